What follows belongs to an exercise in optimizing a design on an open flow for small area; a production flow would make more cautious choices. At most, simulation tests tie the RTL to the original design; equivalence was not proved. Order is by start time. A run may have started before the one above it ended, and the first run may already hold edits. Some runs may be left out. An edit can pass the tests and still lose a function that they never use. Only the layout flow was run in runs 3, 4, 6 and 7; the RTL was not checked for function there. Power figures rest on the tool's default switching activity, not on a simulated workload.

==> design.v <==
package vision_pkg;
    typedef logic [9:0] coord_t;
    typedef logic [7:0] chroma_t;
    typedef logic [6:0] luma_t;
    typedef logic [21:0] area_t;
    typedef logic [15:0] thresh_t;
    typedef enum logic {
        OVERLAY_OFF = 1'b0,
        OVERLAY_RED = 1'b1
    } overlay_mode_e;
    localparam int FRAME_W = 640;
    localparam int FRAME_H = 480;
    localparam int REGION_SIZE  = 160;
    localparam int REGION_COLS  = 4;
    localparam int REGION_ROWS  = 3;
    localparam int REGION_COUNT = REGION_COLS * REGION_ROWS;
    localparam coord_t COORD_EMPTY = 10'd641;
    localparam int SAMPLE_PERIOD = 5;
    localparam int CHROMA_TOL = 16;
    localparam thresh_t AREA_THRESH_DEFAULT = 16'd16;
endpackage
module skin_pixel_capture (
    input  logic               clk,
    input  logic               reset,
    input  logic               vsync_i,
    input  logic               href_i,
    input  logic               pix_stb_i,
    input  vision_pkg::chroma_t u_i,
    input  vision_pkg::chroma_t v_i,
    input  vision_pkg::chroma_t u_ref_i,
    input  vision_pkg::chroma_t v_ref_i,
    output logic               hit_stb_o,
    output logic               frame_end_o,
    output vision_pkg::coord_t  hit_x_o,
    output vision_pkg::coord_t  hit_y_o
);
    logic   href_q;
    logic   vsync_q;
    logic   href_fall;
    logic   vsync_rise;
    vision_pkg::coord_t x_cnt;
    vision_pkg::coord_t y_cnt;
    logic   chroma_match;
    logic   in_frame;
    logic   pix_hit;
    function automatic vision_pkg::chroma_t abs_diff(input vision_pkg::chroma_t a, input vision_pkg::chroma_t b);
        abs_diff = (a >= b) ? (a - b) : (b - a);
    endfunction
    assign href_fall  = href_q & ~href_i;
    assign vsync_rise = vsync_i & ~vsync_q;
    assign chroma_match = (abs_diff(u_i, u_ref_i) <= vision_pkg::CHROMA_TOL) &&
                          (abs_diff(v_i, v_ref_i) <= vision_pkg::CHROMA_TOL);
    assign in_frame = (x_cnt < vision_pkg::FRAME_W) && (y_cnt < vision_pkg::FRAME_H);
    assign pix_hit  = pix_stb_i && href_i && in_frame && chroma_match;
    always_ff @(posedge clk or posedge reset) begin
        if (reset) begin
            href_q      <= 1'b0;
            vsync_q     <= 1'b0;
            x_cnt       <= '0;
            y_cnt       <= '0;
            hit_stb_o   <= 1'b0;
            frame_end_o <= 1'b0;
        end else begin
            href_q      <= href_i;
            vsync_q     <= vsync_i;
            hit_stb_o   <= pix_hit;
            frame_end_o <= vsync_rise;
            if (href_fall) begin
                x_cnt <= '0;
            end else if (pix_stb_i && href_i && (x_cnt < vision_pkg::FRAME_W)) begin
                x_cnt <= x_cnt + 1'b1;
            end
            if (vsync_rise) begin
                y_cnt <= '0;
            end else if (href_fall && (y_cnt < vision_pkg::FRAME_H)) begin
                y_cnt <= y_cnt + 1'b1;
            end
        end
    end
    always_ff @(posedge clk) begin
        hit_x_o <= x_cnt;
        hit_y_o <= y_cnt;
    end
endmodule
module region_box_tracker (
    input  logic              clk,
    input  logic              reset,
    input  logic              hit_stb_i,
    input  logic              frame_end_i,
    input  vision_pkg::coord_t hit_x_i,
    input  vision_pkg::coord_t hit_y_i,
    output vision_pkg::coord_t [vision_pkg::REGION_COUNT-1:0] min_x_o,
    output vision_pkg::coord_t [vision_pkg::REGION_COUNT-1:0] max_x_o,
    output vision_pkg::coord_t [vision_pkg::REGION_COUNT-1:0] min_y_o,
    output vision_pkg::coord_t [vision_pkg::REGION_COUNT-1:0] max_y_o
);
    logic [1:0] hit_col;
    logic [1:0] hit_row;
    logic [3:0] region_idx;
    assign hit_col    = 2'(hit_x_i / vision_pkg::REGION_SIZE);
    assign hit_row    = 2'(hit_y_i / vision_pkg::REGION_SIZE);
    assign region_idx = 4'(hit_row * vision_pkg::REGION_COLS + hit_col);
    always_ff @(posedge clk or posedge reset) begin
        if (reset) begin
            for (int r = 0; r < vision_pkg::REGION_COUNT; r++) begin
                min_x_o[r] <= vision_pkg::COORD_EMPTY;
                max_x_o[r] <= '0;
                min_y_o[r] <= vision_pkg::COORD_EMPTY;
                max_y_o[r] <= '0;
            end
        end else if (frame_end_i) begin
            for (int r = 0; r < vision_pkg::REGION_COUNT; r++) begin
                min_x_o[r] <= vision_pkg::COORD_EMPTY;
                max_x_o[r] <= '0;
                min_y_o[r] <= vision_pkg::COORD_EMPTY;
                max_y_o[r] <= '0;
            end
        end else if (hit_stb_i) begin
            if (hit_x_i < min_x_o[region_idx]) begin
                min_x_o[region_idx] <= hit_x_i;
            end
            if (hit_x_i > max_x_o[region_idx]) begin
                max_x_o[region_idx] <= hit_x_i;
            end
            if (hit_y_i < min_y_o[region_idx]) begin
                min_y_o[region_idx] <= hit_y_i;
            end
            if (hit_y_i > max_y_o[region_idx]) begin
                max_y_o[region_idx] <= hit_y_i;
            end
        end
    end
endmodule
module box_sampler (
    input  logic              clk,
    input  logic              reset,
    input  logic              frame_end_i,
    input  vision_pkg::coord_t [vision_pkg::REGION_COUNT-1:0] min_x_i,
    input  vision_pkg::coord_t [vision_pkg::REGION_COUNT-1:0] max_x_i,
    input  vision_pkg::coord_t [vision_pkg::REGION_COUNT-1:0] min_y_i,
    input  vision_pkg::coord_t [vision_pkg::REGION_COUNT-1:0] max_y_i,
    output vision_pkg::coord_t [vision_pkg::REGION_COUNT-1:0] min_x_o,
    output vision_pkg::coord_t [vision_pkg::REGION_COUNT-1:0] max_x_o,
    output vision_pkg::coord_t [vision_pkg::REGION_COUNT-1:0] min_y_o,
    output vision_pkg::coord_t [vision_pkg::REGION_COUNT-1:0] max_y_o
);
    logic [2:0] frame_cnt;
    logic       latch_now;
    assign latch_now = frame_end_i && (frame_cnt == 3'(vision_pkg::SAMPLE_PERIOD - 1));
    always_ff @(posedge clk or posedge reset) begin
        if (reset) begin
            frame_cnt <= '0;
            for (int r = 0; r < vision_pkg::REGION_COUNT; r++) begin
                min_x_o[r] <= vision_pkg::COORD_EMPTY;
                max_x_o[r] <= '0;
                min_y_o[r] <= vision_pkg::COORD_EMPTY;
                max_y_o[r] <= '0;
            end
        end else if (latch_now) begin
            frame_cnt <= '0;
            min_x_o   <= min_x_i;
            max_x_o   <= max_x_i;
            min_y_o   <= min_y_i;
            max_y_o   <= max_y_i;
        end else if (frame_end_i) begin
            frame_cnt <= frame_cnt + 1'b1;
        end
    end
endmodule
module box_area_filter (
    input  logic               clk,
    input  logic               reset,
    input  vision_pkg::thresh_t area_thresh_i,
    input  vision_pkg::coord_t [vision_pkg::REGION_COUNT-1:0]  min_x_i,
    input  vision_pkg::coord_t [vision_pkg::REGION_COUNT-1:0]  max_x_i,
    input  vision_pkg::coord_t [vision_pkg::REGION_COUNT-1:0]  min_y_i,
    input  vision_pkg::coord_t [vision_pkg::REGION_COUNT-1:0]  max_y_i,
    output vision_pkg::coord_t [vision_pkg::REGION_COUNT-1:0]  min_x_o,
    output vision_pkg::coord_t [vision_pkg::REGION_COUNT-1:0]  max_x_o,
    output vision_pkg::coord_t [vision_pkg::REGION_COUNT-1:0]  min_y_o,
    output vision_pkg::coord_t [vision_pkg::REGION_COUNT-1:0]  max_y_o,
    output logic [vision_pkg::REGION_COUNT-1:0]               box_valid_o
);
    vision_pkg::thresh_t     thresh_eff;
    logic [vision_pkg::REGION_COUNT-1:0][10:0] box_w;
    logic [vision_pkg::REGION_COUNT-1:0][10:0] box_h;
    vision_pkg::area_t [vision_pkg::REGION_COUNT-1:0]       box_area;
    logic [vision_pkg::REGION_COUNT-1:0]        box_exists;
    logic [vision_pkg::REGION_COUNT-1:0]        box_keep;
    assign thresh_eff = (area_thresh_i == '0) ? vision_pkg::AREA_THRESH_DEFAULT : area_thresh_i;
    always_comb begin
        for (int r = 0; r < vision_pkg::REGION_COUNT; r++) begin
            box_exists[r] = (min_x_i[r] != vision_pkg::COORD_EMPTY) && (min_y_i[r] != vision_pkg::COORD_EMPTY) &&
                            (max_x_i[r] >= min_x_i[r]) && (max_y_i[r] >= min_y_i[r]);
            box_w[r]    = 11'(max_x_i[r]) - 11'(min_x_i[r]) + 11'd1;
            box_h[r]    = 11'(max_y_i[r]) - 11'(min_y_i[r]) + 11'd1;
            box_area[r] = vision_pkg::area_t'(box_w[r]) * vision_pkg::area_t'(box_h[r]);
            box_keep[r] = box_exists[r] && (box_area[r] >= vision_pkg::area_t'(thresh_eff));
        end
    end
    always_ff @(posedge clk or posedge reset) begin
        if (reset) begin
            for (int r = 0; r < vision_pkg::REGION_COUNT; r++) begin
                min_x_o[r]     <= vision_pkg::COORD_EMPTY;
                max_x_o[r]     <= '0;
                min_y_o[r]     <= vision_pkg::COORD_EMPTY;
                max_y_o[r]     <= '0;
                box_valid_o[r] <= 1'b0;
            end
        end else begin
            min_x_o     <= min_x_i;
            max_x_o     <= max_x_i;
            min_y_o     <= min_y_i;
            max_y_o     <= max_y_i;
            box_valid_o <= box_keep;
        end
    end
endmodule
module box_overlay (
    input  logic                     clk,
    input  logic                     reset,
    input  vision_pkg::overlay_mode_e mode_i,
    input  vision_pkg::coord_t        draw_x_i,
    input  vision_pkg::coord_t        draw_y_i,
    input  vision_pkg::luma_t         luma_i,
    input  vision_pkg::coord_t [vision_pkg::REGION_COUNT-1:0]        min_x_i,
    input  vision_pkg::coord_t [vision_pkg::REGION_COUNT-1:0]        max_x_i,
    input  vision_pkg::coord_t [vision_pkg::REGION_COUNT-1:0]        min_y_i,
    input  vision_pkg::coord_t [vision_pkg::REGION_COUNT-1:0]        max_y_i,
    input  logic [vision_pkg::REGION_COUNT-1:0]                     box_valid_i,
    output vision_pkg::luma_t         red_o,
    output vision_pkg::luma_t         green_o,
    output vision_pkg::luma_t         blue_o
);
    logic [vision_pkg::REGION_COUNT-1:0] span_x;
    logic [vision_pkg::REGION_COUNT-1:0] span_y;
    logic [vision_pkg::REGION_COUNT-1:0] edge_hit;
    logic on_edge;
    logic paint;
    always_comb begin
        on_edge = 1'b0;
        for (int r = 0; r < vision_pkg::REGION_COUNT; r++) begin
            span_x[r] = (draw_x_i >= min_x_i[r]) && (draw_x_i <= max_x_i[r]);
            span_y[r] = (draw_y_i >= min_y_i[r]) && (draw_y_i <= max_y_i[r]);
            edge_hit[r] = box_valid_i[r] &&
                          ((((draw_y_i == min_y_i[r]) || (draw_y_i == max_y_i[r])) && span_x[r]) ||
                           (((draw_x_i == min_x_i[r]) || (draw_x_i == max_x_i[r])) && span_y[r]));
            on_edge = on_edge | edge_hit[r];
        end
    end
    assign paint = on_edge && (mode_i == vision_pkg::OVERLAY_RED);
    always_ff @(posedge clk or posedge reset) begin
        if (reset) begin
            red_o   <= '0;
            green_o <= '0;
            blue_o  <= '0;
        end else if (paint) begin
            red_o   <= '1;
            green_o <= '0;
            blue_o  <= '0;
        end else begin
            red_o   <= luma_i;
            green_o <= luma_i;
            blue_o  <= luma_i;
        end
    end
endmodule
module skin_box_overlay_top (
    input  logic                     clk,
    input  logic                     reset,
    input  logic                     vsync_i,
    input  logic                     href_i,
    input  logic                     pix_stb_i,
    input  vision_pkg::chroma_t       u_i,
    input  vision_pkg::chroma_t       v_i,
    input  vision_pkg::chroma_t       u_ref_i,
    input  vision_pkg::chroma_t       v_ref_i,
    input  vision_pkg::thresh_t       area_thresh_i,
    input  vision_pkg::overlay_mode_e mode_i,
    input  vision_pkg::coord_t        draw_x_i,
    input  vision_pkg::coord_t        draw_y_i,
    input  vision_pkg::luma_t         luma_i,
    output vision_pkg::luma_t         red_o,
    output vision_pkg::luma_t         green_o,
    output vision_pkg::luma_t         blue_o
);
    logic   hit_stb;
    logic   frame_end_stb;
    vision_pkg::coord_t hit_x;
    vision_pkg::coord_t hit_y;
    vision_pkg::coord_t [vision_pkg::REGION_COUNT-1:0] trk_min_x;
    vision_pkg::coord_t [vision_pkg::REGION_COUNT-1:0] trk_max_x;
    vision_pkg::coord_t [vision_pkg::REGION_COUNT-1:0] trk_min_y;
    vision_pkg::coord_t [vision_pkg::REGION_COUNT-1:0] trk_max_y;
    vision_pkg::coord_t [vision_pkg::REGION_COUNT-1:0] smp_min_x;
    vision_pkg::coord_t [vision_pkg::REGION_COUNT-1:0] smp_max_x;
    vision_pkg::coord_t [vision_pkg::REGION_COUNT-1:0] smp_min_y;
    vision_pkg::coord_t [vision_pkg::REGION_COUNT-1:0] smp_max_y;
    vision_pkg::coord_t [vision_pkg::REGION_COUNT-1:0] flt_min_x;
    vision_pkg::coord_t [vision_pkg::REGION_COUNT-1:0] flt_max_x;
    vision_pkg::coord_t [vision_pkg::REGION_COUNT-1:0] flt_min_y;
    vision_pkg::coord_t [vision_pkg::REGION_COUNT-1:0] flt_max_y;
    logic [vision_pkg::REGION_COUNT-1:0]   box_valid;
    skin_pixel_capture capture_i (
        .clk(clk), .reset(reset),
        .vsync_i(vsync_i), .href_i(href_i), .pix_stb_i(pix_stb_i),
        .u_i(u_i), .v_i(v_i), .u_ref_i(u_ref_i), .v_ref_i(v_ref_i),
        .hit_stb_o(hit_stb), .frame_end_o(frame_end_stb),
        .hit_x_o(hit_x), .hit_y_o(hit_y)
    );
    region_box_tracker tracker_i (
        .clk(clk), .reset(reset),
        .hit_stb_i(hit_stb), .frame_end_i(frame_end_stb),
        .hit_x_i(hit_x), .hit_y_i(hit_y),
        .min_x_o(trk_min_x), .max_x_o(trk_max_x),
        .min_y_o(trk_min_y), .max_y_o(trk_max_y)
    );
    box_sampler sampler_i (
        .clk(clk), .reset(reset), .frame_end_i(frame_end_stb),
        .min_x_i(trk_min_x), .max_x_i(trk_max_x),
        .min_y_i(trk_min_y), .max_y_i(trk_max_y),
        .min_x_o(smp_min_x), .max_x_o(smp_max_x),
        .min_y_o(smp_min_y), .max_y_o(smp_max_y)
    );
    box_area_filter filter_i (
        .clk(clk), .reset(reset), .area_thresh_i(area_thresh_i),
        .min_x_i(smp_min_x), .max_x_i(smp_max_x),
        .min_y_i(smp_min_y), .max_y_i(smp_max_y),
        .min_x_o(flt_min_x), .max_x_o(flt_max_x),
        .min_y_o(flt_min_y), .max_y_o(flt_max_y),
        .box_valid_o(box_valid)
    );
    box_overlay overlay_i (
        .clk(clk), .reset(reset), .mode_i(mode_i),
        .draw_x_i(draw_x_i), .draw_y_i(draw_y_i), .luma_i(luma_i),
        .min_x_i(flt_min_x), .max_x_i(flt_max_x),
        .min_y_i(flt_min_y), .max_y_i(flt_max_y),
        .box_valid_i(box_valid),
        .red_o(red_o), .green_o(green_o), .blue_o(blue_o)
    );
endmodule
==> run.sh <==
#!/bin/bash
# synth_recipe.tcl (not shown) runs the flow's synth.tcl, then flattens the netlist and writes it again
# the make line also repeats each setting of config.mk as NAME=value (left out here)
make -C /OpenROAD-flow-scripts/flow DESIGN_CONFIG=/design/flow/config.mk WORK_HOME=/design/flow/orfs CLKGATE_MAP_FILE= SYNTH_SCRIPT=/design/flow/synth_recipe.tcl finish
==> config.mk <==
export PLATFORM = sky130hd
export DESIGN_NAME = skin_box_overlay_top
export DESIGN_NICKNAME = skin_box_overlay_top
export VERILOG_FILES = /design/flow/design.v
export SDC_FILE = /design/flow/constraint.sdc
export NUM_CORES = 4
export LEC_CHECK = 0
export CAP_MARGIN = 20
export CORE_MARGIN = 2
export CORE_UTILIZATION = 30
export SLEW_MARGIN = 20
==> constraint.sdc <==
create_clock -name core_clock -period 10.0 [get_ports {clk}]
set_input_delay 2.0000 -clock core_clock [delete_from_list [all_inputs] [get_ports {clk}]]
set_output_delay 2.0000 -clock core_clock [all_outputs]
set_load 0.01 [all_outputs]
==> results of run 1 <==
[per-layer routing]
metal / vias to the layer above / GRT usage / part of all wire
met5: - / 0 / 0.00049
li1: 50300 / - / -
met3: 1035 / 0.0505 / 0.085
met2: 4403 / 0.338 / 0.43
met1: 56800 / 0.296 / 0.42
met4: 38 / 0.112 / 0.062
[where the power goes]
part / switching [uW] / internal [uW] / leakage, uW
Combinational: 9500 / 7020 / 0.0522
Clock: 2860 / 4080 / 0.00302
Sequential: 331 / 6670 / 0.0202
Total: 12700 / 17800 / 0.0755
[registers in the layout, summed over array words and instances, names as in the netlist]
register,flops
filter_i.max_x_o,120
filter_i.max_y_o,120
filter_i.min_x_o,120
filter_i.min_y_o,120
sampler_i.max_x_o,120
sampler_i.max_y_o,120
sampler_i.min_x_o,120
sampler_i.min_y_o,120
tracker_i.max_x_o,120
tracker_i.max_y_o,120
tracker_i.min_x_o,120
tracker_i.min_y_o,120
filter_i.box_valid_o,12
capture_i.hit_x_o,10
capture_i.hit_y_o,10
capture_i.x_cnt,10
capture_i.y_cnt,10
overlay_i.green_o,7
overlay_i.red_o,7
sampler_i.frame_cnt,3
capture_i.frame_end_o,1
capture_i.hit_stb_o,1
capture_i.href_q,1
capture_i.vsync_q,1
[synthesized netlist by cell type, drive strengths merged, types with 40 or more instances]
library cell / n
a211oi: 88
a21o: 211
a21oi: 628
a221o: 41
a22oi: 244
a31oi: 80
and2: 483
and3: 40
buf: 96
clkbuf: 517
dfrtp: 1277
dfstp: 216
fa: 1081
ha: 1978
inv: 2237
mux2: 481
mux2i: 44
nand2: 1908
nand2b: 156
nand3: 432
nand4: 153
nor2: 631
nor2b: 222
nor3: 150
nor4: 61
o211ai: 56
o21a: 68
o21ai: 549
o21bai: 94
o22ai: 41
xnor2: 200
xor2: 162
[stage by stage]
| step | hold slack (ps) | instance area, sq um | setup WS, ps |
|---|---|---|---|
| after CTS | 359 | 156000 | 784 |
| after global routing | 371 | 156000 | 175 |
| after detailed placement | 372 | 150000 | 860 |
| after floorplan | 359 | 140000 | -12500 |
| final | 364 | 156000 | 812 |
| after global placement | 366 | 150000 | 772 |
[worst reg2reg max path: cells and delay by family (launching register included)]
family,cells,cell delay [ps]
flops,1,570
xor+xnor,2,560
buf+inv,2,120
compound gates,12,2590
simple gates,10,1250
fa+ha+maj,10,4010
[logic make-up after synthesis]
kind of cell | Yosys count | synth area share
adders and majority gates | 3059 | 0.330
xor gates and xnor gates | 362 | 0.0226
AOI/OAI and AO/OA | 2449 | 0.114
and+or+nand+nor | 4340 | 0.144
DFF | 1513 | 0.271
muxes | 525 | 0.0417
buffers and inverters | 2851 | 0.0769
[layout make-up]
| cell class | count | area, sq um | area share |
|---|---|---|---|
| diodes | 42 | 105 | 0.000672 |
| clock inverters | 70 | 1030 | 0.00659 |
| multi-input cells | 10700 | 92100 | 0.588 |
| inverters | 2238 | 8420 | 0.0538 |
| flip-flops and latches | 1513 | 38000 | 0.243 |
| clock buffers | 258 | 5150 | 0.0329 |
| repair buffers | 461 | 3900 | 0.0249 |
| well taps | 6198 | 7750 | 0.0496 |
[worst paths after layout]
check                                             startpoint                           endpoint  slack (ps)  cells past startpoint
setup / recovery            sampler_i.min_y_o[0]$_DFFE_PP1P_  filter_i.box_valid_o[0]$_DFF_PP0_         810                     36
setup reg to reg            sampler_i.min_y_o[0]$_DFFE_PP1P_  filter_i.box_valid_o[0]$_DFF_PP0_         810                     36
min in group asynchronous                              reset        capture_i.vsync_q$_DFF_PP0_        1630                      3
hold / removal             sampler_i.min_x_o[10]$_DFFE_PP1P_     filter_i.min_x_o[10]$_DFF_PP1_         360                      0
max in group asynchronous                              reset     filter_i.max_y_o[45]$_DFF_PP0_        6180                      5
hold reg to reg            sampler_i.min_x_o[10]$_DFFE_PP1P_     filter_i.min_x_o[10]$_DFF_PP1_         360                      0
==> results.txt, run 1 <==
sequential area share after synthesis 0.271; hold buffers post-CTS 0; arrival time reported for the critical path endpoint 9980 ps; area of the core region 467000 sq um; post-synthesis net count 18200; Yosys warning count 5; leading cell type in the layout, fill and taps excluded inv_1; CP max stage cell o311ai_0; relative slew slack 0.0756; Sinks on Clock Net 1513; Max Fanout on Critical Path 11; share of synthesized flip-flops with an asynchronous set or reset 0.987; total global routing overflow 0; final critical path time including I/O delays and setup 9190 ps; via count of the first global-routing pass 111000; Required @ worst endpoint 10790 ps; clock slew at reported path FFs 70 ps; commonest cells after routing, fill and taps aside 2215 x inv_1, 1978 x ha_1, 1905 x nand2_1, 1276 x dfrtp_1, 1081 x fa_1; Synth Instances 15100; Critical path buffers and inverters 2; total of max-cap violations 0; maximum operating frequency 109 MHz; maximum cell stage delay along the critical path 590 ps; average cell area after synthesis 9.30 sq um; cell taking the most area after synthesis dfrtp_1; share of post-route cells with drive strength above 1 0.0987; total power density per cell area 195 nW/um^2; full die area 474000 sq um; leak pwr 0.0755 uW; number of nets at the end of the flow 18300; Post-CTS Setup Inserts 0; worst hold path type flip-flop to flip-flop; number of DRC violations after detailed-routing iteration 0 11200; starting density of the core 0.301; number of standard cells in the layout, taps in and fillers out 21500; area share of the leading cell type in the synthesized netlist 0.228; detailed-route vias per instance 5.23; die height 688 um; weighted congestion at the end of routability-driven global placement 1.11; half-perimeter wire length after detailed placement 424000 um; kind of launch point of the worst setup path flip-flop; number of antenna violations at the first check in global routing 74; number of synthesized flops with an enable pin 0; number of H-tree branching levels 4; Max Buffers Root-to-Sink 4; fraction of the cycle the final worst path needs 0.919; count of endpoints failing hold in the final timing report 0; number of DRC violations after detailed routing 0; run status finished clean; capturing element type of the critical path flip-flop; TritonCTS clock tree done; number of placement rows 251; #FFs+latches synth 1513; largest cells by area after synthesis dfrtp_1 23%, ha_1 18%, fa_1 15%; count of buffers inserted at the top-level ports 101; horizontal die dimension 688 um; Slew @ Worst Pin 1390 ps; Total Routing Usage GR 0.222; number of fill cells 48000; kind of cell with the highest combined delay on the critical path adder cells; wire length reported by the detailed router 533000 um; Layout Utilization 0.335; wire length of the first global-routing pass 772000 um; detailed-route wire length per cell 24.8 um; IR Drop Worst-Case VDD 263 uV; Top FF cell, synth dfrtp_1; most common cell type on the critical path fa_1; final total negative setup slack 0 ps; post-CTS resize count 0; area overhead of the layout relative to synthesis 11.4%; Fin Clk Skew 90.1 ps; largest net degree at the start of global routing 180; kind of critical path flip-flop to flip-flop; total via count in the routed design 113000; latest clock arrival within the worst-skew pair 920 ps; number of slew-limit violations in the final report 0; router iterations before antenna repair 9; Total Power Consumption 30500 uW; antenna-violating nets left 0; Cell variety after synth 105; number of placed instances with taps included 21100; setup repair after global routing missed its margin no; Clock Root Buffer clkbuf_16; Mapped Area 140000 sq um; number of I/O pins 102; number of buffers inserted during clock tree synthesis 178; Setup-failing EPs final 0
==> run 2, diff against run 1 <==
==> design.v (replaced) <==
module skin_box_overlay_top (
    input  logic        clk,
    input  logic        reset,
    input  logic        vsync_i,
    input  logic        href_i,
    input  logic        pix_stb_i,
    input  logic [7:0]  u_i,
    input  logic [7:0]  v_i,
    input  logic [7:0]  u_ref_i,
    input  logic [7:0]  v_ref_i,
    input  logic [15:0] area_thresh_i,
    input  logic        mode_i,
    input  logic [9:0]  draw_x_i,
    input  logic [9:0]  draw_y_i,
    input  logic [6:0]  luma_i,
    output logic [6:0]  red_o,
    output logic [6:0]  green_o,
    output logic [6:0]  blue_o
);
    logic       href_q, vsync_q;
    logic [1:0] xc;
    logic [7:0] xo;
    logic [1:0] yr;
    logic [7:0] yo;
    logic       hit_stb, fe, stale, latch;
    logic [2:0] fcnt;
    logic href_fall, vsync_rise, x_in, y_in, pix_cnt, chroma_match, pix_hit;
    logic [8:0] du, dv;
    assign href_fall  = href_q & ~href_i;
    assign vsync_rise = vsync_i & ~vsync_q;
    assign x_in       = ~((xc == 2'd3) && (xo == 8'd159));
    assign y_in       = (yr != 2'd3);
    assign pix_cnt    = pix_stb_i & href_i & x_in;
    assign du = {1'b0, u_i} - {1'b0, u_ref_i};
    assign dv = {1'b0, v_i} - {1'b0, v_ref_i};
    assign chroma_match = ((du[8] ? (~du[7:0] + 8'd1) : du[7:0]) <= 8'd16) &&
                          ((dv[8] ? (~dv[7:0] + 8'd1) : dv[7:0]) <= 8'd16);
    assign pix_hit = pix_cnt & y_in & chroma_match;
    always_ff @(posedge clk or posedge reset) begin
        if (reset) begin
            href_q  <= 1'b0;
            vsync_q <= 1'b0;
            xc      <= 2'd0;
            xo      <= 8'd255;
            yr      <= 2'd0;
            yo      <= 8'd0;
            hit_stb <= 1'b0;
            fe      <= 1'b0;
            stale   <= 1'b0;
            latch   <= 1'b0;
            fcnt    <= 3'd0;
        end else begin
            href_q  <= href_i;
            vsync_q <= vsync_i;
            hit_stb <= pix_hit;
            fe      <= vsync_rise;
            stale   <= fe;
            latch   <= fe && (fcnt == 3'd4);
            if (fe) fcnt <= (fcnt == 3'd4) ? 3'd0 : fcnt + 3'd1;
            if (href_fall) begin
                xc <= 2'd0;
                xo <= 8'd255;
            end else if (pix_cnt) begin
                if (xo == 8'd159) begin
                    xc <= xc + 2'd1;
                    xo <= 8'd0;
                end else begin
                    xo <= xo + 8'd1;
                end
            end
            if (vsync_rise) begin
                yr <= 2'd0;
                yo <= 8'd0;
            end else if (href_fall && y_in) begin
                if (yo == 8'd159) begin
                    yr <= yr + 2'd1;
                    yo <= 8'd0;
                end else begin
                    yo <= yo + 8'd1;
                end
            end
        end
    end
    logic [1:0]      k;
    logic [3:0]      act_v, a_v, b_v;
    logic [3:0][7:0] act_mnx, act_mxx, act_mny, act_mxy;
    logic [3:0][7:0] a_mnx, a_mxx, a_mny, a_mxy;
    logic [3:0][7:0] b_mnx, b_mxx, b_mny, b_mxy;
    logic       shift;
    logic       upd;
    logic       empty_sel;
    logic [7:0] cur_mnx, cur_mxx;
    logic       lt_x, gt_x;
    assign shift     = ~fe & ~stale & y_in & (yr != k);
    assign upd       = hit_stb & ~fe;
    assign empty_sel = ~act_v[xc] | stale;
    assign cur_mnx   = act_mnx[xc];
    assign cur_mxx   = act_mxx[xc];
    assign lt_x      = xo < cur_mnx;
    assign gt_x      = xo > cur_mxx;
    always_ff @(posedge clk or posedge reset) begin
        if (reset) begin
            k     <= 2'd0;
            act_v <= 4'd0;
            a_v   <= 4'd0;
            b_v   <= 4'd0;
        end else if (stale) begin
            k     <= 2'd0;
            a_v   <= 4'd0;
            b_v   <= 4'd0;
            act_v <= 4'd0;
            if (hit_stb) act_v[xc] <= 1'b1;
        end else if (shift) begin
            k     <= k + 2'd1;
            a_v   <= act_v;
            b_v   <= a_v;
            act_v <= 4'd0;
        end else if (upd) begin
            act_v[xc] <= 1'b1;
        end
    end
    always_ff @(posedge clk) begin
        if (shift) begin
            a_mnx <= act_mnx;
            a_mxx <= act_mxx;
            a_mny <= act_mny;
            a_mxy <= act_mxy;
            b_mnx <= a_mnx;
            b_mxx <= a_mxx;
            b_mny <= a_mny;
            b_mxy <= a_mxy;
        end
        if (upd) begin
            if (empty_sel || lt_x) act_mnx[xc] <= xo;
            if (empty_sel || gt_x) act_mxx[xc] <= xo;
            if (empty_sel)         act_mny[xc] <= yo;
            act_mxy[xc] <= yo;
        end
    end
    logic [1:0]           s_k;
    logic [2:0][3:0]      s_v;
    logic [2:0][3:0][7:0] s_mnx, s_mxx, s_mny, s_mxy;
    always_ff @(posedge clk or posedge reset) begin
        if (reset) begin
            s_k <= 2'd0;
            s_v <= '0;
        end else if (latch) begin
            s_k <= k;
            s_v <= {b_v, a_v, act_v};
        end
    end
    always_ff @(posedge clk) begin
        if (latch) begin
            s_mnx <= {b_mnx, a_mnx, act_mnx};
            s_mxx <= {b_mxx, a_mxx, act_mxx};
            s_mny <= {b_mny, a_mny, act_mny};
            s_mxy <= {b_mxy, a_mxy, act_mxy};
        end
    end
    logic [15:0] thr_q;
    always_ff @(posedge clk) thr_q <= area_thresh_i;
    logic [4:0] dxh, dyh;
    logic [2:0] dcol;
    logic [2:0] drow;
    logic [2:0] dxo_hi, dyo_hi;
    logic [7:0] dx, dy;
    logic [1:0] p;
    logic       d_in;
    assign dxh = draw_x_i[9:5];
    assign dyh = draw_y_i[9:5];
    assign dcol   = 3'(dxh / 5'd5);
    assign dxo_hi = 3'(dxh % 5'd5);
    assign drow   = 3'(dyh / 5'd5);
    assign dyo_hi = 3'(dyh % 5'd5);
    assign dx = {dxo_hi, draw_x_i[4:0]};
    assign dy = {dyo_hi, draw_y_i[4:0]};
    assign p  = s_k - drow[1:0];
    assign d_in = (dcol < 3'd4) && (drow < 3'd3) && (p != 2'd3);
    logic       bv;
    logic [7:0] mnx, mxx, mny, mxy;
    always_comb begin
        bv  = 1'b0;
        mnx = '0;
        mxx = '0;
        mny = '0;
        mxy = '0;
        if (p != 2'd3) begin
            bv  = s_v[p][dcol[1:0]];
            mnx = s_mnx[p][dcol[1:0]];
            mxx = s_mxx[p][dcol[1:0]];
            mny = s_mny[p][dcol[1:0]];
            mxy = s_mxy[p][dcol[1:0]];
        end
    end
    logic [7:0]  bw, bh;
    logic [15:0] barea;
    logic [15:0] thr_eff;
    logic        keep, on_edge, paint;
    assign bw      = mxx - mnx + 8'd1;
    assign bh      = mxy - mny + 8'd1;
    assign barea   = bw * bh;
    assign thr_eff = (thr_q == 16'd0) ? 16'd16 : thr_q;
    assign keep    = barea >= thr_eff;
    assign on_edge = (((dy == mny) || (dy == mxy)) && (dx >= mnx) && (dx <= mxx)) ||
                     (((dx == mnx) || (dx == mxx)) && (dy >= mny) && (dy <= mxy));
    assign paint   = mode_i & d_in & bv & keep & on_edge;
    logic [6:0] g_q;
    logic       paint_q;
    always_ff @(posedge clk or posedge reset) begin
        if (reset) begin
            g_q     <= 7'd0;
            paint_q <= 1'b0;
        end else begin
            g_q     <= paint ? 7'd0 : luma_i;
            paint_q <= paint;
        end
    end
    assign red_o   = g_q | {7{paint_q}};
    assign green_o = g_q;
    assign blue_o  = g_q;
endmodule
==> run 2 against run 1 <==
Now fails the layout checks on setup timing. Critical path depth rose by 37. Setup slack worse by 2000 ps. Clock skew fell by 63 ps. Synthesized cell count fell by 80%. Sequential cell count fell by 664. Critical path type is now primary input to flip-flop. Highest routed layer unchanged.
==> results.txt, run 2 <==
run status failed layout checks (was finished clean); layout violations setup timing; full die area 129000 sq um (was 474000 sq um); most instantiated library cell after synthesis edfxtp_1 (was inv_1); maximum operating frequency 89.2 MHz (was 109 MHz); number of synthesized flops with an enable pin 768 (was 0); capturing element type of the critical path flip-flop (unchanged); via count of the first global-routing pass 24300 (was 111000); wire length reported by the detailed router 94900 um (was 533000 um); largest cells by area after synthesis edfxtp_1 61%, ha_1 5.1%, nand2_1 4.6% (was dfrtp_1 23%, ha_1 18%, fa_1 15%); CP max stage cell a311o_1 (was o311ai_0); total global routing overflow 0 (unchanged); Slew @ Worst Pin 1210 ps (was 1390 ps); Sinks on Clock Net 849 (was 1513); setup slack after layout -1210 ps (was 812 ps); cell taking the most area after synthesis edfxtp_1 (was dfrtp_1); beginning of the critical path draw_y_i[6] (was sampler_i.min_y_o[0]$_DFFE_PP1P_); largest net degree at the start of global routing 181 (was 180); number of I/O pins 102 (unchanged); average cell area after synthesis 12.9 sq um (was 9.30 sq um); final critical path time including I/O delays and setup 11210 ps (was 9190 ps); fraction of the cycle the final worst path needs 1.12 (was 0.919); Top FF cell, synth edfxtp_1 (was dfrtp_1); number of antenna violations at the first check in global routing 2 (was 74); area of the core region 126000 sq um (was 467000 sq um); Synth Instances 2953 (was 15100); relative slew slack 0.190 (was 0.0756); hold_sp b_mny[15]$_DFFE_PP_ (was sampler_i.min_x_o[10]$_DFFE_PP1P_); count of endpoints failing hold in the final timing report 0 (unchanged); Setup Slack @ Placement -2320 ps (was 860 ps); number of placed instances with taps included 4780 (was 21100); Cell variety after synth 85 (was 105); most numerous cell types in the synthesized netlist 768 x edfxtp_1, 467 x nand2_1, 266 x inv_1 (was 2234 x inv_1, 1978 x ha_1, 1907 x nand2_1); wire length of the first global-routing pass 146000 um (was 772000 um); kind of launch point of the worst setup path primary input (was flip-flop); Setup-failing EPs final 8 (was 0); kind of critical path primary input to flip-flop (was flip-flop to flip-flop); setup repair after global routing missed its margin yes (was no); number of DRC violations after detailed routing 0 (unchanged); half-perimeter wire length after detailed placement 60200 um (was 424000 um); Global Route met2 Usage 0.232 (was 0.338); total of max-cap violations 0 (unchanged); router iterations before antenna repair 6 (was 9); leading cell type in the layout, fill and taps excluded edfxtp_1 (was inv_1); number of DRC violations after detailed-routing iteration 0 2295 (was 11200); global routing usage on met3 0.0233 (was 0.0505); arrival time reported for the critical path endpoint 11780 ps (was 9980 ps); starting density of the core 0.302 (was 0.301); clock slew at reported path FFs 60 ps (was 70 ps); weighted congestion at the end of routability-driven global placement 0.820 (was 1.11); Max Fanout on Critical Path 8 (was 11); detailed-route wire length per cell 18.9 um (was 24.8 um); TritonCTS clock tree done (unchanged); Max Buffers Root-to-Sink 3 (was 4); detailed-route vias per instance 4.85 (was 5.23); Clock Root Buffer clkbuf_16 (unchanged); latest clock arrival within the worst-skew pair 660 ps (was 920 ps); antenna cell count 0 (was 42); number of nets at the end of the flow 3569 (was 18300); Fin Clk Skew 26.7 ps (was 90.1 ps); #FFs+latches synth 849 (was 1513); Hold Worst Slack 406 ps (was 364 ps); number of H-tree branching levels 3 (was 4); FF-to-FF path depth 64 (was 36); antenna-violating nets left 0 (unchanged); Crit Reg-Reg Startpoint s_k[0]$_DFFE_PP0P_ (was sampler_i.min_y_o[0]$_DFFE_PP1P_); count of buffers inserted at the top-level ports 101 (unchanged); number of buffers inserted during clock tree synthesis 88 (was 178); post-synthesis net count 3230 (was 18200); worst hold path type flip-flop to flip-flop (unchanged); Required @ worst endpoint 10570 ps (was 10790 ps); Total Routing Usage GR 0.144 (was 0.222); most common cell type on the critical path buf_4 (was fa_1); Layout Utilization 0.371 (was 0.335); Mapped Area 38000 sq um (was 140000 sq um); total via count in the routed design 24300 (was 113000); horizontal die dimension 360 um (was 688 um); maximum cell stage delay along the critical path 330 ps (was 590 ps); fraction of met1 tracks used by global routing 0.201 (was 0.296); busiest layer in global routing met2 (unchanged); die height 360 um (was 688 um); share of synthesized flip-flops with an asynchronous set or reset 0.0766 (was 0.987); share of post-route cells with drive strength above 1 0.171 (was 0.0987); sequential area share after synthesis 0.659 (was 0.271); setup slack on the worst flop-to-flop path 1000 ps (was 810 ps); count of cells along the worst hold path 0 (unchanged); number of standard cells in the layout, taps in and fillers out 5016 (was 21500); area share of the leading cell type in the synthesized netlist 0.607 (was 0.228); commonest cells after routing, fill and taps aside 768 x edfxtp_1, 465 x nand2_1, 260 x inv_1, 252 x buf_4, 197 x nand3_1 (was 2215 x inv_1, 1978 x ha_1, 1905 x nand2_1, 1276 x dfrtp_1, 1081 x fa_1); number of slew-limit violations in the final report 0 (unchanged); Yosys warning count 1 (was 5); number of placement rows 130 (was 251); area overhead of the layout relative to synthesis 22.6% (was 11.4%)
==> run 2: cell types whose count changed after synthesis, sizes merged, moves of 465 or more <==
cell / before / now
mux2: 481 / 16
edfxtp: 0 / 768
dfrtp: 1277 / 57
ha: 1978 / 156
fa: 1081 / 40
a21oi: 628 / 53
nand2: 1908 / 468
nor2: 631 / 52
inv: 2237 / 266
==> run 2: area by class of cell <==
cell class | instances | area (sq um)
clock inverter | 62 | 714
multi-input combinational | 1699 | 11900
fill | 12000 | 79000
timing repair buffer | 388 | 3550
sequential | 849 | 25000
clock buffer | 102 | 2300
tap | 1650 | 2060
inverter | 266 | 998
==> run 2: final timing paths <==
check,end
min,s_mny[79]$_DFFE_PP_
min in group asynchronous,g_q[0]$_DFF_PP0_
max in group asynchronous,latch$_DFF_PP0_
min reg2reg,s_mny[79]$_DFFE_PP_
max reg2reg,g_q[1]$_DFF_PP0_
max,g_q[1]$_DFF_PP0_
==> run 2: cells by family after synthesis <==
family	share of synthesized area
buffers and inverters	0.0415
adder cells (fa/ha/maj)	0.0725
flip-flops	0.659
multiplexers	0.0183
XOR/XNOR	0.0136
AND/OR/NAND/NOR	0.109
AO/OA/AOI/OAI	0.0859
==> run 2: worst max-delay path, delay by kind of cell <==
kind | cells | cell delay, ps
buffers and inverters | 51 | 6310
XOR/XNOR | 2 | 340
adder cells (fa/ha/maj) | 3 | 690
AND/OR/NAND/NOR | 7 | 680
AO/OA/AOI/OAI | 10 | 1700
==> run 2: per-stage QoR <==
step                cell area, sq um  setup TNS (ps)
floorplan                      38200          -10980
global placement               42500          -16650
detailed placement             42500          -18380
CTS                            46300           -8100
global route                   46500          -11390
finish                         46500           -9580
==> run 2: routing by layer <==
layer | vias to the layer above | routed length, um
met5 | - | 16
li1 | 11400 | -
met1 | 12000 | 42800
met3 | 164 | 5700
met4 | 2 | 2410
met2 | 767 | 44000
==> run 2: repair_timing <==
action	in CTS	in global routing
resized for setup	80	41
pin swaps	47	54
setup buffers	60	9
hold buffers	0	0
endpoints found under the hold margin	0	0
cloned	1	1
setup endpoints to repair	8	8
Power of run 2 is not shown: default switching activity piles up to over one toggle a cycle in this logic, so the estimate is an artifact.
==> run 3, diff against run 2 <==
--- a/design.v
+++ b/design.v
@@ -1,3 +1,226 @@
+module skin_hold (input logic e, en, d, q, output logic y);
+    assign y = (e & d) | (en & q);
+endmodule
+module skin_area_cmp (
+    input  logic [7:0]  w,
+    input  logic [7:0]  h,
+    input  logic [15:0] t,
+    output logic        keep
+);
+    logic [7:0][7:0] pp;
+    assign pp[0] = ~(h & {8{w[0]}});
+    assign pp[1] = ~(h & {8{w[1]}});
+    assign pp[2] = ~(h & {8{w[2]}});
+    assign pp[3] = ~(h & {8{w[3]}});
+    assign pp[4] = ~(h & {8{w[4]}});
+    assign pp[5] = ~(h & {8{w[5]}});
+    assign pp[6] = ~(h & {8{w[6]}});
+    assign pp[7] = ~(h & {8{w[7]}});
+    logic s0_h;
+    logic c0_h;
+    logic s0_f;
+    logic c0_f;
+    logic s1_h;
+    logic c1_h;
+    logic s1_f;
+    logic c1_f;
+    logic s2_f;
+    logic c2_f;
+    logic s2_h;
+    logic c2_h;
+    logic s3_f;
+    logic c3_f;
+    logic s4_f;
+    logic c4_f;
+    logic s3_h;
+    logic c3_h;
+    logic s5_f;
+    logic c5_f;
+    logic s6_f;
+    logic c6_f;
+    logic s7_f;
+    logic c7_f;
+    logic s4_h;
+    logic c4_h;
+    logic s8_f;
+    logic c8_f;
+    logic s5_h;
+    logic c5_h;
+    logic s9_f;
+    logic c9_f;
+    logic s10_f;
+    logic c10_f;
+    logic s11_f;
+    logic c11_f;
+    logic s12_f;
+    logic c12_f;
+    logic s13_f;
+    logic c13_f;
+    logic s14_f;
+    logic c14_f;
+    logic s15_f;
+    logic c15_f;
+    logic s16_f;
+    logic c16_f;
+    logic s17_f;
+    logic c17_f;
+    logic s18_f;
+    logic c18_f;
+    logic s19_f;
+    logic c19_f;
+    logic s20_f;
+    logic c20_f;
+    logic s21_f;
+    logic c21_f;
+    logic s22_f;
+    logic c22_f;
+    logic s23_f;
+    logic c23_f;
+    logic s6_h;
+    logic c6_h;
+    logic s24_f;
+    logic c24_f;
+    logic s25_f;
+    logic c25_f;
+    logic s26_f;
+    logic c26_f;
+    logic s27_f;
+    logic c27_f;
+    logic s28_f;
+    logic c28_f;
+    logic s29_f;
+    logic c29_f;
+    logic s30_f;
+    logic c30_f;
+    logic s31_f;
+    logic c31_f;
+    logic s32_f;
+    logic c32_f;
+    logic s33_f;
+    logic c33_f;
+    logic s34_f;
+    logic c34_f;
+    logic s7_h;
+    logic c7_h;
+    logic s35_f;
+    logic c35_f;
+    logic s36_f;
+    logic c36_f;
+    logic s37_f;
+    logic c37_f;
+    logic s38_f;
+    logic c38_f;
+    logic s39_f;
+    logic c39_f;
+    logic s40_f;
+    logic c40_f;
+    logic s41_f;
+    logic c41_f;
+    logic s42_f;
+    logic c42_f;
+    logic s43_f;
+    logic c43_f;
+    logic s44_f;
+    logic c44_f;
+    logic s45_f;
+    logic c45_f;
+    logic s46_f;
+    logic c46_f;
+    logic s47_f;
+    logic c47_f;
+    skin_fa1 ha0 (.a(pp[0][5]), .b(pp[1][4]), .s(s0_h), .co(c0_h));
+    skin_fa fa0 (.a(pp[0][6]), .b(pp[1][5]), .c(pp[2][4]), .s(s0_f), .co(c0_f));
+    skin_fa1 ha1 (.a(pp[3][3]), .b(pp[4][2]), .s(s1_h), .co(c1_h));
+    skin_fa fa1 (.a(pp[0][7]), .b(pp[1][6]), .c(pp[2][5]), .s(s1_f), .co(c1_f));
+    skin_fa fa2 (.a(pp[3][4]), .b(pp[4][3]), .c(pp[5][2]), .s(s2_f), .co(c2_f));
+    skin_fa1 ha2 (.a(pp[6][1]), .b(pp[7][0]), .s(s2_h), .co(c2_h));
+    skin_fa fa3 (.a(pp[1][7]), .b(pp[2][6]), .c(pp[3][5]), .s(s3_f), .co(c3_f));
+    skin_fa fa4 (.a(pp[4][4]), .b(pp[5][3]), .c(pp[6][2]), .s(s4_f), .co(c4_f));
+    skin_fa1 ha3 (.a(pp[7][1]), .b(t[8]), .s(s3_h), .co(c3_h));
+    skin_fa fa5 (.a(pp[2][7]), .b(pp[3][6]), .c(pp[4][5]), .s(s5_f), .co(c5_f));
+    skin_fa fa6 (.a(pp[5][4]), .b(pp[6][3]), .c(pp[7][2]), .s(s6_f), .co(c6_f));
+    skin_fa fa7 (.a(pp[3][7]), .b(pp[4][6]), .c(pp[5][5]), .s(s7_f), .co(c7_f));
+    skin_fa1 ha4 (.a(pp[0][3]), .b(pp[1][2]), .s(s4_h), .co(c4_h));
+    skin_fa fa8 (.a(pp[0][4]), .b(pp[1][3]), .c(pp[2][2]), .s(s8_f), .co(c8_f));
+    skin_fa1 ha5 (.a(pp[3][1]), .b(pp[4][0]), .s(s5_h), .co(c5_h));
+    skin_fa fa9 (.a(s0_h), .b(pp[2][3]), .c(pp[3][2]), .s(s9_f), .co(c9_f));
+    skin_fa fa10 (.a(pp[4][1]), .b(pp[5][0]), .c(t[5]), .s(s10_f), .co(c10_f));
+    skin_fa fa11 (.a(s0_f), .b(s1_h), .c(pp[5][1]), .s(s11_f), .co(c11_f));
+    skin_fa fa12 (.a(pp[6][0]), .b(t[6]), .c(c0_h), .s(s12_f), .co(c12_f));
+    skin_fa fa13 (.a(s1_f), .b(s2_f), .c(s2_h), .s(s13_f), .co(c13_f));
+    skin_fa fa14 (.a(t[7]), .b(c0_f), .c(c1_h), .s(s14_f), .co(c14_f));
+    skin_fa fa15 (.a(s3_f), .b(s4_f), .c(s3_h), .s(s15_f), .co(c15_f));
+    skin_fa fa16 (.a(c1_f), .b(c2_f), .c(c2_h), .s(s16_f), .co(c16_f));
+    skin_fa fa17 (.a(s5_f), .b(s6_f), .c(t[9]), .s(s17_f), .co(c17_f));
+    skin_fa fa18 (.a(c3_f), .b(c4_f), .c(c3_h), .s(s18_f), .co(c18_f));
+    skin_fa fa19 (.a(s7_f), .b(pp[6][4]), .c(pp[7][3]), .s(s19_f), .co(c19_f));
+    skin_fa fa20 (.a(t[10]), .b(c5_f), .c(c6_f), .s(s20_f), .co(c20_f));
+    skin_fa fa21 (.a(pp[4][7]), .b(pp[5][6]), .c(pp[6][5]), .s(s21_f), .co(c21_f));
+    skin_fa fa22 (.a(pp[7][4]), .b(t[11]), .c(c7_f), .s(s22_f), .co(c22_f));
+    skin_fa fa23 (.a(pp[5][7]), .b(pp[6][6]), .c(pp[7][5]), .s(s23_f), .co(c23_f));
+    skin_fa1 ha6 (.a(pp[0][2]), .b(pp[1][1]), .s(s6_h), .co(c6_h));
+    skin_fa fa24 (.a(s4_h), .b(pp[2][1]), .c(pp[3][0]), .s(s24_f), .co(c24_f));
+    skin_fa fa25 (.a(s8_f), .b(s5_h), .c(t[4]), .s(s25_f), .co(c25_f));
+    skin_fa fa26 (.a(s9_f), .b(s10_f), .c(c8_f), .s(s26_f), .co(c26_f));
+    skin_fa fa27 (.a(s11_f), .b(s12_f), .c(c9_f), .s(s27_f), .co(c27_f));
+    skin_fa fa28 (.a(s13_f), .b(s14_f), .c(c11_f), .s(s28_f), .co(c28_f));
+    skin_fa fa29 (.a(s15_f), .b(s16_f), .c(c13_f), .s(s29_f), .co(c29_f));
+    skin_fa fa30 (.a(s17_f), .b(s18_f), .c(c15_f), .s(s30_f), .co(c30_f));
+    skin_fa fa31 (.a(s19_f), .b(s20_f), .c(c17_f), .s(s31_f), .co(c31_f));
+    skin_fa fa32 (.a(s21_f), .b(s22_f), .c(c19_f), .s(s32_f), .co(c32_f));
+    skin_fa fa33 (.a(s23_f), .b(t[12]), .c(c21_f), .s(s33_f), .co(c33_f));
+    skin_fa fa34 (.a(pp[6][7]), .b(pp[7][6]), .c(t[13]), .s(s34_f), .co(c34_f));
+    skin_fa1 ha7 (.a(pp[0][1]), .b(pp[1][0]), .s(s7_h), .co(c7_h));
+    skin_fa fa35 (.a(s6_h), .b(pp[2][0]), .c(t[2]), .s(s35_f), .co(c35_f));
+    skin_fa fa36 (.a(s24_f), .b(t[3]), .c(c6_h), .s(s36_f), .co(c36_f));
+    skin_fa fa37 (.a(s25_f), .b(c4_h), .c(c24_f), .s(s37_f), .co(c37_f));
+    skin_fa fa38 (.a(s26_f), .b(c5_h), .c(c25_f), .s(s38_f), .co(c38_f));
+    skin_fa fa39 (.a(s27_f), .b(c10_f), .c(c26_f), .s(s39_f), .co(c39_f));
+    skin_fa fa40 (.a(s28_f), .b(c12_f), .c(c27_f), .s(s40_f), .co(c40_f));
+    skin_fa fa41 (.a(s29_f), .b(c14_f), .c(c28_f), .s(s41_f), .co(c41_f));
+    skin_fa fa42 (.a(s30_f), .b(c16_f), .c(c29_f), .s(s42_f), .co(c42_f));
+    skin_fa fa43 (.a(s31_f), .b(c18_f), .c(c30_f), .s(s43_f), .co(c43_f));
+    skin_fa fa44 (.a(s32_f), .b(c20_f), .c(c31_f), .s(s44_f), .co(c44_f));
+    skin_fa fa45 (.a(s33_f), .b(c22_f), .c(c32_f), .s(s45_f), .co(c45_f));
+    skin_fa fa46 (.a(s34_f), .b(c23_f), .c(c33_f), .s(s46_f), .co(c46_f));
+    skin_fa fa47 (.a(pp[7][7]), .b(t[14]), .c(c34_f), .s(s47_f), .co(c47_f));
+    logic [15:0] ra, rb;
+    assign ra = {t[15], s47_f, s46_f, s45_f, s44_f, s43_f, s42_f, s41_f, s40_f, s39_f, s38_f, s37_f, s36_f, s35_f, s7_h, pp[0][0]};
+    assign rb = {c47_f, c46_f, c45_f, c44_f, c43_f, c42_f, c41_f, c40_f, c39_f, c38_f, c37_f, c36_f, c35_f, c7_h, t[1], t[0]};
+    logic co16n;
+    skin_carry16n fin (.a(ra), .b(rb), .con(co16n));
+    assign keep = co16n;
+endmodule
+module skin_fa (input logic a, b, c, output logic s, co);
+    assign s  = a ^ b ^ c;
+    assign co = (a & b) | (a & c) | (b & c);
+endmodule
+module skin_xnor2 (input logic a, b, output logic y);
+    assign y = ~(a ^ b);
+endmodule
+module skin_or2 (input logic a, b, output logic y);
+    assign y = a | b;
+endmodule
+module skin_fa1 (input logic a, b, output logic s, co);
+    skin_xnor2 u_s (.a(a), .b(b), .y(s));
+    skin_or2   u_c (.a(a), .b(b), .y(co));
+endmodule
+module skin_carry16n (input logic [15:0] a, b, output logic con);
+    logic [16:0] s;
+    assign s   = {1'b0, a} + {1'b0, b};
+    assign con = ~s[16];
+endmodule
+module skin_ao222n (input logic a1, a2, b1, b2, c1, c2, output logic y);
+    assign y = ~((a1 & a2) | (b1 & b2) | (c1 & c2));
+endmodule
+module skin_sel12 (input logic [11:0] s, input logic [11:0] d, output logic y);
+    logic [3:0] n;
+    for (genvar g = 0; g < 4; g++) begin : grp
+        skin_ao222n u (.a1(s[3*g]), .a2(d[3*g]), .b1(s[3*g+1]), .b2(d[3*g+1]),
+                       .c1(s[3*g+2]), .c2(d[3*g+2]), .y(n[g]));
+    end
+    assign y = ~&n;
+endmodule
 module skin_box_overlay_top (
     input  logic        clk,
     input  logic        reset,
@@ -119,24 +342,52 @@
             act_v[xc] <= 1'b1;
         end
     end
-    always_ff @(posedge clk) begin
-        if (shift) begin
-            a_mnx <= act_mnx;
-            a_mxx <= act_mxx;
-            a_mny <= act_mny;
-            a_mxy <= act_mxy;
-            b_mnx <= a_mnx;
-            b_mxx <= a_mxx;
-            b_mny <= a_mny;
-            b_mxy <= a_mxy;
-        end
-        if (upd) begin
-            if (empty_sel || lt_x) act_mnx[xc] <= xo;
-            if (empty_sel || gt_x) act_mxx[xc] <= xo;
-            if (empty_sel)         act_mny[xc] <= yo;
-            act_mxy[xc] <= yo;
+    logic [3:0] csel;
+    logic [3:0] we_mnx, we_mxx, we_mny, we_mxy;
+    always_comb begin
+        for (int r = 0; r < 4; r++) begin
+            csel[r]   = upd && (xc == 2'(r));
+            we_mnx[r] = csel[r] & (empty_sel | lt_x);
+            we_mxx[r] = csel[r] & (empty_sel | gt_x);
+            we_mny[r] = csel[r] & empty_sel;
+            we_mxy[r] = csel[r];
         end
     end
+    logic [3:0][7:0] act_mnx_d, act_mxx_d, act_mny_d, act_mxy_d;
+    logic [3:0][7:0] a_mnx_d, a_mxx_d, a_mny_d, a_mxy_d;
+    logic [3:0][7:0] b_mnx_d, b_mxx_d, b_mny_d, b_mxy_d;
+    logic shift_n;
+    assign shift_n = ~shift;
+    for (genvar r = 0; r < 4; r++) begin : trk_r
+        for (genvar i = 0; i < 8; i++) begin : trk_b
+            skin_hold h_amnx (.e(we_mnx[r]), .en(~we_mnx[r]), .d(xo[i]), .q(act_mnx[r][i]), .y(act_mnx_d[r][i]));
+            skin_hold h_amxx (.e(we_mxx[r]), .en(~we_mxx[r]), .d(xo[i]), .q(act_mxx[r][i]), .y(act_mxx_d[r][i]));
+            skin_hold h_amny (.e(we_mny[r]), .en(~we_mny[r]), .d(yo[i]), .q(act_mny[r][i]), .y(act_mny_d[r][i]));
+            skin_hold h_amxy (.e(we_mxy[r]), .en(~we_mxy[r]), .d(yo[i]), .q(act_mxy[r][i]), .y(act_mxy_d[r][i]));
+            skin_hold h_rmnx (.e(shift), .en(shift_n), .d(act_mnx[r][i]), .q(a_mnx[r][i]), .y(a_mnx_d[r][i]));
+            skin_hold h_rmxx (.e(shift), .en(shift_n), .d(act_mxx[r][i]), .q(a_mxx[r][i]), .y(a_mxx_d[r][i]));
+            skin_hold h_rmny (.e(shift), .en(shift_n), .d(act_mny[r][i]), .q(a_mny[r][i]), .y(a_mny_d[r][i]));
+            skin_hold h_rmxy (.e(shift), .en(shift_n), .d(act_mxy[r][i]), .q(a_mxy[r][i]), .y(a_mxy_d[r][i]));
+            skin_hold h_bmnx (.e(shift), .en(shift_n), .d(a_mnx[r][i]), .q(b_mnx[r][i]), .y(b_mnx_d[r][i]));
+            skin_hold h_bmxx (.e(shift), .en(shift_n), .d(a_mxx[r][i]), .q(b_mxx[r][i]), .y(b_mxx_d[r][i]));
+            skin_hold h_bmny (.e(shift), .en(shift_n), .d(a_mny[r][i]), .q(b_mny[r][i]), .y(b_mny_d[r][i]));
+            skin_hold h_bmxy (.e(shift), .en(shift_n), .d(a_mxy[r][i]), .q(b_mxy[r][i]), .y(b_mxy_d[r][i]));
+        end
+    end
+    always_ff @(posedge clk) begin
+        act_mnx <= act_mnx_d;
+        act_mxx <= act_mxx_d;
+        act_mny <= act_mny_d;
+        act_mxy <= act_mxy_d;
+        a_mnx   <= a_mnx_d;
+        a_mxx   <= a_mxx_d;
+        a_mny   <= a_mny_d;
+        a_mxy   <= a_mxy_d;
+        b_mnx   <= b_mnx_d;
+        b_mxx   <= b_mxx_d;
+        b_mny   <= b_mny_d;
+        b_mxy   <= b_mxy_d;
+    end
     logic [1:0]           s_k;
     logic [2:0][3:0]      s_v;
     logic [2:0][3:0][7:0] s_mnx, s_mxx, s_mny, s_mxy;
@@ -149,16 +400,30 @@
             s_v <= {b_v, a_v, act_v};
         end
     end
-    always_ff @(posedge clk) begin
-        if (latch) begin
-            s_mnx <= {b_mnx, a_mnx, act_mnx};
-            s_mxx <= {b_mxx, a_mxx, act_mxx};
-            s_mny <= {b_mny, a_mny, act_mny};
-            s_mxy <= {b_mxy, a_mxy, act_mxy};
+    logic [2:0][3:0][7:0] t_mnx, t_mxx, t_mny, t_mxy;
+    logic [2:0][3:0][7:0] s_mnx_d, s_mxx_d, s_mny_d, s_mxy_d;
+    logic latch_n;
+    assign latch_n = ~latch;
+    assign t_mnx = {b_mnx, a_mnx, act_mnx};
+    assign t_mxx = {b_mxx, a_mxx, act_mxx};
+    assign t_mny = {b_mny, a_mny, act_mny};
+    assign t_mxy = {b_mxy, a_mxy, act_mxy};
+    for (genvar r = 0; r < 12; r++) begin : smp_r
+        for (genvar i = 0; i < 8; i++) begin : smp_b
+            skin_hold h_mnx (.e(latch), .en(latch_n), .d(t_mnx[r/4][r%4][i]), .q(s_mnx[r/4][r%4][i]), .y(s_mnx_d[r/4][r%4][i]));
+            skin_hold h_mxx (.e(latch), .en(latch_n), .d(t_mxx[r/4][r%4][i]), .q(s_mxx[r/4][r%4][i]), .y(s_mxx_d[r/4][r%4][i]));
+            skin_hold h_mny (.e(latch), .en(latch_n), .d(t_mny[r/4][r%4][i]), .q(s_mny[r/4][r%4][i]), .y(s_mny_d[r/4][r%4][i]));
+            skin_hold h_mxy (.e(latch), .en(latch_n), .d(t_mxy[r/4][r%4][i]), .q(s_mxy[r/4][r%4][i]), .y(s_mxy_d[r/4][r%4][i]));
         end
     end
+    always_ff @(posedge clk) begin
+        s_mnx <= s_mnx_d;
+        s_mxx <= s_mxx_d;
+        s_mny <= s_mny_d;
+        s_mxy <= s_mxy_d;
+    end
     logic [15:0] thr_q;
-    always_ff @(posedge clk) thr_q <= area_thresh_i;
+    always_ff @(posedge clk) thr_q <= {area_thresh_i[15:5], area_thresh_i[4] | (area_thresh_i == 16'd0), area_thresh_i[3:0]};
     logic [4:0] dxh, dyh;
     logic [2:0] dcol;
     logic [2:0] drow;
@@ -176,34 +441,36 @@
     assign dy = {dyo_hi, draw_y_i[4:0]};
     assign p  = s_k - drow[1:0];
     assign d_in = (dcol < 3'd4) && (drow < 3'd3) && (p != 2'd3);
+    logic [11:0] osel;
+    always_comb begin
+        for (int i = 0; i < 3; i++)
+            for (int j = 0; j < 4; j++)
+                osel[4*i+j] = d_in && (p == 2'(i)) && (dcol[1:0] == 2'(j));
+    end
     logic       bv;
     logic [7:0] mnx, mxx, mny, mxy;
-    always_comb begin
-        bv  = 1'b0;
-        mnx = '0;
-        mxx = '0;
-        mny = '0;
-        mxy = '0;
-        if (p != 2'd3) begin
-            bv  = s_v[p][dcol[1:0]];
-            mnx = s_mnx[p][dcol[1:0]];
-            mxx = s_mxx[p][dcol[1:0]];
-            mny = s_mny[p][dcol[1:0]];
-            mxy = s_mxy[p][dcol[1:0]];
+    skin_sel12 u_sel_v (.s(osel), .d(s_v), .y(bv));
+    for (genvar i = 0; i < 8; i++) begin : ov_b
+        logic [11:0] dmnx, dmxx, dmny, dmxy;
+        for (genvar r = 0; r < 12; r++) begin : ov_r
+            assign dmnx[r] = s_mnx[r/4][r%4][i];
+            assign dmxx[r] = s_mxx[r/4][r%4][i];
+            assign dmny[r] = s_mny[r/4][r%4][i];
+            assign dmxy[r] = s_mxy[r/4][r%4][i];
         end
+        skin_sel12 u_mnx (.s(osel), .d(dmnx), .y(mnx[i]));
+        skin_sel12 u_mxx (.s(osel), .d(dmxx), .y(mxx[i]));
+        skin_sel12 u_mny (.s(osel), .d(dmny), .y(mny[i]));
+        skin_sel12 u_mxy (.s(osel), .d(dmxy), .y(mxy[i]));
     end
     logic [7:0]  bw, bh;
-    logic [15:0] barea;
-    logic [15:0] thr_eff;
     logic        keep, on_edge, paint;
     assign bw      = mxx - mnx + 8'd1;
     assign bh      = mxy - mny + 8'd1;
-    assign barea   = bw * bh;
-    assign thr_eff = (thr_q == 16'd0) ? 16'd16 : thr_q;
-    assign keep    = barea >= thr_eff;
+    skin_area_cmp u_area (.w(bw), .h(bh), .t(thr_q), .keep(keep));
     assign on_edge = (((dy == mny) || (dy == mxy)) && (dx >= mnx) && (dx <= mxx)) ||
                      (((dx == mnx) || (dx == mxx)) && (dy >= mny) && (dy <= mxy));
-    assign paint   = mode_i & d_in & bv & keep & on_edge;
+    assign paint   = mode_i & bv & keep & on_edge;
     logic [6:0] g_q;
     logic       paint_q;
     always_ff @(posedge clk or posedge reset) begin
--- a/config.mk
+++ b/config.mk
@@ -7,5 +7,7 @@
 export LEC_CHECK = 0
 export CAP_MARGIN = 20
 export CORE_MARGIN = 2
-export CORE_UTILIZATION = 30
+export CORE_UTILIZATION = 50
 export SLEW_MARGIN = 20
+export SYNTH_HIERARCHICAL = 1
+export SYNTH_MINIMUM_KEEP_SIZE = 0
==> run 3 against run 2 <==
The layout still fails its checks (setup timing). Clock-buffer cell count increased by 36. Routed wire length increased by 6.4%. Critical path depth decreased by 28. Worst hold slack improved by 51 ps. Global-route usage increased by 15 points. Final cell count decreased by 20%. Non-clock buffer count decreased by 18. Setup slack improved by 1000 ps. Sequential cell count unchanged. Critical endpoint is now g_q[5]$_DFF_PP0_. Highest routed layer unchanged.
==> results.txt, run 3 <==
Slew @ Worst Pin 1140 ps (was 1210 ps); count of endpoints failing hold in the final timing report 0 (unchanged); wire length of the first global-routing pass 154000 um (was 146000 um); number of buffers inserted during clock tree synthesis 89 (was 88); antenna-violating nets left 0 (unchanged); leak pwr 0.0160 uW; area overhead of the layout relative to synthesis 23.6% (was 22.6%); number of nets at the end of the flow 3350 (was 3569); count of cells along the worst hold path 1 (was 0); number of DRC violations after detailed routing 0 (unchanged); area share of the leading cell type in the synthesized netlist 0.483 (was 0.607); kind of critical path primary input to flip-flop (unchanged); Fin Clk Skew 26.4 ps (was 26.7 ps); router iterations before antenna repair 7 (was 6); maximum cell stage delay along the critical path 590 ps (was 330 ps); total via count in the routed design 25700 (was 24300); Sinks on Clock Net 849 (unchanged); Top FF cell, synth dfxtp_1 (was edfxtp_1); Critical path buffers and inverters 10 (was 51); Hold Crit Endpoint s_mnx[81]$_DFF_P_ (was s_mny[79]$_DFFE_PP_); share of post-route cells with drive strength above 1 0.179 (was 0.171); largest net degree at the start of global routing 214 (was 181); clock slew at reported path FFs 60 ps (about the same); Crit Reg-Reg Startpoint s_k[0]$_DFFE_PP0P_ (unchanged); cell taking the most area after synthesis dfxtp_1 (was edfxtp_1); run status failed layout checks (unchanged); wire length reported by the detailed router 101000 um (was 94900 um); Cell variety after synth 65 (was 85); Synth Instances 2673 (was 2953); fraction of the cycle the final worst path needs 1.02 (was 1.12); weighted congestion at the end of routability-driven global placement 0.924 (was 0.820); latest clock arrival within the worst-skew pair 660 ps (about the same); layout violations setup timing (unchanged); number of antenna violations at the first check in global routing 1 (was 2); IR Drop Worst-Case VDD 265 uV; leading cell type in the layout, fill and taps excluded dfxtp_1 (was edfxtp_1); hold_sp b_mnx[17]$_DFF_P_ (was b_mny[15]$_DFFE_PP_); #FFs+latches synth 849 (unchanged); setup slack after layout -199 ps (was -1210 ps); number of placement rows 93 (was 130); FF-to-FF path depth 38 (was 64); half-perimeter wire length after detailed placement 62600 um (was 60200 um); kind of launch point of the worst setup path primary input (unchanged); commonest cells after routing, fill and taps aside 784 x dfxtp_1, 772 x a22o_1, 240 x buf_4, 132 x a222oi_1, 113 x nand2_1 (was 768 x edfxtp_1, 465 x nand2_1, 260 x inv_1, 252 x buf_4, 197 x nand3_1); total of max-cap violations 0 (unchanged); final total negative setup slack -1390 ps (was -9580 ps); final critical path time including I/O delays and setup 10200 ps (was 11210 ps); TritonCTS clock tree done (unchanged); count of buffers inserted at the top-level ports 101 (unchanged); capturing element type of the critical path flip-flop (unchanged); maximum operating frequency 98.0 MHz (was 89.2 MHz); number of synthesized flops with an enable pin 0 (was 768); arrival time reported for the critical path endpoint 10730 ps (was 11780 ps); largest cells by area after synthesis dfxtp_1 48%, a22o_1 21%, ha_1 4.6% (was edfxtp_1 61%, ha_1 5.1%, nand2_1 4.6%); CP max stage cell fa_2 (was a311o_1); number of I/O pins 102 (unchanged); Layout Utilization 0.624 (was 0.371); detailed-route wire length per cell 25.1 um (was 18.9 um); number of H-tree branching levels 3 (unchanged); Yosys warning count 7 (was 1); relative slew slack 0.238 (was 0.190); Mapped Area 32500 sq um (was 38000 sq um); via count of the first global-routing pass 25100 (was 24300); kind of cell with the highest combined delay on the critical path adder cells (was buffers and inverters); number of slew-limit violations in the final report 0 (unchanged); starting density of the core 0.505 (was 0.302); Clock Root Buffer clkbuf_16 (unchanged); setup slack on the worst flop-to-flop path 2020 ps (was 1000 ps); most numerous cell types in the synthesized netlist 784 x dfxtp_1, 772 x a22o_1, 132 x a222oi_1 (was 768 x edfxtp_1, 467 x nand2_1, 266 x inv_1); post-synthesis net count 2925 (was 3230); worst hold path type flip-flop to flip-flop (unchanged); Max Fanout on Critical Path 8 (unchanged); die height 259 um (was 360 um); Setup-failing EPs final 8 (unchanged); detailed-route vias per instance 6.38 (was 4.85); Required @ worst endpoint 10530 ps (was 10570 ps); share of synthesized flip-flops with an asynchronous set or reset 0.0766 (unchanged); end of the worst register-to-register path g_q[5]$_DFF_PP0_ (was g_q[1]$_DFF_PP0_); Total Routing Usage GR 0.294 (was 0.144); sequential area share after synthesis 0.533 (was 0.659); number of DRC violations after detailed-routing iteration 0 3043 (was 2295); average cell area after synthesis 12.2 sq um (was 12.9 sq um); setup repair after global routing missed its margin yes (unchanged); area of the core region 64300 sq um (was 126000 sq um); antenna cell count 0 (unchanged); full die area 67000 sq um (was 129000 sq um); total power density per cell area 206 nW/um^2; number of fill cells 5108 (was 12000); Max Buffers Root-to-Sink 3 (unchanged); horizontal die dimension 259 um (was 360 um); total global routing overflow 0 (unchanged); most instantiated library cell after synthesis dfxtp_1 (was edfxtp_1)
-- run 3: cell count changes after synthesis, moves of 132 or more --
cell and change:
a222oi_1 +132, a22o_1 +758, dfxtp_1 +768, edfxtp_1 -768
inv_1 -154, nand2_1 -348, nand3_1 -186
-- run 3: through the flow --
stage / cells / area (sq um) / worst slack [ps] / total power (uW) / hold WS [ps]
final: 4024 / 40100 / -199 / 8280 / 457
after global routing: 4024 / 40100 / -465 / 8570 / 478
after CTS: 4008 / 39800 / -96.3 / 8290 / 468
after detailed placement: 3784 / 36100 / -1810 / 4950 / 453
after global placement: 3784 / 36100 / -1790 / 4920 / 451
after floorplan: 2673 / 32700 / -17.8 / 4400 / 352
-- run 3: modules after synthesis (local to each module, per instance), a selection --
module / cell area, sq um / times used
skin_sel12: 6.26 / 33
skin_area_cmp: 420 / 1
skin_hold: 8.76 / 768
skin_box_overlay_top: 22400 / 1
skin_xnor2: 8.76 / 8
skin_fa: 20.0 / 48
skin_or2: 6.26 / 8
skin_carry16n: 312 / 1
skin_ao222n: 10.0 / 132
-- run 3: layout make-up --
cell class | count | area (sq um) | area share
Inverter | 112 | 440 | 0.0110
Sequential cell | 849 | 17300 | 0.432
Clock inverter | 24 | 260 | 0.00648
Timing Repair Buffer | 370 | 3340 | 0.0831
Clock buffer | 138 | 2700 | 0.0674
Multi-Input combinational cell | 1676 | 15000 | 0.374
Tap cell | 855 | 1070 | 0.0266
-- run 3: worst max-delay path by stage --
stage | start | to | slack, ps | cells past startpoint
CTS | draw_y_i[8] | g_q[5]$_DFF_PP0_ | -100 | 45
floorplan | draw_y_i[8] | g_q[0]$_DFF_PP0_ | -20 | 42
global placement | draw_y_i[8] | g_q[0]$_DFF_PP0_ | -1790 | 41
global route | draw_y_i[9] | g_q[4]$_DFF_PP0_ | -460 | 44
finish | draw_y_i[9] | g_q[5]$_DFF_PP0_ | -200 | 45
detailed placement | draw_y_i[6] | g_q[1]$_DFF_PP0_ | -1810 | 42
-- run 3: repair_timing --
action / CTS / global route
gates cloned: 3 / 1
gates resized for setup: 60 / 48
endpoints found under the setup margin: 8 / 8
hold buffers: 0 / 0
setup buffers: 59 / 18
pin swaps: 55 / 61
-- run 3: metal layers --
layer,up-vias,wire length [um],track usage
met2,989,46700,0.467
li1,11600,-,-
met1,12900,43900,0.410
met5,-,9,0
met4,2,3700,0.111
met3,228,6700,0.0399
-- run 3: cell families (layout without fill, tap and decap cells) --
family / after synthesis / in the layout / synth area share
buffers and inverters: 148 / 644 / 0.0217
flip-flops: 849 / 849 / 0.533
AND/OR/NAND/NOR: 355 / 355 / 0.0548
multiplexers: 36 / 36 / 0.0178
AO/OA/AOI/OAI: 1060 / 1060 / 0.280
XOR/XNOR: 54 / 54 / 0.0148
adder cells (fa/ha/maj): 171 / 171 / 0.0779
-- run 3: where the power goes --
| group | internal [uW] | leakage, uW | total [uW] | switching (uW) |
|---|---|---|---|---|
| Combinational | 396 | 0.00740 | 1280 | 882 |
| Sequential | 3520 | 0.00716 | 3680 | 153 |
| Clock | 1940 | 0.00146 | 3320 | 1380 |
==> run 4, diff against run 3 <==
--- a/config.mk
+++ b/config.mk
@@ -7,7 +7,7 @@
 export LEC_CHECK = 0
 export CAP_MARGIN = 20
 export CORE_MARGIN = 2
-export CORE_UTILIZATION = 50
+export CORE_UTILIZATION = 65
 export SLEW_MARGIN = 20
 export SYNTH_HIERARCHICAL = 1
 export SYNTH_MINIMUM_KEEP_SIZE = 0
==> run 4 against run 3 <==
The layout still fails its checks (setup timing). Sequential cell count unchanged. Setup slack worse by 270 ps. Core utilization rose by 18 points. Die area down 23%.
==> results.txt, run 4 <==
number of standard cells in the layout, taps in and fillers out 3812 (was 4024); detailed-route vias per instance 6.95 (was 6.38); Sinks on Clock Net 849 (unchanged); total via count in the routed design 26500 (was 25700); #FFs+latches synth 849 (unchanged); Max Fanout on Critical Path 8 (unchanged); CP max stage cell a222oi_1 (was fa_2); leak pwr 0.0158 uW (was 0.0160 uW); antenna-violating nets left 0 (unchanged); cell taking the most area after synthesis dfxtp_1 (unchanged); maximum operating frequency 95.5 MHz (was 98.0 MHz); post-synthesis net count 2925 (unchanged); Total Routing Usage GR 0.372 (was 0.294); run status failed layout checks (unchanged); share of post-route cells with drive strength above 1 0.172 (was 0.179); setup repair after global routing missed its margin yes (unchanged); Setup Slack @ Placement -1870 ps (was -1810 ps); total power density per cell area 207 nW/um^2 (was 206 nW/um^2); router iterations before antenna repair 10 (was 7); number of buffers inserted during clock tree synthesis 82 (was 89); TritonCTS clock tree done (unchanged); hold buffers post-CTS 0 (unchanged); sequential area share after synthesis 0.533 (unchanged); weighted congestion at the end of routability-driven global placement 0.924 (about the same); Mapped Area 32500 sq um (unchanged); area of the core region 49200 sq um (was 64300 sq um); Fin Clk Skew 15.6 ps (was 26.4 ps); area overhead of the layout relative to synthesis 21.8% (was 23.6%); area share of the leading cell type in the synthesized netlist 0.483 (unchanged); Layout Utilization 0.805 (was 0.624); number of placement rows 81 (was 93); Required @ worst endpoint 10510 ps (was 10530 ps); count of endpoints failing hold in the final timing report 0 (unchanged); worst hold path type flip-flop to flip-flop (unchanged); number of slew-limit violations in the final report 0 (unchanged); count of buffers inserted at the top-level ports 101 (unchanged); Cell variety after synth 65 (unchanged); leading cell type in the layout, fill and taps excluded dfxtp_1 (unchanged); largest cells by area after synthesis dfxtp_1 48%, a22o_1 21%, ha_1 4.6% (unchanged); largest net degree at the start of global routing 214 (unchanged); number of H-tree branching levels 3 (unchanged); via count of the first global-routing pass 25900 (was 25100); kind of critical path primary input to flip-flop (unchanged); share of synthesized flip-flops with an asynchronous set or reset 0.0766 (unchanged); most numerous cell types in the synthesized netlist 784 x dfxtp_1, 772 x a22o_1, 132 x a222oi_1 (unchanged); horizontal die dimension 228 um (was 259 um); Yosys warning count 7 (unchanged); final total negative setup slack -3610 ps (was -1390 ps); Top FF cell, synth dfxtp_1 (unchanged); Setup-failing EPs final 8 (unchanged); full die area 51800 sq um (was 67000 sq um); Slew @ Worst Pin 1220 ps (was 1140 ps); final critical path time including I/O delays and setup 10470 ps (was 10200 ps); number of DRC violations after detailed routing 0 (unchanged); IR Drop Worst-Case VDD 244 uV (was 265 uV); placed instance area 35800 sq um (was 36100 sq um); relative slew slack 0.184 (was 0.238); capturing element type of the critical path flip-flop (unchanged); number of nets at the end of the flow 3332 (was 3350); commonest cells after routing, fill and taps aside 784 x dfxtp_1, 772 x a22o_1, 226 x buf_4, 132 x a222oi_1, 112 x nand2_1 (was 784 x dfxtp_1, 772 x a22o_1, 240 x buf_4, 132 x a222oi_1, 113 x nand2_1); wire length reported by the detailed router 97700 um (was 101000 um); starting density of the core 0.661 (was 0.505); total of max-cap violations 0 (unchanged); wire length of the first global-routing pass 150000 um (was 154000 um); setup slack after layout -466 ps (was -199 ps); Synth Instances 2673 (unchanged); number of synthesized flops with an enable pin 0 (unchanged); number of antenna violations at the first check in global routing 1 (unchanged); detailed-route wire length per cell 25.6 um (was 25.1 um); layout violations setup timing (unchanged); fraction of the cycle the final worst path needs 1.05 (was 1.02); most common cell type on the critical path buf_4; clock slew at reported path FFs 60 ps (about the same); number of DRC violations after detailed-routing iteration 0 4008 (was 3043); total global routing overflow 0 (unchanged); average cell area after synthesis 12.2 sq um (unchanged); number of I/O pins 102 (unchanged); Clock Root Buffer clkbuf_16 (unchanged); half-perimeter wire length after detailed placement 61000 um (was 62600 um); kind of launch point of the worst setup path primary input (unchanged); most instantiated library cell after synthesis dfxtp_1 (unchanged); die height 228 um (was 259 um); maximum cell stage delay along the critical path 560 ps (was 590 ps); number of fill cells 2947 (was 5108); Final Instance Area 39600 sq um (was 40100 sq um); number of placed instances with taps included 3586 (was 3784); arrival time reported for the critical path endpoint 10980 ps (was 10730 ps); latest clock arrival within the worst-skew pair 630 ps (was 660 ps); Max Buffers Root-to-Sink 3 (unchanged)
-- run 4: metrics by stage --
| step | hold slack [ps] | total power [uW] |
|---|---|---|
| floorplan | 352 | 4400 |
| global placement | 450 | 4880 |
| detailed placement | 452 | 4920 |
| CTS | 472 | 8150 |
| global route | 485 | 8440 |
| finish | 471 | 8180 |
-- run 4: timing repair --
| item | in CTS | in global routing |
|---|---|---|
| endpoints found under the setup margin | 8 | 8 |
| resized for setup | 62 | 44 |
| cloned | 1 | 0 |
| pin swaps | 61 | 80 |
| setup buffers | 62 | 13 |
-- run 4: worst paths after layout --
kind                                     from                end  slack, ps  cells past startpoint
setup / recovery                  draw_y_i[8]   g_q[0]$_DFF_PP0_       -470                     60
setup reg to reg           s_k[0]$_DFFE_PP0P_   g_q[0]$_DFF_PP0_       1710                     52
hold reg to reg             b_mnx[23]$_DFF_P_  b_mnx[23]$_DFF_P_        470                      1
min in group asynchronous               reset   g_q[6]$_DFF_PP0_       1940                      3
max in group asynchronous               reset    latch$_DFF_PP0_       7440                      3
hold / removal              b_mnx[23]$_DFF_P_  b_mnx[23]$_DFF_P_        470                      1
-- run 4: kinds of logic (layout without fill, tap and decap cells) --
group	Yosys count	count (layout)	share of synthesized area
xor+xnor	54	54	0.0148
fa+ha+maj	171	171	0.0779
buf+inv	148	622	0.0217
flops	849	849	0.533
other cells	0	1	0
mux	36	36	0.0178
compound gates	1060	1060	0.280
simple gates	355	355	0.0548
-- run 4: critical path, delay by kind of cell --
family,cells,cell delay [ps]
buffers and inverters,38,4760
AND/OR/NAND/NOR,10,1640
XOR/XNOR,2,350
AO/OA/AOI/OAI,7,1620
adder cells (fa/ha/maj),3,590
-- run 4: Yosys stat by module (local to each module, per instance), excerpt --
module / flip-flops and latches / area (sq um) / cells inside / times used
skin_carry16n: 0 / 312 / 36 / 1
skin_area_cmp: 0 / 420 / 80 / 1
skin_hold: 0 / 8.76 / 1 / 768
skin_sel12: 0 / 6.26 / 1 / 33
skin_fa: 0 / 20.0 / 1 / 48
skin_xnor2: 0 / 8.76 / 1 / 8
skin_box_overlay_top: 849 / 22400 / 1560 / 1
skin_ao222n: 0 / 10.0 / 1 / 132
skin_or2: 0 / 6.26 / 1 / 8
-- run 4: layout make-up --
cell class                 count  area (sq um)  area share
antenna                        1          2.50   0.0000632
clock buffer                 121          2440      0.0617
clock inverter                30           430      0.0109
inverter                     112           440      0.0111
multi-input combinational   1676         14900       0.376
sequential                   849         17300       0.438
tap                          664           831      0.0210
timing repair buffer         359          3210      0.0812
-- run 4: layer usage --
layer | track usage | wire length [um] | vias up
met5 | 0 | 0 | -
met4 | 0.166 | 4300 | 0
met3 | 0.0644 | 8960 | 282
met2 | 0.572 | 44200 | 1478
met1 | 0.517 | 40300 | 13200
li1 | - | - | 11600
-- run 4: power by group --
group	switching [uW]	internal [uW]
Sequential	161	3520
Clock	1320	1930
Combinational	862	380
==> run 5, diff against run 4 <==
--- a/design.v
+++ b/design.v
@@ -249,6 +249,9 @@
     logic [2:0] fcnt;
     logic href_fall, vsync_rise, x_in, y_in, pix_cnt, chroma_match, pix_hit;
     logic [8:0] du, dv;
+    logic [7:0] xo_inc, yo_inc;
+    assign xo_inc = xo + 8'd1;
+    assign yo_inc = yo + 8'd1;
     assign href_fall  = href_q & ~href_i;
     assign vsync_rise = vsync_i & ~vsync_q;
     assign x_in       = ~((xc == 2'd3) && (xo == 8'd159));
@@ -288,7 +291,7 @@
                     xc <= xc + 2'd1;
                     xo <= 8'd0;
                 end else begin
-                    xo <= xo + 8'd1;
+                    xo <= xo_inc;
                 end
             end
             if (vsync_rise) begin
@@ -299,7 +302,7 @@
                     yr <= yr + 2'd1;
                     yo <= 8'd0;
                 end else begin
-                    yo <= yo + 8'd1;
+                    yo <= yo_inc;
                 end
             end
         end
@@ -320,7 +323,7 @@
     assign cur_mnx   = act_mnx[xc];
     assign cur_mxx   = act_mxx[xc];
     assign lt_x      = xo < cur_mnx;
-    assign gt_x      = xo > cur_mxx;
+    assign gt_x      = xo >= cur_mxx;
     always_ff @(posedge clk or posedge reset) begin
         if (reset) begin
             k     <= 2'd0;
@@ -361,9 +364,9 @@
     for (genvar r = 0; r < 4; r++) begin : trk_r
         for (genvar i = 0; i < 8; i++) begin : trk_b
             skin_hold h_amnx (.e(we_mnx[r]), .en(~we_mnx[r]), .d(xo[i]), .q(act_mnx[r][i]), .y(act_mnx_d[r][i]));
-            skin_hold h_amxx (.e(we_mxx[r]), .en(~we_mxx[r]), .d(xo[i]), .q(act_mxx[r][i]), .y(act_mxx_d[r][i]));
+            skin_hold h_amxx (.e(we_mxx[r]), .en(~we_mxx[r]), .d(xo_inc[i]), .q(act_mxx[r][i]), .y(act_mxx_d[r][i]));
             skin_hold h_amny (.e(we_mny[r]), .en(~we_mny[r]), .d(yo[i]), .q(act_mny[r][i]), .y(act_mny_d[r][i]));
-            skin_hold h_amxy (.e(we_mxy[r]), .en(~we_mxy[r]), .d(yo[i]), .q(act_mxy[r][i]), .y(act_mxy_d[r][i]));
+            skin_hold h_amxy (.e(we_mxy[r]), .en(~we_mxy[r]), .d(yo_inc[i]), .q(act_mxy[r][i]), .y(act_mxy_d[r][i]));
             skin_hold h_rmnx (.e(shift), .en(shift_n), .d(act_mnx[r][i]), .q(a_mnx[r][i]), .y(a_mnx_d[r][i]));
             skin_hold h_rmxx (.e(shift), .en(shift_n), .d(act_mxx[r][i]), .q(a_mxx[r][i]), .y(a_mxx_d[r][i]));
             skin_hold h_rmny (.e(shift), .en(shift_n), .d(act_mny[r][i]), .q(a_mny[r][i]), .y(a_mny_d[r][i]));
@@ -425,27 +428,35 @@
     logic [15:0] thr_q;
     always_ff @(posedge clk) thr_q <= {area_thresh_i[15:5], area_thresh_i[4] | (area_thresh_i == 16'd0), area_thresh_i[3:0]};
     logic [4:0] dxh, dyh;
-    logic [2:0] dcol;
-    logic [2:0] drow;
+    logic [3:0] dcol_oh;
+    logic [2:0] drow_oh;
     logic [2:0] dxo_hi, dyo_hi;
-    logic [7:0] dx, dy;
-    logic [1:0] p;
-    logic       d_in;
+    logic [7:0] dx, dy, dx1, dy1;
     assign dxh = draw_x_i[9:5];
     assign dyh = draw_y_i[9:5];
-    assign dcol   = 3'(dxh / 5'd5);
+    always_comb begin
+        for (int j = 0; j < 4; j++) dcol_oh[j] = (dxh >= 5'(5*j)) && (dxh < 5'(5*j+5));
+        for (int i = 0; i < 3; i++) drow_oh[i] = (dyh >= 5'(5*i)) && (dyh < 5'(5*i+5));
+    end
     assign dxo_hi = 3'(dxh % 5'd5);
-    assign drow   = 3'(dyh / 5'd5);
     assign dyo_hi = 3'(dyh % 5'd5);
-    assign dx = {dxo_hi, draw_x_i[4:0]};
-    assign dy = {dyo_hi, draw_y_i[4:0]};
-    assign p  = s_k - drow[1:0];
-    assign d_in = (dcol < 3'd4) && (drow < 3'd3) && (p != 2'd3);
+    assign dx  = {dxo_hi, draw_x_i[4:0]};
+    assign dy  = {dyo_hi, draw_y_i[4:0]};
+    assign dx1 = dx + 8'd1;
+    assign dy1 = dy + 8'd1;
+    logic [2:0] ksel;
+    logic [2:0] psel;
+    always_comb begin
+        for (int i = 0; i < 3; i++) ksel[i] = (s_k == 2'(i));
+        psel[0] = (ksel[0] & drow_oh[0]) | (ksel[1] & drow_oh[1]) | (ksel[2] & drow_oh[2]);
+        psel[1] = (ksel[1] & drow_oh[0]) | (ksel[2] & drow_oh[1]);
+        psel[2] = (ksel[2] & drow_oh[0]);
+    end
     logic [11:0] osel;
     always_comb begin
         for (int i = 0; i < 3; i++)
             for (int j = 0; j < 4; j++)
-                osel[4*i+j] = d_in && (p == 2'(i)) && (dcol[1:0] == 2'(j));
+                osel[4*i+j] = psel[i] & dcol_oh[j];
     end
     logic       bv;
     logic [7:0] mnx, mxx, mny, mxy;
@@ -465,11 +476,11 @@
     end
     logic [7:0]  bw, bh;
     logic        keep, on_edge, paint;
-    assign bw      = mxx - mnx + 8'd1;
-    assign bh      = mxy - mny + 8'd1;
+    assign bw      = mxx - mnx;
+    assign bh      = mxy - mny;
     skin_area_cmp u_area (.w(bw), .h(bh), .t(thr_q), .keep(keep));
-    assign on_edge = (((dy == mny) || (dy == mxy)) && (dx >= mnx) && (dx <= mxx)) ||
-                     (((dx == mnx) || (dx == mxx)) && (dy >= mny) && (dy <= mxy));
+    assign on_edge = (((dy == mny) || (dy1 == mxy)) && (dx >= mnx) && (dx < mxx)) ||
+                     (((dx == mnx) || (dx1 == mxx)) && (dy >= mny) && (dy < mxy));
     assign paint   = mode_i & bv & keep & on_edge;
     logic [6:0] g_q;
     logic       paint_q;
--- a/config.mk
+++ b/config.mk
@@ -7,7 +7,7 @@
 export LEC_CHECK = 0
 export CAP_MARGIN = 20
 export CORE_MARGIN = 2
-export CORE_UTILIZATION = 65
+export CORE_UTILIZATION = 55
 export SLEW_MARGIN = 20
 export SYNTH_HIERARCHICAL = 1
 export SYNTH_MINIMUM_KEEP_SIZE = 0
==> run 5 against run 4 <==
Via count fell by 1.2%. Worst hold slack barely moved. The run now finishes clean. First-iteration DRC count fell by 24%. Non-clock buffer count fell by 34. Sequential cell count did not move. Final cell count rose by 5.5%. Maximum frequency rose by 9.4%. Cell area rose by 1.4%. Core utilization fell by 14 points.
==> results.txt, run 5 <==
run status finished clean (was failed layout checks); final critical path time including I/O delays and setup 9560 ps (was 10470 ps); half-perimeter wire length after detailed placement 63900 um (was 61000 um); cell internal pwr 5630 uW (was 5840 uW); total power density per cell area 183 nW/um^2 (was 207 nW/um^2); number of I/O pins 102 (unchanged); maximum cell stage delay along the critical path 520 ps (was 560 ps); via count of the first global-routing pass 25500 (was 25900); #FFs+latches synth 849 (unchanged); total of max-cap violations 0 (unchanged); part of the power in the clock network 0.461 (was 0.398); kind of cell with the highest combined delay on the critical path adder cells (was buffers and inverters); number of buffers inserted during clock tree synthesis 87 (was 82); kind of launch point of the worst setup path primary input (unchanged); Synth Instances 2798 (was 2673); worst hold path type flip-flop to flip-flop (unchanged); commonest cells after routing, fill and taps aside 784 x dfxtp_1, 773 x a22o_1, 201 x buf_4, 143 x nand2_1, 132 x a222oi_1 (was 784 x dfxtp_1, 772 x a22o_1, 226 x buf_4, 132 x a222oi_1, 112 x nand2_1); Setup Slack @ Placement -1060 ps (was -1870 ps); relative slew slack 0.161 (was 0.184); wire length reported by the detailed router 97400 um (was 97700 um); Total Routing Usage GR 0.307 (was 0.372); Top FF cell, synth dfxtp_1 (unchanged); Slew @ Worst Pin 1260 ps (was 1220 ps); Max Buffers Root-to-Sink 3 (unchanged); setup slack after layout 436 ps (was -466 ps); Cell variety after synth 79 (was 65); Setup-failing EPs final 0 (was 8); largest cells by area after synthesis dfxtp_1 47%, a22o_1 20%, dfrtp_1 4.3% (was dfxtp_1 48%, a22o_1 21%, ha_1 4.6%); arrival time reported for the critical path endpoint 10090 ps (was 10980 ps); Fin Clk Skew 17.5 ps (was 15.6 ps); antenna-violating nets left 0 (unchanged); maximum operating frequency 105 MHz (was 95.5 MHz); total net switching power 1720 uW (was 2350 uW); Required @ worst endpoint 10520 ps (was 10510 ps); share of synthesized flip-flops with an asynchronous set or reset 0.0766 (unchanged); Critical path buffers and inverters 10 (was 38); Mapped Area 33200 sq um (was 32500 sq um); full die area 62400 sq um (was 51800 sq um); sequential area share after synthesis 0.522 (was 0.533); kind of critical path primary input to flip-flop (unchanged); most instantiated library cell after synthesis dfxtp_1 (unchanged); clock slew at reported path FFs 60 ps (about the same); sequential group share of total power 0.475 (was 0.450); TritonCTS clock tree done (unchanged); total global routing overflow 0 (unchanged); number of DRC violations after detailed-routing iteration 0 3042 (was 4008); largest net degree at the start of global routing 235 (was 214); most numerous cell types in the synthesized netlist 784 x dfxtp_1, 773 x a22o_1, 143 x nand2_1 (was 784 x dfxtp_1, 772 x a22o_1, 132 x a222oi_1); area share of the leading cell type in the synthesized netlist 0.472 (was 0.483); final total negative setup slack 0 ps (was -3610 ps); number of nets at the end of the flow 3406 (was 3332); capturing element type of the critical path flip-flop (unchanged); detailed-route vias per instance 6.51 (was 6.95); Max Fanout on Critical Path 8 (unchanged); wire length of the first global-routing pass 151000 um (was 150000 um); multi-input combinational cell area 15400 sq um (was 14900 sq um); area of the core region 60000 sq um (was 49200 sq um); number of slew-limit violations in the final report 0 (unchanged); number of H-tree branching levels 3 (unchanged); post-synthesis net count 3039 (was 2925); Clock Root Buffer clkbuf_16 (unchanged); area overhead of the layout relative to synthesis 20.8% (was 21.8%); IR Drop Worst-Case VDD 164 uV (was 244 uV); latest clock arrival within the worst-skew pair 640 ps (was 630 ps); number of synthesized flops with an enable pin 0 (unchanged); proportion of power drawn by combinational gates 0.064 (was 0.152); number of DRC violations after detailed routing 0 (unchanged); starting density of the core 0.554 (was 0.661); router iterations before antenna repair 7 (was 10); CP max stage cell fa_1 (was a222oi_1); number of placement rows 90 (was 81); cell taking the most area after synthesis dfxtp_1 (unchanged); die height 250 um (was 228 um); sw frac 0.234 (was 0.287); average cell area after synthesis 11.9 sq um (was 12.2 sq um); fraction of the cycle the final worst path needs 0.956 (was 1.05); leading cell type in the layout, fill and taps excluded dfxtp_1 (unchanged); Yosys warning count 7 (unchanged); total via count in the routed design 26200 (was 26500); Sinks on Clock Net 849 (unchanged); leak pwr 0.0158 uW (about the same); most common cell type on the critical path buf_4 (unchanged); count of buffers inserted at the top-level ports 101 (unchanged); area occupied by registers 17300 sq um (unchanged); number of fill cells 4571 (was 2947); number of antenna violations at the first check in global routing 1 (unchanged); weighted congestion at the end of routability-driven global placement 0.902 (was 0.924); share of post-route cells with drive strength above 1 0.146 (was 0.172); antenna cell count 0 (was 1); count of endpoints failing hold in the final timing report 0 (unchanged); horizontal die dimension 250 um (was 228 um); detailed-route wire length per cell 24.2 um (was 25.6 um)
run 5: cell types whose count changed in the layout (fill, tap and decap cells not counted), sizes merged, moves of 10 or more:
cell	change
buf	-37
o21ai	+27
nand2	+24
nor2	+22
ha	-11
xnor2	+10
run 5: final cells by class:
cell class | instances | area share
Multi-Input combinational cell | 1800 | 0.383
Sequential cell | 849 | 0.432
Inverter | 102 | 0.0100
Tap cell | 782 | 0.0244
Timing Repair Buffer | 325 | 0.0741
Clock buffer | 123 | 0.0637
Clock inverter | 39 | 0.0123
run 5: cell families after synthesis:
kind of cell | after synthesis | synth area share
multiplexers | 38 | 0.0185
AND/OR/NAND/NOR | 424 | 0.0636
buffers and inverters | 149 | 0.0222
adder cells (fa/ha/maj) | 160 | 0.0720
AO/OA/AOI/OAI | 1110 | 0.284
flip-flops | 849 | 0.522
XOR/XNOR | 68 | 0.0183
run 5: worst paths after layout:
path / startpoint / to / slack, ps / cells past startpoint
max: draw_y_i[5] / g_q[2]$_DFF_PP0_ / 440 / 38
min: b_mny[16]$_DFF_P_ / b_mny[16]$_DFF_P_ / 470 / 1
max in group asynchronous: reset / latch$_DFF_PP0_ / 7280 / 3
max reg2reg: s_k[1]$_DFFE_PP0P_ / g_q[2]$_DFF_PP0_ / 2060 / 34
min reg2reg: b_mny[16]$_DFF_P_ / b_mny[16]$_DFF_P_ / 470 / 1
min in group asynchronous: reset / href_q$_DFF_PP0_ / 1940 / 3
run 5: modules after synthesis (local to each module, per instance), excerpt:
module                times used  area, sq um
skin_hold                    768         8.76
skin_sel12                    33         6.26
skin_area_cmp                  1          420
skin_box_overlay_top           1        23200
skin_ao222n                  132         10.0
skin_fa                       48         20.0
skin_or2                       8         6.26
skin_carry16n                  1          312
skin_xnor2                     8         8.76
run 5: per-stage QoR:
| stage | utilization | hold WS, ps | std cells | total power [uW] | cell area, sq um |
|---|---|---|---|---|---|
| CTS | 0.663 | 471 | 4003 | 7380 | 39800 |
| detailed placement | 0.611 | 452 | 3837 | 4030 | 36700 |
| global route | 0.668 | 479 | 4020 | 7590 | 40100 |
| global placement | 0.611 | 451 | 3837 | 4010 | 36700 |
| finish | 0.668 | 471 | 4020 | 7350 | 40100 |
| floorplan | - | 352 | 2798 | 3840 | 33200 |
run 5: per-layer routing:
metal  routed length (um)  up-vias  global-route usage
met4                 2710        2              0.0964
li1                     -    12000                   -
met3                 7190      155              0.0464
met2                44900      997               0.482
met1                42500    13100               0.436
met5                   13        -                   0
run 5: timing repair:
| action | in CTS | in global routing |
|---|---|---|
| resized for setup | 2 | 29 |
| setup endpoints to repair | 8 | 8 |
| pin swaps | 1 | 27 |
| setup buffers | 4 | 17 |
| hold buffers | 0 | 0 |
run 5: power groups by stage:
stage          Combinational (uW)  Clock (uW)  Sequential, uW
2_1_floorplan                 284           0            3560
3_3_place_gp                  447           0            3560
3_5_place_dp                  461           0            3570
4_1_cts                       464        3430            3490
5_1_grt                       524        3570            3500
6_report                      472        3390            3490
==> run 6, diff against run 5 <==
--- a/design.v
+++ b/design.v
@@ -210,6 +210,35 @@
     assign s   = {1'b0, a} + {1'b0, b};
     assign con = ~s[16];
 endmodule
+module skin_bor (input logic a, b, c, output logic y);
+    assign y = (~a & b) | (~a & c) | (b & c);
+endmodule
+module skin_lt #(parameter int N = 8) (input logic [N-1:0] a, b, output logic y);
+    logic [N:0] c;
+    assign c[1] = ~a[0] & b[0];
+    for (genvar i = 1; i < N; i++) begin : s
+        skin_bor u (.a(a[i]), .b(b[i]), .c(c[i]), .y(c[i+1]));
+    end
+    assign y = c[N];
+endmodule
+module skin_eq #(parameter int N = 8) (input logic [N-1:0] a, b, output logic y);
+    assign y = (a == b);
+endmodule
+module skin_near16 (input logic [7:0] u, r, output logic y);
+    logic       eq_lo;
+    logic [4:0] c;
+    logic [7:4] s;
+    skin_eq #(4) u_eq (.a(u[3:0]), .b(r[3:0]), .y(eq_lo));
+    skin_lt #(4) u_lt (.a(r[3:0]), .b(u[3:0]), .y(c[0]));
+    for (genvar i = 0; i < 4; i++) begin : hi
+        skin_fa u_fa (.a(u[4+i]), .b(~r[4+i]), .c(c[i]), .s(s[4+i]), .co(c[i+1]));
+    end
+    assign y = (~c[4] & s[7] & s[6] & s[5] & (s[4] | eq_lo)) |
+               ( c[4] & ~s[7] & ~s[6] & ~s[5] & ~s[4]);
+endmodule
+module skin_sel4 (input logic [3:0] s, input logic [3:0] d, output logic y);
+    assign y = (s[0] & d[0]) | (s[1] & d[1]) | (s[2] & d[2]) | (s[3] & d[3]);
+endmodule
 module skin_ao222n (input logic a1, a2, b1, b2, c1, c2, output logic y);
     assign y = ~((a1 & a2) | (b1 & b2) | (c1 & c2));
 endmodule
@@ -248,7 +277,6 @@
     logic       hit_stb, fe, stale, latch;
     logic [2:0] fcnt;
     logic href_fall, vsync_rise, x_in, y_in, pix_cnt, chroma_match, pix_hit;
-    logic [8:0] du, dv;
     logic [7:0] xo_inc, yo_inc;
     assign xo_inc = xo + 8'd1;
     assign yo_inc = yo + 8'd1;
@@ -257,10 +285,10 @@
     assign x_in       = ~((xc == 2'd3) && (xo == 8'd159));
     assign y_in       = (yr != 2'd3);
     assign pix_cnt    = pix_stb_i & href_i & x_in;
-    assign du = {1'b0, u_i} - {1'b0, u_ref_i};
-    assign dv = {1'b0, v_i} - {1'b0, v_ref_i};
-    assign chroma_match = ((du[8] ? (~du[7:0] + 8'd1) : du[7:0]) <= 8'd16) &&
-                          ((dv[8] ? (~dv[7:0] + 8'd1) : dv[7:0]) <= 8'd16);
+    logic u_near, v_near;
+    skin_near16 u_nu (.u(u_i), .r(u_ref_i), .y(u_near));
+    skin_near16 u_nv (.u(v_i), .r(v_ref_i), .y(v_near));
+    assign chroma_match = u_near & v_near;
     assign pix_hit = pix_cnt & y_in & chroma_match;
     always_ff @(posedge clk or posedge reset) begin
         if (reset) begin
@@ -320,10 +348,16 @@
     assign shift     = ~fe & ~stale & y_in & (yr != k);
     assign upd       = hit_stb & ~fe;
     assign empty_sel = ~act_v[xc] | stale;
-    assign cur_mnx   = act_mnx[xc];
-    assign cur_mxx   = act_mxx[xc];
-    assign lt_x      = xo < cur_mnx;
-    assign gt_x      = xo >= cur_mxx;
+    logic [3:0] xsel;
+    logic       ge_x;
+    always_comb for (int r = 0; r < 4; r++) xsel[r] = (xc == 2'(r));
+    for (genvar i = 0; i < 8; i++) begin : cur_b
+        skin_sel4 u_mn (.s(xsel), .d({act_mnx[3][i], act_mnx[2][i], act_mnx[1][i], act_mnx[0][i]}), .y(cur_mnx[i]));
+        skin_sel4 u_mx (.s(xsel), .d({act_mxx[3][i], act_mxx[2][i], act_mxx[1][i], act_mxx[0][i]}), .y(cur_mxx[i]));
+    end
+    skin_lt #(8) u_ltx (.a(xo), .b(cur_mnx), .y(lt_x));
+    skin_lt #(8) u_gex (.a(xo), .b(cur_mxx), .y(ge_x));
+    assign gt_x = ~ge_x;
     always_ff @(posedge clk or posedge reset) begin
         if (reset) begin
             k     <= 2'd0;
@@ -479,8 +513,17 @@
     assign bw      = mxx - mnx;
     assign bh      = mxy - mny;
     skin_area_cmp u_area (.w(bw), .h(bh), .t(thr_q), .keep(keep));
-    assign on_edge = (((dy == mny) || (dy1 == mxy)) && (dx >= mnx) && (dx < mxx)) ||
-                     (((dx == mnx) || (dx1 == mxx)) && (dy >= mny) && (dy < mxy));
+    logic ltx_mn, ltx_mx, eqx_mn, eqx_mx, lty_mn, lty_mx, eqy_mn, eqy_mx;
+    skin_lt #(8) u_e1 (.a(dx),  .b(mnx), .y(ltx_mn));
+    skin_lt #(8) u_e2 (.a(dx),  .b(mxx), .y(ltx_mx));
+    skin_eq #(8) u_e3 (.a(dx),  .b(mnx), .y(eqx_mn));
+    skin_eq #(8) u_e4 (.a(dx1), .b(mxx), .y(eqx_mx));
+    skin_lt #(8) u_e5 (.a(dy),  .b(mny), .y(lty_mn));
+    skin_lt #(8) u_e6 (.a(dy),  .b(mxy), .y(lty_mx));
+    skin_eq #(8) u_e7 (.a(dy),  .b(mny), .y(eqy_mn));
+    skin_eq #(8) u_e8 (.a(dy1), .b(mxy), .y(eqy_mx));
+    assign on_edge = ((eqy_mn | eqy_mx) & ~ltx_mn & ltx_mx) |
+                     ((eqx_mn | eqx_mx) & ~lty_mn & lty_mx);
     assign paint   = mode_i & bv & keep & on_edge;
     logic [6:0] g_q;
     logic       paint_q;
--- a/config.mk
+++ b/config.mk
@@ -8,6 +8,9 @@
 export CAP_MARGIN = 20
 export CORE_MARGIN = 2
 export CORE_UTILIZATION = 55
+export CTS_BUF_LIST = sky130_fd_sc_hd__clkbuf_16
+export CTS_CLUSTER_DIAMETER = 80
+export CTS_CLUSTER_SIZE = 24
 export SLEW_MARGIN = 20
 export SYNTH_HIERARCHICAL = 1
 export SYNTH_MINIMUM_KEEP_SIZE = 0
==> run 6 against run 5 <==
Clock skew up 24 ps. Clock-buffer cell count decreased by 79. Synthesized cell count shrank 4.0%. Total power fell by 21%. Global-route usage is 0.62 points lower. Worst hold slack got worse by 5.9 ps. Area after synthesis is 2.5% lower. Cell area fell by 9.2%.
==> results.txt, run 6 <==
run status finished clean (unchanged); most numerous cell types in the synthesized netlist 784 x dfxtp_1, 772 x a22o_1, 145 x nand2_1 (was 784 x dfxtp_1, 773 x a22o_1, 143 x nand2_1); total global routing overflow 0 (unchanged); Cell variety after synth 74 (was 79); total of max-cap violations 0 (unchanged); area overhead of the layout relative to synthesis 12.4% (was 20.8%); number of DRC violations after detailed-routing iteration 0 2909 (was 3042); number of slew-limit violations in the final report 0 (unchanged); Top FF cell, synth dfxtp_1 (unchanged); cell internal pwr 4380 uW (was 5630 uW); CP max stage cell fa_1 (unchanged); setup slack on the worst flop-to-flop path 2280 ps (was 2060 ps); area share of the leading cell type in the synthesized netlist 0.485 (was 0.472); count of endpoints failing hold in the final timing report 0 (unchanged); Setup-failing EPs final 0 (unchanged); horizontal die dimension 247 um (was 250 um); weighted congestion at the end of routability-driven global placement 0.886 (was 0.902); maximum operating frequency 106 MHz (was 105 MHz); total net switching power 1410 uW (was 1720 uW); commonest cells after routing, fill and taps aside 784 x dfxtp_1, 772 x a22o_1, 145 x nand2_1, 132 x a222oi_1, 121 x inv_1 (was 784 x dfxtp_1, 773 x a22o_1, 201 x buf_4, 143 x nand2_1, 132 x a222oi_1); area of the core region 57900 sq um (was 60000 sq um); wire length reported by the detailed router 94500 um (was 97400 um); #FFs+latches synth 849 (unchanged); sw frac 0.243 (was 0.234); starting density of the core 0.559 (was 0.554); number of nets at the end of the flow 3096 (was 3406); Max Fanout on Critical Path 10 (was 8); count of cells along the worst hold path 1 (unchanged); cell taking the most area after synthesis dfxtp_1 (unchanged); leading cell type in the layout, fill and taps excluded dfxtp_1 (unchanged); average cell area after synthesis 12.1 sq um (was 11.9 sq um); most instantiated library cell after synthesis dfxtp_1 (unchanged); Yosys warning count 7 (unchanged); share of synthesized flip-flops with an asynchronous set or reset 0.0766 (unchanged); clock slew at reported path FFs 90 ps (was 60 ps); Slew @ Worst Pin 1280 ps (was 1260 ps); Sinks on Clock Net 849 (unchanged); die height 247 um (was 250 um); maximum cell stage delay along the critical path 520 ps (about the same); relative slew slack 0.146 (was 0.161); number of synthesized flops with an enable pin 0 (unchanged); number of standard cells in the layout, taps in and fillers out 3691 (was 4020); hold buffers post-CTS 0 (unchanged); IR Drop Worst-Case VDD 178 uV (was 164 uV); full die area 60800 sq um (was 62400 sq um); post-synthesis net count 2871 (was 3039); share of post-route cells with drive strength above 1 0.100 (was 0.146); fraction of the cycle the final worst path needs 0.944 (was 0.956); Layout Utilization 0.629 (was 0.668); count of buffers inserted at the top-level ports 101 (unchanged); hold_sp b_mxx[25]$_DFF_P_ (was b_mny[16]$_DFF_P_); router iterations before antenna repair 6 (was 7); Required @ worst endpoint 10520 ps (about the same); Total Routing Usage GR 0.300 (was 0.307); via count of the first global-routing pass 23700 (was 25500); Hold Crit Endpoint s_mxx[89]$_DFF_P_ (was b_mny[16]$_DFF_P_); detailed-route wire length per cell 25.6 um (was 24.2 um); most common cell type on the critical path buf_4 (unchanged); Fin Clk Skew 41.9 ps (was 17.5 ps); TritonCTS clock tree done (unchanged); antenna-violating nets left 0 (unchanged); number of H-tree branching levels 2 (was 3); number of DRC violations after detailed routing 0 (unchanged); half-perimeter wire length after detailed placement 59700 um (was 63900 um); Synth Instances 2685 (was 2798); number of I/O pins 102 (unchanged); detailed-route vias per instance 6.71 (was 6.51); end of the worst register-to-register path g_q[3]$_DFF_PP0_ (was g_q[2]$_DFF_PP0_); total power density per cell area 159 nW/um^2 (was 183 nW/um^2); Mapped Area 32400 sq um (was 33200 sq um); final critical path time including I/O delays and setup 9440 ps (was 9560 ps); latest clock arrival within the worst-skew pair 630 ps (was 640 ps); worst hold path type flip-flop to flip-flop (unchanged); final total negative setup slack 0 ps (unchanged); sequential area share after synthesis 0.535 (was 0.522); largest cells by area after synthesis dfxtp_1 48%, a22o_1 21%, dfrtp_1 4.4% (was dfxtp_1 47%, a22o_1 20%, dfrtp_1 4.3%); beginning of the critical path draw_y_i[8] (was draw_y_i[5]); kind of critical path primary input to flip-flop (unchanged); Crit Reg-Reg Startpoint s_k[1]$_DFFE_PP0P_ (unchanged); arrival time reported for the critical path endpoint 9960 ps (was 10090 ps); total via count in the routed design 24800 (was 26200); Max Buffers Root-to-Sink 3 (unchanged); number of antenna violations at the first check in global routing 2 (was 1); number of placement rows 88 (was 90); sequential group share of total power 0.601 (was 0.475); capturing element type of the critical path flip-flop (unchanged); Clock Root Buffer clkbuf_16 (unchanged); proportion of power drawn by combinational gates 0.068 (was 0.064); FF-to-FF path depth 28 (was 34); wire length of the first global-routing pass 143000 um (was 151000 um); leak pwr 0.0142 uW (was 0.0158 uW); largest net degree at the start of global routing 193 (was 235); kind of launch point of the worst setup path primary input (unchanged); part of the power in the clock network 0.332 (was 0.461); number of placed instances with taps included 3610 (was 3837); antenna cell count 0 (unchanged); number of buffers inserted during clock tree synthesis 43 (was 87)
[run 6: cell types whose count changed in the layout (fill, tap and decap cells not counted), moves of 21 or more]
| cell | before | now |
|---|---|---|
| ha_1 | 104 | 47 |
| xnor2_1 | 40 | 63 |
| clkbuf_16 | 89 | 44 |
| o21ai_0 | 55 | 20 |
| inv_1 | 97 | 121 |
| maj3_2 | 0 | 48 |
| buf_4 | 201 | 105 |
| nor2_1 | 67 | 46 |
| a22oi_1 | 0 | 35 |
[run 6: layout make-up]
cell class,count,area (sq um)
clock buffer,44,1100
clock inverter,17,133
fill,4678,21500
inverter,116,450
multi-input combinational,1686,14500
sequential,849,17300
tap,765,957
timing repair buffer,214,1950
[run 6: per-module statistics from Yosys, one instance, submodules excluded, a selection]
module	cells	cell area [sq um]	copies in the design
skin_or2	1	6.26	8
skin_ao222n	1	10.0	132
skin_carry16n	36	312	1
skin_fa	1	20.0	56
skin_hold	1	8.76	768
skin_bor	2	15.0	48
skin_sel12	1	6.26	33
skin_area_cmp	80	420	1
skin_near16	8	50.0	2
skin_xnor2	1	8.76	8
skin_sel4	3	18.8	16
skin_box_overlay_top	1342	20500	1
[run 6: worst max-delay path: cells and delay by family]
family	cells	cell delay (ps)
buffers and inverters	8	1630
XOR/XNOR	1	300
AND/OR/NAND/NOR	8	1100
adder cells (fa/ha/maj)	7	2840
AO/OA/AOI/OAI	11	2070
[run 6: through the flow]
stage               hold slack [ps]  power (uW)  worst slack, ps  cell area, sq um
CTS                             457        5800              247             36200
floorplan                       352        3760              692             32400
finish                          465        5790              558             36400
global placement                450        3920             -273             35000
detailed placement              453        3940             -380             35000
global route                    475        5970            -30.0             36400
[run 6: repair_timing]
item / in CTS / in global routing
resized for setup: 0 / 6
setup buffers: 0 / 16
setup endpoints to repair: 0 / 8
[run 6: kinds of logic (layout without fill, tap and decap cells)]
kind of cell,count (synthesis),count (layout),synth area share
XOR/XNOR,96,96,0.0260
multiplexers,20,20,0.00676
AND/OR/NAND/NOR,370,374,0.0586
AO/OA/AOI/OAI,1043,1043,0.280
adder cells (fa/ha/maj),153,153,0.0707
buffers and inverters,154,391,0.0228
flip-flops,849,849,0.535
[run 6: worst max-delay path by stage]
stage,endpoint,slack [ps],cells past startpoint
floorplan,g_q[0]$_DFF_PP0_,690,32
global placement,g_q[1]$_DFF_PP0_,-270,35
detailed placement,g_q[3]$_DFF_PP0_,-380,34
CTS,g_q[3]$_DFF_PP0_,250,34
global route,g_q[4]$_DFF_PP0_,-30,35
finish,g_q[3]$_DFF_PP0_,560,35
[run 6: power groups by stage]
stage               combinational, uW  sequential (uW)  clock (uW)
floorplan                         213             3550           0
CTS                               386             3470        1940
detailed placement                384             3550           0
global placement                  372             3550           0
global route                      425             3480        2060
finish                            392             3480        1920
[run 6: layer usage]
layer	share of wire	GRT usage	vias up
met4	0.030	0.0930	2
met3	0.072	0.0345	153
met5	0.00013	0	-
met2	0.46	0.477	995
met1	0.44	0.430	12500
li1	-	-	11100
==> run 7, diff against run 6 <==
--- a/config.mk
+++ b/config.mk
@@ -8,9 +8,9 @@
 export CAP_MARGIN = 20
 export CORE_MARGIN = 2
 export CORE_UTILIZATION = 55
-export CTS_BUF_LIST = sky130_fd_sc_hd__clkbuf_16
-export CTS_CLUSTER_DIAMETER = 80
-export CTS_CLUSTER_SIZE = 24
+export CTS_BUF_LIST = sky130_fd_sc_hd__clkbuf_8
+export CTS_CLUSTER_DIAMETER = 60
+export CTS_CLUSTER_SIZE = 16
 export SLEW_MARGIN = 20
 export SYNTH_HIERARCHICAL = 1
 export SYNTH_MINIMUM_KEEP_SIZE = 0
==> run 7 against run 6 <==
Synthesized cell count unchanged. Total power shrank 4.1%. Routed wire length barely moved. Largest cell class unchanged. Critical path type unchanged.
==> results.txt, run 7 <==
area of the core region 57900 sq um (unchanged); relative slew slack 0.129 (was 0.146); Setup-failing EPs final 0 (unchanged); maximum operating frequency 106 MHz (about the same); total power density per cell area 154 nW/um^2 (was 159 nW/um^2); busiest layer in global routing met2 (unchanged); Cell variety after synth 74 (unchanged); global routing usage on met3 0.0393 (was 0.0345); cell taking the most area after synthesis dfxtp_1 (unchanged); final total negative setup slack 0 ps (unchanged); number of buffers inserted during clock tree synthesis 61 (was 43); number of standard cells in the layout, taps in and fillers out 3699 (was 3691); arrival time reported for the critical path endpoint 10080 ps (was 9960 ps); number of antenna violations at the first check in global routing 3 (was 2); total of max-cap violations 0 (unchanged); die height 247 um (unchanged); CP max stage cell fa_1 (unchanged); area share of the leading cell type in the synthesized netlist 0.485 (unchanged); setup repair after global routing missed its margin no; post-synthesis net count 2871 (unchanged); Mapped Area 32400 sq um (unchanged); number of placement rows 88 (unchanged); count of endpoints failing hold in the final timing report 0 (unchanged); detailed-route wire length per cell 25.5 um (was 25.6 um); horizontal die dimension 247 um (unchanged); number of H-tree branching levels 2 (unchanged); wire length reported by the detailed router 94500 um (about the same); Fin Clk Skew 41.8 ps (was 41.9 ps); Synth Instances 2685 (unchanged); weighted congestion at the end of routability-driven global placement 0.886 (unchanged); half-perimeter wire length after detailed placement 59700 um (unchanged); antenna-violating nets left 0 (unchanged); fraction of met1 tracks used by global routing 0.431 (was 0.430); IR Drop Worst-Case VDD 142 uV (was 178 uV); leading cell type in the layout, fill and taps excluded dfxtp_1 (unchanged); Global Route met2 Usage 0.480 (was 0.477); number of placed instances with taps included 3610 (unchanged); Hold Worst Slack 479 ps (was 465 ps); number of DRC violations after detailed-routing iteration 0 2837 (was 2909); share of synthesized flip-flops with an asynchronous set or reset 0.0766 (unchanged); maximum cell stage delay along the critical path 520 ps (about the same); number of nets at the end of the flow 3100 (was 3096); area overhead of the layout relative to synthesis 11.2% (was 12.4%); number of synthesized flops with an enable pin 0 (unchanged); sequential area share after synthesis 0.535 (unchanged); count of buffers inserted at the top-level ports 101 (unchanged); Clock Root Buffer clkbuf_8 (was clkbuf_16); capturing element type of the critical path flip-flop (unchanged); Total Routing Usage GR 0.303 (was 0.300); Required @ worst endpoint 10630 ps (was 10520 ps); worst hold path type flip-flop to flip-flop (unchanged); number of I/O pins 102 (unchanged); wire length of the first global-routing pass 144000 um (was 143000 um); full die area 60800 sq um (unchanged); fraction of the cycle the final worst path needs 0.945 (was 0.944); Layout Utilization 0.622 (was 0.629); hold buffers post-CTS 0 (unchanged); run status finished clean (unchanged); total via count in the routed design 24700 (was 24800); detailed-route vias per instance 6.66 (was 6.71); number of DRC violations after detailed routing 0 (unchanged); Sinks on Clock Net 849 (unchanged); Top FF cell, synth dfxtp_1 (unchanged); most instantiated library cell after synthesis dfxtp_1 (unchanged); largest cells by area after synthesis dfxtp_1 48%, a22o_1 21%, dfrtp_1 4.4% (unchanged); Max Fanout on Critical Path 10 (unchanged); router iterations before antenna repair 9 (was 6); number of slew-limit violations in the final report 0 (unchanged); via count of the first global-routing pass 23900 (was 23700); starting density of the core 0.559 (unchanged); largest net degree at the start of global routing 193 (unchanged); Yosys warning count 7 (unchanged); share of post-route cells with drive strength above 1 0.101 (was 0.100); Max Buffers Root-to-Sink 3 (unchanged); average cell area after synthesis 12.1 sq um (unchanged); most numerous cell types in the synthesized netlist 784 x dfxtp_1, 772 x a22o_1, 145 x nand2_1 (unchanged); total global routing overflow 0 (unchanged); Slew @ Worst Pin 1310 ps (was 1280 ps); final critical path time including I/O delays and setup 9450 ps (was 9440 ps); commonest cells after routing, fill and taps aside 784 x dfxtp_1, 772 x a22o_1, 145 x nand2_1, 132 x a222oi_1, 123 x inv_1 (was 784 x dfxtp_1, 772 x a22o_1, 145 x nand2_1, 132 x a222oi_1, 121 x inv_1); TritonCTS clock tree done (unchanged); #FFs+latches synth 849 (unchanged); Total Power Consumption 5550 uW (was 5790 uW); latest clock arrival within the worst-skew pair 740 ps (was 630 ps); kind of critical path primary input to flip-flop (unchanged); kind of launch point of the worst setup path primary input (unchanged); leak pwr 0.0141 uW (was 0.0142 uW); clock slew at reported path FFs 100 ps (was 90 ps)
==> run 7: power by group <==
part           internal, uW  switching (uW)
registers              3420            56.0
logic                   144             246
clock network           595            1090
total                  4160            1390
==> run 7: layout make-up <==
class	instances	area, sq um
Multi-Input combinational cell	1685	14500
Sequential cell	849	17300
Tap cell	765	957
Clock buffer	65	895
Timing Repair Buffer	201	1820
Inverter	116	450
Clock inverter	17	101
Fill cell	4765	21900
Antenna cell	1	2.50
==> run 7: per-module statistics from Yosys, one instance, submodules excluded, excerpt <==
module / flip-flops and latches / area, sq um
skin_near16: 0 / 50.0
skin_or2: 0 / 6.26
skin_area_cmp: 0 / 420
skin_sel12: 0 / 6.26
skin_xnor2: 0 / 8.76
skin_carry16n: 0 / 312
skin_bor: 0 / 15.0
skin_sel4: 0 / 18.8
skin_box_overlay_top: 849 / 20500
skin_ao222n: 0 / 10.0
skin_hold: 0 / 8.76
skin_fa: 0 / 20.0
==> run 7: timing repair <==
action                     in CTS  in global routing
resized for setup               0                  4
setup endpoints to repair       0                  8
setup buffers                   0                  3
==> run 7: cells by family (layout without fill, tap and decap cells) <==
kind of cell | count (synthesis) | count (layout) | synth area share
multiplexers | 20 | 20 | 0.00676
other | 0 | 1 | 0
adder cells (fa/ha/maj) | 153 | 153 | 0.0707
XOR/XNOR | 96 | 96 | 0.0260
flip-flops | 849 | 849 | 0.535
AO/OA/AOI/OAI | 1043 | 1043 | 0.280
buffers and inverters | 154 | 399 | 0.0228
AND/OR/NAND/NOR | 370 | 373 | 0.0586
==> run 7: stage by stage <==
step                      setup slack (ps)  instance area (sq um)
after global placement                -273                  35000
final                                  549                  36000
after CTS                              380                  35900
after floorplan                        692                  32400
after global routing                  5.57                  36000
after detailed placement              -380                  35000
==> run 7: path summary, 6_finish.rpt <==
check	from	end	slack, ps	cells past startpoint
worst max-delay path	draw_y_i[8]	g_q[3]$_DFF_PP0_	550	34
worst min-delay path	b_mnx[7]$_DFF_P_	b_mnx[7]$_DFF_P_	480	1
worst max register to register	s_k[0]$_DFFE_PP0P_	g_q[3]$_DFF_PP0_	2150	27
worst min register to register	b_mnx[7]$_DFF_P_	b_mnx[7]$_DFF_P_	480	1
max in group asynchronous	reset	latch$_DFF_PP0_	7520	3
min in group asynchronous	reset	g_q[1]$_DFF_PP0_	1830	3
==> run 7: routing by layer <==
metal  part of all wire  vias up
met5            0.00016        -
met4              0.031        2
met3              0.069      185
met2               0.46      942
met1               0.44    12400
li1                   -    11100
==> run 7: worst max-delay path: cells and delay by family <==
kind / cells / cell delay (ps)
compound gates: 11 / 2090
xor+xnor: 1 / 290
fa+ha+maj: 7 / 2860
buf+inv: 7 / 1520
simple gates: 8 / 1320
==> run 8, diff against run 7 <==
--- a/design.v
+++ b/design.v
@@ -7,15 +7,112 @@
     input  logic [15:0] t,
     output logic        keep
 );
-    logic [7:0][7:0] pp;
-    assign pp[0] = ~(h & {8{w[0]}});
-    assign pp[1] = ~(h & {8{w[1]}});
-    assign pp[2] = ~(h & {8{w[2]}});
-    assign pp[3] = ~(h & {8{w[3]}});
-    assign pp[4] = ~(h & {8{w[4]}});
-    assign pp[5] = ~(h & {8{w[5]}});
-    assign pp[6] = ~(h & {8{w[6]}});
-    assign pp[7] = ~(h & {8{w[7]}});
+    logic pp0;
+    assign pp0 = ~((w[0] & h[0]));
+    logic pp1;
+    assign pp1 = ~((w[0] & h[1]));
+    logic pp2;
+    assign pp2 = ~((w[0] & h[2]));
+    logic pp3;
+    assign pp3 = ~((w[0] & h[3]));
+    logic pp4;
+    assign pp4 = ~((w[0] & h[4]));
+    logic pp5;
+    assign pp5 = ~((w[0] & h[5]));
+    logic pp6;
+    assign pp6 = ~((w[1] & h[0]));
+    logic pp7;
+    assign pp7 = ~((w[1] & h[1]));
+    logic pp8;
+    assign pp8 = ~((w[1] & h[2]));
+    logic pp9;
+    assign pp9 = ~((w[1] & h[3]));
+    logic pp10;
+    assign pp10 = ~((w[1] & h[4]));
+    logic pp11;
+    assign pp11 = ~((w[1] & h[5]));
+    logic pp12;
+    assign pp12 = ~((w[2] & h[0]));
+    logic pp13;
+    assign pp13 = ~((w[2] & h[1]));
+    logic pp14;
+    assign pp14 = ~((w[2] & h[2]));
+    logic pp15;
+    assign pp15 = ~((w[2] & h[3]));
+    logic pp16;
+    assign pp16 = ~((w[2] & h[4]));
+    logic pp17;
+    assign pp17 = ~((w[2] & h[5]));
+    logic pp18;
+    assign pp18 = ~((w[3] & h[0]));
+    logic pp19;
+    assign pp19 = ~((w[3] & h[1]));
+    logic pp20;
+    assign pp20 = ~((w[3] & h[2]));
+    logic pp21;
+    assign pp21 = ~((w[3] & h[3]));
+    logic pp22;
+    assign pp22 = ~((w[3] & h[4]));
+    logic pp23;
+    assign pp23 = ~((w[3] & h[5]));
+    logic pp24;
+    assign pp24 = ~((w[4] & h[0]));
+    logic pp25;
+    assign pp25 = ~((w[4] & h[1]));
+    logic pp26;
+    assign pp26 = ~((w[4] & h[2]));
+    logic pp27;
+    assign pp27 = ~((w[4] & h[3]));
+    logic pp28;
+    assign pp28 = ~((w[4] & h[4]));
+    logic pp29;
+    assign pp29 = ~((w[4] & h[5]));
+    logic pp30;
+    assign pp30 = ~((w[5] & h[0]));
+    logic pp31;
+    assign pp31 = ~((w[5] & h[1]));
+    logic pp32;
+    assign pp32 = ~((w[5] & h[2]));
+    logic pp33;
+    assign pp33 = ~((w[5] & h[3]));
+    logic pp34;
+    assign pp34 = ~((w[5] & h[4]));
+    logic pp35;
+    assign pp35 = ~((w[5] & h[5]));
+    logic pp36;
+    assign pp36 = ~((w[6] & h[0]));
+    logic pp37;
+    assign pp37 = ~((h[6] & w[0]));
+    logic pp38;
+    assign pp38 = ~((w[6] & h[1]) | (w[7] & h[0]));
+    logic pp39;
+    assign pp39 = ~((h[6] & w[1]) | (h[7] & w[0]));
+    logic pp40;
+    assign pp40 = ~((w[6] & h[2]) | (w[7] & h[1]));
+    logic pp41;
+    assign pp41 = ~((h[6] & w[2]) | (h[7] & w[1]));
+    logic pp42;
+    assign pp42 = ~((w[6] & h[3]) | (w[7] & h[2]));
+    logic pp43;
+    assign pp43 = ~((h[6] & w[3]) | (h[7] & w[2]));
+    logic pp44;
+    assign pp44 = ~((w[6] & h[4]) | (w[7] & h[3]));
+    logic pp45;
+    assign pp45 = ~((h[6] & w[4]) | (h[7] & w[3]));
+    logic pp46;
+    assign pp46 = ~((w[6] & h[5]) | (w[7] & h[4]));
+    logic pp47;
+    assign pp47 = ~((h[6] & w[5]) | (h[7] & w[4]));
+    logic pp48;
+    assign pp48 = ~((w[7] & h[5]));
+    logic pp49;
+    assign pp49 = ~((h[7] & w[5]));
+    logic pp50;
+    assign pp50 = ~((w[6] & h[6]));
+    logic pp51;
+    assign pp51 = ~((w[6] & h[7]) | (w[7] & h[6]));
+    logic pp52;
+    assign pp52 = ~((w[7] & h[7]));
     logic s0_h;
     logic c0_h;
     logic s0_f;
@@ -24,28 +121,26 @@
     logic c1_h;
     logic s1_f;
     logic c1_f;
-    logic s2_f;
-    logic c2_f;
     logic s2_h;
     logic c2_h;
+    logic s2_f;
+    logic c2_f;
+    logic s3_h;
+    logic c3_h;
     logic s3_f;
     logic c3_f;
+    logic s4_h;
+    logic c4_h;
     logic s4_f;
     logic c4_f;
-    logic s3_h;
-    logic c3_h;
     logic s5_f;
     logic c5_f;
     logic s6_f;
     logic c6_f;
     logic s7_f;
     logic c7_f;
-    logic s4_h;
-    logic c4_h;
     logic s8_f;
     logic c8_f;
-    logic s5_h;
-    logic c5_h;
     logic s9_f;
     logic c9_f;
     logic s10_f;
@@ -58,6 +153,8 @@
     logic c13_f;
     logic s14_f;
     logic c14_f;
+    logic s5_h;
+    logic c5_h;
     logic s15_f;
     logic c15_f;
     logic s16_f;
@@ -76,10 +173,10 @@
     logic c22_f;
     logic s23_f;
     logic c23_f;
-    logic s6_h;
-    logic c6_h;
     logic s24_f;
     logic c24_f;
+    logic s6_h;
+    logic c6_h;
     logic s25_f;
     logic c25_f;
     logic s26_f;
@@ -100,93 +197,60 @@
     logic c33_f;
     logic s34_f;
     logic c34_f;
-    logic s7_h;
-    logic c7_h;
     logic s35_f;
     logic c35_f;
     logic s36_f;
     logic c36_f;
-    logic s37_f;
-    logic c37_f;
-    logic s38_f;
-    logic c38_f;
-    logic s39_f;
-    logic c39_f;
-    logic s40_f;
-    logic c40_f;
-    logic s41_f;
-    logic c41_f;
-    logic s42_f;
-    logic c42_f;
-    logic s43_f;
-    logic c43_f;
-    logic s44_f;
-    logic c44_f;
-    logic s45_f;
-    logic c45_f;
-    logic s46_f;
-    logic c46_f;
-    logic s47_f;
-    logic c47_f;
-    skin_fa1 ha0 (.a(pp[0][5]), .b(pp[1][4]), .s(s0_h), .co(c0_h));
-    skin_fa fa0 (.a(pp[0][6]), .b(pp[1][5]), .c(pp[2][4]), .s(s0_f), .co(c0_f));
-    skin_fa1 ha1 (.a(pp[3][3]), .b(pp[4][2]), .s(s1_h), .co(c1_h));
-    skin_fa fa1 (.a(pp[0][7]), .b(pp[1][6]), .c(pp[2][5]), .s(s1_f), .co(c1_f));
-    skin_fa fa2 (.a(pp[3][4]), .b(pp[4][3]), .c(pp[5][2]), .s(s2_f), .co(c2_f));
-    skin_fa1 ha2 (.a(pp[6][1]), .b(pp[7][0]), .s(s2_h), .co(c2_h));
-    skin_fa fa3 (.a(pp[1][7]), .b(pp[2][6]), .c(pp[3][5]), .s(s3_f), .co(c3_f));
-    skin_fa fa4 (.a(pp[4][4]), .b(pp[5][3]), .c(pp[6][2]), .s(s4_f), .co(c4_f));
-    skin_fa1 ha3 (.a(pp[7][1]), .b(t[8]), .s(s3_h), .co(c3_h));
-    skin_fa fa5 (.a(pp[2][7]), .b(pp[3][6]), .c(pp[4][5]), .s(s5_f), .co(c5_f));
-    skin_fa fa6 (.a(pp[5][4]), .b(pp[6][3]), .c(pp[7][2]), .s(s6_f), .co(c6_f));
-    skin_fa fa7 (.a(pp[3][7]), .b(pp[4][6]), .c(pp[5][5]), .s(s7_f), .co(c7_f));
-    skin_fa1 ha4 (.a(pp[0][3]), .b(pp[1][2]), .s(s4_h), .co(c4_h));
-    skin_fa fa8 (.a(pp[0][4]), .b(pp[1][3]), .c(pp[2][2]), .s(s8_f), .co(c8_f));
-    skin_fa1 ha5 (.a(pp[3][1]), .b(pp[4][0]), .s(s5_h), .co(c5_h));
-    skin_fa fa9 (.a(s0_h), .b(pp[2][3]), .c(pp[3][2]), .s(s9_f), .co(c9_f));
-    skin_fa fa10 (.a(pp[4][1]), .b(pp[5][0]), .c(t[5]), .s(s10_f), .co(c10_f));
-    skin_fa fa11 (.a(s0_f), .b(s1_h), .c(pp[5][1]), .s(s11_f), .co(c11_f));
-    skin_fa fa12 (.a(pp[6][0]), .b(t[6]), .c(c0_h), .s(s12_f), .co(c12_f));
-    skin_fa fa13 (.a(s1_f), .b(s2_f), .c(s2_h), .s(s13_f), .co(c13_f));
-    skin_fa fa14 (.a(t[7]), .b(c0_f), .c(c1_h), .s(s14_f), .co(c14_f));
-    skin_fa fa15 (.a(s3_f), .b(s4_f), .c(s3_h), .s(s15_f), .co(c15_f));
-    skin_fa fa16 (.a(c1_f), .b(c2_f), .c(c2_h), .s(s16_f), .co(c16_f));
-    skin_fa fa17 (.a(s5_f), .b(s6_f), .c(t[9]), .s(s17_f), .co(c17_f));
-    skin_fa fa18 (.a(c3_f), .b(c4_f), .c(c3_h), .s(s18_f), .co(c18_f));
-    skin_fa fa19 (.a(s7_f), .b(pp[6][4]), .c(pp[7][3]), .s(s19_f), .co(c19_f));
-    skin_fa fa20 (.a(t[10]), .b(c5_f), .c(c6_f), .s(s20_f), .co(c20_f));
-    skin_fa fa21 (.a(pp[4][7]), .b(pp[5][6]), .c(pp[6][5]), .s(s21_f), .co(c21_f));
-    skin_fa fa22 (.a(pp[7][4]), .b(t[11]), .c(c7_f), .s(s22_f), .co(c22_f));
-    skin_fa fa23 (.a(pp[5][7]), .b(pp[6][6]), .c(pp[7][5]), .s(s23_f), .co(c23_f));
-    skin_fa1 ha6 (.a(pp[0][2]), .b(pp[1][1]), .s(s6_h), .co(c6_h));
-    skin_fa fa24 (.a(s4_h), .b(pp[2][1]), .c(pp[3][0]), .s(s24_f), .co(c24_f));
-    skin_fa fa25 (.a(s8_f), .b(s5_h), .c(t[4]), .s(s25_f), .co(c25_f));
-    skin_fa fa26 (.a(s9_f), .b(s10_f), .c(c8_f), .s(s26_f), .co(c26_f));
-    skin_fa fa27 (.a(s11_f), .b(s12_f), .c(c9_f), .s(s27_f), .co(c27_f));
-    skin_fa fa28 (.a(s13_f), .b(s14_f), .c(c11_f), .s(s28_f), .co(c28_f));
-    skin_fa fa29 (.a(s15_f), .b(s16_f), .c(c13_f), .s(s29_f), .co(c29_f));
-    skin_fa fa30 (.a(s17_f), .b(s18_f), .c(c15_f), .s(s30_f), .co(c30_f));
-    skin_fa fa31 (.a(s19_f), .b(s20_f), .c(c17_f), .s(s31_f), .co(c31_f));
-    skin_fa fa32 (.a(s21_f), .b(s22_f), .c(c19_f), .s(s32_f), .co(c32_f));
-    skin_fa fa33 (.a(s23_f), .b(t[12]), .c(c21_f), .s(s33_f), .co(c33_f));
-    skin_fa fa34 (.a(pp[6][7]), .b(pp[7][6]), .c(t[13]), .s(s34_f), .co(c34_f));
-    skin_fa1 ha7 (.a(pp[0][1]), .b(pp[1][0]), .s(s7_h), .co(c7_h));
-    skin_fa fa35 (.a(s6_h), .b(pp[2][0]), .c(t[2]), .s(s35_f), .co(c35_f));
-    skin_fa fa36 (.a(s24_f), .b(t[3]), .c(c6_h), .s(s36_f), .co(c36_f));
-    skin_fa fa37 (.a(s25_f), .b(c4_h), .c(c24_f), .s(s37_f), .co(c37_f));
-    skin_fa fa38 (.a(s26_f), .b(c5_h), .c(c25_f), .s(s38_f), .co(c38_f));
-    skin_fa fa39 (.a(s27_f), .b(c10_f), .c(c26_f), .s(s39_f), .co(c39_f));
-    skin_fa fa40 (.a(s28_f), .b(c12_f), .c(c27_f), .s(s40_f), .co(c40_f));
-    skin_fa fa41 (.a(s29_f), .b(c14_f), .c(c28_f), .s(s41_f), .co(c41_f));
-    skin_fa fa42 (.a(s30_f), .b(c16_f), .c(c29_f), .s(s42_f), .co(c42_f));
-    skin_fa fa43 (.a(s31_f), .b(c18_f), .c(c30_f), .s(s43_f), .co(c43_f));
-    skin_fa fa44 (.a(s32_f), .b(c20_f), .c(c31_f), .s(s44_f), .co(c44_f));
-    skin_fa fa45 (.a(s33_f), .b(c22_f), .c(c32_f), .s(s45_f), .co(c45_f));
-    skin_fa fa46 (.a(s34_f), .b(c23_f), .c(c33_f), .s(s46_f), .co(c46_f));
-    skin_fa fa47 (.a(pp[7][7]), .b(t[14]), .c(c34_f), .s(s47_f), .co(c47_f));
+    logic s7_h;
+    logic c7_h;
+    skin_fa1 ha0 (.a(pp5), .b(pp10), .s(s0_h), .co(c0_h));
+    skin_fa fa0 (.a(pp11), .b(pp16), .c(pp21), .s(s0_f), .co(c0_f));
+    skin_fa1 ha1 (.a(pp26), .b(pp31), .s(s1_h), .co(c1_h));
+    skin_fa fa1 (.a(pp17), .b(pp22), .c(pp27), .s(s1_f), .co(c1_f));
+    skin_fa1 ha2 (.a(pp32), .b(pp38), .s(s2_h), .co(c2_h));
+    skin_fa fa2 (.a(pp23), .b(pp28), .c(pp33), .s(s2_f), .co(c2_f));
+    skin_fa1 ha3 (.a(pp3), .b(pp8), .s(s3_h), .co(c3_h));
+    skin_fa fa3 (.a(pp4), .b(pp9), .c(pp14), .s(s3_f), .co(c3_f));
+    skin_fa1 ha4 (.a(pp19), .b(pp24), .s(s4_h), .co(c4_h));
+    skin_fa fa4 (.a(s0_h), .b(pp15), .c(pp20), .s(s4_f), .co(c4_f));
+    skin_fa fa5 (.a(pp25), .b(pp30), .c(t[5]), .s(s5_f), .co(c5_f));
+    skin_fa fa6 (.a(s0_f), .b(s1_h), .c(pp36), .s(s6_f), .co(c6_f));
+    skin_fa fa7 (.a(pp37), .b(t[6]), .c(c0_h), .s(s7_f), .co(c7_f));
+    skin_fa fa8 (.a(s1_f), .b(s2_h), .c(pp39), .s(s8_f), .co(c8_f));
+    skin_fa fa9 (.a(t[7]), .b(c0_f), .c(c1_h), .s(s9_f), .co(c9_f));
+    skin_fa fa10 (.a(s2_f), .b(pp40), .c(pp41), .s(s10_f), .co(c10_f));
+    skin_fa fa11 (.a(t[8]), .b(c1_f), .c(c2_h), .s(s11_f), .co(c11_f));
+    skin_fa fa12 (.a(pp29), .b(pp34), .c(pp42), .s(s12_f), .co(c12_f));
+    skin_fa fa13 (.a(pp43), .b(t[9]), .c(c2_f), .s(s13_f), .co(c13_f));
+    skin_fa fa14 (.a(pp35), .b(pp44), .c(pp45), .s(s14_f), .co(c14_f));
+    skin_fa1 ha5 (.a(pp2), .b(pp7), .s(s5_h), .co(c5_h));
+    skin_fa fa15 (.a(s3_h), .b(pp13), .c(pp18), .s(s15_f), .co(c15_f));
+    skin_fa fa16 (.a(s3_f), .b(s4_h), .c(t[4]), .s(s16_f), .co(c16_f));
+    skin_fa fa17 (.a(s4_f), .b(s5_f), .c(c3_f), .s(s17_f), .co(c17_f));
+    skin_fa fa18 (.a(s6_f), .b(s7_f), .c(c4_f), .s(s18_f), .co(c18_f));
+    skin_fa fa19 (.a(s8_f), .b(s9_f), .c(c6_f), .s(s19_f), .co(c19_f));
+    skin_fa fa20 (.a(s10_f), .b(s11_f), .c(c8_f), .s(s20_f), .co(c20_f));
+    skin_fa fa21 (.a(s12_f), .b(s13_f), .c(c10_f), .s(s21_f), .co(c21_f));
+    skin_fa fa22 (.a(s14_f), .b(t[10]), .c(c12_f), .s(s22_f), .co(c22_f));
+    skin_fa fa23 (.a(pp46), .b(pp47), .c(t[11]), .s(s23_f), .co(c23_f));
+    skin_fa fa24 (.a(pp48), .b(pp49), .c(pp50), .s(s24_f), .co(c24_f));
+    skin_fa1 ha6 (.a(pp1), .b(pp6), .s(s6_h), .co(c6_h));
+    skin_fa fa25 (.a(s5_h), .b(pp12), .c(t[2]), .s(s25_f), .co(c25_f));
+    skin_fa fa26 (.a(s15_f), .b(t[3]), .c(c5_h), .s(s26_f), .co(c26_f));
+    skin_fa fa27 (.a(s16_f), .b(c3_h), .c(c15_f), .s(s27_f), .co(c27_f));
+    skin_fa fa28 (.a(s17_f), .b(c4_h), .c(c16_f), .s(s28_f), .co(c28_f));
+    skin_fa fa29 (.a(s18_f), .b(c5_f), .c(c17_f), .s(s29_f), .co(c29_f));
+    skin_fa fa30 (.a(s19_f), .b(c7_f), .c(c18_f), .s(s30_f), .co(c30_f));
+    skin_fa fa31 (.a(s20_f), .b(c9_f), .c(c19_f), .s(s31_f), .co(c31_f));
+    skin_fa fa32 (.a(s21_f), .b(c11_f), .c(c20_f), .s(s32_f), .co(c32_f));
+    skin_fa fa33 (.a(s22_f), .b(c13_f), .c(c21_f), .s(s33_f), .co(c33_f));
+    skin_fa fa34 (.a(s23_f), .b(c14_f), .c(c22_f), .s(s34_f), .co(c34_f));
+    skin_fa fa35 (.a(s24_f), .b(t[12]), .c(c23_f), .s(s35_f), .co(c35_f));
+    skin_fa fa36 (.a(pp51), .b(t[13]), .c(c24_f), .s(s36_f), .co(c36_f));
+    skin_fa1 ha7 (.a(pp52), .b(t[14]), .s(s7_h), .co(c7_h));
     logic [15:0] ra, rb;
-    assign ra = {t[15], s47_f, s46_f, s45_f, s44_f, s43_f, s42_f, s41_f, s40_f, s39_f, s38_f, s37_f, s36_f, s35_f, s7_h, pp[0][0]};
-    assign rb = {c47_f, c46_f, c45_f, c44_f, c43_f, c42_f, c41_f, c40_f, c39_f, c38_f, c37_f, c36_f, c35_f, c7_h, t[1], t[0]};
+    assign ra = {t[15], s7_h, s36_f, s35_f, s34_f, s33_f, s32_f, s31_f, s30_f, s29_f, s28_f, s27_f, s26_f, s25_f, s6_h, pp0};
+    assign rb = {c7_h, c36_f, c35_f, c34_f, c33_f, c32_f, c31_f, c30_f, c29_f, c28_f, c27_f, c26_f, c25_f, c6_h, t[1], t[0]};
     logic co16n;
     skin_carry16n fin (.a(ra), .b(rb), .con(co16n));
     assign keep = co16n;
==> run 8 against run 7 <==
Highest routed layer is now met4. Combinational power decreased by 4%. Clock-buffer cell count decreased by 3. Sequential power about the same. Still clean. Area after synthesis decreased by 0.59%. Largest power group unchanged. Total power decreased by 0.73%. Final cell count decreased by 1.3%.
==> results.txt, run 8 <==
run status finished clean (unchanged); area share of the leading cell type in the synthesized netlist 0.487 (was 0.485); weighted congestion at the end of routability-driven global placement 0.892 (was 0.886); #FFs+latches synth 849 (unchanged); number of DRC violations after detailed routing 0 (unchanged); area of the core region 57800 sq um (was 57900 sq um); Crit Reg-Reg Startpoint s_k[1]$_DFFE_PP0P_ (was s_k[0]$_DFFE_PP0P_); share of synthesized flip-flops with an asynchronous set or reset 0.0766 (unchanged); Post-CTS Setup Inserts 0 (unchanged); number of synthesized flops with an enable pin 0 (unchanged); number of I/O pins 102 (unchanged); post-synthesis net count 2838 (was 2871); leak pwr 0.0139 uW (was 0.0141 uW); kind of launch point of the worst setup path primary input (unchanged); Synth Instances 2663 (was 2685); share of post-route cells with drive strength above 1 0.0967 (was 0.101); maximum cell stage delay along the critical path 950 ps (was 520 ps); arrival time reported for the critical path endpoint 10180 ps (was 10080 ps); kind of critical path primary input to flip-flop (unchanged); count of buffers inserted at the top-level ports 101 (unchanged); total global routing overflow 0 (unchanged); most common cell type on the critical path fa_1; IR Drop Worst-Case VDD 153 uV (was 142 uV); Max Buffers Root-to-Sink 3 (unchanged); number of placed instances with taps included 3563 (was 3610); capturing element type of the critical path flip-flop (unchanged); Total Power Consumption 5510 uW (was 5550 uW); sequential area share after synthesis 0.538 (was 0.535); Setup-failing EPs final 0 (unchanged); total via count in the routed design 24400 (was 24700); commonest cells after routing, fill and taps aside 784 x dfxtp_1, 772 x a22o_1, 132 x a222oi_1, 126 x inv_1, 123 x nand2_1 (was 784 x dfxtp_1, 772 x a22o_1, 145 x nand2_1, 132 x a222oi_1, 123 x inv_1); worst hold path type flip-flop to flip-flop (unchanged); Layout Utilization 0.618 (was 0.622); number of standard cells in the layout, taps in and fillers out 3651 (was 3699); most instantiated library cell after synthesis dfxtp_1 (unchanged); die height 246 um (was 247 um); latest clock arrival within the worst-skew pair 750 ps (was 740 ps); Top FF cell, synth dfxtp_1 (unchanged); number of placement rows 88 (unchanged); Clock Root Buffer clkbuf_8 (unchanged); number of antenna violations at the first check in global routing 1 (was 3); average cell area after synthesis 12.1 sq um (about the same); Slew @ Worst Pin 1260 ps (was 1310 ps); antenna-violating nets left 0 (unchanged); number of nets at the end of the flow 3040 (was 3100); Hold Worst Slack 474 ps (was 479 ps); hold_sp b_mnx[13]$_DFF_P_ (was b_mnx[7]$_DFF_P_); horizontal die dimension 246 um (was 247 um); number of H-tree branching levels 2 (unchanged); final critical path time including I/O delays and setup 9550 ps (was 9450 ps); most numerous cell types in the synthesized netlist 784 x dfxtp_1, 772 x a22o_1, 132 x a222oi_1 (was 784 x dfxtp_1, 772 x a22o_1, 145 x nand2_1); half-perimeter wire length after detailed placement 59700 um (about the same); detailed-route vias per instance 6.68 (was 6.66); total of max-cap violations 0 (unchanged); relative slew slack 0.157 (was 0.129); setup repair after global routing missed its margin no (unchanged); Required @ worst endpoint 10630 ps (about the same); number of fill cells 4755 (was 4765); TritonCTS clock tree done (unchanged); via count of the first global-routing pass 24000 (was 23900); largest net degree at the start of global routing 194 (was 193); Sinks on Clock Net 849 (unchanged); CP max stage cell nor2_4 (was fa_1); largest cells by area after synthesis dfxtp_1 49%, a22o_1 21%, dfrtp_1 4.4% (was dfxtp_1 48%, a22o_1 21%, dfrtp_1 4.4%); Yosys warning count 7 (unchanged); maximum operating frequency 105 MHz (was 106 MHz); area overhead of the layout relative to synthesis 10.9% (was 11.2%); detailed-route wire length per cell 25.6 um (was 25.5 um); router iterations before antenna repair 8 (was 9); cell taking the most area after synthesis dfxtp_1 (unchanged); Mapped Area 32200 sq um (was 32400 sq um); Max Fanout on Critical Path 23 (was 10); Cell variety after synth 75 (was 74); number of DRC violations after detailed-routing iteration 0 2647 (was 2837); number of slew-limit violations in the final report 0 (unchanged); leading cell type in the layout, fill and taps excluded dfxtp_1 (unchanged); Total Routing Usage GR 0.304 (was 0.303); wire length reported by the detailed router 93400 um (was 94500 um); wire length of the first global-routing pass 144000 um (about the same); number of buffers inserted during clock tree synthesis 61 (unchanged); beginning of the critical path draw_x_i[8] (was draw_y_i[8]); final total negative setup slack 0 ps (unchanged); Fin Clk Skew 32.0 ps (was 41.8 ps); full die area 60500 sq um (was 60800 sq um); starting density of the core 0.557 (was 0.559); count of endpoints failing hold in the final timing report 0 (unchanged); total power density per cell area 154 nW/um^2 (about the same); clock slew at reported path FFs 90 ps (was 100 ps); fraction of the cycle the final worst path needs 0.955 (was 0.945)
==> run 8: cell types whose count changed in the layout (fill, tap and decap cells not counted), sizes merged <==
cell / previous run / this run
buf: 100 / 76
clkbuf: 65 / 62
clkinv: 3 / 4
nor2: 62 / 59
clkinvlp: 1 / 3
a22oi: 35 / 46
fa: 58 / 47
nand2: 147 / 125
inv: 129 / 130
==> run 8: worst paths after layout <==
path	end	slack (ps)	cells after the start
max reg2reg	g_q[5]$_DFF_PP0_	2140	27
min	b_mnx[13]$_DFF_P_	470	1
max	g_q[5]$_DFF_PP0_	450	29
min in group asynchronous	yo[6]$_DFFE_PP0P_	1840	3
min reg2reg	b_mnx[13]$_DFF_P_	470	1
max in group asynchronous	latch$_DFF_PP0_	7510	3
==> run 8: power breakdown <==
group / total [uW] / internal [uW] / switching [uW] / leakage, uW
clock: 1660 / 573 / 1090 / 0.000543
combinational: 374 / 141 / 233 / 0.00621
sequential: 3480 / 3420 / 58.1 / 0.00717
total: 5510 / 4130 / 1380 / 0.0139
==> run 8: routing by layer <==
layer	share of wire	vias up	GRT usage	wire, um
li1	-	11000	-	-
met3	0.068	184	0.0346	6310
met4	0.036	0	0.114	3350
met1	0.44	12300	0.432	40900
met2	0.46	982	0.477	42800
met5	0	-	0	0
==> run 8: final cells by class <==
| cell class | count | area [sq um] | share of cell area |
|---|---|---|---|
| flip-flops and latches | 849 | 17300 | 0.485 |
| multi-input cells | 1660 | 14300 | 0.400 |
| repair buffers | 177 | 1720 | 0.0481 |
| well taps | 765 | 957 | 0.0268 |
| clock buffers | 62 | 853 | 0.0239 |
| inverters | 116 | 450 | 0.0126 |
| clock inverters | 21 | 121 | 0.00340 |
| diodes | 1 | 2.50 | 0.0000701 |
==> run 8: kinds of logic after synthesis <==
kind of cell,count (synthesis),synth area share
buffers and inverters,154,0.0222
adders and majority gates,142,0.0643
xor gates and xnor gates,96,0.0261
DFF,849,0.538
muxes,20,0.00680
and+or+nand+nor,348,0.0564
AOI/OAI and AO/OA,1054,0.286
==> run 8: timing repair <==
| action | 4_1_cts | 5_1_grt |
|---|---|---|
| hold buffers | 0 | 0 |
| endpoints found under the setup margin | 0 | 8 |
| resized for setup | 0 | 3 |
==> run 8: per-stage QoR <==
step	setup slack, ps	cell area [sq um]
after floorplan	897	32200
after global placement	-228	34600
after detailed placement	-365	34600
after CTS	420	35600
after global routing	96.2	35700
final	453	35700
==> run 8: critical path: cells and delay by family <==
family,cells,cell delay (ps)
adder cells (fa/ha/maj),7,2960
AND/OR/NAND/NOR,10,2530
AO/OA/AOI/OAI,6,790
buffers and inverters,5,1600
XOR/XNOR,1,280
==> run 8: Yosys stat by module, one instance, submodules excluded, excerpt <==
module / copies in the design / area (sq um) / flops+latches
skin_carry16n: 1 / 312 / 0
skin_sel12: 33 / 6.26 / 0
skin_sel4: 16 / 18.8 / 0
skin_or2: 8 / 6.26 / 0
skin_area_cmp: 1 / 450 / 0
skin_bor: 48 / 15.0 / 0
skin_ao222n: 132 / 10.0 / 0
skin_xnor2: 8 / 8.76 / 0
skin_box_overlay_top: 1 / 20500 / 849
skin_hold: 768 / 8.76 / 0
skin_near16: 2 / 50.0 / 0
skin_fa: 45 / 20.0 / 0
==> run 9, diff against run 8 <==
--- a/config.mk
+++ b/config.mk
@@ -5,12 +5,13 @@
 export SDC_FILE = /design/flow/constraint.sdc
 export NUM_CORES = 4
 export LEC_CHECK = 0
-export CAP_MARGIN = 20
+export CAP_MARGIN = 0
 export CORE_MARGIN = 2
 export CORE_UTILIZATION = 55
 export CTS_BUF_LIST = sky130_fd_sc_hd__clkbuf_8
 export CTS_CLUSTER_DIAMETER = 60
 export CTS_CLUSTER_SIZE = 16
-export SLEW_MARGIN = 20
+export GPL_TIMING_DRIVEN = 0
+export SLEW_MARGIN = 0
 export SYNTH_HIERARCHICAL = 1
 export SYNTH_MINIMUM_KEEP_SIZE = 0
==> run 9 against run 8 <==
Still clean. Die area unchanged. First-iteration DRC count up 1.5%. Register-to-register slack about the same. Via count up 0.63%. Clock power up 9.6%. Setup slack worse by 190 ps. Clock-buffer cell count up 12. Sequential cell count unchanged. Routed wire length down 1.7%.
==> results.txt, run 9 <==
final critical path time including I/O delays and setup 9740 ps (was 9550 ps); kind of launch point of the worst setup path primary input (unchanged); #FFs+latches synth 849 (unchanged); largest cells by area after synthesis dfxtp_1 49%, a22o_1 21%, dfrtp_1 4.4% (unchanged); Mapped Area 32200 sq um (unchanged); number of DRC violations after detailed routing 0 (unchanged); die height 246 um (unchanged); average cell area after synthesis 12.1 sq um (unchanged); horizontal die dimension 246 um (unchanged); number of fill cells 4538 (was 4755); highest signal layer in the routed design met4 (unchanged); met1 layer wirelength in the final routing 40200 um (was 40900 um); leak pwr 0.0144 uW (was 0.0139 uW); total of max-cap violations 0 (unchanged); leading cell type in the layout, fill and taps excluded dfxtp_1 (unchanged); Yosys warning count 7 (unchanged); largest net degree at the start of global routing 158 (was 194); Max Fanout on Critical Path 12 (was 23); IR Drop Worst-Case VDD 114 uV (was 153 uV); full die area 60500 sq um (unchanged); share of post-route cells with drive strength above 1 0.115 (was 0.0967); Sinks on Clock Net 849 (unchanged); total global routing overflow 0 (unchanged); TritonCTS clock tree done (unchanged); arrival time reported for the critical path endpoint 10300 ps (was 10180 ps); most numerous cell types in the synthesized netlist 784 x dfxtp_1, 772 x a22o_1, 132 x a222oi_1 (unchanged); most instantiated library cell after synthesis dfxtp_1 (unchanged); router iterations before antenna repair 7 (was 8); number of H-tree branching levels 3 (was 2); area of the core region 57800 sq um (unchanged); detailed-route wire length per cell 24.8 um (was 25.6 um); cell taking the most area after synthesis dfxtp_1 (unchanged); total via count in the routed design 24600 (was 24400); setup slack on the worst flop-to-flop path 2140 ps (about the same); number of synthesized flops with an enable pin 0 (unchanged); latest clock arrival within the worst-skew pair 680 ps (was 750 ps); number of slew-limit violations in the final report 0 (unchanged); maximum cell stage delay along the critical path 540 ps (was 950 ps); wire length on met3 6270 um (was 6310 um); count of buffers inserted at the top-level ports 98 (was 101); total length of routed met2 wires 42700 um (was 42800 um); weighted congestion at the end of routability-driven global placement 0.871 (was 0.892); Hold Worst Slack 386 ps (was 474 ps); most common cell type on the critical path fa_1 (unchanged); Final Instance Area 36900 sq um (was 35700 sq um); clock slew at reported path FFs 100 ps (was 90 ps); area occupied by registers 17300 sq um (unchanged); placed instance area 35200 sq um (was 34600 sq um); starting density of the core 0.557 (unchanged); Cell variety after synth 75 (unchanged); run status finished clean (unchanged); total power density per cell area 154 nW/um^2 (about the same); number of nets at the end of the flow 3092 (was 3040); number of placement rows 88 (unchanged); via count of the first global-routing pass 24100 (was 24000); Top FF cell, synth dfxtp_1 (unchanged); wire length reported by the detailed router 91800 um (was 93400 um); Total Routing Usage GR 0.295 (was 0.304); wire length of the first global-routing pass 140000 um (was 144000 um); share of synthesized flip-flops with an asynchronous set or reset 0.0766 (unchanged); area share of the leading cell type in the synthesized netlist 0.487 (unchanged); post-synthesis net count 2838 (unchanged); Setup-failing EPs final 0 (unchanged); number of buffers inserted during clock tree synthesis 66 (was 61); hold buffers post-CTS 0 (unchanged); Required @ worst endpoint 10570 ps (was 10630 ps); area overhead of the layout relative to synthesis 14.5% (was 10.9%); Fin Clk Skew 29.4 ps (was 32.0 ps); number of I/O pins 102 (unchanged); multi-input combinational cell area 14300 sq um (about the same); half-perimeter wire length after detailed placement 57800 um (was 59700 um); fraction of the cycle the final worst path needs 0.974 (was 0.955); worst hold path type flip-flop to flip-flop (unchanged); CP max stage cell clkdlybuf4s50_1 (was nor2_4); detailed-route vias per instance 6.62 (was 6.68); maximum operating frequency 103 MHz (was 105 MHz); Max Buffers Root-to-Sink 3 (unchanged); antenna cell count 0 (was 1); sequential area share after synthesis 0.538 (unchanged); number of DRC violations after detailed-routing iteration 0 2687 (was 2647); number of antenna violations at the first check in global routing 0 (was 1); Clock Root Buffer clkbuf_8 (unchanged); commonest cells after routing, fill and taps aside 784 x dfxtp_1, 772 x a22o_1, 132 x a222oi_1, 127 x inv_1, 123 x nand2_1 (was 784 x dfxtp_1, 772 x a22o_1, 132 x a222oi_1, 126 x inv_1, 123 x nand2_1); relative slew slack 0.158 (was 0.157); Slew @ Worst Pin 1260 ps (about the same); Synth Instances 2663 (unchanged); antenna-violating nets left 0 (unchanged); capturing element type of the critical path flip-flop (unchanged); count of endpoints failing hold in the final timing report 0 (unchanged); kind of critical path primary input to flip-flop (unchanged)
[run 9: path summary, 6_finish.rpt]
check                              startpoint           endpoint  cells after the start
max                               draw_y_i[5]   g_q[3]$_DFF_PP0_                     32
min                              fe$_DFF_PP0_    stale$_DFF_PP0_                      0
max reg2reg                s_k[1]$_DFFE_PP0P_   g_q[3]$_DFF_PP0_                     27
min reg2reg                      fe$_DFF_PP0_    stale$_DFF_PP0_                      0
max in group asynchronous               reset  xo[2]$_DFFE_PP1P_                      3
min in group asynchronous               reset   g_q[5]$_DFF_PP0_                      2
[run 9: area by class of cell]
type,instances,share of cell area
sequential,849,0.470
multi-input combinational,1662,0.389
timing repair buffer,184,0.0632
clock buffer,74,0.0276
tap,765,0.0260
inverter,116,0.0120
buffer,38,0.00791
clock inverter,23,0.00414
[run 9: stage by stage]
step | power (uW) | TNS (ps) | setup slack, ps | utilization | instances
4_1_cts | 5710 | 0 | 6.80 | 0.630 | 3662
3_5_place_dp | 3930 | -16440 | -2090 | 0.608 | 3563
3_3_place_gp | 3890 | -1816520 | -4520 | 0.591 | 3526
6_report | 5680 | 0 | 262 | 0.638 | 3711
2_1_floorplan | 3760 | 0 | 897 | - | 2663
5_1_grt | 5890 | -243 | -46.8 | 0.638 | 3711
[run 9: worst max-delay path, delay by kind of cell]
family | cells | cell delay (ps)
adders and majority gates | 6 | 2650
and+or+nand+nor | 8 | 2170
buffers and inverters | 8 | 1780
AOI/OAI and AO/OA | 9 | 1510
xor gates and xnor gates | 1 | 150
[run 9: Yosys stat by module, one instance, submodules excluded, a selection]
| module | cells | times used | flops+latches | area [sq um] |
|---|---|---|---|---|
| skin_sel4 | 3 | 16 | 0 | 18.8 |
| skin_near16 | 8 | 2 | 0 | 50.0 |
| skin_area_cmp | 69 | 1 | 0 | 450 |
| skin_or2 | 1 | 8 | 0 | 6.26 |
| skin_sel12 | 1 | 33 | 0 | 6.26 |
| skin_fa | 1 | 45 | 0 | 20.0 |
| skin_ao222n | 1 | 132 | 0 | 10.0 |
| skin_bor | 2 | 48 | 0 | 15.0 |
| skin_hold | 1 | 768 | 0 | 8.76 |
| skin_carry16n | 36 | 1 | 0 | 312 |
| skin_xnor2 | 1 | 8 | 0 | 8.76 |
[run 9: power breakdown]
part	switching, uW	internal (uW)
clock	1110	710
sequential	51.7	3420
combinational	237	151
[run 9: kinds of logic after synthesis]
kind of cell | Yosys count | synth area share
flops | 849 | 0.538
mux | 20 | 0.00680
simple gates | 348 | 0.0564
buf+inv | 154 | 0.0222
compound gates | 1054 | 0.286
fa+ha+maj | 142 | 0.0643
xor+xnor | 96 | 0.0261
[run 9: what timing repair did]
| item | in CTS | in global routing |
|---|---|---|
| setup buffers | 2 | 46 |
| resized for setup | 8 | 10 |
| setup endpoints to repair | 8 | 8 |
| pin swaps | 2 | 20 |
| gates cloned | 0 | 3 |
[run 9: layer usage]
metal | GRT usage | vias up
met4 | 0.0911 | 0
met1 | 0.410 | 12400
met3 | 0.0483 | 164
met5 | 0 | -
li1 | - | 11100
met2 | 0.473 | 898
==> run 10, diff against run 9 <==
==> flow/run.sh (new file) <==
#!/bin/bash
# The standard layout (standard.sh, standard synthesis unchanged), with two
# changes: ports are buffered with the smallest buffer (buf_1) instead of
# clkdlybuf4s50_1, and clock tree synthesis runs without dummy loads.
# Every port still gets its own buffer and the clock still reaches every register
# through the clock tree. make's full output goes to flow_make.log here; each ORFS
# step also keeps its own log under orfs/logs/.
set -euo pipefail
export BUFFER_PORTS_ARGS="-buffer_cell sky130_fd_sc_hd__buf_1"
export CTS_ARGS="-sink_clustering_enable -repair_clock_nets -dont_use_dummy_load -buf_list sky130_fd_sc_hd__clkbuf_8 -sink_clustering_size 16 -sink_clustering_max_diameter 60"
bash standard.sh > flow_make.log 2>&1
==> standard.sh (new file) <==
#!/bin/bash
# synth_recipe.tcl (not shown) runs the flow's synth.tcl, then flattens the netlist and writes it again
# the make line also repeats each setting of config.mk as NAME=value (left out here)
make -C /OpenROAD-flow-scripts/flow DESIGN_CONFIG=/design/flow/config.mk WORK_HOME=/design/flow/orfs CLKGATE_MAP_FILE= SYNTH_SCRIPT=/design/flow/synth_recipe.tcl "${@:-finish}"
--- a/config.mk
+++ b/config.mk
@@ -5,13 +5,12 @@
 export SDC_FILE = /design/flow/constraint.sdc
 export NUM_CORES = 4
 export LEC_CHECK = 0
-export CAP_MARGIN = 0
+export CAP_MARGIN = 20
 export CORE_MARGIN = 2
 export CORE_UTILIZATION = 55
 export CTS_BUF_LIST = sky130_fd_sc_hd__clkbuf_8
 export CTS_CLUSTER_DIAMETER = 60
 export CTS_CLUSTER_SIZE = 16
-export GPL_TIMING_DRIVEN = 0
-export SLEW_MARGIN = 0
+export SLEW_MARGIN = 20
 export SYNTH_HIERARCHICAL = 1
 export SYNTH_MINIMUM_KEEP_SIZE = 0
removed: run.sh
==> run 10 against run 9 <==
Clock power decreased by 9%. Critical path depth shrank 6. Largest power group unchanged. Highest routed layer is now met5. Worst hold slack improved by 55 ps.
==> results.txt, run 10 <==
#FFs+latches synth 849 (unchanged); number of slew-limit violations in the final report 0 (unchanged); number of synthesized flops with an enable pin 0 (unchanged); Hold Worst Slack 441 ps (was 386 ps); number of placed instances with taps included 3547 (was 3563); Yosys warning count 7 (unchanged); area overhead of the layout relative to synthesis 8.22% (was 14.5%); clock slew at reported path FFs 100 ps (about the same); wire length reported by the detailed router 94900 um (was 91800 um); leading cell type in the layout, fill and taps excluded dfxtp_1 (unchanged); capturing element type of the critical path flip-flop (unchanged); worst hold path type flip-flop to flip-flop (unchanged); Total Power Consumption 5480 uW (was 5680 uW); half-perimeter wire length after detailed placement 59600 um (was 57800 um); Sinks on Clock Net 849 (unchanged); number of I/O pins 102 (unchanged); number of nets at the end of the flow 3032 (was 3092); Max Buffers Root-to-Sink 3 (unchanged); total length of routed met2 wires 43400 um (was 42700 um); TritonCTS clock tree done (unchanged); kind of launch point of the worst setup path primary input (unchanged); share of post-route cells with drive strength above 1 0.0921 (was 0.115); number of standard cells in the layout, taps in and fillers out 3623 (was 3711); weighted congestion at the end of routability-driven global placement 0.878 (was 0.871); maximum operating frequency 104 MHz (was 103 MHz); number of antenna violations at the first check in global routing 8 (was 0); largest net degree at the start of global routing 222 (was 158); router iterations before antenna repair 7 (unchanged); most numerous cell types in the synthesized netlist 784 x dfxtp_1, 772 x a22o_1, 132 x a222oi_1 (unchanged); Final Instance Area 34800 sq um (was 36900 sq um); share of synthesized flip-flops with an asynchronous set or reset 0.0766 (unchanged); via count of the first global-routing pass 23900 (was 24100); number of DRC violations after detailed routing 0 (unchanged); wire length of the first global-routing pass 145000 um (was 140000 um); commonest cells after routing, fill and taps aside 784 x dfxtp_1, 772 x a22o_1, 132 x a222oi_1, 123 x nand2_1, 112 x inv_1 (was 784 x dfxtp_1, 772 x a22o_1, 132 x a222oi_1, 127 x inv_1, 123 x nand2_1); post-synthesis net count 2838 (unchanged); setup repair after global routing missed its margin no; wire length on met3 7700 um (was 6270 um); detailed-route vias per instance 6.74 (was 6.62); die height 246 um (unchanged); starting density of the core 0.557 (unchanged); average cell area after synthesis 12.1 sq um (unchanged); sequential area share after synthesis 0.538 (unchanged); Setup-failing EPs final 0 (unchanged); total via count in the routed design 24400 (was 24600); IR Drop Worst-Case VDD 134 uV (was 114 uV); area of the core region 57800 sq um (unchanged); antenna-violating nets left 0 (unchanged); largest cells by area after synthesis dfxtp_1 49%, a22o_1 21%, dfrtp_1 4.4% (unchanged); count of buffers inserted at the top-level ports 101 (was 98); hold buffers post-CTS 0 (unchanged); number of DRC violations after detailed-routing iteration 0 3276 (was 2687); count of endpoints failing hold in the final timing report 0 (unchanged); total of max-cap violations 0 (unchanged); arrival time reported for the critical path endpoint 10160 ps (was 10300 ps); met1 layer wirelength in the final routing 41400 um (was 40200 um); kind of critical path primary input to flip-flop (unchanged); Top FF cell, synth dfxtp_1 (unchanged); Required @ worst endpoint 10580 ps (was 10570 ps); most instantiated library cell after synthesis dfxtp_1 (unchanged); detailed-route wire length per cell 26.2 um (was 24.8 um); relative slew slack 0.171 (was 0.158); fraction of the cycle the final worst path needs 0.958 (was 0.974); Setup Slack @ Placement -358 ps (was -2090 ps); Slew @ Worst Pin 1240 ps (was 1260 ps); run status finished clean (unchanged); Fin Clk Skew 61.7 ps (was 29.4 ps); total power density per cell area 157 nW/um^2 (was 154 nW/um^2); area share of the leading cell type in the synthesized netlist 0.487 (unchanged); leak pwr 0.0135 uW (was 0.0144 uW); full die area 60500 sq um (unchanged); Cell variety after synth 75 (unchanged); number of placement rows 88 (unchanged); Total Routing Usage GR 0.305 (was 0.295); Clock Root Buffer clkbuf_8 (unchanged); Mapped Area 32200 sq um (unchanged); number of H-tree branching levels 3 (unchanged); Max Fanout on Critical Path 23 (was 12); horizontal die dimension 246 um (unchanged); Synth Instances 2663 (unchanged); highest signal layer in the routed design met5 (was met4); cell taking the most area after synthesis dfxtp_1 (unchanged); setup slack after layout 421 ps (was 262 ps); latest clock arrival within the worst-skew pair 690 ps (was 680 ps); final critical path time including I/O delays and setup 9580 ps (was 9740 ps); placed instance area 33800 sq um (was 35200 sq um); number of buffers inserted during clock tree synthesis 66 (unchanged); total global routing overflow 0 (unchanged); setup slack on the worst flop-to-flop path 1910 ps (was 2140 ps)
## run 10: layer usage
metal | global-route usage | up-vias
met5 | 0 | -
met4 | 0.0816 | 10
met3 | 0.0530 | 164
met2 | 0.479 | 1014
met1 | 0.435 | 12300
li1 | - | 11000
## run 10: Yosys stat by module (local to each module, per instance), a selection
module	flip-flops and latches	copies in the design
skin_area_cmp	0	1
skin_sel12	0	33
skin_sel4	0	16
skin_carry16n	0	1
skin_xnor2	0	8
skin_ao222n	0	132
skin_or2	0	8
skin_bor	0	48
skin_box_overlay_top	849	1
skin_fa	0	45
skin_hold	0	768
skin_near16	0	2
## run 10: power breakdown
group | switching (uW) | internal, uW | total [uW]
combinational | 235 | 112 | 346
clock | 1060 | 595 | 1650
sequential | 56.8 | 3420 | 3480
## run 10: layout make-up
| type | instances | area, sq um |
|---|---|---|
| diodes | 3 | 7.51 |
| clock buffers | 66 | 908 |
| fillers | 4803 | 23000 |
| inverters | 116 | 450 |
| multi-input cells | 1664 | 14300 |
| flip-flops and latches | 849 | 17300 |
| well taps | 765 | 957 |
| repair buffers | 160 | 888 |
## run 10: per-stage QoR
step           setup TNS (ps)  utilization
6_report                    0        0.603
5_1_grt                     0        0.603
4_1_cts                     0        0.601
3_5_place_dp            -2570        0.585
3_3_place_gp            -2000        0.585
2_1_floorplan               0            -
## run 10: final timing paths
| check | endpoint | from | depth (start not counted) |
|---|---|---|---|
| max | g_q[3]$_DFF_PP0_ | draw_x_i[8] | 26 |
| min | s_mxy[74]$_DFF_P_ | b_mxy[10]$_DFF_P_ | 1 |
| max reg2reg | g_q[3]$_DFF_PP0_ | s_k[1]$_DFFE_PP0P_ | 23 |
| min reg2reg | s_mxy[74]$_DFF_P_ | b_mxy[10]$_DFF_P_ | 1 |
| max in group asynchronous | latch$_DFF_PP0_ | reset | 3 |
| min in group asynchronous | g_q[5]$_DFF_PP0_ | reset | 3 |
## run 10: repair_timing
item                                    4_1_cts  5_1_grt
endpoints found under the setup margin        0        8
setup buffers                                 0        3
gates resized for setup                       0        3
## run 10: cells by family (layout without fill, tap and decap cells)
logic type / after synthesis / after routing / share of synthesized area
compound gates: 1054 / 1054 / 0.286
flops: 849 / 849 / 0.538
other cells: 0 / 3 / 0
xor+xnor: 96 / 96 / 0.0261
mux: 20 / 20 / 0.00680
simple gates: 348 / 352 / 0.0564
fa+ha+maj: 142 / 142 / 0.0643
buf+inv: 154 / 342 / 0.0222
## run 10: critical path, cell delays in order
cell and delay (ps):
buf_1 260, nor2b_1 290, o211ai_1 480, nor2_4 1010, a222oi_1 290, nand4_1 250, inv_1 70, ha_1 220
fa_1 410, nor2b_1 110, o21ai_0 90, nand2b_1 120, xor2_1 540, nand2_1 160, fa_1 510, fa_1 510
fa_1 520, fa_1 430, ha_1 290, a21o_1 180, nand3_1 70, a21oi_1 60, nor4_1 290, buf_4 180
o2111ai_1 430, and2_1 360
==> run 11, diff against run 10 <==
--- a/config.mk
+++ b/config.mk
@@ -7,7 +7,7 @@
 export LEC_CHECK = 0
 export CAP_MARGIN = 20
 export CORE_MARGIN = 2
-export CORE_UTILIZATION = 55
+export CORE_UTILIZATION = 70
 export CTS_BUF_LIST = sky130_fd_sc_hd__clkbuf_8
 export CTS_CLUSTER_DIAMETER = 60
 export CTS_CLUSTER_SIZE = 16
==> run 11 against run 10 <==
Non-clock buffer count increased by 2. Core utilization increased by 16 points. Die area decreased by 21%. Routed wire length decreased by 5.1%. Critical path depth increased by 2. Via count increased by 2.1%. Highest routed layer unchanged. Area after synthesis unchanged. Final cell count decreased by 4.6%. Combinational power decreased by 3%. Global-route usage increased by 6.6 points. Total power decreased by 0.58%.
==> results.txt, run 11 <==
run status finished clean (unchanged); Total Routing Usage GR 0.372 (was 0.305); Max Fanout on Critical Path 24 (was 23); antenna-violating nets left 0 (unchanged); number of buffers inserted during clock tree synthesis 66 (unchanged); maximum cell stage delay along the critical path 790 ps (was 1010 ps); die height 218 um (was 246 um); largest net degree at the start of global routing 185 (was 222); number of DRC violations after detailed routing 0 (unchanged); proportion of power drawn by combinational gates 0.062 (was 0.063); Required @ worst endpoint 10560 ps (was 10580 ps); starting density of the core 0.709 (was 0.557); leading cell type in the layout, fill and taps excluded dfxtp_1 (unchanged); half-perimeter wire length after detailed placement 57500 um (was 59600 um); relative slew slack 0.226 (was 0.171); number of antenna violations at the first check in global routing 10 (was 8); most instantiated library cell after synthesis dfxtp_1 (unchanged); Clock Root Buffer clkbuf_8 (unchanged); count of endpoints failing hold in the final timing report 0 (unchanged); share of synthesized flip-flops with an asynchronous set or reset 0.0766 (unchanged); largest cells by area after synthesis dfxtp_1 49%, a22o_1 21%, dfrtp_1 4.4% (unchanged); #FFs+latches synth 849 (unchanged); average cell area after synthesis 12.1 sq um (unchanged); count of buffers inserted at the top-level ports 101 (unchanged); total via count in the routed design 24900 (was 24400); Layout Utilization 0.765 (was 0.603); beginning of the critical path draw_y_i[7] (was draw_x_i[8]); setup slack on the worst flop-to-flop path 1770 ps (was 1910 ps); TritonCTS clock tree done (unchanged); cell taking the most area after synthesis dfxtp_1 (unchanged); maximum operating frequency 104 MHz (about the same); number of synthesized flops with an enable pin 0 (unchanged); number of fill cells 3134 (was 4803); Top FF cell, synth dfxtp_1 (unchanged); number of placement rows 78 (was 88); detailed-route vias per instance 7.21 (was 6.74); horizontal die dimension 218 um (was 246 um); CP max stage cell nor2_4 (unchanged); Synth Instances 2663 (unchanged); Fin Clk Skew 78.1 ps (was 61.7 ps); Yosys warning count 7 (unchanged); cell internal pwr 4130 uW (about the same); setup repair after global routing missed its margin no (unchanged); post-synthesis net count 2838 (unchanged); sequential area share after synthesis 0.538 (unchanged); router iterations before antenna repair 6 (was 7); total of max-cap violations 0 (unchanged); Cell variety after synth 75 (unchanged); number of I/O pins 102 (unchanged); part of the power in the clock network 0.300 (was 0.302); Post-CTS Setup Inserts 0 (unchanged); worst hold path type flip-flop to flip-flop (unchanged); kind of launch point of the worst setup path primary input (unchanged); sw frac 0.242 (was 0.247); arrival time reported for the critical path endpoint 10210 ps (was 10160 ps); Setup Slack @ Placement -1060 ps (was -358 ps); number of nets at the end of the flow 3030 (was 3032); latest clock arrival within the worst-skew pair 680 ps (was 690 ps); wire length of the first global-routing pass 139000 um (was 145000 um); final critical path time including I/O delays and setup 9650 ps (was 9580 ps); total net switching power 1320 uW (was 1350 uW); most common cell type on the critical path fa_1 (unchanged); weighted congestion at the end of routability-driven global placement 0.943 (was 0.878); area of the core region 45400 sq um (was 57800 sq um); detailed-route wire length per cell 26.1 um (was 26.2 um); IR Drop Worst-Case VDD 183 uV (was 134 uV); share of post-route cells with drive strength above 1 0.0918 (was 0.0921); most numerous cell types in the synthesized netlist 784 x dfxtp_1, 772 x a22o_1, 132 x a222oi_1 (unchanged); capturing element type of the critical path flip-flop (unchanged); number of H-tree branching levels 3 (unchanged); number of DRC violations after detailed-routing iteration 0 3612 (was 3276); total global routing overflow 0 (unchanged); commonest cells after routing, fill and taps aside 784 x dfxtp_1, 772 x a22o_1, 132 x a222oi_1, 123 x nand2_1, 112 x inv_1 (unchanged); setup slack after layout 352 ps (was 421 ps); sequential group share of total power 0.638 (was 0.635); leak pwr 0.0135 uW (about the same); Hold Worst Slack 440 ps (was 441 ps); area overhead of the layout relative to synthesis 7.76% (was 8.22%); Setup-failing EPs final 0 (unchanged); full die area 47700 sq um (was 60500 sq um); Sinks on Clock Net 849 (unchanged); total power density per cell area 157 nW/um^2 (about the same); kind of critical path primary input to flip-flop (unchanged); fraction of the cycle the final worst path needs 0.965 (was 0.958); area share of the leading cell type in the synthesized netlist 0.487 (unchanged); Mapped Area 32200 sq um (unchanged); number of slew-limit violations in the final report 0 (unchanged); wire length reported by the detailed router 90000 um (was 94900 um); hold_sp act_mxy[6]$_DFF_P_ (was b_mxy[10]$_DFF_P_); Max Buffers Root-to-Sink 3 (unchanged); clock slew at reported path FFs 100 ps (about the same); Slew @ Worst Pin 1160 ps (was 1240 ps); via count of the first global-routing pass 24400 (was 23900); Crit Reg-Reg Startpoint s_k[1]$_DFFE_PP0P_ (unchanged)
run 11: cell count changes in the layout (fill, tap and decap cells not counted), sizes merged:
cell and change:
nor2 -4, buf +2
run 11: cells by family (layout without fill, tap and decap cells):
kind of cell | count (synthesis) | count (layout) | share of synthesized area
AO/OA/AOI/OAI | 1054 | 1054 | 0.286
flip-flops | 849 | 849 | 0.538
AND/OR/NAND/NOR | 348 | 348 | 0.0564
buffers and inverters | 154 | 344 | 0.0222
adder cells (fa/ha/maj) | 142 | 142 | 0.0643
XOR/XNOR | 96 | 96 | 0.0261
multiplexers | 20 | 20 | 0.00680
other | 0 | 3 | 0
run 11: worst paths after layout:
check / endpoint / cells past startpoint
setup / recovery: g_q[2]$_DFF_PP0_ / 28
max in group asynchronous: latch$_DFF_PP0_ / 3
hold / removal: s_mxy[6]$_DFF_P_ / 1
min in group asynchronous: s_v[11]$_DFFE_PP0P_ / 3
hold reg to reg: s_mxy[6]$_DFF_P_ / 1
setup reg to reg: g_q[2]$_DFF_PP0_ / 23
run 11: area by class of cell:
type	count	area, sq um	area share
repair buffers	162	958	0.0276
flip-flops and latches	849	17300	0.500
well taps	600	751	0.0216
clock buffers	66	908	0.0262
inverters	116	450	0.0130
multi-input cells	1660	14300	0.412
diodes	3	7.51	0.000216
run 11: routing by layer:
layer | vias up | wire (um) | GRT usage
met1 | 12400 | 35900 | 0.488
met3 | 273 | 8400 | 0.0828
li1 | 10900 | - | -
met5 | - | 97 | 0
met2 | 1261 | 41600 | 0.588
met4 | 14 | 4050 | 0.171
run 11: power groups by stage:
stage | clock, uW | sequential [uW] | combinational, uW
2_1_floorplan | 0 | 3550 | 213
3_3_place_gp | 0 | 3550 | 314
3_5_place_dp | 0 | 3550 | 330
4_1_cts | 1640 | 3470 | 332
5_1_grt | 1760 | 3480 | 370
6_report | 1630 | 3480 | 337
run 11: per-module statistics from Yosys (local to each module, per instance), a selection:
module	cell area [sq um]	flops+latches	cells inside	copies in the design
skin_sel12	6.26	0	1	33
skin_fa	20.0	0	1	45
skin_near16	50.0	0	8	2
skin_sel4	18.8	0	3	16
skin_hold	8.76	0	1	768
skin_bor	15.0	0	2	48
skin_carry16n	312	0	36	1
run 11: timing repair:
item,in CTS,in global routing
gates resized for setup,2,3
endpoints found under the setup margin,8,8
hold buffers,0,0
run 11: per-stage QoR:
step | setup TNS [ps] | total power, uW | instances | cell area, sq um
2_1_floorplan | 0 | 3760 | 2663 | 32200
3_3_place_gp | -5660 | 3860 | 3383 | 33600
3_5_place_dp | -8160 | 3880 | 3384 | 33700
4_1_cts | 0 | 5450 | 3450 | 34600
5_1_grt | 0 | 5610 | 3455 | 34700
6_report | 0 | 5450 | 3456 | 34700
run 11: critical path, delay by kind of cell:
kind	cells	cell delay, ps
adder cells (fa/ha/maj)	7	2940
XOR/XNOR	1	700
AND/OR/NAND/NOR	8	2510
AO/OA/AOI/OAI	10	1650
buffers and inverters	2	370
==> run 12, diff against run 11 <==
--- a/flow/run.sh
+++ b/flow/run.sh
@@ -7,5 +7,5 @@
 # step also keeps its own log under orfs/logs/.
 set -euo pipefail
 export BUFFER_PORTS_ARGS="-buffer_cell sky130_fd_sc_hd__buf_1"
-export CTS_ARGS="-sink_clustering_enable -repair_clock_nets -dont_use_dummy_load -buf_list sky130_fd_sc_hd__clkbuf_8 -sink_clustering_size 16 -sink_clustering_max_diameter 60"
+export CTS_ARGS='-sink_clustering_enable -repair_clock_nets -dont_use_dummy_load -buf_list {sky130_fd_sc_hd__clkbuf_4 sky130_fd_sc_hd__clkbuf_8} -sink_clustering_size 16 -sink_clustering_max_diameter 60'
 bash standard.sh > flow_make.log 2>&1
--- a/config.mk
+++ b/config.mk
@@ -7,7 +7,7 @@
 export LEC_CHECK = 0
 export CAP_MARGIN = 20
 export CORE_MARGIN = 2
-export CORE_UTILIZATION = 70
+export CORE_UTILIZATION = 55
 export CTS_BUF_LIST = sky130_fd_sc_hd__clkbuf_8
 export CTS_CLUSTER_DIAMETER = 60
 export CTS_CLUSTER_SIZE = 16
==> run 12 against run 11 <==
Via count shrank 2.0%. Total power grew 0.59%. Combinational power grew 3%. First-iteration DRC count shrank 9.3%. Clock skew shrank 16 ps. Clock-buffer cell count is the same. Worst hold slack gained 1.4 ps. Setup slack gained 69 ps. Area after synthesis is the same. Cell area grew 0.43%. Routed wire length grew 5.4%. Synthesized cell count is the same. Critical endpoint is now g_q[3]$_DFF_PP0_. Largest power group unchanged. Highest routed layer unchanged.
==> results.txt, run 12 <==
run status finished clean (unchanged); Mapped Area 32200 sq um (unchanged); fraction of the cycle the final worst path needs 0.958 (was 0.965); Critical path buffers and inverters 3 (was 2); weighted congestion at the end of routability-driven global placement 0.878 (was 0.943); count of endpoints failing hold in the final timing report 0 (unchanged); full die area 60500 sq um (was 47700 sq um); most instantiated library cell after synthesis dfxtp_1 (unchanged); count of buffers inserted at the top-level ports 101 (unchanged); worst hold path type flip-flop to flip-flop (unchanged); largest cells by area after synthesis dfxtp_1 49%, a22o_1 21%, dfrtp_1 4.4% (unchanged); share of synthesized flip-flops with an asynchronous set or reset 0.0766 (unchanged); Final Instance Area 34800 sq um (was 34700 sq um); number of synthesized flops with an enable pin 0 (unchanged); relative slew slack 0.171 (was 0.226); die height 246 um (was 218 um); area of the core region 57800 sq um (was 45400 sq um); TritonCTS clock tree done (unchanged); number of antenna violations at the first check in global routing 8 (was 10); number of placement rows 88 (was 78); largest family of logic cells by synthesized area compound AO/OA/AOI/OAI gates (unchanged); leak pwr 0.0135 uW (about the same); via count of the first global-routing pass 23900 (was 24400); Slew @ Worst Pin 1240 ps (was 1160 ps); simple-gate portion of the synthesized area 0.0564 (unchanged); total via count in the routed design 24400 (was 24900); Clock Root Buffer clkbuf_8 (unchanged); placed instance area 33800 sq um (was 33700 sq um); number of slew-limit violations in the final report 0 (unchanged); Synth Instances 2663 (unchanged); number of DRC violations after detailed routing 0 (unchanged); starting density of the core 0.557 (was 0.709); most numerous cell types in the synthesized netlist 784 x dfxtp_1, 772 x a22o_1, 132 x a222oi_1 (unchanged); mux cell area share after synthesis 0.00680 (unchanged); area share of xor/xnor cells in the synthesized design 0.0261 (unchanged); total of max-cap violations 0 (unchanged); wire length of the first global-routing pass 145000 um (was 139000 um); number of I/O pins 102 (unchanged); number of DRC violations after detailed-routing iteration 0 3276 (was 3612); router iterations before antenna repair 7 (was 6); average cell area after synthesis 12.1 sq um (unchanged); wire length reported by the detailed router 94900 um (was 90000 um); final critical path time including I/O delays and setup 9580 ps (was 9650 ps); most common cell type on the critical path fa_1 (unchanged); horizontal die dimension 246 um (was 218 um); kind of critical path primary input to flip-flop (unchanged); capturing element type of the critical path flip-flop (unchanged); Required @ worst endpoint 10580 ps (was 10560 ps); Fin Clk Skew 61.7 ps (was 78.1 ps); cell taking the most area after synthesis dfxtp_1 (unchanged); antenna-violating nets left 0 (unchanged); number of fill cells 4803 (was 3134); detailed-route wire length per cell 26.2 um (was 26.1 um); final total negative setup slack 0 ps (unchanged); maximum operating frequency 104 MHz (about the same); Setup-failing EPs final 0 (unchanged); synthesized-area fraction occupied by ao, oa, aoi and oai cells 0.286 (unchanged); half-perimeter wire length after detailed placement 59600 um (was 57500 um); commonest cells after routing, fill and taps aside 784 x dfxtp_1, 772 x a22o_1, 132 x a222oi_1, 123 x nand2_1, 112 x inv_1 (unchanged); number of nets at the end of the flow 3032 (was 3030); kind of cell with the highest combined delay on the critical path adder cells (unchanged); setup repair after global routing missed its margin no (unchanged); Cell variety after synth 75 (unchanged); arrival time reported for the critical path endpoint 10160 ps (was 10210 ps); area overhead of the layout relative to synthesis 8.22% (was 7.76%); IR Drop Worst-Case VDD 134 uV (was 183 uV); Total Routing Usage GR 0.305 (was 0.372); Sinks on Clock Net 849 (unchanged); number of H-tree branching levels 3 (unchanged); area share of the leading cell type in the synthesized netlist 0.487 (unchanged); sequential area share after synthesis 0.538 (unchanged); maximum cell stage delay along the critical path 1010 ps (was 790 ps); CP max stage cell nor2_4 (unchanged); largest net degree at the start of global routing 222 (was 185); clock slew at reported path FFs 100 ps (about the same); Top FF cell, synth dfxtp_1 (unchanged); Hold Worst Slack 441 ps (was 440 ps); Yosys warning count 7 (unchanged); Max Fanout on Critical Path 23 (was 24); total power density per cell area 157 nW/um^2 (about the same); share of post-route cells with drive strength above 1 0.0921 (was 0.0918); leading cell type in the layout, fill and taps excluded dfxtp_1 (unchanged); number of buffers inserted during clock tree synthesis 66 (unchanged); Setup Slack @ Placement -358 ps (was -1060 ps); Max Buffers Root-to-Sink 3 (unchanged); detailed-route vias per instance 6.74 (was 7.21); kind of launch point of the worst setup path primary input (unchanged); #FFs+latches synth 849 (unchanged); total global routing overflow 0 (unchanged); latest clock arrival within the worst-skew pair 690 ps (was 680 ps); setup slack after layout 421 ps (was 352 ps); adder-cell share of the synthesized area 0.0643 (unchanged); post-synthesis net count 2838 (unchanged)
-- run 12: final timing paths --
kind                                          from                 to  slack [ps]  cells past startpoint
worst min register to register   b_mxy[10]$_DFF_P_  s_mxy[74]$_DFF_P_         440                      1
min in group asynchronous                    reset   g_q[5]$_DFF_PP0_        1530                      3
max in group asynchronous                    reset    latch$_DFF_PP0_        7820                      3
worst max register to register  s_k[1]$_DFFE_PP0P_   g_q[3]$_DFF_PP0_        1910                     23
worst min-delay path             b_mxy[10]$_DFF_P_  s_mxy[74]$_DFF_P_         440                      1
worst max-delay path                   draw_x_i[8]   g_q[3]$_DFF_PP0_         420                     26
-- run 12: cell families (layout without fill, tap and decap cells) --
| family | after synthesis | in the layout |
|---|---|---|
| adder cells (fa/ha/maj) | 142 | 142 |
| flip-flops | 849 | 849 |
| AO/OA/AOI/OAI | 1054 | 1054 |
| XOR/XNOR | 96 | 96 |
| AND/OR/NAND/NOR | 348 | 352 |
| multiplexers | 20 | 20 |
| other | 0 | 3 |
| buffers and inverters | 154 | 342 |
-- run 12: per-module statistics from Yosys (local to each module, per instance), excerpt --
module                cells  area, sq um  flops+latches
skin_xnor2                1         8.76              0
skin_sel12                1         6.26              0
skin_fa                   1         20.0              0
skin_near16               8         50.0              0
skin_area_cmp            69          450              0
skin_carry16n            36          312              0
skin_hold                 1         8.76              0
skin_box_overlay_top   1342        20500            849
skin_bor                  2         15.0              0
skin_sel4                 3         18.8              0
skin_ao222n               1         10.0              0
skin_or2                  1         6.26              0
-- run 12: metal layers --
layer	vias up	track usage	routed length, um
met5	-	0	59
li1	11000	-	-
met2	1014	0.479	43400
met1	12300	0.435	41400
met4	10	0.0816	2360
met3	164	0.0530	7700
-- run 12: timing repair --
| action | 4_1_cts | 5_1_grt |
|---|---|---|
| endpoints found under the setup margin | 0 | 8 |
| setup buffers | 0 | 3 |
| hold buffers | 0 | 0 |
| gates resized for setup | 0 | 3 |
-- run 12: metrics by stage --
stage               total power (uW)  instances   util
detailed placement              3890       3547  0.585
finish                          5480       3623  0.603
floorplan                       3760       2663      -
CTS                             5500       3613  0.601
global route                    5670       3621  0.603
global placement                3880       3547  0.585
-- run 12: cell type report --
class	instances	area (sq um)	share of cell area
Antenna cell	3	7.51	0.000215
Clock buffer	66	908	0.0261
Inverter	116	450	0.0129
Multi-Input combinational cell	1664	14300	0.410
Sequential cell	849	17300	0.498
Tap cell	765	957	0.0275
Timing Repair Buffer	160	888	0.0255
-- run 12: report_power, final --
group	leakage, uW	total (uW)	internal [uW]	switching (uW)
Combinational	0.00584	346	112	235
Clock	0.000475	1650	595	1060
Sequential	0.00717	3480	3420	56.8
==> run 13, diff against run 12 <==
--- a/flow/run.sh
+++ b/flow/run.sh
@@ -7,5 +7,5 @@
 # step also keeps its own log under orfs/logs/.
 set -euo pipefail
 export BUFFER_PORTS_ARGS="-buffer_cell sky130_fd_sc_hd__buf_1"
-export CTS_ARGS='-sink_clustering_enable -repair_clock_nets -dont_use_dummy_load -buf_list {sky130_fd_sc_hd__clkbuf_4 sky130_fd_sc_hd__clkbuf_8} -sink_clustering_size 16 -sink_clustering_max_diameter 60'
+export CTS_ARGS='-sink_clustering_enable -repair_clock_nets -dont_use_dummy_load -buf_list sky130_fd_sc_hd__clkbuf_8 -sink_clustering_size 20 -sink_clustering_max_diameter 50'
 bash standard.sh > flow_make.log 2>&1
==> run 13 against run 12 <==
Still clean. Routed wire length is 0.24% lower. Critical path depth up 2. Clock skew grew 14 ps. Clock-buffer cell count grew 7. Critical endpoint is now g_q[1]$_DFF_PP0_.
==> results.txt, run 13 <==
total via count in the routed design 24500 (was 24400); kind of cell with the highest combined delay on the critical path adder cells (unchanged); TritonCTS clock tree done (unchanged); Setup Slack @ Placement -358 ps (unchanged); kind of critical path primary input to flip-flop (unchanged); number of placement rows 88 (unchanged); total power density per cell area 159 nW/um^2 (was 157 nW/um^2); run status finished clean (unchanged); area of the core region 57800 sq um (unchanged); number of fill cells 4789 (was 4803); Clock Root Buffer clkbuf_8 (unchanged); cell internal pwr 4190 uW (was 4130 uW); total of max-cap violations 0 (unchanged); Required @ worst endpoint 10560 ps (was 10580 ps); part of the power in the clock network 0.311 (was 0.302); Synth Instances 2663 (unchanged); CP max stage cell a41oi_2 (was nor2_4); setup slack after layout 487 ps (was 421 ps); clock slew at reported path FFs 120 ps (was 100 ps); largest net degree at the start of global routing 222 (unchanged); number of I/O pins 102 (unchanged); average cell area after synthesis 12.1 sq um (unchanged); setup repair after global routing missed its margin no (unchanged); Sinks on Clock Net 849 (unchanged); full die area 60500 sq um (unchanged); most common cell type on the critical path fa_1 (unchanged); post-synthesis net count 2838 (unchanged); leak pwr 0.0135 uW (about the same); total number of cells along the worst setup path 28 (was 26); number of antenna violations at the first check in global routing 9 (was 8); wire length of the first global-routing pass 145000 um (unchanged); detailed-route wire length per cell 26.1 um (was 26.2 um); Slew @ Worst Pin 1200 ps (was 1240 ps); number of slew-limit violations in the final report 0 (unchanged); starting density of the core 0.557 (unchanged); relative slew slack 0.199 (was 0.171); Setup-failing EPs final 0 (unchanged); latest clock arrival within the worst-skew pair 710 ps (was 690 ps); Max Buffers Root-to-Sink 3 (unchanged); number of synthesized flops with an enable pin 0 (unchanged); count of cells along the worst hold path 1 (unchanged); Top FF cell, synth dfxtp_1 (unchanged); Total Power Consumption 5550 uW (was 5480 uW); IR Drop Worst-Case VDD 117 uV (was 134 uV); number of DRC violations after detailed routing 0 (unchanged); number of H-tree branching levels 3 (unchanged); proportion of power drawn by combinational gates 0.062 (was 0.063); total net switching power 1360 uW (was 1350 uW); maximum operating frequency 105 MHz (was 104 MHz); share of synthesized flip-flops with an asynchronous set or reset 0.0766 (unchanged); #FFs+latches synth 849 (unchanged); area overhead of the layout relative to synthesis 8.55% (was 8.22%); half-perimeter wire length after detailed placement 59600 um (unchanged); kind of launch point of the worst setup path primary input (unchanged); Total Routing Usage GR 0.305 (about the same); Fin Clk Skew 75.3 ps (was 61.7 ps); Cell variety after synth 75 (unchanged); FF-to-FF path depth 25 (was 23); maximum cell stage delay along the critical path 600 ps (was 1010 ps); fraction of the cycle the final worst path needs 0.951 (was 0.958); count of endpoints failing hold in the final timing report 0 (unchanged); share of post-route cells with drive strength above 1 0.0947 (was 0.0921); sw frac 0.245 (was 0.247); antenna-violating nets left 0 (unchanged); commonest cells after routing, fill and taps aside 784 x dfxtp_1, 772 x a22o_1, 132 x a222oi_1, 123 x nand2_1, 112 x inv_1 (unchanged); capturing element type of the critical path flip-flop (unchanged); wire length reported by the detailed router 94700 um (was 94900 um); via count of the first global-routing pass 24000 (was 23900); count of buffers inserted at the top-level ports 101 (unchanged); placed instance area 33800 sq um (unchanged); most numerous cell types in the synthesized netlist 784 x dfxtp_1, 772 x a22o_1, 132 x a222oi_1 (unchanged); Yosys warning count 7 (unchanged); number of standard cells in the layout, taps in and fillers out 3631 (was 3623); Critical path buffers and inverters 4 (was 3); cell taking the most area after synthesis dfxtp_1 (unchanged); total global routing overflow 0 (unchanged); sequential area share after synthesis 0.538 (unchanged); router iterations before antenna repair 6 (was 7); Mapped Area 32200 sq um (unchanged); die height 246 um (unchanged); number of placed instances with taps included 3547 (unchanged); horizontal die dimension 246 um (unchanged); worst hold path type flip-flop to flip-flop (unchanged); Max Fanout on Critical Path 12 (was 23); number of nets at the end of the flow 3040 (was 3032); final critical path time including I/O delays and setup 9510 ps (was 9580 ps); leading cell type in the layout, fill and taps excluded dfxtp_1 (unchanged); sequential group share of total power 0.627 (was 0.635); largest cells by area after synthesis dfxtp_1 49%, a22o_1 21%, dfrtp_1 4.4% (unchanged); most instantiated library cell after synthesis dfxtp_1 (unchanged); arrival time reported for the critical path endpoint 10080 ps (was 10160 ps); detailed-route vias per instance 6.76 (was 6.74); number of DRC violations after detailed-routing iteration 0 2976 (was 3276); weighted congestion at the end of routability-driven global placement 0.878 (unchanged); area share of the leading cell type in the synthesized netlist 0.487 (unchanged); Final Instance Area 34900 sq um (was 34800 sq um); number of buffers inserted during clock tree synthesis 73 (was 66)
[run 13: layer usage]
| metal | part of all wire | vias to the layer above | global-route usage |
|---|---|---|---|
| met5 | 0.00079 | - | 0 |
| met3 | 0.082 | 166 | 0.0593 |
| met4 | 0.025 | 12 | 0.0884 |
| li1 | - | 11000 | - |
| met2 | 0.45 | 1026 | 0.474 |
| met1 | 0.44 | 12400 | 0.432 |
[run 13: logic make-up after synthesis]
logic type / count (synthesis) / share of synthesized area
adder cells (fa/ha/maj): 142 / 0.0643
AO/OA/AOI/OAI: 1054 / 0.286
XOR/XNOR: 96 / 0.0261
buffers and inverters: 154 / 0.0222
AND/OR/NAND/NOR: 348 / 0.0564
flip-flops: 849 / 0.538
multiplexers: 20 / 0.00680
[run 13: stage by stage]
step | setup TNS [ps] | hold slack [ps] | utilization
after CTS | 0 | 415 | 0.602
final | 0 | 411 | 0.605
after global routing | 0 | 415 | 0.605
after global placement | -2000 | 451 | 0.585
after detailed placement | -2570 | 455 | 0.585
after floorplan | 0 | 352 | -
[run 13: power groups by stage]
| stage | Sequential (uW) | Clock (uW) | Combinational [uW] |
|---|---|---|---|
| 4_1_cts | 3480 | 1760 | 341 |
| 6_report | 3480 | 1720 | 346 |
| 2_1_floorplan | 3550 | 0 | 213 |
| 3_3_place_gp | 3550 | 0 | 329 |
| 3_5_place_dp | 3550 | 0 | 340 |
| 5_1_grt | 3480 | 1880 | 379 |
[run 13: area by class of cell]
| class | count | area, sq um | share of cell area |
|---|---|---|---|
| multi-input combinational | 1664 | 14300 | 0.409 |
| inverter | 116 | 450 | 0.0129 |
| tap | 765 | 957 | 0.0274 |
| clock buffer | 73 | 1000 | 0.0287 |
| sequential | 849 | 17300 | 0.496 |
| timing repair buffer | 161 | 896 | 0.0256 |
| antenna | 3 | 7.51 | 0.000215 |
[run 13: worst register-to-register path, delay by kind of cell, from the launching register on]
family / cells / cell delay, ps
DFF: 1 / 540
buffers and inverters: 2 / 240
adders and majority gates: 7 / 2890
AOI/OAI and AO/OA: 6 / 1170
xor gates and xnor gates: 1 / 540
and+or+nand+nor: 9 / 2480
[run 13: what timing repair did]
item,in CTS,in global routing
endpoints found under the hold margin,0,0
endpoints found under the setup margin,0,8
setup buffers,0,4
gates resized for setup,0,3
hold buffers,0,0
[run 13: path summary, 6_finish.rpt]
| path | start | slack (ps) | to |
|---|---|---|---|
| worst min-delay path | b_mnx[1]$_DFF_P_ | 410 | s_mnx[65]$_DFF_P_ |
| worst max register to register | s_k[0]$_DFFE_PP0P_ | 2020 | g_q[1]$_DFF_PP0_ |
| worst min register to register | b_mnx[1]$_DFF_P_ | 410 | s_mnx[65]$_DFF_P_ |
| min in group asynchronous | reset | 1540 | s_v[11]$_DFFE_PP0P_ |
| max in group asynchronous | reset | 7810 | latch$_DFF_PP0_ |
| worst max-delay path | draw_x_i[7] | 490 | g_q[1]$_DFF_PP0_ |
[run 13: modules after synthesis, one instance, submodules excluded, excerpt]
module                flops+latches  cell area [sq um]  copies in the design
skin_box_overlay_top            849              20500                     1
skin_ao222n                       0               10.0                   132
skin_hold                         0               8.76                   768
skin_sel4                         0               18.8                    16
skin_sel12                        0               6.26                    33
skin_area_cmp                     0                450                     1
skin_carry16n                     0                312                     1
skin_bor                          0               15.0                    48
skin_or2                          0               6.26                     8
skin_near16                       0               50.0                     2
skin_fa                           0               20.0                    45
skin_xnor2                        0               8.76                     8
==> run 14, diff against run 13 <==
--- a/flow/run.sh
+++ b/flow/run.sh
@@ -7,5 +7,5 @@
 # step also keeps its own log under orfs/logs/.
 set -euo pipefail
 export BUFFER_PORTS_ARGS="-buffer_cell sky130_fd_sc_hd__buf_1"
-export CTS_ARGS='-sink_clustering_enable -repair_clock_nets -dont_use_dummy_load -buf_list sky130_fd_sc_hd__clkbuf_8 -sink_clustering_size 20 -sink_clustering_max_diameter 50'
+export CTS_ARGS='-sink_clustering_enable -repair_clock_nets -dont_use_dummy_load -buf_list sky130_fd_sc_hd__clkbuf_4 -sink_clustering_size 10 -sink_clustering_max_diameter 45'
 bash standard.sh > flow_make.log 2>&1
==> run 14 against run 13 <==
First-iteration DRC count grew 9.4%. Still clean. Cell area fell by 0.86%. Clock-buffer cell count rose by 35. Global-route usage rose by 0.11 points. Total power fell by 3.0%. Area after synthesis unchanged. Critical path depth shrank 1. Worst hold slack worse by 36 ps. Maximum frequency grew 0.63%.
==> results.txt, run 14 <==
hold buffers post-CTS 0 (unchanged); #FFs+latches synth 849 (unchanged); kind of launch point of the worst setup path primary input (unchanged); total net switching power 1360 uW (about the same); Synth Instances 2663 (unchanged); total power density per cell area 155 nW/um^2 (was 159 nW/um^2); post-synthesis net count 2838 (unchanged); commonest cells after routing, fill and taps aside 784 x dfxtp_1, 772 x a22o_1, 132 x a222oi_1, 123 x nand2_1, 112 x inv_1 (unchanged); setup repair after global routing missed its margin no (unchanged); die height 246 um (unchanged); Sinks on Clock Net 849 (unchanged); met1 layer wirelength in the final routing 40800 um (was 41400 um); number of DRC violations after detailed-routing iteration 0 3256 (was 2976); largest cells by area after synthesis dfxtp_1 49%, a22o_1 21%, dfrtp_1 4.4% (unchanged); area overhead of the layout relative to synthesis 7.61% (was 8.55%); number of buffers inserted during clock tree synthesis 108 (was 73); share of synthesized flip-flops with an asynchronous set or reset 0.0766 (unchanged); number of slew-limit violations in the final report 0 (unchanged); number of nets at the end of the flow 3067 (was 3040); capturing element type of the critical path flip-flop (unchanged); most instantiated library cell after synthesis dfxtp_1 (unchanged); starting density of the core 0.557 (unchanged); Max Fanout on Critical Path 12 (unchanged); arrival time reported for the critical path endpoint 10260 ps (was 10080 ps); maximum operating frequency 106 MHz (was 105 MHz); Setup-failing EPs final 0 (unchanged); cell taking the most area after synthesis dfxtp_1 (unchanged); largest net degree at the start of global routing 222 (unchanged); proportion of power drawn by combinational gates 0.064 (was 0.062); count of cells along the worst hold path 1 (unchanged); setup slack on the worst flop-to-flop path 1830 ps (was 2020 ps); Yosys warning count 7 (unchanged); sequential area share after synthesis 0.538 (unchanged); Slew @ Worst Pin 1140 ps (was 1200 ps); sequential group share of total power 0.646 (was 0.627); weighted congestion at the end of routability-driven global placement 0.878 (unchanged); cell internal pwr 4020 uW (was 4190 uW); number of H-tree branching levels 3 (unchanged); Total Routing Usage GR 0.306 (was 0.305); number of antenna violations at the first check in global routing 10 (was 9); area of the core region 57800 sq um (unchanged); number of placed instances with taps included 3547 (unchanged); post-CTS resize count 0 (unchanged); run status finished clean (unchanged); share of post-route cells with drive strength above 1 0.102 (was 0.0947); final critical path time including I/O delays and setup 9450 ps (was 9510 ps); total via count in the routed design 24600 (was 24500); number of I/O pins 102 (unchanged); sw frac 0.252 (was 0.245); relative slew slack 0.239 (was 0.199); count of buffers inserted at the top-level ports 101 (unchanged); worst hold path type flip-flop to flip-flop (unchanged); placed instance area 33800 sq um (unchanged); via count of the first global-routing pass 24300 (was 24000); most numerous cell types in the synthesized netlist 784 x dfxtp_1, 772 x a22o_1, 132 x a222oi_1 (unchanged); Top FF cell, synth dfxtp_1 (unchanged); total global routing overflow 0 (unchanged); half-perimeter wire length after detailed placement 59600 um (unchanged); full die area 60500 sq um (unchanged); detailed-route wire length per cell 25.5 um (was 26.1 um); TritonCTS clock tree done (unchanged); wire length of the first global-routing pass 145000 um (about the same); number of synthesized flops with an enable pin 0 (unchanged); router iterations before antenna repair 8 (was 6); Crit Reg-Reg Startpoint s_k[0]$_DFFE_PP0P_ (unchanged); Clock Root Buffer clkbuf_4 (was clkbuf_8); detailed-route vias per instance 6.73 (was 6.76); Fin Clk Skew 121 ps (was 75.3 ps); Required @ worst endpoint 10800 ps (was 10560 ps); latest clock arrival within the worst-skew pair 900 ps (was 710 ps); number of DRC violations after detailed routing 0 (unchanged); antenna-violating nets left 0 (unchanged); Cell variety after synth 75 (unchanged); wire length on met3 7580 um (was 7810 um); leading cell type in the layout, fill and taps excluded dfxtp_1 (unchanged); number of fill cells 4853 (was 4789); number of standard cells in the layout, taps in and fillers out 3660 (was 3631); total of max-cap violations 0 (unchanged); count of endpoints failing hold in the final timing report 0 (unchanged); number of placement rows 88 (unchanged); wire length reported by the detailed router 93400 um (was 94700 um); area share of the leading cell type in the synthesized netlist 0.487 (unchanged); highest signal layer in the routed design met5 (unchanged); horizontal die dimension 246 um (unchanged); Max Buffers Root-to-Sink 3 (unchanged); Mapped Area 32200 sq um (unchanged); total length of routed met2 wires 42300 um (was 43100 um); Layout Utilization 0.599 (was 0.605); FF-to-FF path depth 23 (was 25); kind of critical path primary input to flip-flop (unchanged); IR Drop Worst-Case VDD 99.5 uV (was 117 uV); fraction of the cycle the final worst path needs 0.945 (was 0.951); Post-CTS Setup Inserts 0 (unchanged); part of the power in the clock network 0.290 (was 0.311); hold_sp b_mnx[1]$_DFF_P_ (unchanged); average cell area after synthesis 12.1 sq um (unchanged); Hold Crit Endpoint s_mnx[65]$_DFF_P_ (unchanged); Final Instance Area 34600 sq um (was 34900 sq um); end of the worst register-to-register path g_q[3]$_DFF_PP0_ (was g_q[1]$_DFF_PP0_); leak pwr 0.0135 uW (about the same); final total negative setup slack 0 ps (unchanged); clock slew at reported path FFs 100 ps (was 120 ps)
run 14: cell counts after synthesis:
No cell type changed its count.
run 14: worst max path at each step:
stage                      startpoint                to  slack [ps]
after floorplan           draw_y_i[8]  g_q[0]$_DFF_PP0_         900
after global routing      draw_y_i[6]  g_q[0]$_DFF_PP0_          30
after global placement    draw_y_i[7]  g_q[5]$_DFF_PP0_        -280
final                     draw_x_i[7]  g_q[3]$_DFF_PP0_         550
after detailed placement  draw_y_i[6]  g_q[3]$_DFF_PP0_        -360
after CTS                 draw_y_i[6]  g_q[3]$_DFF_PP0_         610
run 14: cell type report:
class / count / area (sq um) / share of cell area
Sequential cell: 849 / 17300 / 0.500
Timing Repair Buffer: 157 / 828 / 0.0239
Tap cell: 765 / 957 / 0.0276
Antenna cell: 5 / 12.5 / 0.000361
Inverter: 116 / 450 / 0.0130
Clock buffer: 108 / 811 / 0.0234
Multi-Input combinational cell: 1660 / 14300 / 0.411
run 14: per-layer routing:
layer	global-route usage	vias up
met5	0	-
met4	0.0982	12
met3	0.0593	177
met2	0.474	1042
met1	0.432	12300
li1	-	11100
run 14: through the flow:
stage          setup WS [ps]  hold WS, ps  total power (uW)
5_1_grt                 29.4          423              5600
4_1_cts                  611          403              5410
3_3_place_gp            -282          451              3880
2_1_floorplan            897          352              3760
3_5_place_dp            -358          455              3890
6_report                 547          375              5380
run 14: power by group through the flow:
stage	clock network [uW]	logic (uW)	registers, uW
after floorplan	0	213	3550
after global placement	0	329	3550
after detailed placement	0	340	3550
after CTS	1600	341	3480
after global routing	1740	377	3480
final	1560	343	3480
run 14: Yosys stat by module (local to each module, per instance), a selection:
| module | cells inside | times used |
|---|---|---|
| skin_sel4 | 3 | 16 |
| skin_ao222n | 1 | 132 |
| skin_area_cmp | 69 | 1 |
| skin_hold | 1 | 768 |
| skin_fa | 1 | 45 |
| skin_bor | 2 | 48 |
| skin_sel12 | 1 | 33 |
| skin_carry16n | 36 | 1 |
| skin_box_overlay_top | 1342 | 1 |
run 14: cells by family after synthesis:
group / count (synthesis) / share of synthesized area
adder cells (fa/ha/maj): 142 / 0.0643
flip-flops: 849 / 0.538
buffers and inverters: 154 / 0.0222
AND/OR/NAND/NOR: 348 / 0.0564
multiplexers: 20 / 0.00680
XOR/XNOR: 96 / 0.0261
AO/OA/AOI/OAI: 1054 / 0.286
run 14: critical path, stage by stage:
cell and delay [ps]:
buf_1 270, nor2b_1 170, nor2b_1 160, a41oi_1 780
nor2_4 360, buf_4 320, a222oi_1 430, nand4_1 330
ha_1 370, a21o_1 180, a21oi_1 220, o21bai_1 90
a21oi_1 220, xnor2_1 370, nand2_1 170, fa_1 540
fa_1 510, fa_1 520, fa_1 430, ha_1 290
a21o_1 180, nand3_1 70, a21oi_1 60, nor4_1 290
buf_4 180, o2111ai_1 390, and2_1 340
==> run 15, diff against run 14 <==
--- a/design.v
+++ b/design.v
@@ -274,14 +274,14 @@
     assign s   = {1'b0, a} + {1'b0, b};
     assign con = ~s[16];
 endmodule
-module skin_bor (input logic a, b, c, output logic y);
-    assign y = (~a & b) | (~a & c) | (b & c);
+module skin_maj3 (input logic a, b, c, output logic y);
+    assign y = (a & b) | (a & c) | (b & c);
 endmodule
-module skin_lt #(parameter int N = 8) (input logic [N-1:0] a, b, output logic y);
+module skin_lt #(parameter int N = 8) (input logic [N-1:0] an, b, output logic y);
     logic [N:0] c;
-    assign c[1] = ~a[0] & b[0];
+    assign c[1] = an[0] & b[0];
     for (genvar i = 1; i < N; i++) begin : s
-        skin_bor u (.a(a[i]), .b(b[i]), .c(c[i]), .y(c[i+1]));
+        skin_maj3 u (.a(an[i]), .b(b[i]), .c(c[i]), .y(c[i+1]));
     end
     assign y = c[N];
 endmodule
@@ -293,7 +293,7 @@
     logic [4:0] c;
     logic [7:4] s;
     skin_eq #(4) u_eq (.a(u[3:0]), .b(r[3:0]), .y(eq_lo));
-    skin_lt #(4) u_lt (.a(r[3:0]), .b(u[3:0]), .y(c[0]));
+    skin_lt #(4) u_lt (.an(~r[3:0]), .b(u[3:0]), .y(c[0]));
     for (genvar i = 0; i < 4; i++) begin : hi
         skin_fa u_fa (.a(u[4+i]), .b(~r[4+i]), .c(c[i]), .s(s[4+i]), .co(c[i+1]));
     end
@@ -419,8 +419,10 @@
         skin_sel4 u_mn (.s(xsel), .d({act_mnx[3][i], act_mnx[2][i], act_mnx[1][i], act_mnx[0][i]}), .y(cur_mnx[i]));
         skin_sel4 u_mx (.s(xsel), .d({act_mxx[3][i], act_mxx[2][i], act_mxx[1][i], act_mxx[0][i]}), .y(cur_mxx[i]));
     end
-    skin_lt #(8) u_ltx (.a(xo), .b(cur_mnx), .y(lt_x));
-    skin_lt #(8) u_gex (.a(xo), .b(cur_mxx), .y(ge_x));
+    logic [7:0] xo_n;
+    assign xo_n = ~xo;
+    skin_lt #(8) u_ltx (.an(xo_n), .b(cur_mnx), .y(lt_x));
+    skin_lt #(8) u_gex (.an(xo_n), .b(cur_mxx), .y(ge_x));
     assign gt_x = ~ge_x;
     always_ff @(posedge clk or posedge reset) begin
         if (reset) begin
@@ -578,12 +580,15 @@
     assign bh      = mxy - mny;
     skin_area_cmp u_area (.w(bw), .h(bh), .t(thr_q), .keep(keep));
     logic ltx_mn, ltx_mx, eqx_mn, eqx_mx, lty_mn, lty_mx, eqy_mn, eqy_mx;
-    skin_lt #(8) u_e1 (.a(dx),  .b(mnx), .y(ltx_mn));
-    skin_lt #(8) u_e2 (.a(dx),  .b(mxx), .y(ltx_mx));
+    logic [7:0] dx_n, dy_n;
+    assign dx_n = ~dx;
+    assign dy_n = ~dy;
+    skin_lt #(8) u_e1 (.an(dx_n), .b(mnx), .y(ltx_mn));
+    skin_lt #(8) u_e2 (.an(dx_n), .b(mxx), .y(ltx_mx));
     skin_eq #(8) u_e3 (.a(dx),  .b(mnx), .y(eqx_mn));
     skin_eq #(8) u_e4 (.a(dx1), .b(mxx), .y(eqx_mx));
-    skin_lt #(8) u_e5 (.a(dy),  .b(mny), .y(lty_mn));
-    skin_lt #(8) u_e6 (.a(dy),  .b(mxy), .y(lty_mx));
+    skin_lt #(8) u_e5 (.an(dy_n), .b(mny), .y(lty_mn));
+    skin_lt #(8) u_e6 (.an(dy_n), .b(mxy), .y(lty_mx));
     skin_eq #(8) u_e7 (.a(dy),  .b(mny), .y(eqy_mn));
     skin_eq #(8) u_e8 (.a(dy1), .b(mxy), .y(eqy_mx));
     assign on_edge = ((eqy_mn | eqy_mx) & ~ltx_mn & ltx_mx) |
--- a/config.mk
+++ b/config.mk
@@ -8,9 +8,9 @@
 export CAP_MARGIN = 20
 export CORE_MARGIN = 2
 export CORE_UTILIZATION = 55
-export CTS_BUF_LIST = sky130_fd_sc_hd__clkbuf_8
-export CTS_CLUSTER_DIAMETER = 60
-export CTS_CLUSTER_SIZE = 16
+export CTS_BUF_LIST = sky130_fd_sc_hd__clkbuf_4
+export CTS_CLUSTER_DIAMETER = 45
+export CTS_CLUSTER_SIZE = 10
 export SLEW_MARGIN = 20
 export SYNTH_HIERARCHICAL = 1
 export SYNTH_MINIMUM_KEEP_SIZE = 0
==> run 15 against run 14 <==
Still clean on timing, DRC and antenna. Setup slack gained 180 ps. Clock-buffer cell count shrank 7. Sequential cell count is the same. Sequential share of layout area is essentially flat. Non-clock buffer count grew 12. Combinational power grew 4%. Sequential power is essentially flat. Clock power shrank 3%. First-iteration DRC count shrank 20%. Worst hold slack gained 58 ps. Critical path type unchanged. Largest cell class unchanged.
==> results.txt, run 15 <==
run status finished clean (unchanged); maximum operating frequency 108 MHz (was 106 MHz); maximum cell stage delay along the critical path 600 ps (was 780 ps); hold buffers post-CTS 0 (unchanged); sequential area share after synthesis 0.539 (was 0.538); largest cells by area after synthesis dfxtp_1 49%, a22o_1 21%, dfrtp_1 4.4% (unchanged); Required @ worst endpoint 10710 ps (was 10800 ps); kind of launch point of the worst setup path primary input (unchanged); weighted congestion at the end of routability-driven global placement 0.918 (was 0.878); area of the core region 57800 sq um (unchanged); leading cell type in the layout, fill and taps excluded dfxtp_1 (unchanged); final total negative setup slack 0 ps (unchanged); full die area 60400 sq um (was 60500 sq um); area overhead of the layout relative to synthesis 7.66% (was 7.61%); setup repair after global routing missed its margin no (unchanged); Critical path buffers and inverters 5 (was 3); clock slew at reported path FFs 90 ps (was 100 ps); horizontal die dimension 246 um (about the same); total power density per cell area 154 nW/um^2 (was 155 nW/um^2); Post-CTS Setup Inserts 0 (unchanged); Max Buffers Root-to-Sink 3 (unchanged); via count of the first global-routing pass 24200 (was 24300); CP max stage cell nor2_4 (was a41oi_1); Synth Instances 2664 (was 2663); die height 246 um (about the same); Hold Worst Slack 433 ps (was 375 ps); worst hold path type flip-flop to flip-flop (unchanged); setup slack after layout 730 ps (was 547 ps); antenna-violating nets left 0 (unchanged); share of post-route cells with drive strength above 1 0.101 (was 0.102); beginning of the critical path draw_y_i[8] (was draw_x_i[7]); Slew @ Worst Pin 1120 ps (was 1140 ps); #FFs+latches synth 849 (unchanged); starting density of the core 0.556 (was 0.557); most instantiated library cell after synthesis dfxtp_1 (unchanged); kind of cell with the highest combined delay on the critical path adder cells (unchanged); Fin Clk Skew 80.5 ps (was 121 ps); number of antenna violations at the first check in global routing 2 (was 10); relative slew slack 0.249 (was 0.239); Crit Reg-Reg Startpoint s_k[1]$_DFFE_PP0P_ (was s_k[0]$_DFFE_PP0P_); detailed-route wire length per cell 25.2 um (was 25.5 um); count of buffers inserted at the top-level ports 101 (unchanged); number of buffers inserted during clock tree synthesis 101 (was 108); Total Power Consumption 5350 uW (was 5380 uW); share of synthesized flip-flops with an asynchronous set or reset 0.0766 (unchanged); Max Fanout on Critical Path 17 (was 12); largest net degree at the start of global routing 104 (was 222); detailed-route vias per instance 6.68 (was 6.73); most numerous cell types in the synthesized netlist 784 x dfxtp_1, 772 x a22o_1, 132 x a222oi_1 (unchanged); arrival time reported for the critical path endpoint 9980 ps (was 10260 ps); post-CTS resize count 0 (unchanged); kind of critical path primary input to flip-flop (unchanged); total of max-cap violations 0 (unchanged); number of nets at the end of the flow 3072 (was 3067); IR Drop Worst-Case VDD 101 uV (was 99.5 uV); Sinks on Clock Net 849 (unchanged); number of H-tree branching levels 3 (unchanged); Setup Slack @ Placement -118 ps (was -358 ps); Setup-failing EPs final 0 (unchanged); total global routing overflow 0 (unchanged); number of I/O pins 102 (unchanged); Top FF cell, synth dfxtp_1 (unchanged); Total Routing Usage GR 0.302 (was 0.306); average cell area after synthesis 12.1 sq um (about the same); final critical path time including I/O delays and setup 9270 ps (was 9450 ps); total via count in the routed design 24500 (was 24600); wire length reported by the detailed router 92300 um (was 93400 um); Yosys warning count 7 (unchanged); wire length of the first global-routing pass 144000 um (was 145000 um); commonest cells after routing, fill and taps aside 784 x dfxtp_1, 772 x a22o_1, 132 x a222oi_1, 127 x nand2_1 (was 784 x dfxtp_1, 772 x a22o_1, 132 x a222oi_1, 123 x nand2_1, 112 x inv_1); latest clock arrival within the worst-skew pair 900 ps (about the same); TritonCTS clock tree done (unchanged); number of DRC violations after detailed routing 0 (unchanged); cell taking the most area after synthesis dfxtp_1 (unchanged); hold_sp b_mny[0]$_DFF_P_ (was b_mnx[1]$_DFF_P_); number of slew-limit violations in the final report 0 (unchanged); fraction of the cycle the final worst path needs 0.927 (was 0.945); Cell variety after synth 75 (unchanged); area share of the leading cell type in the synthesized netlist 0.488 (was 0.487); Mapped Area 32200 sq um (about the same); number of DRC violations after detailed-routing iteration 0 2620 (was 3256); setup slack on the worst flop-to-flop path 2050 ps (was 1830 ps); Clock Root Buffer clkbuf_4 (unchanged); most common cell type on the critical path fa_1 (unchanged); leak pwr 0.0134 uW (was 0.0135 uW); router iterations before antenna repair 6 (was 8); post-synthesis net count 2839 (was 2838); count of endpoints failing hold in the final timing report 0 (unchanged); half-perimeter wire length after detailed placement 59700 um (was 59600 um); number of synthesized flops with an enable pin 0 (unchanged); capturing element type of the critical path flip-flop (unchanged); number of placement rows 88 (unchanged)
-- run 15: cell types whose count changed after synthesis, moves of 3 or more --
cell     before  now
o31ai_1       0    3
nor2_1       58   64
o21ai_0      21   25
nand2_1     123  127
a211o_1       4    1
nor2b_4       8    0
nor3_1        6   16
and2_1       10   16
inv_1       115   93
-- run 15: cells by family after synthesis --
| family | synth area share |
|---|---|
| compound gates | 0.287 |
| xor+xnor | 0.0264 |
| fa+ha+maj | 0.0643 |
| buf+inv | 0.0196 |
| flops | 0.539 |
| mux | 0.00747 |
| simple gates | 0.0563 |
-- run 15: routing by layer --
metal | global-route usage | vias up | wire length [um]
met5 | 0 | - | 0
met4 | 0.101 | 0 | 2810
met3 | 0.0524 | 177 | 6120
met2 | 0.478 | 877 | 42500
met1 | 0.420 | 12300 | 40900
li1 | - | 11100 | -
-- run 15: worst paths after layout --
kind | to | depth (start not counted)
min | s_mny[64]$_DFF_P_ | 1
max | g_q[5]$_DFF_PP0_ | 32
max in group asynchronous | latch$_DFF_PP0_ | 3
min reg2reg | s_mny[64]$_DFF_P_ | 1
min in group asynchronous | g_q[6]$_DFF_PP0_ | 3
max reg2reg | g_q[5]$_DFF_PP0_ | 28
-- run 15: power breakdown --
part / leakage, uW / switching (uW) / total (uW) / internal [uW]
clock network: 0.000465 / 1060 / 1520 / 462
logic: 0.00573 / 241 / 356 / 114
registers: 0.00717 / 53.1 / 3470 / 3420
-- run 15: area by class of cell --
type | count | area [sq um]
Antenna cell | 2 | 5.00
Timing Repair Buffer | 169 | 895
Clock buffer | 101 | 758
Sequential cell | 849 | 17300
Tap cell | 765 | 957
Multi-Input combinational cell | 1682 | 14300
Inverter | 94 | 368
Fill cell | 4789 | 23200
-- run 15: per-module statistics from Yosys, one instance, submodules excluded, a selection --
| module | area, sq um | cells | times used |
|---|---|---|---|
| skin_xnor2 | 8.76 | 1 | 8 |
| skin_carry16n | 312 | 36 | 1 |
| skin_area_cmp | 450 | 69 | 1 |
| skin_hold | 8.76 | 1 | 768 |
| skin_near16 | 65.1 | 12 | 2 |
| skin_sel12 | 6.26 | 1 | 33 |
| skin_box_overlay_top | 20700 | 1383 | 1 |
| skin_ao222n | 10.0 | 1 | 132 |
| skin_sel4 | 18.8 | 3 | 16 |
| skin_fa | 20.0 | 1 | 45 |
| skin_maj3 | 11.3 | 1 | 48 |
| skin_or2 | 6.26 | 1 | 8 |
-- run 15: stage by stage --
stage | utilization | std cells | instance area [sq um]
6_report | 0.599 | 3662 | 34600
5_1_grt | 0.599 | 3662 | 34600
4_1_cts | 0.599 | 3659 | 34600
3_5_place_dp | 0.586 | 3558 | 33900
3_3_place_gp | 0.585 | 3558 | 33800
2_1_floorplan | - | 2664 | 32200
==> run 16, diff against run 15 <==
--- a/config.mk
+++ b/config.mk
@@ -11,6 +11,7 @@
 export CTS_BUF_LIST = sky130_fd_sc_hd__clkbuf_4
 export CTS_CLUSTER_DIAMETER = 45
 export CTS_CLUSTER_SIZE = 10
+export PLACE_DENSITY = 0.75
 export SLEW_MARGIN = 20
 export SYNTH_HIERARCHICAL = 1
 export SYNTH_MINIMUM_KEEP_SIZE = 0
==> run 16 against run 15 <==
Non-clock buffer count shrank 7. Routed wire length shrank 2.0%. Clock power is essentially flat. Critical endpoint unchanged. Largest cell class unchanged. Highest routed layer is now met5.
==> results.txt, run 16 <==
detailed-route vias per instance 6.83 (was 6.68); arrival time reported for the critical path endpoint 10090 ps (was 9980 ps); number of placed instances with taps included 3552 (was 3558); leak pwr 0.0133 uW (was 0.0134 uW); antenna-violating nets left 0 (unchanged); Total Power Consumption 5350 uW (about the same); post-synthesis net count 2839 (unchanged); sequential area share after synthesis 0.539 (unchanged); largest net degree at the start of global routing 242 (was 104); end of the worst register-to-register path g_q[5]$_DFF_PP0_ (unchanged); Mapped Area 32200 sq um (unchanged); Required @ worst endpoint 10800 ps (was 10710 ps); horizontal die dimension 246 um (unchanged); Post-CTS Setup Inserts 0 (unchanged); total of max-cap violations 0 (unchanged); share of synthesized flip-flops with an asynchronous set or reset 0.0766 (unchanged); count of endpoints failing hold in the final timing report 0 (unchanged); number of DRC violations after detailed routing 0 (unchanged); average cell area after synthesis 12.1 sq um (unchanged); router iterations before antenna repair 10 (was 6); FF-to-FF path depth 26 (was 28); hold buffers post-CTS 0 (unchanged); count of cells along the worst hold path 1 (unchanged); capturing element type of the critical path flip-flop (unchanged); hold_sp b_mnx[22]$_DFF_P_ (was b_mny[0]$_DFF_P_); Fin Clk Skew 110 ps (was 80.5 ps); most common cell type on the critical path fa_1 (unchanged); wire length of the first global-routing pass 140000 um (was 144000 um); mux cell area share after synthesis 0.00747 (unchanged); run status finished clean (unchanged); setup repair after global routing missed its margin no (unchanged); maximum cell stage delay along the critical path 860 ps (was 600 ps); Sinks on Clock Net 849 (unchanged); area share of the leading cell type in the synthesized netlist 0.488 (unchanged); number of slew-limit violations in the final report 0 (unchanged); area share of xor/xnor cells in the synthesized design 0.0264 (unchanged); post-CTS resize count 0 (unchanged); die height 246 um (unchanged); Crit Reg-Reg Startpoint s_k[1]$_DFFE_PP0P_ (unchanged); area of the core region 57800 sq um (unchanged); half-perimeter wire length after detailed placement 58900 um (was 59700 um); kind of launch point of the worst setup path primary input (unchanged); Hold Crit Endpoint s_mnx[86]$_DFF_P_ (was s_mny[64]$_DFF_P_); TritonCTS clock tree done (unchanged); latest clock arrival within the worst-skew pair 910 ps (was 900 ps); detailed-route wire length per cell 24.7 um (was 25.2 um); worst hold path type flip-flop to flip-flop (unchanged); Slew @ Worst Pin 1250 ps (was 1120 ps); number of antenna violations at the first check in global routing 5 (was 2); count of buffers inserted at the top-level ports 101 (unchanged); most numerous cell types in the synthesized netlist 784 x dfxtp_1, 772 x a22o_1, 132 x a222oi_1 (unchanged); Clock Root Buffer clkbuf_4 (unchanged); total via count in the routed design 25000 (was 24500); number of nets at the end of the flow 3063 (was 3072); kind of critical path primary input to flip-flop (unchanged); total power density per cell area 155 nW/um^2 (was 154 nW/um^2); number of buffers inserted during clock tree synthesis 99 (was 101); fraction of the cycle the final worst path needs 0.929 (was 0.927); Yosys warning count 7 (unchanged); leading cell type in the layout, fill and taps excluded dfxtp_1 (unchanged); setup slack on the worst flop-to-flop path 1940 ps (was 2050 ps); clock slew at reported path FFs 100 ps (was 90 ps); adder-cell share of the synthesized area 0.0643 (unchanged); Max Buffers Root-to-Sink 3 (unchanged); simple-gate portion of the synthesized area 0.0563 (unchanged); Max Fanout on Critical Path 23 (was 17); total global routing overflow 0 (unchanged); relative slew slack 0.166 (was 0.249); maximum operating frequency 108 MHz (about the same); number of synthesized flops with an enable pin 0 (unchanged); Setup-failing EPs final 0 (unchanged); share of post-route cells with drive strength above 1 0.0984 (was 0.101); Top FF cell, synth dfxtp_1 (unchanged); largest cells by area after synthesis dfxtp_1 49%, a22o_1 21%, dfrtp_1 4.4% (unchanged); final critical path time including I/O delays and setup 9290 ps (was 9270 ps); IR Drop Worst-Case VDD 84.2 uV (was 101 uV); Synth Instances 2664 (unchanged); number of DRC violations after detailed-routing iteration 0 3335 (was 2620); via count of the first global-routing pass 24100 (was 24200); largest family of logic cells by synthesized area compound AO/OA/AOI/OAI gates (unchanged); Layout Utilization 0.599 (about the same); Cell variety after synth 75 (unchanged); most instantiated library cell after synthesis dfxtp_1 (unchanged); weighted congestion at the end of routability-driven global placement 0.918 (about the same); wire length reported by the detailed router 90400 um (was 92300 um); commonest cells after routing, fill and taps aside 784 x dfxtp_1, 772 x a22o_1, 132 x a222oi_1, 127 x nand2_1, 101 x buf_1 (was 784 x dfxtp_1, 772 x a22o_1, 132 x a222oi_1, 127 x nand2_1); area overhead of the layout relative to synthesis 7.61% (was 7.66%); number of H-tree branching levels 3 (unchanged); number of I/O pins 102 (unchanged); number of standard cells in the layout, taps in and fillers out 3655 (was 3662); cell taking the most area after synthesis dfxtp_1 (unchanged); Total Routing Usage GR 0.293 (was 0.302); number of placement rows 88 (unchanged); starting density of the core 0.556 (unchanged); CP max stage cell nor2_4 (unchanged); synthesized-area fraction occupied by ao, oa, aoi and oai cells 0.287 (unchanged); #FFs+latches synth 849 (unchanged); full die area 60400 sq um (unchanged)
## run 16: cell counts after synthesis
Identical to the previous run, type by type.
## run 16: worst max-delay path: cells and delay by family
family                   cells  cell delay (ps)
adder cells (fa/ha/maj)      8             3280
AND/OR/NAND/NOR              7             1710
buffers and inverters        7             1320
AO/OA/AOI/OAI                8             1350
XOR/XNOR                     1              420
## run 16: kinds of logic after synthesis
family | after synthesis
AOI/OAI and AO/OA | 1058
xor gates and xnor gates | 96
adders and majority gates | 142
buffers and inverters | 133
DFF | 849
muxes | 22
and+or+nand+nor | 364
## run 16: Yosys stat by module (local to each module, per instance), excerpt
| module | area [sq um] | cells |
|---|---|---|
| skin_box_overlay_top | 20700 | 1383 |
| skin_xnor2 | 8.76 | 1 |
| skin_near16 | 65.1 | 12 |
| skin_or2 | 6.26 | 1 |
| skin_maj3 | 11.3 | 1 |
| skin_area_cmp | 450 | 69 |
## run 16: cell type report
class	instances	area, sq um
fill	4731	23200
sequential	849	17300
multi-input combinational	1682	14300
tap	765	957
timing repair buffer	162	891
clock buffer	99	743
inverter	94	368
antenna	4	10.0
## run 16: worst max path at each step
stage,start,end,slack (ps),depth (start not counted)
floorplan,draw_y_i[8],g_q[0]$_DFF_PP0_,640,30
global placement,draw_y_i[8],g_q[3]$_DFF_PP0_,50,34
detailed placement,draw_y_i[8],g_q[5]$_DFF_PP0_,-130,30
CTS,draw_y_i[8],g_q[5]$_DFF_PP0_,840,30
global route,draw_y_i[8],g_q[2]$_DFF_PP0_,280,32
finish,draw_y_i[8],g_q[5]$_DFF_PP0_,710,31
## run 16: layer usage
| layer | track usage | vias to the layer above | routed length, um |
|---|---|---|---|
| li1 | - | 11100 | - |
| met1 | 0.395 | 12400 | 37800 |
| met2 | 0.467 | 1249 | 41100 |
| met3 | 0.0617 | 229 | 8260 |
| met4 | 0.0993 | 6 | 3280 |
| met5 | 0 | - | 40 |
## run 16: power by group
group | switching (uW) | internal, uW | total [uW] | leakage, uW
Sequential | 50.1 | 3420 | 3470 | 0.00717
Clock | 1050 | 453 | 1510 | 0.000455
Combinational | 255 | 116 | 371 | 0.00571
## run 16: stage by stage
stage | hold slack, ps | setup WS (ps) | setup TNS, ps | instance area (sq um)
2_1_floorplan | 352 | 638 | 0 | 32200
3_3_place_gp | 451 | 54.9 | 0 | 33900
3_5_place_dp | 452 | -129 | -860 | 33900
4_1_cts | 455 | 840 | 0 | 34600
5_1_grt | 480 | 279 | 0 | 34600
6_report | 462 | 709 | 0 | 34600
==> run 17, diff against run 16 <==
--- a/config.mk
+++ b/config.mk
@@ -11,7 +11,7 @@
 export CTS_BUF_LIST = sky130_fd_sc_hd__clkbuf_4
 export CTS_CLUSTER_DIAMETER = 45
 export CTS_CLUSTER_SIZE = 10
-export PLACE_DENSITY = 0.75
+export GPL_ROUTABILITY_DRIVEN = 0
 export SLEW_MARGIN = 20
 export SYNTH_HIERARCHICAL = 1
 export SYNTH_MINIMUM_KEEP_SIZE = 0
==> run 17 against run 16 <==
Clock-buffer cell count rose by 7. Core utilization grew 0.15 points. Largest power group unchanged. Global-route usage is 0.98 points higher. Area after synthesis unchanged. Clock power up 3%. Synthesized cell count stayed put. Clock skew fell by 22 ps. Cell area increased by 0.25%.
==> results.txt, run 17 <==
Fin Clk Skew 88.6 ps (was 110 ps); most instantiated library cell after synthesis dfxtp_1 (unchanged); sequential area share after synthesis 0.539 (unchanged); starting density of the core 0.556 (unchanged); hold buffers post-CTS 0 (unchanged); via count of the first global-routing pass 23900 (was 24100); number of I/O pins 102 (unchanged); leak pwr 0.0134 uW (was 0.0133 uW); largest cells by area after synthesis dfxtp_1 49%, a22o_1 21%, dfrtp_1 4.4% (unchanged); number of slew-limit violations in the final report 0 (unchanged); Max Buffers Root-to-Sink 3 (unchanged); busiest layer in global routing met2 (unchanged); share of synthesized flip-flops with an asynchronous set or reset 0.0766 (unchanged); horizontal die dimension 246 um (unchanged); capturing element type of the critical path flip-flop (unchanged); kind of critical path primary input to flip-flop (unchanged); largest net degree at the start of global routing 190 (was 242); Required @ worst endpoint 10750 ps (was 10800 ps); fraction of the cycle the final worst path needs 0.941 (was 0.929); Slew @ Worst Pin 1220 ps (was 1250 ps); Critical path buffers and inverters 3 (was 7); setup slack after layout 595 ps (was 709 ps); number of synthesized flops with an enable pin 0 (unchanged); number of DRC violations after detailed-routing iteration 0 2918 (was 3335); Layout Utilization 0.600 (was 0.599); post-synthesis net count 2839 (unchanged); global routing usage on met3 0.0479 (was 0.0617); FF-to-FF path depth 27 (was 26); total global routing overflow 0 (unchanged); Setup-failing EPs final 0 (unchanged); count of cells along the worst hold path 1 (unchanged); average cell area after synthesis 12.1 sq um (unchanged); count of buffers inserted at the top-level ports 101 (unchanged); final total negative setup slack 0 ps (unchanged); number of buffers inserted during clock tree synthesis 106 (was 99); Total Power Consumption 5390 uW (was 5350 uW); kind of launch point of the worst setup path primary input (unchanged); die height 246 um (unchanged); area overhead of the layout relative to synthesis 7.88% (was 7.61%); area of the core region 57800 sq um (unchanged); total of max-cap violations 0 (unchanged); number of fill cells 4831 (was 4731); setup repair after global routing missed its margin no (unchanged); maximum cell stage delay along the critical path 820 ps (was 860 ps); number of H-tree branching levels 3 (unchanged); relative slew slack 0.186 (was 0.166); fraction of met1 tracks used by global routing 0.420 (was 0.395); share of post-route cells with drive strength above 1 0.104 (was 0.0984); IR Drop Worst-Case VDD 118 uV (was 84.2 uV); maximum operating frequency 106 MHz (was 108 MHz); TritonCTS clock tree done (unchanged); Sinks on Clock Net 849 (unchanged); number of DRC violations after detailed routing 0 (unchanged); total via count in the routed design 24600 (was 25000); most common cell type on the critical path fa_1 (unchanged); placed instance area 33900 sq um (about the same); total number of cells along the worst setup path 30 (was 31); count of endpoints failing hold in the final timing report 0 (unchanged); final critical path time including I/O delays and setup 9410 ps (was 9290 ps); #FFs+latches synth 849 (unchanged); arrival time reported for the critical path endpoint 10160 ps (was 10090 ps); total power density per cell area 155 nW/um^2 (about the same); Top FF cell, synth dfxtp_1 (unchanged); wire length of the first global-routing pass 144000 um (was 140000 um); kind of cell with the highest combined delay on the critical path adder cells (unchanged); number of antenna violations at the first check in global routing 3 (was 5); Max Fanout on Critical Path 13 (was 23); Mapped Area 32200 sq um (unchanged); Clock Root Buffer clkbuf_4 (unchanged); detailed-route wire length per cell 25.5 um (was 24.7 um); wire length reported by the detailed router 93500 um (was 90400 um); run status finished clean (unchanged); commonest cells after routing, fill and taps aside 784 x dfxtp_1, 772 x a22o_1, 132 x a222oi_1, 127 x nand2_1, 106 x clkbuf_4 (was 784 x dfxtp_1, 772 x a22o_1, 132 x a222oi_1, 127 x nand2_1, 101 x buf_1); Synth Instances 2664 (unchanged); antenna-violating nets left 0 (unchanged); Setup Slack @ Placement -433 ps (was -129 ps); Final Instance Area 34700 sq um (was 34600 sq um); most numerous cell types in the synthesized netlist 784 x dfxtp_1, 772 x a22o_1, 132 x a222oi_1 (unchanged); Post-CTS Setup Inserts 0 (unchanged); cell taking the most area after synthesis dfxtp_1 (unchanged); worst hold path type flip-flop to flip-flop (unchanged); detailed-route vias per instance 6.69 (was 6.83); leading cell type in the layout, fill and taps excluded dfxtp_1 (unchanged); area share of the leading cell type in the synthesized netlist 0.488 (unchanged); Yosys warning count 7 (unchanged); Total Routing Usage GR 0.302 (was 0.293); latest clock arrival within the worst-skew pair 890 ps (was 910 ps); Global Route met2 Usage 0.483 (was 0.467); number of placement rows 88 (unchanged); router iterations before antenna repair 9 (was 10); half-perimeter wire length after detailed placement 59300 um (was 58900 um); clock slew at reported path FFs 100 ps (about the same); full die area 60400 sq um (unchanged); number of nets at the end of the flow 3082 (was 3063); CP max stage cell xnor2_1 (was nor2_4); Cell variety after synth 75 (unchanged); post-CTS resize count 0 (unchanged)
-- run 17: cell counts after synthesis --
No cell type changed its count.
-- run 17: cell type report --
| type | count | area [sq um] | area share |
|---|---|---|---|
| clock buffer | 106 | 796 | 0.0229 |
| antenna | 1 | 2.50 | 0.0000721 |
| multi-input combinational | 1683 | 14300 | 0.412 |
| inverter | 94 | 368 | 0.0106 |
| tap | 765 | 957 | 0.0276 |
| timing repair buffer | 173 | 932 | 0.0269 |
| sequential | 849 | 17300 | 0.500 |
-- run 17: report_power, final --
part / internal [uW] / switching, uW
logic: 113 / 242
clock network: 484 / 1070
registers: 3420 / 54.2
total: 4020 / 1370
-- run 17: worst paths after layout --
kind                                    startpoint                  end  slack [ps]
worst max-delay path                   draw_y_i[7]     g_q[5]$_DFF_PP0_         590
max in group asynchronous                    reset      latch$_DFF_PP0_        8020
min in group asynchronous                    reset  s_v[10]$_DFFE_PP0P_        1320
worst min-delay path             b_mxy[16]$_DFF_P_    s_mxy[80]$_DFF_P_         440
worst max register to register  s_k[1]$_DFFE_PP0P_     g_q[5]$_DFF_PP0_        1880
worst min register to register   b_mxy[16]$_DFF_P_    s_mxy[80]$_DFF_P_         440
-- run 17: metal layers --
metal,vias to the layer above,share of wire
met1,12300,0.44
met5,-,0.00024
met2,976,0.47
li1,11100,-
met3,159,0.070
met4,4,0.027
-- run 17: modules after synthesis, one instance, submodules excluded, a selection --
module,cells inside,times used,flops+latches
skin_area_cmp,69,1,0
skin_near16,12,2,0
skin_maj3,1,48,0
skin_ao222n,1,132,0
skin_hold,1,768,0
skin_sel12,1,33,0
-- run 17: through the flow --
step / hold slack [ps] / std cells
2_1_floorplan: 352 / 2664
3_3_place_gp: 451 / 3563
3_5_place_dp: 453 / 3563
4_1_cts: 438 / 3669
5_1_grt: 457 / 3671
6_report: 437 / 3671
-- run 17: logic make-up (layout without fill, tap and decap cells) --
| group | Yosys count | in the layout | share of synthesized area |
|---|---|---|---|
| other | 0 | 1 | 0 |
| DFF | 849 | 849 | 0.539 |
| buffers and inverters | 133 | 373 | 0.0196 |
| muxes | 22 | 22 | 0.00747 |
| AOI/OAI and AO/OA | 1058 | 1058 | 0.287 |
| and+or+nand+nor | 364 | 365 | 0.0563 |
| adders and majority gates | 142 | 142 | 0.0643 |
| xor gates and xnor gates | 96 | 96 | 0.0264 |
==> run 18, diff against run 17 <==
--- a/config.mk
+++ b/config.mk
@@ -5,13 +5,12 @@
 export SDC_FILE = /design/flow/constraint.sdc
 export NUM_CORES = 4
 export LEC_CHECK = 0
-export CAP_MARGIN = 20
+export CAP_MARGIN = 0
 export CORE_MARGIN = 2
 export CORE_UTILIZATION = 55
 export CTS_BUF_LIST = sky130_fd_sc_hd__clkbuf_4
 export CTS_CLUSTER_DIAMETER = 45
 export CTS_CLUSTER_SIZE = 10
-export GPL_ROUTABILITY_DRIVEN = 0
-export SLEW_MARGIN = 20
+export SLEW_MARGIN = 0
 export SYNTH_HIERARCHICAL = 1
 export SYNTH_MINIMUM_KEEP_SIZE = 0
==> run 18 against run 17 <==
Worst hold slack gained 4.0 ps. Clock skew shrank 11 ps. Total power shrank 0.70%. Sequential share of layout area grew 0.13 points. Synthesized cell count is the same. Global-route usage is essentially flat. Final cell count shrank 0.27%. Critical path depth grew 2. Non-clock buffer count shrank 5. Sequential power is essentially flat. Clock-buffer cell count shrank 5. Setup slack gained 140 ps. Largest power group unchanged.
==> results.txt, run 18 <==
number of fill cells 4788 (was 4831); most numerous cell types in the synthesized netlist 784 x dfxtp_1, 772 x a22o_1, 132 x a222oi_1 (unchanged); share of synthesized flip-flops with an asynchronous set or reset 0.0766 (unchanged); starting density of the core 0.556 (unchanged); commonest cells after routing, fill and taps aside 784 x dfxtp_1, 772 x a22o_1, 132 x a222oi_1, 127 x nand2_1 (was 784 x dfxtp_1, 772 x a22o_1, 132 x a222oi_1, 127 x nand2_1, 106 x clkbuf_4); horizontal die dimension 246 um (unchanged); wire length reported by the detailed router 92300 um (was 93500 um); number of antenna violations at the first check in global routing 2 (was 3); CP max stage cell nor2_4 (was xnor2_1); leading cell type in the layout, fill and taps excluded dfxtp_1 (unchanged); Total Routing Usage GR 0.303 (was 0.302); number of standard cells in the layout, taps in and fillers out 3661 (was 3671); number of nets at the end of the flow 3071 (was 3082); run status finished clean (unchanged); Fin Clk Skew 77.5 ps (was 88.6 ps); TritonCTS clock tree done (unchanged); count of endpoints failing hold in the final timing report 0 (unchanged); most instantiated library cell after synthesis dfxtp_1 (unchanged); Setup-failing EPs final 0 (unchanged); final total negative setup slack 0 ps (unchanged); multi-input combinational cell area 14300 sq um (about the same); Mapped Area 32200 sq um (unchanged); hold buffers post-CTS 0 (unchanged); kind of critical path primary input to flip-flop (unchanged); antenna-violating nets left 0 (unchanged); full die area 60400 sq um (unchanged); total via count in the routed design 24500 (was 24600); number of synthesized flops with an enable pin 0 (unchanged); weighted congestion at the end of routability-driven global placement 0.918; capturing element type of the critical path flip-flop (unchanged); Required @ worst endpoint 10720 ps (was 10750 ps); area share of the leading cell type in the synthesized netlist 0.488 (unchanged); number of buffers inserted during clock tree synthesis 101 (was 106); kind of launch point of the worst setup path primary input (unchanged); half-perimeter wire length after detailed placement 59700 um (was 59300 um); wire length of the first global-routing pass 144000 um (about the same); number of H-tree branching levels 3 (unchanged); Yosys warning count 7 (unchanged); sequential area share after synthesis 0.539 (unchanged); number of DRC violations after detailed routing 0 (unchanged); area of the core region 57800 sq um (unchanged); arrival time reported for the critical path endpoint 9990 ps (was 10160 ps); busiest layer in global routing met2 (unchanged); post-synthesis net count 2839 (unchanged); die height 246 um (unchanged); setup repair after global routing missed its margin no (unchanged); maximum operating frequency 108 MHz (was 106 MHz); Global Route met2 Usage 0.479 (was 0.483); total of max-cap violations 0 (unchanged); Clock Root Buffer clkbuf_4 (unchanged); Max Fanout on Critical Path 17 (was 13); Slew @ Worst Pin 1230 ps (was 1220 ps); Top FF cell, synth dfxtp_1 (unchanged); count of buffers inserted at the top-level ports 101 (unchanged); cell taking the most area after synthesis dfxtp_1 (unchanged); post-CTS resize count 0 (unchanged); global routing usage on met3 0.0514 (was 0.0479); #FFs+latches synth 849 (unchanged); largest net degree at the start of global routing 104 (was 190); setup slack on the worst flop-to-flop path 2050 ps (was 1880 ps); area overhead of the layout relative to synthesis 7.60% (was 7.88%); area occupied by registers 17300 sq um (unchanged); number of I/O pins 102 (unchanged); number of DRC violations after detailed-routing iteration 0 2562 (was 2918); detailed-route vias per instance 6.69 (about the same); relative slew slack 0.166 (was 0.186); total global routing overflow 0 (unchanged); most common cell type on the critical path fa_1 (unchanged); clock slew at reported path FFs 90 ps (was 100 ps); number of placed instances with taps included 3558 (was 3563); Total Power Consumption 5350 uW (was 5390 uW); leak pwr 0.0133 uW (was 0.0134 uW); fraction of the cycle the final worst path needs 0.927 (was 0.941); Cell variety after synth 75 (unchanged); router iterations before antenna repair 8 (was 9); Post-CTS Setup Inserts 0 (unchanged); total power density per cell area 155 nW/um^2 (about the same); number of slew-limit violations in the final report 0 (unchanged); detailed-route wire length per cell 25.2 um (was 25.5 um); latest clock arrival within the worst-skew pair 900 ps (was 890 ps); final critical path time including I/O delays and setup 9270 ps (was 9410 ps); IR Drop Worst-Case VDD 100 uV (was 118 uV); largest cells by area after synthesis dfxtp_1 49%, a22o_1 21%, dfrtp_1 4.4% (unchanged); via count of the first global-routing pass 24200 (was 23900); worst hold path type flip-flop to flip-flop (unchanged); number of placement rows 88 (unchanged); fraction of met1 tracks used by global routing 0.421 (was 0.420); share of post-route cells with drive strength above 1 0.101 (was 0.104); average cell area after synthesis 12.1 sq um (unchanged); maximum cell stage delay along the critical path 590 ps (was 820 ps); Synth Instances 2664 (unchanged); Max Buffers Root-to-Sink 3 (unchanged); Sinks on Clock Net 849 (unchanged)
[run 18: report_power, final]
part	internal, uW	switching [uW]
clock	462	1060
sequential	3420	52.9
combinational	114	242
total	4000	1350
[run 18: layout make-up]
| class | count | share of cell area |
|---|---|---|
| Antenna cell | 2 | 0.000145 |
| Multi-Input combinational cell | 1682 | 0.413 |
| Clock buffer | 101 | 0.0219 |
| Timing Repair Buffer | 168 | 0.0255 |
| Sequential cell | 849 | 0.501 |
| Tap cell | 765 | 0.0277 |
| Inverter | 94 | 0.0106 |
[run 18: modules after synthesis (local to each module, per instance), excerpt]
module / times used / flip-flops and latches
skin_sel4: 16 / 0
skin_area_cmp: 1 / 0
skin_near16: 2 / 0
skin_xnor2: 8 / 0
skin_or2: 8 / 0
skin_maj3: 48 / 0
skin_sel12: 33 / 0
skin_box_overlay_top: 1 / 849
skin_ao222n: 132 / 0
skin_hold: 768 / 0
skin_carry16n: 1 / 0
skin_fa: 45 / 0
[run 18: cell families (layout without fill, tap and decap cells)]
logic type | after synthesis | in the layout | synth area share
flip-flops | 849 | 849 | 0.539
multiplexers | 22 | 22 | 0.00747
XOR/XNOR | 96 | 96 | 0.0264
other | 0 | 2 | 0
adder cells (fa/ha/maj) | 142 | 142 | 0.0643
AO/OA/AOI/OAI | 1058 | 1058 | 0.287
AND/OR/NAND/NOR | 364 | 364 | 0.0563
buffers and inverters | 133 | 363 | 0.0196
[run 18: routing by layer]
metal	routed length, um	up-vias
li1	-	11100
met1	40600	12300
met2	42500	917
met3	6290	175
met4	2860	0
met5	0	-
[run 18: through the flow]
step,hold slack (ps),cell area [sq um],util,worst slack (ps)
after floorplan,352,32200,-,638
after global placement,451,33800,0.585,-14.4
after detailed placement,453,33800,0.585,-118
after CTS,429,34600,0.599,809
after global routing,461,34600,0.599,245
final,441,34600,0.599,731
[run 18: worst max-delay path, delay by kind of cell]
family | cells | cell delay [ps]
adders and majority gates | 7 | 2840
and+or+nand+nor | 8 | 1890
AOI/OAI and AO/OA | 11 | 2070
xor gates and xnor gates | 1 | 180
buffers and inverters | 5 | 980
[run 18: final timing paths]
check / start / end / cells past startpoint
max in group asynchronous: reset / latch$_DFF_PP0_ / 3
min in group asynchronous: reset / g_q[6]$_DFF_PP0_ / 3
hold / removal: b_mny[0]$_DFF_P_ / s_mny[64]$_DFF_P_ / 1
hold reg to reg: b_mny[0]$_DFF_P_ / s_mny[64]$_DFF_P_ / 1
setup / recovery: draw_y_i[8] / g_q[5]$_DFF_PP0_ / 32
setup reg to reg: s_k[1]$_DFFE_PP0P_ / g_q[5]$_DFF_PP0_ / 28
==> run 19, diff against run 18 <==
--- a/flow/run.sh
+++ b/flow/run.sh
@@ -7,5 +7,6 @@
 # step also keeps its own log under orfs/logs/.
 set -euo pipefail
 export BUFFER_PORTS_ARGS="-buffer_cell sky130_fd_sc_hd__buf_1"
+export RECOVER_POWER=100
 export CTS_ARGS='-sink_clustering_enable -repair_clock_nets -dont_use_dummy_load -buf_list sky130_fd_sc_hd__clkbuf_4 -sink_clustering_size 10 -sink_clustering_max_diameter 45'
 bash standard.sh > flow_make.log 2>&1
--- a/config.mk
+++ b/config.mk
@@ -5,12 +5,12 @@
 export SDC_FILE = /design/flow/constraint.sdc
 export NUM_CORES = 4
 export LEC_CHECK = 0
-export CAP_MARGIN = 0
+export CAP_MARGIN = 20
 export CORE_MARGIN = 2
 export CORE_UTILIZATION = 55
 export CTS_BUF_LIST = sky130_fd_sc_hd__clkbuf_4
 export CTS_CLUSTER_DIAMETER = 45
 export CTS_CLUSTER_SIZE = 10
-export SLEW_MARGIN = 0
+export SLEW_MARGIN = 20
 export SYNTH_HIERARCHICAL = 1
 export SYNTH_MINIMUM_KEEP_SIZE = 0
==> run 19 against run 18 <==
The layout now fails its checks (capacitance limit, slew limit). Combinational power decreased by 1%. Final cell count barely moved. Sequential share of layout area rose by 0.13 points. Area after synthesis unchanged. Non-clock buffer count rose by 1. Clock-buffer cell count stayed put. Clock power about the same.
==> results.txt, run 19 <==
Hold Worst Slack 425 ps (was 441 ps); Top FF cell, synth dfxtp_1 (unchanged); share of synthesized flip-flops with an asynchronous set or reset 0.0766 (unchanged); horizontal die dimension 246 um (unchanged); final critical path time including I/O delays and setup 9370 ps (was 9270 ps); worst hold path type flip-flop to flip-flop (unchanged); kind of critical path primary input to flip-flop (unchanged); most instantiated library cell after synthesis dfxtp_1 (unchanged); sequential group share of total power 0.650 (about the same); capturing element type of the critical path flip-flop (unchanged); Synth Instances 2664 (unchanged); post-CTS resize count 0 (unchanged); full die area 60400 sq um (unchanged); #FFs+latches synth 849 (unchanged); wire length on met3 6350 um (was 6290 um); CP max stage cell nor2_4 (unchanged); count of buffers inserted at the top-level ports 101 (unchanged); Mapped Area 32200 sq um (unchanged); total global routing overflow 0 (unchanged); sw frac 0.252 (was 0.253); most numerous cell types in the synthesized netlist 784 x dfxtp_1, 772 x a22o_1, 132 x a222oi_1 (unchanged); Post-CTS Setup Inserts 0 (unchanged); detailed-route vias per instance 6.70 (was 6.69); number of slew-limit violations in the final report 895 (was 0); sequential area share after synthesis 0.539 (unchanged); Fin Clk Skew 86.9 ps (was 77.5 ps); area share of the leading cell type in the synthesized netlist 0.488 (unchanged); Cell variety after synth 75 (unchanged); count of endpoints failing hold in the final timing report 0 (unchanged); number of placed instances with taps included 3558 (unchanged); router iterations before antenna repair 9 (was 8); maximum cell stage delay along the critical path 600 ps (was 590 ps); Max Fanout on Critical Path 17 (unchanged); via count of the first global-routing pass 24200 (about the same); number of DRC violations after detailed-routing iteration 0 2665 (was 2562); average cell area after synthesis 12.1 sq um (unchanged); number of DRC violations after detailed routing 0 (unchanged); kind of launch point of the worst setup path primary input (unchanged); number of buffers inserted during clock tree synthesis 101 (unchanged); number of antenna violations at the first check in global routing 2 (unchanged); Required @ worst endpoint 10710 ps (was 10720 ps); wire length of the first global-routing pass 144000 um (about the same); starting density of the core 0.556 (unchanged); met1 layer wirelength in the final routing 40700 um (was 40600 um); total via count in the routed design 24500 (about the same); leading cell type in the layout, fill and taps excluded dfxtp_1 (unchanged); number of nets at the end of the flow 3072 (was 3071); setup repair after global routing missed its margin no (unchanged); post-synthesis net count 2839 (unchanged); IR Drop Worst-Case VDD 101 uV (was 100 uV); layout violations capacitance limit, slew limit; relative slew slack -2.21 (was 0.166); number of fill cells 4816 (was 4788); number of synthesized flops with an enable pin 0 (unchanged); area overhead of the layout relative to synthesis 7.29% (was 7.60%); proportion of power drawn by combinational gates 0.066 (was 0.067); total power density per cell area 155 nW/um^2 (about the same); largest net degree at the start of global routing 104 (unchanged); hold buffers post-CTS 0 (unchanged); half-perimeter wire length after detailed placement 59700 um (about the same); fraction of the cycle the final worst path needs 0.937 (was 0.927); commonest cells after routing, fill and taps aside 784 x dfxtp_1, 772 x a22o_1, 132 x a222oi_1, 127 x nand2_1 (unchanged); cell taking the most area after synthesis dfxtp_1 (unchanged); area of the core region 57800 sq um (unchanged); total length of routed met2 wires 42500 um (about the same); die height 246 um (unchanged); largest cells by area after synthesis dfxtp_1 49%, a22o_1 21%, dfrtp_1 4.4% (unchanged); total net switching power 1350 uW (about the same); Setup-failing EPs final 0 (unchanged); part of the power in the clock network 0.284 (about the same); latest clock arrival within the worst-skew pair 910 ps (was 900 ps); clock slew at reported path FFs 90 ps (about the same); wire length reported by the detailed router 92400 um (was 92300 um); number of placement rows 88 (unchanged); total of max-cap violations 10 (was 0); detailed-route wire length per cell 25.2 um (about the same); maximum operating frequency 107 MHz (was 108 MHz); leak pwr 0.0133 uW (about the same); number of I/O pins 102 (unchanged); run status failed layout checks (was finished clean); cell internal pwr 3990 uW (was 4000 uW); Max Buffers Root-to-Sink 3 (unchanged); arrival time reported for the critical path endpoint 10080 ps (was 9990 ps); number of standard cells in the layout, taps in and fillers out 3662 (was 3661); Sinks on Clock Net 849 (unchanged); share of post-route cells with drive strength above 1 0.0905 (was 0.101); weighted congestion at the end of routability-driven global placement 0.918 (unchanged); Slew @ Worst Pin 4820 ps (was 1230 ps); final total negative setup slack 0 ps (unchanged); Clock Root Buffer clkbuf_4 (unchanged); number of H-tree branching levels 3 (unchanged); highest signal layer in the routed design met4 (unchanged); Total Routing Usage GR 0.302 (was 0.303); Yosys warning count 7 (unchanged); antenna-violating nets left 0 (unchanged); TritonCTS clock tree done (unchanged)
-- run 19: path summary, 6_finish.rpt --
path	start	to	slack, ps	depth (start not counted)
setup / recovery	draw_y_i[8]	g_q[5]$_DFF_PP0_	630	34
hold / removal	b_mny[0]$_DFF_P_	s_mny[64]$_DFF_P_	420	1
setup reg to reg	latch$_DFF_PP0_	s_mxx[25]$_DFF_P_	1180	3
hold reg to reg	b_mny[0]$_DFF_P_	s_mny[64]$_DFF_P_	420	1
max in group asynchronous	reset	href_q$_DFF_PP0_	5370	3
min in group asynchronous	reset	g_q[4]$_DFF_PP0_	2520	3
-- run 19: cells by family after synthesis --
group,count (synthesis),share of synthesized area
multiplexers,22,0.00747
AND/OR/NAND/NOR,364,0.0563
AO/OA/AOI/OAI,1058,0.287
XOR/XNOR,96,0.0264
buffers and inverters,133,0.0196
flip-flops,849,0.539
adder cells (fa/ha/maj),142,0.0643
-- run 19: layout make-up --
| cell class | instances | area, sq um | share of cell area |
|---|---|---|---|
| Sequential cell | 849 | 17300 | 0.502 |
| Multi-Input combinational cell | 1682 | 14300 | 0.413 |
| Tap cell | 765 | 957 | 0.0277 |
| Timing Repair Buffer | 169 | 831 | 0.0241 |
| Clock buffer | 101 | 758 | 0.0220 |
| Inverter | 94 | 362 | 0.0105 |
| Antenna cell | 2 | 5.00 | 0.000145 |
-- run 19: metal layers --
metal / track usage / up-vias
met3: 0.0524 / 172
met5: 0 / -
met1: 0.420 / 12300
met4: 0.101 / 0
li1: - / 11100
met2: 0.478 / 965
-- run 19: per-module statistics from Yosys (local to each module, per instance), a selection --
module / cell area (sq um) / copies in the design / cells inside / flops+latches
skin_near16: 65.1 / 2 / 12 / 0
skin_xnor2: 8.76 / 8 / 1 / 0
skin_ao222n: 10.0 / 132 / 1 / 0
skin_hold: 8.76 / 768 / 1 / 0
skin_sel12: 6.26 / 33 / 1 / 0
skin_box_overlay_top: 20700 / 1 / 1383 / 849
skin_fa: 20.0 / 45 / 1 / 0
-- run 19: worst max-delay path, delay by kind of cell --
| family | cells | cell delay [ps] |
|---|---|---|
| compound gates | 13 | 2360 |
| xor+xnor | 1 | 150 |
| fa+ha+maj | 6 | 2260 |
| buf+inv | 6 | 1240 |
| simple gates | 8 | 2060 |
-- run 19: power by group through the flow --
| stage | sequential, uW | clock [uW] | combinational [uW] |
|---|---|---|---|
| 4_1_cts | 3470 | 1560 | 352 |
| 5_1_grt | 3480 | 1700 | 386 |
| 6_report | 3470 | 1520 | 351 |
| 3_3_place_gp | 3550 | 0 | 340 |
| 2_1_floorplan | 3550 | 0 | 220 |
| 3_5_place_dp | 3550 | 0 | 350 |
-- run 19: metrics by stage --
stage                     setup WS (ps)  area (sq um)  power [uW]   util
after CTS                           806         34600        5380  0.599
after global placement            -14.4         33800        3890  0.585
after global routing                130         34500        5560  0.597
after floorplan                     638         32200        3770      -
after detailed placement           -118         33900        3900  0.586
final                               631         34500        5340  0.597

==> static timing again, ports no longer ideal <==
In the flow no input, the clock included, has a driving cell. The finished layouts below were timed again as built, in two steps.
Step 1: set_driving_cell puts a clkbuf_16 on clk and a buf_2 on each other input, an assumption about the parent block.
Step 2 adds t to the input delays and takes it off the output delays; t is the mean of the earliest and latest rising clock arrival at the registers after step 1. Input paths then give back, and output paths get back, about the clock's delay inside the block.
a / b / c = ideal / step 1 / step 2; a / b = the first two.
run	t (ns)	setup slack, ns	worst setup path at the end
run 1	0.979	0.812 / 0.812 / 0.812	register to register
run 2	0.716	-1.206 / -1.171 / -1.887	input to register
run 3	0.710	-0.199 / -0.159 / -0.869	input to register
run 4	0.684	-0.466 / -0.436 / -1.121	input to register
run 5	0.702	0.436 / 0.479 / -0.222	input to register
run 6	0.676	0.558 / 0.595 / -0.081	input to register
run 7	0.773	0.549 / 0.575 / -0.198	input to register
run 8	0.793	0.453 / 0.485 / -0.308	input to register
run 9	0.726	0.262 / 0.299 / -0.428	input to register
run 10	0.718	0.421 / 0.350 / -0.367	input to register
run 11	0.700	0.352 / 0.383 / -0.317	input to register
run 12	0.718	0.421 / 0.350 / -0.367	input to register
run 13	0.727	0.487 / 0.415 / -0.312	input to register
run 14	0.908	0.547 / 0.464 / -0.445	input to register
run 15	0.910	0.730 / 0.760 / -0.151	input to register
run 16	0.916	0.709 / 0.749 / -0.168	input to register
run 17	0.917	0.595 / 0.634 / -0.284	input to register
run 18	0.912	0.731 / 0.761 / -0.151	input to register
run 19	0.915	0.631 / 0.661 / -0.254	input to register
For run 14, which loses most, drivers alone change the setup slack by -0.083 ns; drivers and shift together by -0.992 ns.
